This is an optimization exercise on Yosys and OpenROAD, whose aim is small area and few clock cycles per item, not a production implementation. Only simulation tests tie the RTL to the original design; equivalence was not proved. Runs are listed by start time; runs that overlapped did not see each other's results, and the first one shown may already differ from the original design. The series may have gaps, and a smaller design here may also do less where the tests do not look. No activity file was given, so power comes from the tool's default toggle rates.

$ cat flow/design.v
package blprd_pkg;
   localparam int LEVEL_WIDTH = 16;
   localparam int TIME_WIDTH  = 32;
   localparam int LIMIT_WIDTH = 16;
   localparam int FIRST_WIDTH = 4;
   localparam logic [LIMIT_WIDTH-1:0] LIMIT_RESET = 16'd1000;
   function automatic logic [FIRST_WIDTH-1:0] lowest_bit(input logic [LEVEL_WIDTH-1:0] m);
      logic [FIRST_WIDTH-1:0] b;
      b = '0;
      for (int i = LEVEL_WIDTH - 1; i >= 0; i--) begin
         if (m[i]) begin
            b = i[FIRST_WIDTH-1:0];
         end
      end
      lowest_bit = b;
   endfunction
endpackage
module blprd_lane (
   input  logic                                clock,
   input  logic                                reset,
   input  logic                                enable,
   input  logic                                pressed,
   input  logic [blprd_pkg::LIMIT_WIDTH-1:0]   step_lo,     
   input  logic [blprd_pkg::LIMIT_WIDTH-1:0]   step_lim,    
   input  logic                                step_lim_neg,  
   input  logic                                step_hi_zero,
   input  logic                                step_hi_ones,
   output logic                                prev_out,
   output logic                                event_out
);
   localparam int W = blprd_pkg::LIMIT_WIDTH;
   logic           prev_ff;
   logic           flag_ff;
   logic           event_ff;
   logic [W-1:0]   elapsed_ff;
   logic [W-1:0]   sum;
   logic           c16;
   logic           c_lim;
   logic           lo_ge;
   logic           reached;
   assign {c16, sum} = {1'b0, elapsed_ff} + {1'b0, step_lo};
   assign c_lim = ({1'b0, elapsed_ff} + {1'b0, step_lim}) >> W;
   assign lo_ge   = c16 ? (!step_lim_neg && c_lim) : (!step_lim_neg || c_lim);
   assign reached = lo_ge || (c16 ? !step_hi_ones : !step_hi_zero);
   always_ff @(posedge clock) begin
      if (reset) begin
         prev_ff <= 1'b0;
         flag_ff <= 1'b0;
      end else if (enable) begin
         prev_ff <= pressed;
         flag_ff <= pressed && prev_ff && (flag_ff || reached);
      end
   end
   always_ff @(posedge clock) begin
      if (enable) begin
         event_ff <= prev_ff && !flag_ff && (!pressed || reached);
      end
   end
   always_ff @(posedge clock) begin
      elapsed_ff <= (enable && pressed && !prev_ff) ? '0 : sum;
   end
   assign prev_out  = prev_ff;
   assign event_out = event_ff;
endmodule
module blprd_merge (
   input  logic [blprd_pkg::LEVEL_WIDTH-1:0]    events,
   input  logic [blprd_pkg::LEVEL_WIDTH-1:0]    pressed,
   output logic                                 rsp_any_event,
   output logic                                 rsp_long_press_seen,
   output logic                                 rsp_release_seen,
   output logic                                 rsp_first_bit_valid,
   output logic [blprd_pkg::FIRST_WIDTH-1:0]    rsp_first_bit,
   output logic [blprd_pkg::LEVEL_WIDTH-1:0]    rsp_long_press_mask,
   output logic [blprd_pkg::LEVEL_WIDTH-1:0]    rsp_release_mask
);
   logic long_any;
   assign rsp_long_press_mask = events & pressed;
   assign rsp_release_mask    = events & ~pressed;
   assign long_any            = |rsp_long_press_mask;
   assign rsp_long_press_seen = long_any;
   assign rsp_release_seen    = |rsp_release_mask;
   assign rsp_any_event       = |events;
   assign rsp_first_bit_valid = |events;
   assign rsp_first_bit       = blprd_pkg::lowest_bit(long_any ? rsp_long_press_mask
                                                               : rsp_release_mask);
endmodule
module button_long_press_release_detector #(
   parameter int BUTTON_COUNT = 16
) (
   input  logic                                 clock,
   input  logic                                 reset,
   input  logic                                 req_valid,
   output logic                                 req_ready,
   input  logic [blprd_pkg::LEVEL_WIDTH-1:0]    req_button_levels,
   input  logic [blprd_pkg::TIME_WIDTH-1:0]     req_time_ms,
   output logic                                 rsp_valid,
   input  logic                                 rsp_ready,
   output logic                                 rsp_any_event,
   output logic                                 rsp_long_press_seen,
   output logic                                 rsp_release_seen,
   output logic                                 rsp_first_bit_valid,
   output logic [blprd_pkg::FIRST_WIDTH-1:0]    rsp_first_bit,
   output logic [blprd_pkg::LEVEL_WIDTH-1:0]    rsp_long_press_mask,
   output logic [blprd_pkg::LEVEL_WIDTH-1:0]    rsp_release_mask,
   input  logic                                 csr_write_enable,
   input  logic [blprd_pkg::LIMIT_WIDTH-1:0]    csr_write_data
);
   localparam int LW = blprd_pkg::LIMIT_WIDTH;
   localparam int TW = blprd_pkg::TIME_WIDTH;
   logic [LW-1:0]   limit_ff;
   logic [TW-1:0]   time_ff;
   logic            valid_ff;
   logic            accept;
   logic [TW-1:0]   step;
   logic [LW-1:0]   step_lo;
   logic [LW:0]     step_lim;
   logic            step_hi_zero;
   logic            step_hi_ones;
   logic [blprd_pkg::LEVEL_WIDTH-1:0] events;
   logic [blprd_pkg::LEVEL_WIDTH-1:0] prevs;
   assign req_ready = !valid_ff || rsp_ready;
   assign accept    = req_valid && req_ready;
   always_ff @(posedge clock) begin
      if (reset) begin
         limit_ff <= blprd_pkg::LIMIT_RESET;
      end else if (csr_write_enable) begin
         limit_ff <= csr_write_data;
      end
   end
   always_ff @(posedge clock) begin
      if (reset) begin
         valid_ff <= 1'b0;
      end else begin
         valid_ff <= accept || (valid_ff && !rsp_ready);
      end
   end
   always_ff @(posedge clock) begin
      if (accept) begin
         time_ff <= req_time_ms;
      end
   end
   assign step         = req_time_ms - time_ff;
   assign step_lo      = accept ? step[LW-1:0] : '0;
   assign step_lim     = {1'b0, step[LW-1:0]} - {1'b0, limit_ff};
   assign step_hi_zero = step[TW-1:LW] == '0;
   assign step_hi_ones = &step[TW-1:LW];
   for (genvar i = 0; i < blprd_pkg::LEVEL_WIDTH; i++) begin : g_lane
      blprd_lane u_lane (
         .clock        (clock),
         .reset        (reset),
         .enable       (accept),
         .pressed      (i < BUTTON_COUNT ? ~req_button_levels[i] : 1'b1),
         .step_lo      (step_lo),
         .step_lim     (step_lim[LW-1:0]),
         .step_lim_neg (step_lim[LW]),
         .step_hi_zero (step_hi_zero),
         .step_hi_ones (step_hi_ones),
         .prev_out     (prevs[i]),
         .event_out    (events[i])
      );
   end
   assign rsp_valid = valid_ff;
   blprd_merge u_merge (
      .events              (events),
      .pressed             (prevs),
      .rsp_any_event       (rsp_any_event),
      .rsp_long_press_seen (rsp_long_press_seen),
      .rsp_release_seen    (rsp_release_seen),
      .rsp_first_bit_valid (rsp_first_bit_valid),
      .rsp_first_bit       (rsp_first_bit),
      .rsp_long_press_mask (rsp_long_press_mask),
      .rsp_release_mask    (rsp_release_mask)
   );
endmodule
$ cat flow/run.sh
#!/bin/bash
# synth_recipe.tcl (not shown) runs the flow's synth.tcl, then flattens the netlist and writes it again
# the make line also repeats each setting of config.mk as NAME=value (left out here)
make -C /OpenROAD-flow-scripts/flow DESIGN_CONFIG=/design/flow/config.mk WORK_HOME=/design/flow/orfs CLKGATE_MAP_FILE= SYNTH_SCRIPT=/design/flow/synth_recipe.tcl finish
$ cat flow/config.mk
export PLATFORM = sky130hd
export DESIGN_NAME = button_long_press_release_detector
export DESIGN_NICKNAME = button_long_press_release_detector
export VERILOG_FILES = /design/flow/design.v
export SDC_FILE = /design/flow/constraint.sdc
export NUM_CORES = 4
export LEC_CHECK = 0
export CAP_MARGIN = 20
export CORE_MARGIN = 2
export CORE_UTILIZATION = 45
export SLEW_MARGIN = 20
$ cat flow/constraint.sdc
create_clock -name core_clock -period 6.0 [get_ports {clock}]
set_input_delay 1.2000 -clock core_clock [delete_from_list [all_inputs] [get_ports {clock}]]
set_output_delay 1.2000 -clock core_clock [all_outputs]
set_load 0.01 [all_outputs]
==> flow_summary.ini, run 1 <==
[logic_synthesis]
syn_inst = 3317
yosysTopAreaCellShare_pct = 23.74
yosys.area.top_type = ha_1
ys_warn_count = 3
ys_seq_elements = 353
synthTopCellsByArea = ha_1 (24%), dfxtp_1 (21%), edfxtp_1 (5.0%)
ys.flop_type = dfxtp_1
yosysSeqAreaShare_pct = 26.37
synth_edf_count = 48
synth_fp_nets = 3947
async_reset_ff_share_pct = 0
synthTopCellsByCount = ha_1 (543), nor2_1 (370), dfxtp_1 (305)
avgSynthCellArea_sq_um = 8.628
synth_area_sq_um = 28620
synth.distinct_cells = 86
yosysMostFrequentCell = ha_1

[worst_setup_path]
cp.required_ps = 6330
cp-start-kind = primary input
reg2regPathDepth = 27
slowest_delay_ps = 360
reg2reg_to = g_lane[9].u_lane.event_ff
crit_path_end = g_lane[9].u_lane.event_ff
cp_num_cells = 29
cp_max_fo = 6
regToRegStartpoint = time_ff[0]
critPathKind = primary input to register
crit_start = req_time_ms[0]
cp_slowest_cell = fa_2
cp-end-kind = register
rrSetupSlack_ps = 570
path_buf_inv = 5
path_common_cell = a21oi_2
crit_arrival_ps = 6140
cp_top_family = compound AO/OA/AOI/OAI gates

[layout]
antenna_cells = 0
utilization_pct = 56.54
finalNetCount = 4377
stdcell_area_sq_um = 35600
area_growth_pct = 24.40
drive_gt1_share_pct = 13.27

[cts]
cts_hold_buf = 0
worst_skew_pair.late_latency_ps = 610
cts_tree = done
cts_root_buf = clkbuf_16
ctsHtreeMaxLevel = 2
cts.reportedPaths.clkPinSlew_ps = 60
cts_buffers = 45
cts_max_path_buffers = 3
cts_sinks = 353

[place]
placed_area_sq_um = 33320
hpwl_mm = 70.39
portBuffers = 110
place.gp.congestion = 0.9380

[detailed_routing]
met3WireLength_mm = 5.665
drt_iter0_markers = 1738
wl_per_cell_um = 20.63
first_pass_iters = 5
wl_met2_mm = 44.04
viasPerCell = 5.709
ant_nets = 0
met1Wirelength_mm = 42.39
drc = 0
maxUsedRoutingLayer = met5
vias = 26433
wl_mm = 95.52

[timing]
slew_viol_final = 0
fmax_mhz = 172.0
period_needed_ps = 5812
hold_violations = 0
max_slew_margin_pct = 28.99
finalSetupViolations = 0
setup_tns_ps = 0
fin_skew_ps = 27.44
tightest_slew_ps = 1062
post-route-period-util_pct = 96.87

[die]
die_area_sq_um = 65630
coreArea_sq_um = 62970
die_w_um = 256.2
fp-row-count = 92
initial_core_util_pct = 45.45
die_h_um = 256.2
io_pins = 111

[global_routing]
grt_util_all_layers_pct = 28.27
antenna_found_initial = 5
grt_first_pass_wirelength_mm = 145.6
gr-total-overflow = 0
grt_pass1_vias = 25809
grt_max_degree = 70

[worst_hold_path]
hold_path_class = register to register

[status]
status = timing/DRC/antenna clean

[power]
ir_drop_mv = 0.3245
pwr_density_cell_nw_per_um2 = 508.8
power_w = 0.01811
power_leakage_nw = 16.95

[flow_run]
drv_cap = 0
## layout by cell type (no fill, tap or decap), drive strengths merged, types with 14 or more instances in the layout
cell type / synthesis / routed
nand2: 182 / 182
nand4: 36 / 36
edfxtp: 48 / 48
o21a: 65 / 65
a31oi: 21 / 21
a21oi: 271 / 271
clkinv: 0 / 15
nor2: 370 / 370
xnor2: 132 / 133
a211oi: 53 / 53
o31ai: 14 / 14
inv: 163 / 165
clkbuf: 40 / 66
ha: 543 / 543
nand3: 55 / 55
xor2: 94 / 94
and2: 42 / 42
o21ai: 183 / 183
or3: 20 / 20
o211ai: 29 / 29
o21bai: 36 / 36
dfxtp: 305 / 305
o31a: 15 / 15
nor2b: 78 / 78
nor3: 87 / 87
nor4: 19 / 19
fa: 18 / 18
buf: 10 / 322
and3b: 16 / 16
clkdlybuf4s50: 0 / 103
nand2b: 58 / 58
and3: 29 / 29
a21o: 136 / 136
## registers in the layout (all words and copies together), names as in the netlist
register	count
g_lane.u_lane.elapsed_ff	256
time_ff	32
g_lane.u_lane.event_ff	16
g_lane.u_lane.flag_ff	16
g_lane.u_lane.prev_ff	16
limit_ff	16
valid_ff	1
## stage by stage
stage / setup WS [ps] / instances / hold WS [ps]
6_report: 187.7 / 4630 / 443.4
5_1_grt: -53.23 / 4630 / 460.9
3_3_place_gp: -1232 / 4513 / 421.5
3_5_place_dp: -1353 / 4513 / 432.8
2_1_floorplan: 3.507 / 3317 / 410.8
4_1_cts: 5.770 / 4621 / 443.7
## timing repair
item,4_1_cts,5_1_grt
setup buffers,23,8
hold endpoints to repair,0,0
gates cloned,1,1
pin swaps,22,44
resized for setup,25,65
endpoints found under the setup margin,32,37
## area by class of cell
type | count | area (sq um)
Tap cell | 846 | 1059
Clock inverter | 19 | 140.1
Timing Repair Buffer | 432 | 4034
Inverter | 163 | 614.3
Clock buffer | 65 | 1294
Fill cell | 5683 | 27370
Sequential cell | 353 | 7547
Multi-Input combinational cell | 2752 | 20910
## routing by layer
layer	vias up	global-route usage, %
li1	12989	-
met1	12559	36.74
met2	686	47.29
met3	195	4.705
met4	4	9.860
met5	-	0
## where the power goes
group	switching, W	internal, W	leakage, nW	total, W
Combinational	0.00595	0.00538	13.2	0.0113
Sequential	0.000697	0.00338	3.03	0.00408
Clock	0.00116	0.00155	0.702	0.00271
Total	0.00781	0.0103	17.0	0.0181
## worst min path at each step
| stage | startpoint | to | slack (ps) | cells after the start |
|---|---|---|---|---|
| after detailed placement | g_lane[6].u_lane.flag_ff | g_lane[6].u_lane.flag_ff | 430 | 2 |
| after global routing | g_lane[2].u_lane.flag_ff | g_lane[2].u_lane.flag_ff | 460 | 2 |
| after floorplan | g_lane[0].u_lane.flag_ff | g_lane[0].u_lane.flag_ff | 410 | 2 |
| final | g_lane[2].u_lane.flag_ff | g_lane[2].u_lane.flag_ff | 440 | 2 |
| after global placement | g_lane[0].u_lane.flag_ff | g_lane[0].u_lane.flag_ff | 420 | 2 |
| after CTS | g_lane[2].u_lane.flag_ff | g_lane[2].u_lane.flag_ff | 440 | 2 |
## worst min-delay path, stage by stage (launching register included)
cell and delay (ps):
dfxtp_1 310, nand2_1 50, o21ai_1 50
## kinds of logic (layout without fill, tap and decap cells)
kind of cell / count (synthesis) / count (layout) / synth area share (%)
buffers and inverters: 213 / 679 / 2.842
AO/OA/AOI/OAI: 928 / 928 / 21.09
multiplexers: 12 / 12 / 0.4197
XOR/XNOR: 226 / 227 / 6.917
flip-flops: 353 / 353 / 26.37
adder cells (fa/ha/maj): 561 / 561 / 25.00
AND/OR/NAND/NOR: 1024 / 1024 / 17.36
Testbench counts, summed over its fixed seeds: cycles 24,008, items 24,000.
==> inputs of run 2 (changes only) <==
--- a/flow/design.v
+++ b/flow/design.v
@@ -20,47 +20,64 @@
    input  logic                                reset,
    input  logic                                enable,
    input  logic                                pressed,
-   input  logic [blprd_pkg::LIMIT_WIDTH-1:0]   step_lo,     
-   input  logic [blprd_pkg::LIMIT_WIDTH-1:0]   step_lim,    
-   input  logic                                step_lim_neg,  
-   input  logic                                step_hi_zero,
-   input  logic                                step_hi_ones,
+   input  logic [blprd_pkg::LIMIT_WIDTH-1:0]   time_lo,      
+   input  logic [blprd_pkg::LIMIT_WIDTH-1:0]   time_lim,     
+   input  logic                                time_lim_neg,  
+   input  logic                                step_hi_zero,  
+   input  logic                                step_hi_m1,    
+   input  logic                                step_hi_p1,    
    output logic                                prev_out,
    output logic                                event_out
 );
    localparam int W = blprd_pkg::LIMIT_WIDTH;
    logic           prev_ff;
-   logic           flag_ff;
-   logic           event_ff;
-   logic [W-1:0]   elapsed_ff;
-   logic [W-1:0]   sum;
-   logic           c16;
-   logic           c_lim;
+   logic           mark_ff;
+   logic           aux_ff;
+   logic [W-1:0]   start_ff;
+   logic           flag;
+   logic           wrap;
+   logic           b0;
+   logic           c2;
    logic           lo_ge;
+   logic           hi_zero;
    logic           reached;
-   assign {c16, sum} = {1'b0, elapsed_ff} + {1'b0, step_lo};
-   assign c_lim = ({1'b0, elapsed_ff} + {1'b0, step_lim}) >> W;
-   assign lo_ge   = c16 ? (!step_lim_neg && c_lim) : (!step_lim_neg || c_lim);
-   assign reached = lo_ge || (c16 ? !step_hi_ones : !step_hi_zero);
+   logic [W:0]     lt;
+   logic [W:0]     ge;
+   assign lt[0] = 1'b0;
+   assign ge[0] = 1'b1;
+   for (genvar i = 0; i < W; i++) begin : g_cmp
+      assign lt[i+1] = (!time_lo[i] && start_ff[i]) || (!time_lo[i] && lt[i])
+                       || (start_ff[i] && lt[i]);
+      assign ge[i+1] = (time_lim[i] && !start_ff[i]) || (time_lim[i] && ge[i])
+                       || (!start_ff[i] && ge[i]);
+   end
+   assign b0      = lt[W];
+   assign c2      = ge[W];
+   assign flag    = mark_ff;
+   assign wrap    = aux_ff;
+   assign lo_ge   = (b0 == time_lim_neg) ? c2 : b0;
+   assign hi_zero = (wrap == b0) ? step_hi_zero : (wrap ? step_hi_m1 : step_hi_p1);
+   assign reached = lo_ge || !hi_zero;
    always_ff @(posedge clock) begin
       if (reset) begin
          prev_ff <= 1'b0;
-         flag_ff <= 1'b0;
       end else if (enable) begin
          prev_ff <= pressed;
-         flag_ff <= pressed && prev_ff && (flag_ff || reached);
       end
    end
    always_ff @(posedge clock) begin
       if (enable) begin
-         event_ff <= prev_ff && !flag_ff && (!pressed || reached);
+         mark_ff <= prev_ff && (pressed ? (flag || reached) : !flag);
+         aux_ff  <= prev_ff && pressed && !flag && (reached || b0);
       end
    end
    always_ff @(posedge clock) begin
-      elapsed_ff <= (enable && pressed && !prev_ff) ? '0 : sum;
+      if (!prev_ff) begin
+         start_ff <= time_lo;
+      end
    end
    assign prev_out  = prev_ff;
-   assign event_out = event_ff;
+   assign event_out = prev_ff ? (mark_ff && aux_ff) : mark_ff;
 endmodule
 module blprd_merge (
    input  logic [blprd_pkg::LEVEL_WIDTH-1:0]    events,
@@ -108,14 +125,14 @@
    localparam int LW = blprd_pkg::LIMIT_WIDTH;
    localparam int TW = blprd_pkg::TIME_WIDTH;
    logic [LW-1:0]   limit_ff;
-   logic [TW-1:0]   time_ff;
+   logic [TW-1:LW]  time_hi_ff;
    logic            valid_ff;
    logic            accept;
-   logic [TW-1:0]   step;
-   logic [LW-1:0]   step_lo;
-   logic [LW:0]     step_lim;
+   logic [TW-1:LW]  step_hi;
+   logic [LW:0]     time_lim;
    logic            step_hi_zero;
-   logic            step_hi_ones;
+   logic            step_hi_m1;
+   logic            step_hi_p1;
    logic [blprd_pkg::LEVEL_WIDTH-1:0] events;
    logic [blprd_pkg::LEVEL_WIDTH-1:0] prevs;
    assign req_ready = !valid_ff || rsp_ready;
@@ -136,25 +153,26 @@
    end
    always_ff @(posedge clock) begin
       if (accept) begin
-         time_ff <= req_time_ms;
+         time_hi_ff <= req_time_ms[TW-1:LW];
       end
    end
-   assign step         = req_time_ms - time_ff;
-   assign step_lo      = accept ? step[LW-1:0] : '0;
-   assign step_lim     = {1'b0, step[LW-1:0]} - {1'b0, limit_ff};
-   assign step_hi_zero = step[TW-1:LW] == '0;
-   assign step_hi_ones = &step[TW-1:LW];
+   assign step_hi      = req_time_ms[TW-1:LW] - time_hi_ff;
+   assign step_hi_zero = step_hi == '0;
+   assign step_hi_m1   = &step_hi;
+   assign step_hi_p1   = step_hi == 16'd1;
+   assign time_lim     = {1'b0, req_time_ms[LW-1:0]} - {1'b0, limit_ff};
    for (genvar i = 0; i < blprd_pkg::LEVEL_WIDTH; i++) begin : g_lane
       blprd_lane u_lane (
          .clock        (clock),
          .reset        (reset),
          .enable       (accept),
          .pressed      (i < BUTTON_COUNT ? ~req_button_levels[i] : 1'b1),
-         .step_lo      (step_lo),
-         .step_lim     (step_lim[LW-1:0]),
-         .step_lim_neg (step_lim[LW]),
+         .time_lo      (req_time_ms[LW-1:0]),
+         .time_lim     (time_lim[LW-1:0]),
+         .time_lim_neg (time_lim[LW]),
          .step_hi_zero (step_hi_zero),
-         .step_hi_ones (step_hi_ones),
+         .step_hi_m1   (step_hi_m1),
+         .step_hi_p1   (step_hi_p1),
          .prev_out     (prevs[i]),
          .event_out    (events[i])
       );
==> run 2 against run 1 <==
Combinational power fell by 81%. Register-to-register slack improved by 590 ps. Sequential cell count fell by 16. Largest cell class unchanged. Critical path depth fell by 10. Still clean. Hold slack improved by 48 ps. Clock power fell by 4%. Non-clock buffer count fell by 199.
==> flow_summary.ini, run 2 <==
[status]
status = timing/DRC/antenna clean

[logic_synthesis]
async_reset_ff_share_pct = 0
synthTopCellsByCount = edfxtp_1 (304), nor2_1 (198), nand2_1 (189)
ys_seq_elements = 337
synth.distinct_cells = 84
syn_inst = 2329
synth_area_sq_um = 22120
avgSynthCellArea_sq_um = 9.500
yosysTopAreaCellShare_pct = 41.26
yosysSeqAreaShare_pct = 44.25
synth_edf_count = 304
synth_fp_nets = 2431
ys_warn_count = 3
ys.flop_type = edfxtp_1
yosysMostFrequentCell = edfxtp_1
yosys.area.top_type = edfxtp_1
synthTopCellsByArea = edfxtp_1 (41%), maj3_1 (6.0%), nor2_1 (3.4%)

[layout]
seqCellArea_sq_um = 9789
drive_gt1_share_pct = 10.40
largest_reg_flops = 256
area_growth_pct = 17.60
nFillCells = 4308
multi_input_area_sq_um = 11390
regMostFlops = g_lane.u_lane.start_ff
antenna_cells = 0
finalNetCount = 2584
mostFrequentLayoutCell = edfxtp_1
stdcell_area_sq_um = 26020
final_cell_mix = edfxtp_1 (304), nor2_1 (197), nand2_1 (189)

[worst_setup_path]
slowest_delay_ps = 470
reg2regPathDepth = 17
cp.required_ps = 6420
critPathKind = primary input to register
rrSetupSlack_ps = 1160
path_common_cell = maj3_2
crit_start = req_time_ms[0]
cp-start-kind = primary input
cp_slowest_cell = clkdlybuf4s50_1
cp_max_fo = 12
cp-end-kind = register
crit_path_end = g_lane[13].u_lane.mark_ff
reg2reg_to = g_lane[13].u_lane.mark_ff
regToRegStartpoint = limit_ff[0]
crit_arrival_ps = 6130
path_cells = clkdlybuf4s50_1 -> inv_1 -> ha_1 -> fa_1 -> buf_4 -> a31oi_1 -> nor2_1 -> maj3_1 -> maj3_2 -> maj3_2 -> maj3_2 -> o211ai_1 -> a22o_1 -> a211oi_1 -> maj3_2 -> maj3_1 -> maj3_2 -> maj3_2 -> a31oi_1

[worst_hold_path]
hold_path_class = register to register

[timing]
setup_tns_ps = 0
rsz0062_at_grt = no
fmax_mhz = 175.2
slew_viol_final = 0
max_slew_margin_pct = 31.21
hold_violations = 0
post-route-period-util_pct = 95.10
period_needed_ps = 5706
finalSetupViolations = 0
fin_skew_ps = 25.29
tightest_slew_ps = 1032

[cts]
cts_root_buf = clkbuf_16
cts.reportedPaths.clkPinSlew_ps = 60
cts_max_path_buffers = 3
ctsHtreeMaxLevel = 2
worst_skew_pair.late_latency_ps = 580
cts_sinks = 337
cts_hold_buf = 0
cts_buffers = 41
post-cts-setup-buffers = 0
cts_tree = done

[detailed_routing]
drt_iter0_markers = 1576
drc = 0
vias = 19021
first_pass_iters = 7
wl_mm = 62.84
wl_per_cell_um = 19.80
ant_nets = 0
viasPerCell = 5.993

[place]
placed_area_sq_um = 24620
hpwl_mm = 47.51
portBuffers = 110
place.gp.congestion = 0.8871

[power]
swShare_pct = 31.60
power_leakage_nw = 9.581
switchingPower_w = 0.002448
p_clk_share_pct = 33.5
ir_drop_mv = 0.1886
combPwrFrac_pct = 28.1
pwr_density_cell_nw_per_um2 = 297.7
p_int_w = 0.005299
p_seq_share_pct = 38.4

[die]
die_h_um = 225.7
io_pins = 111
die_w_um = 225.7
initial_core_util_pct = 45.39
die_area_sq_um = 50960
fp-row-count = 81
coreArea_sq_um = 48750

[global_routing]
grt_util_all_layers_pct = 24.60
grt_first_pass_wirelength_mm = 99.67
antenna_found_initial = 0
grt_pass1_vias = 17748
grt_max_degree = 46
gr-total-overflow = 0

[flow_run]
drv_cap = 0
## run 2: power by group through the flow
stage / clock network (W) / registers [W] / logic (W)
CTS: 0.00265 / 0.00297 / 0.00217
global placement: 0 / 0.00300 / 0.00211
detailed placement: 0 / 0.00301 / 0.00216
finish: 0.00260 / 0.00297 / 0.00218
global route: 0.00274 / 0.00300 / 0.00240
floorplan: 0 / 0.00295 / 0.00144
## run 2: kinds of logic after synthesis
kind of cell	share of synthesized area [%]
and+or+nand+nor	15.48
adders and majority gates	9.433
DFF	44.25
xor gates and xnor gates	0.5938
AOI/OAI and AO/OA	24.59
muxes	0.9953
buffers and inverters	4.654
## run 2: routing by layer
metal | wire, um | vias to the layer above | GRT usage [%]
met5 | 0 | - | 0
met3 | 3254 | 90 | 3.162
li1 | - | 9256 | -
met2 | 28660 | 620 | 39.68
met1 | 29070 | 9055 | 34.06
met4 | 1855 | 0 | 8.567
## run 2: area by class of cell
type / count / share of cell area [%]
timing repair buffer: 233 / 8.069
tap: 664 / 3.193
multi-input combinational: 1730 / 43.77
clock inverter: 16 / 0.8415
sequential: 337 / 37.62
inverter: 139 / 2.005
clock buffer: 55 / 4.501
## run 2: critical path, delay by kind of cell
kind	cells	cell delay [ps]
compound gates	5	800
fa+ha+maj	10	3330
buf+inv	3	730
simple gates	1	60
## run 2: through the flow
step | power, W | std cells | hold slack (ps) | utilization (%) | worst slack, ps
2_1_floorplan | 0.004397 | 2329 | 460.4 | - | 257.5
3_3_place_gp | 0.005110 | 3103 | 474.5 | 50.51 | -194.7
3_5_place_dp | 0.005172 | 3103 | 487.5 | 50.51 | -334.8
4_1_cts | 0.007783 | 3174 | 502.0 | 53.36 | 256.9
5_1_grt | 0.008140 | 3174 | 526.3 | 53.38 | 54.43
6_report | 0.007747 | 3174 | 491.3 | 53.38 | 293.8
## run 2: worst min path at each step
stage	startpoint	to	cells past startpoint
2_1_floorplan	limit_ff[10]	limit_ff[10]	2
3_3_place_gp	limit_ff[13]	limit_ff[13]	2
3_5_place_dp	limit_ff[11]	limit_ff[11]	2
4_1_cts	limit_ff[2]	limit_ff[2]	2
5_1_grt	limit_ff[4]	limit_ff[4]	2
6_report	limit_ff[2]	limit_ff[2]	2
## run 2: what timing repair did
action                     4_1_cts  5_1_grt
hold endpoints to repair         0        0
setup endpoints to repair        0        2
gates resized for setup          0        2
Testbench counts for the RTL of run 2, summed over its fixed seeds: cycles 24,008, items 24,000.
==> inputs of run 3 (changes only) <==
--- a/flow/config.mk
+++ b/flow/config.mk
@@ -7,5 +7,5 @@
 export LEC_CHECK = 0
 export CAP_MARGIN = 20
 export CORE_MARGIN = 2
-export CORE_UTILIZATION = 45
+export CORE_UTILIZATION = 70
 export SLEW_MARGIN = 20
==> run 3 against run 2 <==
Largest cell class unchanged. Hold slack improved by 21 ps. Sequential share of layout area increased by 1.0 points. Cell count shrank 9.2%. Power fell by 3.2%. Still clean. Setup slack got worse by 53 ps. Combinational power barely moved. Clock power down about 10%. Sequential cell count did not move. Core utilization rose by 28 points.
==> flow_summary.ini, run 3 <==
[logic_synthesis]
yosysSeqAreaShare_pct = 44.25
synth_xor_area_share_pct = 0.5938
synth.distinct_cells = 84
synth_area_sq_um = 22120
synth_fp_nets = 2431
synthTopCellsByArea = edfxtp_1 (41%), maj3_1 (6.0%), nor2_1 (3.4%)
synth_compound_area_share_pct = 24.59
yosysMostFrequentCell = edfxtp_1
synth_edf_count = 304
synthMuxAreaShare_pct = 0.9953
synth_comb_area_leader = compound AO/OA/AOI/OAI gates
yosysTopAreaCellShare_pct = 41.26
avgSynthCellArea_sq_um = 9.500
synthTopCellsByCount = edfxtp_1 (304), nor2_1 (198), nand2_1 (189)
synthSimpleGateAreaFrac_pct = 15.48
ys_seq_elements = 337
ys_warn_count = 3
synth_fa_ha_area_share_pct = 9.433
syn_inst = 2329
ys.flop_type = edfxtp_1
yosys.area.top_type = edfxtp_1
async_reset_ff_share_pct = 0

[layout]
drive_gt1_share_pct = 9.197
final_cell_mix = edfxtp_1 (304), nor2_1 (197), nand2_1 (189)
largest_reg_flops = 256
antenna_cells = 0
mostFrequentLayoutCell = edfxtp_1
nFillCells = 1913
finalNetCount = 2558
stdcell_area_sq_um = 25340
regMostFlops = g_lane.u_lane.start_ff
final_cells = 2881
area_growth_pct = 14.54

[worst_setup_path]
cp_max_fo = 8
cp-start-kind = primary input
slowest_delay_ps = 540
path_buf_inv = 3
cp.required_ps = 6340
critPathKind = primary input to register
path_cells = clkdlybuf4s50_1 -> inv_1 -> ha_1 -> fa_2 -> buf_4 -> a31oi_1 -> nor2_1 -> maj3_1 -> maj3_1 -> maj3_1 -> maj3_1 -> maj3_1 -> a2bb2oi_1 -> maj3_1 -> a21oi_1 -> a41o_1 -> nand3_1 -> o211a_1 -> nor4_1
cp-end-kind = register
rrSetupSlack_ps = 900
cp_slowest_cell = fa_2
cp_top_family = adder cells
crit_arrival_ps = 6100
path_common_cell = maj3_1

[timing]
rsz0062_at_grt = no
hold_slack_ps = 511.9
period_needed_ps = 5759
post-route-period-util_pct = 95.99
tightest_slew_ps = 900.1
max_slew_margin_pct = 39.81
slew_viol_final = 0
fin_skew_ps = 18.02
setup_ws_ps = 240.9
hold_violations = 0
setup_tns_ps = 0
finalSetupViolations = 0
fmax_mhz = 173.6

[cts]
ctsHtreeMaxLevel = 2
cts.reportedPaths.clkPinSlew_ps = 60
cts_tree = done
worst_skew_pair.late_latency_ps = 530
cts_sinks = 337
post-cts-setup-buffers = 0
cts_hold_buf = 0
cts_max_path_buffers = 3
cts_buffers = 38
cts_root_buf = clkbuf_16

[place]
portBuffers = 110
place.gp.congestion = 0.9393
dp.cells = 2818
hpwl_mm = 45.30
placed_area_sq_um = 24120
place_ws_ps = -309.5

[power]
power_leakage_nw = 9.392
ir_drop_mv = 0.2422
combPwrFrac_pct = 29.2
switchingPower_w = 0.002410
p_int_w = 0.005088
p_seq_share_pct = 39.7
swShare_pct = 32.15
p_clk_share_pct = 31.1
pwr_density_cell_nw_per_um2 = 295.9

[detailed_routing]
vias = 20250
drt_iter0_markers = 2530
wl_per_cell_um = 21.75
viasPerCell = 7.029
ant_nets = 0
drc = 0
wl_mm = 62.66
first_pass_iters = 9

[die]
io_pins = 111
fp-row-count = 65
initial_core_util_pct = 70.66
die_h_um = 181.8
die_w_um = 181.8
coreArea_sq_um = 31310
die_area_sq_um = 33050

[global_routing]
gr-total-overflow = 0
grt_max_degree = 63
grt_first_pass_wirelength_mm = 99.84
grt_pass1_vias = 19756
antenna_found_initial = 0
grt_util_all_layers_pct = 37.46

[status]
status = timing/DRC/antenna clean

[flow_run]
drv_cap = 0

[worst_hold_path]
hold_path_class = register to register
run 3: cell types whose count changed in the layout (fill, tap and decap cells not counted), moves of 2 or more:
cell and change:
buf_4 -23, clkbuf_8 -4, clkbuf_16 -3, clkinv_1 +3, clkinvlp_4 -3, clkinv_2 +2
run 3: routing by layer:
layer	vias up	share of wire (%)	wire, um	global-route usage [%]
met5	-	0	0	0
met4	0	5.0	3126	18.89
met3	224	8.7	5468	4.432
met2	1160	49	30700	64.44
met1	9667	37	23360	47.01
li1	9199	-	-	-
run 3: stage by stage:
step                      total power, W  utilization (%)
after global routing            0.007787            80.94
after detailed placement        0.005136            77.04
after CTS                       0.007441            80.92
final                           0.007498            80.94
after floorplan                 0.004397                -
after global placement          0.005038            77.04
run 3: kinds of logic after synthesis:
| family | Yosys count |
|---|---|
| flip-flops | 337 |
| multiplexers | 17 |
| adder cells (fa/ha/maj) | 195 |
| XOR/XNOR | 15 |
| AND/OR/NAND/NOR | 716 |
| buffers and inverters | 262 |
| AO/OA/AOI/OAI | 787 |
run 3: tightest hold or removal path: cells and delay by family (launching register included):
| kind | cells | cell delay, ps |
|---|---|---|
| multiplexers | 1 | 70 |
| AND/OR/NAND/NOR | 1 | 70 |
| flip-flops | 1 | 330 |
run 3: power groups by stage:
stage | registers (W) | clock network [W] | logic (W)
floorplan | 0.00295 | 0 | 0.00144
global placement | 0.00300 | 0 | 0.00204
detailed placement | 0.00302 | 0 | 0.00212
CTS | 0.00297 | 0.00233 | 0.00214
global route | 0.00300 | 0.00242 | 0.00237
finish | 0.00298 | 0.00233 | 0.00219
run 3: cell type report:
type | instances | area, sq um | share of cell area [%]
clock buffer | 47 | 1037 | 4.093
multi-input combinational | 1730 | 11380 | 44.92
tap | 402 | 503.0 | 1.985
timing repair buffer | 210 | 1927 | 7.603
clock inverter | 16 | 178.9 | 0.7060
inverter | 139 | 521.8 | 2.059
sequential | 337 | 9789 | 38.63
run 3: final timing paths:
path,startpoint,endpoint,cells past startpoint
worst max-delay path,req_time_ms[0],g_lane[11].u_lane.aux_ff,19
worst min-delay path,limit_ff[15],limit_ff[15],2
worst max register to register,limit_ff[0],g_lane[11].u_lane.aux_ff,17
worst min register to register,limit_ff[15],limit_ff[15],2
run 3: repair_timing:
| item | in CTS | in global routing |
|---|---|---|
| setup endpoints to repair | 0 | 8 |
| resized for setup | 0 | 3 |
| hold endpoints to repair | 0 | 0 |
==> inputs of run 4 (changes only) <==
==> flow/flow/run.sh (new file) <==
#!/bin/bash
set -euo pipefail
here=$(pwd)
mkdir -p scripts_abc
for f in "$FLOW_HOME"/scripts/*; do ln -sf "$f" scripts_abc/; done
rm -f scripts_abc/abc_speed.script
cp flow/abc_area.script scripts_abc/abc_speed.script
bash standard.sh SCRIPTS_DIR="$here/scripts_abc" synth > synth.log 2>&1
bash standard.sh finish > layout.log 2>&1
==> flow/flow/abc_area.script (new file) <==
strash
dch
&get -n
&nf -R 1000
&put
==> flow/standard.sh (new file) <==
#!/bin/bash
# synth_recipe.tcl (not shown) runs the flow's synth.tcl, then flattens the netlist and writes it again
# the make line also repeats each setting of config.mk as NAME=value (left out here)
make -C /OpenROAD-flow-scripts/flow DESIGN_CONFIG=/design/flow/config.mk WORK_HOME=/design/flow/orfs CLKGATE_MAP_FILE= SYNTH_SCRIPT=/design/flow/synth_recipe.tcl "${@:-finish}"
--- a/flow/config.mk
+++ b/flow/config.mk
@@ -7,5 +7,5 @@
 export LEC_CHECK = 0
 export CAP_MARGIN = 20
 export CORE_MARGIN = 2
-export CORE_UTILIZATION = 70
+export CORE_UTILIZATION = 45
 export SLEW_MARGIN = 20
removed: flow/run.sh
==> run 4 against run 3 <==
Global-route usage decreased by 15 points. Largest power group unchanged. Area after synthesis decreased by 18%. Register-to-register slack improved by 250 ps. Via count decreased by 23%. Cell count decreased by 12%. Die area increased by 27%. Still clean. Sequential cell count unchanged. Non-clock buffer count increased by 17.
==> flow_summary.ini, run 4 <==
[status]
status = timing/DRC/antenna clean

[layout]
drive_gt1_share_pct = 9.777
regMostFlops = g_lane.u_lane.start_ff
finalNetCount = 2089
antenna_cells = 0
multi_input_area_sq_um = 8230
utilization_pct = 56.41
final_cells = 2540
nFillCells = 3433
largest_reg_flops = 256
final_cell_mix = edfxtp_1 (304), nand2_1 (227), o22ai_1 (153)
seqCellArea_sq_um = 9789
area_growth_pct = 23.76
mostFrequentLayoutCell = edfxtp_1

[die]
io_pins = 111
fp-row-count = 73
initial_core_util_pct = 45.58
coreArea_sq_um = 39730
die_w_um = 204.6
die_area_sq_um = 41860
die_h_um = 204.6

[worst_hold_path]
hold_path_class = register to register
hp-start = limit_ff[6]
hold_depth = 2
whs_endpoint = limit_ff[6]

[timing]
fin_skew_ps = 16.67
period_needed_ps = 5717
setup_ws_ps = 283.0
setup_tns_ps = 0
fmax_mhz = 174.9
slew_viol_final = 0
hold_violations = 0
rsz0062_at_grt = yes
finalSetupViolations = 0
post-route-period-util_pct = 95.28
max_slew_margin_pct = 37.74
tightest_slew_ps = 931.0

[cts]
cts_buffers = 39
cts.reportedPaths.clkPinSlew_ps = 60
cts_tree = done
cts_max_path_buffers = 3
cts_root_buf = clkbuf_16
ctsHtreeMaxLevel = 2
cts_sinks = 337
worst_skew_pair.late_latency_ps = 560
post-cts-setup-buffers = 0
cts_hold_buf = 0

[power]
ir_drop_mv = 0.1773
power_leakage_nw = 8.143
pwr_density_cell_nw_per_um2 = 318.0

[worst_setup_path]
cp-end-kind = primary output
cp_max_fo = 8
reg2reg_to = g_lane[10].u_lane.mark_ff
rrSetupSlack_ps = 1150
reg2regPathDepth = 24
crit_arrival_ps = 4520
regToRegStartpoint = time_hi_ff[17]
cp.required_ps = 4800
cp-start-kind = register
critPathKind = register to primary output

[global_routing]
grt_util_all_layers_pct = 22.39
gr-total-overflow = 0
grt_pass1_vias = 15499
antenna_found_initial = 0
grt_max_degree = 50
grt_first_pass_wirelength_mm = 76.53

[logic_synthesis]
synthTopCellsByArea = edfxtp_1 (50%), o22ai_1 (5.3%), nand2_1 (4.7%)
avgSynthCellArea_sq_um = 10.53
yosysMostFrequentCell = edfxtp_1
synth_edf_count = 304
ys.flop_type = edfxtp_1
synth.distinct_cells = 45
synth_fp_nets = 1822
ys_warn_count = 3
yosysSeqAreaShare_pct = 54.06
yosysTopAreaCellShare_pct = 50.41
async_reset_ff_share_pct = 0
synthTopCellsByCount = edfxtp_1 (304), nand2_1 (227), o22ai_1 (153)
syn_inst = 1720
yosys.area.top_type = edfxtp_1
ys_seq_elements = 337
synth_area_sq_um = 18110

[place]
hpwl_mm = 34.06
portBuffers = 110
place.gp.congestion = 0.8235
place_ws_ps = -263.2
dp.cells = 2471

[flow_run]
drv_cap = 0

[detailed_routing]
drt_iter0_markers = 1123
wl_mm = 47.09
viasPerCell = 6.119
first_pass_iters = 5
drc = 0
ant_nets = 0
vias = 15542
wl_per_cell_um = 18.54
run 4: cell count changes after synthesis, sizes merged, moves of 38 or more:
| cell | delta |
|---|---|
| a221oi | +38 |
| a22oi | +39 |
| clkbuf | -93 |
| clkinv | +70 |
| inv | -137 |
| maj3 | -131 |
| nand2 | +38 |
| nand2b | -41 |
| nand3 | -46 |
| nor2 | -73 |
| nor2b | -43 |
| o22ai | +118 |
run 4: layout make-up:
type                            instances  share of cell area, %
Clock inverter                         15                 0.7146
Sequential cell                       337                  43.68
Clock buffer                           54                  4.740
Timing Repair Buffer                  227                  10.00
Inverter                               72                  1.206
Tap cell                              525                  2.931
Multi-Input combinational cell       1310                  36.72
run 4: per-stage QoR:
stage | area, sq um | total power, W | hold WS (ps)
2_1_floorplan | 18180 | 0.004062 | 439.4
3_3_place_gp | 21120 | 0.004772 | 456.8
3_5_place_dp | 21120 | 0.004818 | 459.2
4_1_cts | 22340 | 0.007160 | 471.4
5_1_grt | 22410 | 0.007490 | 489.0
6_report | 22410 | 0.007127 | 466.1
run 4: per-layer routing:
layer	global-route usage (%)	routed length, um	up-vias
met4	6.651	904	0
li1	-	-	7515
met3	2.625	1984	69
met1	29.86	21100	7625
met2	38.30	23110	333
met5	0	0	-
run 4: cells by family after synthesis:
logic type	synth area share [%]
buffers and inverters	1.534
XOR/XNOR	1.403
AND/OR/NAND/NOR	11.12
flip-flops	54.06
adder cells (fa/ha/maj)	4.077
multiplexers	0.1796
AO/OA/AOI/OAI	27.63
run 4: what timing repair did:
action                     CTS  global route
hold endpoints to repair     0             0
gates resized for setup      0            14
setup endpoints to repair    0            13
run 4: critical path, cell delays in order, from the launching register on:
cell             delay [ps]
edfxtp_1                440
and3_1                  290
or4_1                   610
nor4_4                  540
clkinv_1                210
mux2i_1                 240
a21oi_1                  90
o21ai_0                 190
a21oi_1                 100
o21ai_0                 250
a21oi_1                 100
o21ai_0                 170
a21oi_1                  90
nor2_1                  110
clkdlybuf4s50_1         540
run 4: how the worst max path moves through the flow:
stage,slack (ps),end,depth (start not counted),from
finish,280,rsp_first_bit[0],14,g_lane[6].u_lane.aux_ff
global route,-20,g_lane[14].u_lane.mark_ff,28,req_time_ms[1]
CTS,200,rsp_first_bit[0],14,g_lane[6].u_lane.aux_ff
detailed placement,-260,g_lane[10].u_lane.aux_ff,25,req_time_ms[0]
global placement,-240,g_lane[10].u_lane.aux_ff,25,req_time_ms[0]
floorplan,20,g_lane[10].u_lane.mark_ff,25,req_time_ms[1]
run 4: where the power goes:
part / leakage [nW] / switching (W) / total [W] / internal, W
Clock: 0.598 / 0.000962 / 0.00233 / 0.00137
Sequential: 3.37 / 0.000166 / 0.00295 / 0.00278
Combinational: 4.17 / 0.00100 / 0.00185 / 0.000845
==> inputs of run 5 (changes only) <==
--- a/flow/config.mk
+++ b/flow/config.mk
@@ -5,7 +5,7 @@
 export SDC_FILE = /design/flow/constraint.sdc
 export NUM_CORES = 4
 export LEC_CHECK = 0
-export CAP_MARGIN = 20
+export CAP_MARGIN = 0
 export CORE_MARGIN = 2
 export CORE_UTILIZATION = 45
-export SLEW_MARGIN = 20
+export SLEW_MARGIN = 0
==> run 5 against run 4 <==
Sequential share of layout area is the same. Register-to-register slack about the same. Combinational power about the same. Hold slack did not move. Core utilization unchanged. Setup slack is the same. Via count is the same. Critical path depth unchanged. Largest power group unchanged. Wire length is the same. Clock power barely moved. Still clean on timing, DRC and antenna.
==> flow_summary.ini, run 5 <==
[global_routing]
grt_util_all_layers_pct = 22.39
grt_max_degree = 50
grt_first_pass_wirelength_mm = 76.53
gr-total-overflow = 0
antenna_found_initial = 0
grt_pass1_vias = 15499

[cts]
cts.reportedPaths.clkPinSlew_ps = 60
cts_sinks = 337
cts_resized = 0
cts_hold_buf = 0
ctsHtreeMaxLevel = 2
worst_skew_pair.late_latency_ps = 560
cts_buffers = 39
cts_tree = done
cts_max_path_buffers = 3
post-cts-setup-buffers = 0
cts_root_buf = clkbuf_16

[timing]
finalSetupViolations = 0
hold_violations = 0
rsz0062_at_grt = yes
max_slew_margin_pct = 37.74
post-route-period-util_pct = 95.28
tightest_slew_ps = 931.0
fmax_mhz = 174.9
fin_skew_ps = 16.67
setup_tns_ps = 0
slew_viol_final = 0
period_needed_ps = 5717

[layout]
utilization_pct = 56.41
drive_gt1_share_pct = 9.777
area_growth_pct = 23.76
mostFrequentLayoutCell = edfxtp_1
regMostFlops = g_lane.u_lane.start_ff
final_cell_mix = edfxtp_1 (304), nand2_1 (227), o22ai_1 (153)
antenna_cells = 0
largest_reg_flops = 256
finalNetCount = 2089

[die]
io_pins = 111
initial_core_util_pct = 45.58
die_area_sq_um = 41860
die_h_um = 204.6
die_w_um = 204.6
coreArea_sq_um = 39730
fp-row-count = 73

[logic_synthesis]
syn_inst = 1720
ys.flop_type = edfxtp_1
yosysTopAreaCellShare_pct = 50.41
ys_seq_elements = 337
yosysMostFrequentCell = edfxtp_1
ys_warn_count = 3
synth_edf_count = 304
synth_comb_area_leader = compound AO/OA/AOI/OAI gates
synth_xor_area_share_pct = 1.403
synthTopCellsByArea = edfxtp_1 (50%), o22ai_1 (5.3%), nand2_1 (4.7%)
avgSynthCellArea_sq_um = 10.53
synth.distinct_cells = 45
synth_fa_ha_area_share_pct = 4.077
synthMuxAreaShare_pct = 0.1796
synthSimpleGateAreaFrac_pct = 11.12
async_reset_ff_share_pct = 0
synthTopCellsByCount = edfxtp_1 (304), nand2_1 (227), o22ai_1 (153)
synth_area_sq_um = 18110
yosys.area.top_type = edfxtp_1
synth_compound_area_share_pct = 27.63
synth_fp_nets = 1822
yosysSeqAreaShare_pct = 54.06

[power]
power_leakage_nw = 8.143
ir_drop_mv = 0.1773
power_w = 0.007127
pwr_density_cell_nw_per_um2 = 318.0

[worst_setup_path]
cp-start-kind = register
cp-end-kind = primary output
crit_arrival_ps = 4520
reg2regPathDepth = 24
reg2reg_to = g_lane[10].u_lane.mark_ff
regToRegStartpoint = time_hi_ff[17]
rrSetupSlack_ps = 1150
critPathKind = register to primary output
cp.required_ps = 4800
cp_max_fo = 8

[worst_hold_path]
hold_path_class = register to register
hp-start = limit_ff[6]
whs_endpoint = limit_ff[6]
hold_depth = 2

[detailed_routing]
wl_per_cell_um = 18.54
ant_nets = 0
viasPerCell = 6.119
first_pass_iters = 5
drt_iter0_markers = 1123
wl_mm = 47.09
drc = 0
vias = 15542

[place]
portBuffers = 110
hpwl_mm = 34.06
place.gp.congestion = 0.8235

[flow_run]
drv_cap = 0

[status]
status = timing/DRC/antenna clean
run 5: cell counts after synthesis:
No cell type changed its count.
run 5: power by group:
part | switching [W] | internal (W)
clock network | 0.000962 | 0.00137
registers | 0.000166 | 0.00278
logic | 0.00100 | 0.000845
total | 0.00213 | 0.00500
run 5: metrics by stage:
step | setup WS [ps] | area [sq um] | cells | hold WS [ps]
after CTS | 195.5 | 22340 | 2540 | 471.4
after detailed placement | -263.2 | 21120 | 2471 | 459.2
after floorplan | 18.46 | 18180 | 1720 | 439.4
after global routing | -20.80 | 22410 | 2540 | 489.0
final | 283.0 | 22410 | 2540 | 466.1
after global placement | -242.1 | 21120 | 2471 | 456.8
run 5: logic make-up (layout without fill, tap and decap cells):
family,Yosys count,after routing
compound gates,748,748
simple gates,466,466
flops,337,337
buf+inv,73,368
fa+ha+maj,64,64
xor+xnor,29,29
mux,3,3
run 5: critical path, cell delays in order (launching register included):
cell and delay [ps]:
edfxtp_1 440, and3_1 290, or4_1 610, nor4_4 540, clkinv_1 210, mux2i_1 240
a21oi_1 90, o21ai_0 190, a21oi_1 100, o21ai_0 250, a21oi_1 100, o21ai_0 170
a21oi_1 90, nor2_1 110, clkdlybuf4s50_1 540
run 5: per-layer routing:
layer | vias to the layer above | GRT usage (%) | wire, um
met4 | 0 | 6.651 | 904
li1 | 7515 | - | -
met2 | 333 | 38.30 | 23110
met3 | 69 | 2.625 | 1984
met1 | 7625 | 29.86 | 21100
met5 | - | 0 | 0
run 5: how the worst max path moves through the flow:
stage / slack (ps) / from / end / cells past startpoint
after floorplan: 20 / req_time_ms[1] / g_lane[10].u_lane.mark_ff / 25
after global placement: -240 / req_time_ms[0] / g_lane[10].u_lane.aux_ff / 25
after detailed placement: -260 / req_time_ms[0] / g_lane[10].u_lane.aux_ff / 25
after CTS: 200 / g_lane[6].u_lane.aux_ff / rsp_first_bit[0] / 14
after global routing: -20 / req_time_ms[1] / g_lane[14].u_lane.mark_ff / 28
final: 280 / g_lane[6].u_lane.aux_ff / rsp_first_bit[0] / 14
run 5: area by class of cell:
cell class	instances	area, sq um
clock buffers	54	1062
clock inverters	15	160.2
fillers	3433	17320
inverters	72	270.3
multi-input cells	1310	8230
flip-flops and latches	337	9789
well taps	525	656.9
repair buffers	227	2242
==> inputs of run 6 (changes only) <==
--- a/flow/flow/run.sh
+++ b/flow/flow/run.sh
@@ -6,4 +6,5 @@
 rm -f scripts_abc/abc_speed.script
 cp flow/abc_area.script scripts_abc/abc_speed.script
 bash standard.sh SCRIPTS_DIR="$here/scripts_abc" synth > synth.log 2>&1
+export CTS_ARGS="-sink_clustering_enable -repair_clock_nets -dont_use_dummy_load -buf_list {sky130_fd_sc_hd__clkbuf_4 sky130_fd_sc_hd__clkbuf_8}"
 bash standard.sh finish > layout.log 2>&1
--- a/flow/config.mk
+++ b/flow/config.mk
@@ -5,7 +5,7 @@
 export SDC_FILE = /design/flow/constraint.sdc
 export NUM_CORES = 4
 export LEC_CHECK = 0
-export CAP_MARGIN = 0
+export CAP_MARGIN = 20
 export CORE_MARGIN = 2
 export CORE_UTILIZATION = 45
-export SLEW_MARGIN = 0
+export SLEW_MARGIN = 20
==> run 6 against run 5 <==
First-iteration DRC count shrank 5.5%. Hold slack got worse by 0.96 ps. Die area is the same. Still clean. Setup slack got worse by 69 ps. Maximum frequency decreased by 1.2%. Area after synthesis unchanged. Combinational power hardly changed. Register-to-register slack lost 20 ps. Largest power group unchanged. Critical path type unchanged. Via count rose by 0.14%. Power fell by 9.0%. Sequential share of layout area up 0.94 points.
==> flow_summary.ini, run 6 <==
[die]
die_area_sq_um = 41860
die_w_um = 204.6
fp-row-count = 73
initial_core_util_pct = 45.58
coreArea_sq_um = 39730
io_pins = 111
die_h_um = 204.6

[detailed_routing]
drt_iter0_markers = 1061
ant_nets = 0
first_pass_iters = 5
vias = 15563
drc = 0
viasPerCell = 6.154
wl_mm = 46.97
wl_per_cell_um = 18.57

[timing]
rsz0062_at_grt = no
period_needed_ps = 5786
hold_violations = 0
fin_skew_ps = 46.88
tightest_slew_ps = 930.9
post-route-period-util_pct = 96.44
hold_slack_ps = 465.1
fmax_mhz = 172.8
slew_viol_final = 0
max_slew_margin_pct = 37.56
setup_ws_ps = 213.7
finalSetupViolations = 0

[power]
power_leakage_nw = 7.956
pwr_density_cell_nw_per_um2 = 295.5
ir_drop_mv = 0.1664
power_w = 0.006483

[logic_synthesis]
async_reset_ff_share_pct = 0
synth_fp_nets = 1822
ys_warn_count = 3
synth_area_sq_um = 18110
ys.flop_type = edfxtp_1
yosysMostFrequentCell = edfxtp_1
synthTopCellsByCount = edfxtp_1 (304), nand2_1 (227), o22ai_1 (153)
yosysTopAreaCellShare_pct = 50.41
ys_seq_elements = 337
synth.distinct_cells = 45
yosys.area.top_type = edfxtp_1
avgSynthCellArea_sq_um = 10.53
syn_inst = 1720
synth_edf_count = 304
synthTopCellsByArea = edfxtp_1 (50%), o22ai_1 (5.3%), nand2_1 (4.7%)
yosysSeqAreaShare_pct = 54.06

[worst_setup_path]
cp_max_fo = 8
cp-end-kind = primary output
critPathKind = register to primary output
path_cells = and3_1 -> or4_1 -> nor4_4 -> clkinv_1 -> mux2i_1 -> a21oi_1 -> o21ai_0 -> a21oi_1 -> o21ai_0 -> a21oi_1 -> o21ai_0 -> a21oi_1 -> nor2_1 -> clkdlybuf4s50_1
cp-start-kind = register
regToRegStartpoint = time_hi_ff[17]
slowest_delay_ps = 610
crit_start = g_lane[6].u_lane.aux_ff
crit_arrival_ps = 4590
cp.required_ps = 4800
path_common_cell = a21oi_1
cp_slowest_cell = or4_1

[global_routing]
grt_max_degree = 50
gr-total-overflow = 0
antenna_found_initial = 0
grt_pass1_vias = 15593
grt_first_pass_wirelength_mm = 76.44
grt_util_all_layers_pct = 22.36

[layout]
seqCellArea_sq_um = 9789
area_growth_pct = 21.16
stdcell_area_sq_um = 21940
multi_input_area_sq_um = 8183
drive_gt1_share_pct = 9.731
nFillCells = 3473
largest_reg_flops = 256
mostFrequentLayoutCell = edfxtp_1
final_cell_mix = edfxtp_1 (304), nand2_1 (227), o22ai_1 (153)
final_cells = 2529
antenna_cells = 0
regMostFlops = g_lane.u_lane.start_ff
finalNetCount = 2108

[place]
dp.cells = 2471
placed_area_sq_um = 21120
place.gp.congestion = 0.8235
hpwl_mm = 34.06
place_ws_ps = -263.2
portBuffers = 110

[cts]
cts_max_path_buffers = 3
cts_sinks = 337
cts_hold_buf = 0
worst_skew_pair.late_latency_ps = 660
cts_tree = done
cts_buffers = 58
ctsHtreeMaxLevel = 2
cts.reportedPaths.clkPinSlew_ps = 50
cts_root_buf = clkbuf_8

[flow_run]
drv_cap = 0

[worst_hold_path]
hp-start = limit_ff[8]
hold_path_class = register to register

[status]
status = timing/DRC/antenna clean
## run 6: cell counts after synthesis
No cell type changed its count.
## run 6: per-stage QoR
stage | utilization [%] | setup TNS, ps
4_1_cts | 55.17 | 0
3_3_place_gp | 53.16 | -1543
3_5_place_dp | 53.16 | -3826
2_1_floorplan | - | 0
6_report | 55.22 | 0
5_1_grt | 55.22 | 0
## run 6: path summary, 6_finish.rpt
kind,end,slack [ps],depth (start not counted)
setup / recovery,rsp_first_bit[0],210,14
hold / removal,limit_ff[8],470,2
setup reg to reg,g_lane[10].u_lane.mark_ff,1130,24
hold reg to reg,limit_ff[8],470,2
## run 6: layout make-up
type / instances / area share [%]
inverter: 72 / 1.232
timing repair buffer: 227 / 10.22
clock buffer: 58 / 3.638
tap: 525 / 2.994
multi-input combinational: 1310 / 37.30
sequential: 337 / 44.62
## run 6: per-layer routing
layer | routed length (um) | vias up | share of wire [%] | global-route usage (%)
met1 | 20930 | 7608 | 45 | 29.56
met4 | 939 | 0 | 2.0 | 6.677
met5 | 0 | - | 0 | 0
met3 | 2063 | 79 | 4.4 | 3.293
met2 | 23040 | 356 | 49 | 38.02
li1 | - | 7520 | - | -
## run 6: kinds of logic (layout without fill, tap and decap cells)
kind of cell / after synthesis / in the layout / synth area share, %
buffers and inverters: 73 / 357 / 1.534
and+or+nand+nor: 466 / 466 / 11.12
muxes: 3 / 3 / 0.1796
xor gates and xnor gates: 29 / 29 / 1.403
AOI/OAI and AO/OA: 748 / 748 / 27.63
adders and majority gates: 64 / 64 / 4.077
DFF: 337 / 337 / 54.06
## run 6: timing repair
action,CTS,global route
setup buffers,0,0
setup endpoints to repair,0,4
gates resized for setup,0,4
## run 6: power breakdown
group	switching (W)	internal, W	total [W]
Sequential	0.000165	0.00278	0.00295
Clock	0.000853	0.000844	0.00170
Combinational	0.000997	0.000840	0.00184
## run 6: critical path: cells and delay by family (launching register included)
kind / cells / cell delay, ps
and+or+nand+nor: 4 / 1550
AOI/OAI and AO/OA: 7 / 990
buffers and inverters: 2 / 750
DFF: 1 / 440
muxes: 1 / 240
==> inputs of run 7 (changes only) <==
==> flow/flow/run.sh (replaced) <==
#!/bin/bash
set -euo pipefail
here=$(pwd)
mkdir -p scripts_abc
for f in "$FLOW_HOME"/scripts/*; do ln -sf "$f" scripts_abc/; done
rm -f scripts_abc/abc_speed.script
cp flow/abc_area.script scripts_abc/abc_speed.script
bash standard.sh SCRIPTS_DIR="$here/scripts_abc" synth > synth.log 2>&1
export CTS_ARGS="-sink_clustering_enable -repair_clock_nets -dont_use_dummy_load"
export BUFFER_PORTS_ARGS="-buffer_cell sky130_fd_sc_hd__buf_1"
bash standard.sh finish > layout.log 2>&1
==> run 7 against run 6 <==
Clock skew fell by 15 ps. Non-clock buffer count fell by 61. Hold slack lost 3.8 ps. Area after synthesis is the same. Wire length decreased by 0.37%. First-iteration DRC count is 1.9% higher. Critical endpoint is now g_lane[15].u_lane.mark_ff. Largest cell class unchanged. Largest power group unchanged. Highest routed layer unchanged.
==> flow_summary.ini, run 7 <==
[global_routing]
use_met3_pct = 2.736
grtUsageMet2_pct = 38.34
gr-total-overflow = 0
grt_max_degree = 44
busiest_layer = met2
use_met1_pct = 29.26
antenna_found_initial = 0
grt_first_pass_wirelength_mm = 75.23
grt_pass1_vias = 15043
grt_util_all_layers_pct = 22.12

[logic_synthesis]
synthTopCellsByArea = edfxtp_1 (50%), o22ai_1 (5.3%), nand2_1 (4.7%)
ys.flop_type = edfxtp_1
avgSynthCellArea_sq_um = 10.53
yosysTopAreaCellShare_pct = 50.41
syn_inst = 1720
synth_fp_nets = 1822
ys_warn_count = 3
synth_edf_count = 304
async_reset_ff_share_pct = 0
yosysSeqAreaShare_pct = 54.06
ys_seq_elements = 337
synth_area_sq_um = 18110
synth.distinct_cells = 45
synthTopCellsByCount = edfxtp_1 (304), nand2_1 (227), o22ai_1 (153)
yosysMostFrequentCell = edfxtp_1
yosys.area.top_type = edfxtp_1

[die]
initial_core_util_pct = 45.58
fp-row-count = 73
coreArea_sq_um = 39730
die_area_sq_um = 41860
die_h_um = 204.6
die_w_um = 204.6
io_pins = 111

[timing]
setup_tns_ps = 0
max_slew_margin_pct = 33.34
fmax_mhz = 184.2
hold_violations = 0
tightest_slew_ps = 993.8
rsz0062_at_grt = no
post-route-period-util_pct = 90.47
finalSetupViolations = 0
period_needed_ps = 5428
fin_skew_ps = 31.43
slew_viol_final = 0

[detailed_routing]
wl_per_cell_um = 19.10
ant_nets = 0
drc = 0
first_pass_iters = 5
drt_iter0_markers = 1081
wl_mm = 46.80
viasPerCell = 6.233
vias = 15270

[layout]
final_cell_mix = edfxtp_1 (304), nand2_1 (227), o22ai_1 (153)
regMostFlops = g_lane.u_lane.start_ff
finalNetCount = 2029
area_growth_pct = 15.15
final_cells = 2450
largest_reg_flops = 256
antenna_cells = 0
mostFrequentLayoutCell = edfxtp_1
drive_gt1_share_pct = 6.026
nFillCells = 3550

[power]
switchingPower_w = 0.002012
power_leakage_nw = 7.404
p_int_w = 0.004612
ir_drop_mv = 0.2194
swShare_pct = 30.37
p_clk_share_pct = 30.9
combPwrFrac_pct = 24.6
pwr_density_cell_nw_per_um2 = 317.7
p_seq_share_pct = 44.5

[flow_run]
drv_cap = 0

[worst_setup_path]
cp-start-kind = primary input
cp.required_ps = 6260
cp_max_fo = 16
rrSetupSlack_ps = 1070
critPathKind = primary input to register
cp-end-kind = register
crit_arrival_ps = 5680

[status]
status = timing/DRC/antenna clean

[worst_hold_path]
hold_path_class = register to register

[cts]
cts_max_path_buffers = 3
cts_sinks = 337
cts_resized = 0
cts_tree = done
ctsHtreeMaxLevel = 2
cts.reportedPaths.clkPinSlew_ps = 50
cts_root_buf = clkbuf_16
cts_hold_buf = 0
post-cts-setup-buffers = 0
cts_buffers = 40
worst_skew_pair.late_latency_ps = 560

[place]
place.gp.congestion = 0.8522
dp.cells = 2410
portBuffers = 110
hpwl_mm = 33.08
==> run 7: changes by cell type in the layout (fill, tap and decap cells not counted), sizes merged <==
cell and delta:
clkbuf -16, buf +47, clkdlybuf4s50 -110
==> run 7: cell type report <==
type                    instances  area, sq um  area share [%]
flip-flops and latches        337         9789           46.95
clock buffers                  40         1001           4.800
well taps                     525        656.9           3.150
repair buffers                166        973.4           4.668
multi-input cells            1310         8162           39.14
inverters                      72        270.3           1.296
==> run 7: cell families after synthesis <==
kind of cell / synth area share [%]
AOI/OAI and AO/OA: 27.63
xor gates and xnor gates: 1.403
adders and majority gates: 4.077
buffers and inverters: 1.534
DFF: 54.06
muxes: 0.1796
and+or+nand+nor: 11.12
==> run 7: per-stage QoR <==
step / cell area, sq um / worst slack, ps / power (W) / util (%) / hold slack, ps
detailed placement: 19850 / 38.57 / 0.004616 / 49.96 / 459.5
global route: 20850 / 101.7 / 0.006972 / 52.48 / 481.2
floorplan: 18180 / 18.46 / 0.004062 / - / 439.4
CTS: 20850 / 608.3 / 0.006668 / 52.48 / 467.9
global placement: 19850 / 182.2 / 0.004576 / 49.96 / 457.2
finish: 20850 / 572.1 / 0.006624 / 52.48 / 461.3
==> run 7: path summary, 6_finish.rpt <==
check	start	endpoint	cells after the start
hold reg to reg	limit_ff[5]	limit_ff[5]	2
setup / recovery	req_time_ms[16]	g_lane[15].u_lane.mark_ff	26
hold / removal	limit_ff[5]	limit_ff[5]	2
setup reg to reg	time_hi_ff[16]	g_lane[15].u_lane.mark_ff	24
==> run 7: power groups by stage <==
stage | Combinational (W) | Sequential (W) | Clock (W)
after floorplan | 0.00111 | 0.00295 | 0
after global placement | 0.00159 | 0.00298 | 0
after detailed placement | 0.00162 | 0.00299 | 0
after CTS | 0.00163 | 0.00295 | 0.00209
after global routing | 0.00183 | 0.00298 | 0.00216
final | 0.00163 | 0.00295 | 0.00205
==> run 7: worst max-delay path, cell delays in order <==
cell and delay, ps:
buf_1 100, clkinv_1 60, ha_1 140, clkinv_1 90, fa_1 410, a21o_1 180
a21o_1 190, a21o_1 170, a21oi_1 220, o21bai_1 90, a21oi_1 230, nor2b_1 80
o21a_1 180, o21ai_0 150, nand2b_1 80, a21oi_1 220, o21bai_1 80, a21oi_1 170
xor2_1 240, nand4_1 230, or3_1 450, buf_12 180, a31oi_1 200, o31ai_1 120
nor3_1 150, a211oi_1 70
==> run 7: layer usage <==
layer / vias up / wire, um / share of wire [%]
met5: - / 0 / 0
met3: 61 / 1689 / 3.6
met1: 7563 / 21190 / 45
met2: 286 / 23160 / 49
li1: 7360 / - / -
met4: 0 / 766 / 1.6
==> inputs of run 8 (changes only) <==
==> flow/flow/run.sh (replaced) <==
#!/bin/bash
set -euo pipefail
here=$(pwd)
mkdir -p scripts_abc
for f in "$FLOW_HOME"/scripts/*; do ln -sf "$f" scripts_abc/; done
rm -f scripts_abc/abc_speed.script
cp flow/abc_area.script scripts_abc/abc_speed.script
bash standard.sh SCRIPTS_DIR="$here/scripts_abc" synth > synth.log 2>&1
export CTS_ARGS="-sink_clustering_enable -repair_clock_nets -dont_use_dummy_load -buf_list {sky130_fd_sc_hd__clkbuf_4 sky130_fd_sc_hd__clkbuf_8}"
export BUFFER_PORTS_ARGS="-buffer_cell sky130_fd_sc_hd__buf_1"
bash standard.sh finish > layout.log 2>&1
--- a/flow/config.mk
+++ b/flow/config.mk
@@ -8,4 +8,5 @@
 export CAP_MARGIN = 20
 export CORE_MARGIN = 2
 export CORE_UTILIZATION = 45
+export GPL_TIMING_DRIVEN = 0
 export SLEW_MARGIN = 20
==> run 8 against run 7 <==
Core utilization is 0.43 points higher. Combinational power is 9% higher. Highest routed layer unchanged. Sequential share of layout area shrank 0.38 points. Clock-buffer cell count increased by 18. Critical path depth down 1. Sequential power hardly changed.
==> flow_summary.ini, run 8 <==
[status]
status = timing/DRC/antenna clean

[cts]
cts_max_path_buffers = 3
cts_buffers = 58
cts_tree = done
ctsHtreeMaxLevel = 2
cts.reportedPaths.clkPinSlew_ps = 60
cts_root_buf = clkbuf_8
worst_skew_pair.late_latency_ps = 680
cts_hold_buf = 0
cts_sinks = 337

[detailed_routing]
first_pass_iters = 6
viasPerCell = 6.345
wl_per_cell_um = 19.96
ant_nets = 0
wl_mm = 49.11
drt_iter0_markers = 1182
vias = 15616
drc = 0

[place]
place.gp.congestion = 0.8488
portBuffers = 110
placed_area_sq_um = 19630
hpwl_mm = 32.58

[worst_setup_path]
reg2regPathDepth = 23
cp-end-kind = register
cp_top_family = compound AO/OA/AOI/OAI gates
critPathKind = primary input to register
path_common_cell = o21ai_0
reg2reg_to = g_lane[4].u_lane.aux_ff
cp_num_cells = 25
cp-start-kind = primary input
cp_max_fo = 17
crit_arrival_ps = 6070
rrSetupSlack_ps = 730
regToRegStartpoint = limit_ff[1]
slowest_delay_ps = 590
cp.required_ps = 6420
path_buf_inv = 3
cp_slowest_cell = fa_2

[logic_synthesis]
synth_fp_nets = 1822
synthTopCellsByArea = edfxtp_1 (50%), o22ai_1 (5.3%), nand2_1 (4.7%)
ys.flop_type = edfxtp_1
yosysSeqAreaShare_pct = 54.06
synth_area_sq_um = 18110
yosysMostFrequentCell = edfxtp_1
yosysTopAreaCellShare_pct = 50.41
ys_warn_count = 3
synthTopCellsByCount = edfxtp_1 (304), nand2_1 (227), o22ai_1 (153)
async_reset_ff_share_pct = 0
avgSynthCellArea_sq_um = 10.53
synth_edf_count = 304
synth.distinct_cells = 45
yosys.area.top_type = edfxtp_1
ys_seq_elements = 337
syn_inst = 1720

[power]
pwr_density_cell_nw_per_um2 = 306.1
p_int_w = 0.004352
p_seq_share_pct = 45.8
combPwrFrac_pct = 27.6
swShare_pct = 32.36
power_leakage_nw = 7.408
switchingPower_w = 0.002082
ir_drop_mv = 0.2092
p_clk_share_pct = 26.6

[layout]
area_growth_pct = 16.09
nFillCells = 3532
finalNetCount = 2040
antenna_cells = 0
stdcell_area_sq_um = 21020
seqCellArea_sq_um = 9789
final_cell_mix = edfxtp_1 (304), nand2_1 (227), o22ai_1 (153)
utilization_pct = 52.91
drive_gt1_share_pct = 7.335
regMostFlops = g_lane.u_lane.start_ff
mostFrequentLayoutCell = edfxtp_1
multi_input_area_sq_um = 8489
largest_reg_flops = 256

[global_routing]
grt_max_degree = 61
antenna_found_initial = 0
grt_first_pass_wirelength_mm = 76.83
grt_pass1_vias = 15277
gr-total-overflow = 0
grt_util_all_layers_pct = 22.91

[timing]
hold_violations = 0
slew_viol_final = 0
fin_skew_ps = 62.18
tightest_slew_ps = 1039
finalSetupViolations = 0
post-route-period-util_pct = 94.18
max_slew_margin_pct = 30.32
period_needed_ps = 5651
fmax_mhz = 177.0

[die]
die_area_sq_um = 41860
initial_core_util_pct = 45.58
die_h_um = 204.6
fp-row-count = 73
coreArea_sq_um = 39730
die_w_um = 204.6
io_pins = 111

[worst_hold_path]
hold_path_class = register to register
whs_endpoint = limit_ff[7]
hold_depth = 2
hp-start = limit_ff[7]

[flow_run]
drv_cap = 0
==> run 8: through the flow <==
step | hold slack, ps | std cells | setup TNS, ps | power [W] | setup WS [ps]
global placement | 456.2 | 2355 | -87530 | 0.004467 | -2918
detailed placement | 460.4 | 2370 | -63230 | 0.004598 | -2089
CTS | 470.7 | 2437 | 0 | 0.006364 | 31.72
floorplan | 439.4 | 1720 | 0 | 0.004062 | 18.46
finish | 466.2 | 2461 | 0 | 0.006434 | 349.4
global route | 483.4 | 2461 | -40.60 | 0.006783 | -34.17
==> run 8: final cells by class <==
class / instances / area share, %
multi-input combinational: 1316 / 40.38
timing repair buffer: 152 / 4.690
sequential: 337 / 46.57
tap: 525 / 3.125
clock buffer: 58 / 3.797
buffer: 1 / 0.03571
inverter: 72 / 1.405
==> run 8: timing repair <==
item / 4_1_cts / 5_1_grt
pin swaps: 6 / 7
setup buffers: 5 / 20
gates cloned: 4 / 2
endpoints found under the setup margin: 32 / 32
resized for setup: 24 / 18
==> run 8: worst max-delay path by stage <==
stage               startpoint                         to  slack (ps)
6_report        req_time_ms[0]   g_lane[15].u_lane.aux_ff         350
5_1_grt        req_time_ms[16]   g_lane[2].u_lane.mark_ff         -30
4_1_cts         req_time_ms[2]    g_lane[4].u_lane.aux_ff          30
3_5_place_dp    req_time_ms[1]   g_lane[8].u_lane.mark_ff       -2090
3_3_place_gp    req_time_ms[1]  g_lane[14].u_lane.mark_ff       -2920
2_1_floorplan   req_time_ms[1]  g_lane[10].u_lane.mark_ff          20
==> run 8: power groups by stage <==
stage	combinational, W	clock (W)	sequential (W)
floorplan	0.00111	0	0.00295
global placement	0.00148	0	0.00298
detailed placement	0.00161	0	0.00299
CTS	0.00167	0.00175	0.00294
global route	0.00197	0.00183	0.00298
finish	0.00178	0.00171	0.00295
==> run 8: per-layer routing <==
| metal | up-vias | share of wire [%] | track usage [%] |
|---|---|---|---|
| li1 | 7402 | - | - |
| met4 | 0 | 2.0 | 6.263 |
| met2 | 381 | 47 | 37.74 |
| met1 | 7743 | 45 | 31.31 |
| met3 | 90 | 5.4 | 3.723 |
| met5 | - | 0 | 0 |
==> run 8: cell families after synthesis <==
kind of cell               Yosys count  share of synthesized area (%)
AOI/OAI and AO/OA                  748                          27.63
buffers and inverters               73                          1.534
DFF                                337                          54.06
xor gates and xnor gates            29                          1.403
and+or+nand+nor                    466                          11.12
muxes                                3                         0.1796
adders and majority gates           64                          4.077
==> run 8: worst register-to-register path, cell delays in order, from the launching register on <==
cell,delay [ps]
dfxtp_1,400
clkinv_1,90
ha_1,280
nor2b_1,130
o21ai_0,150
nand2b_1,120
a21o_1,200
a21o_1,220
a21o_1,190
a21o_1,210
a21o_1,190
a21o_1,250
a21o_1,210
a21o_1,360
xnor2_4,580
a22oi_1,130
a21oi_1,190
a21oi_1,60
nor2_1,110
a221oi_1,50
o21ai_0,250
o21ai_0,130
a311oi_1,320
a21oi_1,130
==> inputs of run 9 (changes only) <==
--- a/flow/config.mk
+++ b/flow/config.mk
@@ -8,5 +8,4 @@
 export CAP_MARGIN = 20
 export CORE_MARGIN = 2
 export CORE_UTILIZATION = 45
-export GPL_TIMING_DRIVEN = 0
 export SLEW_MARGIN = 20
==> run 9 against run 8 <==
Still clean on timing, DRC and antenna. Core utilization shrank 0.87 points. Sequential cell count is the same. Power is 1.8% lower. Critical path depth increased by 1. Via count decreased by 1.5%. Global-route usage fell by 0.65 points. Sequential share of layout area rose by 0.78 points. Clock-buffer cell count grew 2. Clock skew is 15 ps higher. Register-to-register slack gained 300 ps. Die area did not move. Critical endpoint is now g_lane[14].u_lane.mark_ff. Largest power group unchanged. Highest routed layer unchanged.
==> flow_summary.ini, run 9 <==
[worst_setup_path]
reg2regPathDepth = 26
critPathKind = primary input to register
cp-start-kind = primary input
cp.required_ps = 6340
cp_max_fo = 16
slowest_delay_ps = 450
rrSetupSlack_ps = 1030
cp-end-kind = register
cp_slowest_cell = or3_1
crit_arrival_ps = 5690
path_common_cell = a21oi_1
regToRegStartpoint = limit_ff[2]
reg2reg_to = g_lane[10].u_lane.mark_ff

[detailed_routing]
ant_nets = 0
viasPerCell = 6.228
wl_mm = 47.02
vias = 15383
drc = 0
drt_iter0_markers = 1060
first_pass_iters = 5
wl_per_cell_um = 19.04

[global_routing]
antenna_found_initial = 0
grt_first_pass_wirelength_mm = 75.64
grt_max_degree = 44
gr-total-overflow = 0
grt_pass1_vias = 15210
grt_util_all_layers_pct = 22.25

[logic_synthesis]
avgSynthCellArea_sq_um = 10.53
synth.distinct_cells = 45
yosysMostFrequentCell = edfxtp_1
synth_fp_nets = 1822
yosysTopAreaCellShare_pct = 50.41
ys_seq_elements = 337
synth_edf_count = 304
synth_area_sq_um = 18110
yosys.area.top_type = edfxtp_1
async_reset_ff_share_pct = 0
synthTopCellsByCount = edfxtp_1 (304), nand2_1 (227), o22ai_1 (153)
ys.flop_type = edfxtp_1
syn_inst = 1720
synthTopCellsByArea = edfxtp_1 (50%), o22ai_1 (5.3%), nand2_1 (4.7%)
yosysSeqAreaShare_pct = 54.06
ys_warn_count = 3

[layout]
final_cell_mix = edfxtp_1 (304), nand2_1 (227), o22ai_1 (153)
finalNetCount = 2049
mostFrequentLayoutCell = edfxtp_1
largest_reg_flops = 256
drive_gt1_share_pct = 6.992
regMostFlops = g_lane.u_lane.start_ff
area_growth_pct = 14.18
antenna_cells = 0

[timing]
hold_slack_ps = 462.0
finalSetupViolations = 0
tightest_slew_ps = 1005
slew_viol_final = 0
fin_skew_ps = 76.72
period_needed_ps = 5352
setup_tns_ps = 0
setup_ws_ps = 647.7
fmax_mhz = 186.8
hold_violations = 0
max_slew_margin_pct = 32.60
post-route-period-util_pct = 89.21
rsz0062_at_grt = no

[cts]
cts_buffers = 60
cts.reportedPaths.clkPinSlew_ps = 50
cts_resized = 0
cts_tree = done
ctsHtreeMaxLevel = 2
cts_sinks = 337
cts_hold_buf = 0
cts_max_path_buffers = 3
worst_skew_pair.late_latency_ps = 680
cts_root_buf = clkbuf_8
post-cts-setup-buffers = 0

[die]
die_area_sq_um = 41860
die_w_um = 204.6
die_h_um = 204.6
io_pins = 111
fp-row-count = 73
initial_core_util_pct = 45.58
coreArea_sq_um = 39730

[place]
place_ws_ps = 38.57
portBuffers = 110
hpwl_mm = 33.08
place.gp.congestion = 0.8522

[power]
ir_drop_mv = 0.1746
power_leakage_nw = 7.343
pwr_density_cell_nw_per_um2 = 305.7

[worst_hold_path]
hold_path_class = register to register
hp-start = limit_ff[5]
hold_depth = 2
whs_endpoint = limit_ff[5]

[flow_run]
drv_cap = 0

[status]
status = timing/DRC/antenna clean
==> run 9: final cells by class <==
type,instances,area [sq um]
clock buffers,60,825.8
multi-input cells,1310,8162
fillers,3583,19050
inverters,72,270.3
flip-flops and latches,337,9789
repair buffers,166,973.4
well taps,525,656.9
==> run 9: power by group <==
part | internal [W] | switching (W)
Clock | 0.000872 | 0.000870
Combinational | 0.000662 | 0.000967
Sequential | 0.00279 | 0.000166
==> run 9: metrics by stage <==
stage | std cells | total power, W | area (sq um) | utilization [%]
final | 2470 | 0.006321 | 20680 | 52.04
after global routing | 2470 | 0.006688 | 20680 | 52.04
after CTS | 2470 | 0.006373 | 20680 | 52.04
after detailed placement | 2410 | 0.004616 | 19850 | 49.96
after global placement | 2410 | 0.004576 | 19850 | 49.96
after floorplan | 1720 | 0.004062 | 18180 | -
==> run 9: kinds of logic after synthesis <==
| logic type | synth area share [%] |
|---|---|
| DFF | 54.06 |
| muxes | 0.1796 |
| adders and majority gates | 4.077 |
| xor gates and xnor gates | 1.403 |
| buffers and inverters | 1.534 |
| AOI/OAI and AO/OA | 27.63 |
| and+or+nand+nor | 11.12 |
==> run 9: metal layers <==
| metal | vias to the layer above | share of wire, % | track usage [%] | routed length (um) |
|---|---|---|---|---|
| li1 | 7391 | - | - | - |
| met1 | 7541 | 44 | 29.23 | 20860 |
| met2 | 366 | 49 | 38.10 | 23010 |
| met3 | 85 | 4.6 | 3.102 | 2183 |
| met4 | 0 | 2.1 | 6.806 | 968 |
| met5 | - | 0 | 0 | 0 |
==> run 9: worst max-delay path by stage <==
stage                    startpoint                   endpoint  slack (ps)  cells past startpoint
floorplan            req_time_ms[1]  g_lane[10].u_lane.mark_ff          20                     25
global placement    req_time_ms[16]  g_lane[10].u_lane.mark_ff         180                     26
detailed placement  req_time_ms[16]  g_lane[14].u_lane.mark_ff          40                     26
CTS                 req_time_ms[16]  g_lane[14].u_lane.mark_ff         710                     26
global route        req_time_ms[16]  g_lane[15].u_lane.mark_ff         200                     26
finish              req_time_ms[16]  g_lane[14].u_lane.mark_ff         650                     26
==> run 9: worst max-delay path: cells and delay by family <==
kind / cells / cell delay [ps]
xor gates and xnor gates: 1 / 240
buffers and inverters: 4 / 430
and+or+nand+nor: 5 / 1020
AOI/OAI and AO/OA: 14 / 2220
adders and majority gates: 2 / 550
==> inputs of run 10 (changes only) <==
==> flow/flow/run.sh (replaced) <==
#!/bin/bash
set -euo pipefail
here=$(pwd)
mkdir -p scripts_abc
for f in "$FLOW_HOME"/scripts/*; do ln -sf "$f" scripts_abc/; done
rm -f scripts_abc/abc_speed.script
cp flow/abc_area.script scripts_abc/abc_speed.script
bash standard.sh SCRIPTS_DIR="$here/scripts_abc" synth > synth.log 2>&1
export CTS_ARGS="-sink_clustering_enable -repair_clock_nets -dont_use_dummy_load -buf_list {sky130_fd_sc_hd__clkbuf_4}"
export BUFFER_PORTS_ARGS="-buffer_cell sky130_fd_sc_hd__buf_1"
bash standard.sh finish > layout.log 2>&1
==> run 10 against run 9 <==
Via count increased by 1.4%. Critical path depth decreased by 11. Clock-buffer cell count is 35 higher. Critical endpoint is now rsp_first_bit[0]. Critical path type is now register to primary output. Still clean on timing, DRC and antenna. Register-to-register slack got worse by 30 ps.
==> flow_summary.ini, run 10 <==
[status]
status = timing/DRC/antenna clean

[worst_setup_path]
path_cells = and3_1 -> or4_1 -> nor4_2 -> buf_4 -> clkinv_1 -> mux2i_1 -> a21oi_1 -> o21ai_0 -> a21oi_1 -> o21ai_0 -> a21oi_1 -> o21ai_0 -> a21oi_1 -> nor2_1 -> buf_1
rrSetupSlack_ps = 1000
path_common_cell = a21oi_1
reg2regPathDepth = 24
critPathKind = register to primary output
regToRegStartpoint = time_hi_ff[16]
reg2reg_to = g_lane[14].u_lane.mark_ff
cp-end-kind = primary output
cp.required_ps = 4800
cp_slowest_cell = or4_1
crit_arrival_ps = 4270
cp_max_fo = 16
slowest_delay_ps = 590
crit_path_end = rsp_first_bit[0]
cp-start-kind = register
crit_start = g_lane[6].u_lane.mark_ff

[layout]
multi_input_area_sq_um = 8162
final_cell_mix = edfxtp_1 (304), nand2_1 (227), o22ai_1 (153)
stdcell_area_sq_um = 20570
regMostFlops = g_lane.u_lane.start_ff
area_growth_pct = 13.58
drive_gt1_share_pct = 8.636
finalNetCount = 2084
mostFrequentLayoutCell = edfxtp_1
nFillCells = 3613
seqCellArea_sq_um = 9789
largest_reg_flops = 256

[global_routing]
grt_first_pass_wirelength_mm = 76.02
grt_pass1_vias = 15526
grt_max_degree = 44
grt_util_all_layers_pct = 22.36
gr-total-overflow = 0
antenna_found_initial = 1

[cts]
cts_sinks = 337
worst_skew_pair.late_latency_ps = 790
cts.reportedPaths.clkPinSlew_ps = 60
cts_root_buf = clkbuf_4
post-cts-setup-buffers = 0
cts_hold_buf = 0
cts_max_path_buffers = 3
ctsHtreeMaxLevel = 3
cts_resized = 0
cts_tree = done
cts_buffers = 95

[logic_synthesis]
synth_xor_area_share_pct = 1.403
synthMuxAreaShare_pct = 0.1796
yosysMostFrequentCell = edfxtp_1
synth_edf_count = 304
avgSynthCellArea_sq_um = 10.53
ys.flop_type = edfxtp_1
synth_area_sq_um = 18110
synth_fa_ha_area_share_pct = 4.077
ys_warn_count = 3
synthTopCellsByCount = edfxtp_1 (304), nand2_1 (227), o22ai_1 (153)
yosysSeqAreaShare_pct = 54.06
yosysTopAreaCellShare_pct = 50.41
yosys.area.top_type = edfxtp_1
synth.distinct_cells = 45
syn_inst = 1720
synth_fp_nets = 1822
synth_comb_area_leader = compound AO/OA/AOI/OAI gates
ys_seq_elements = 337
async_reset_ff_share_pct = 0
synthTopCellsByArea = edfxtp_1 (50%), o22ai_1 (5.3%), nand2_1 (4.7%)
synthSimpleGateAreaFrac_pct = 11.12
synth_compound_area_share_pct = 27.63

[detailed_routing]
wl_mm = 47.10
drt_iter0_markers = 1062
drc = 0
first_pass_iters = 5
ant_nets = 0
vias = 15595
viasPerCell = 6.223
wl_per_cell_um = 18.79

[timing]
fin_skew_ps = 79.00
hold_violations = 0
post-route-period-util_pct = 91.10
rsz0062_at_grt = no
tightest_slew_ps = 984.5
max_slew_margin_pct = 33.96
slew_viol_final = 0
setup_tns_ps = 0
finalSetupViolations = 0
fmax_mhz = 182.9
period_needed_ps = 5466

[die]
die_area_sq_um = 41860
initial_core_util_pct = 45.58
die_w_um = 204.6
fp-row-count = 73
coreArea_sq_um = 39730
die_h_um = 204.6
io_pins = 111

[power]
ir_drop_mv = 0.1810
pwr_density_cell_nw_per_um2 = 299.3
power_leakage_nw = 7.349

[place]
placed_area_sq_um = 19850
hpwl_mm = 33.08
portBuffers = 110
place.gp.congestion = 0.8522

[flow_run]
drv_cap = 0

[worst_hold_path]
hold_path_class = register to register
run 10: metrics by stage:
step	power (W)	cells	worst slack, ps	utilization (%)	hold slack (ps)
after floorplan	0.004062	1720	18.46	-	439.4
after detailed placement	0.004616	2410	38.57	49.96	459.5
after CTS	0.006214	2505	600.6	51.76	469.5
final	0.006156	2506	533.9	51.77	462.5
after global routing	0.006553	2506	271.6	51.77	483.5
after global placement	0.004576	2410	182.2	49.96	457.2
run 10: per-layer routing:
| metal | routed length (um) | part of all wire, % | global-route usage, % |
|---|---|---|---|
| met3 | 2093 | 4.4 | 3.691 |
| met4 | 726 | 1.5 | 7.065 |
| met5 | 0 | 0 | 0 |
| met1 | 20990 | 45 | 28.99 |
| met2 | 23290 | 49 | 38.18 |
run 10: layout make-up:
class | instances | share of cell area (%)
antenna | 1 | 0.01217
clock buffer | 95 | 3.468
inverter | 72 | 1.314
multi-input combinational | 1310 | 39.68
sequential | 337 | 47.60
tap | 525 | 3.194
timing repair buffer | 166 | 4.733
run 10: logic make-up (layout without fill, tap and decap cells):
family                   Yosys count  in the layout
AND/OR/NAND/NOR                  466            466
XOR/XNOR                          29             29
buffers and inverters             73            333
adder cells (fa/ha/maj)           64             64
multiplexers                       3              3
other                              0              1
flip-flops                       337            337
AO/OA/AOI/OAI                    748            748
run 10: report_power, final:
part           switching (W)  internal [W]  total (W)  leakage (nW)
Sequential          0.000166       0.00278    0.00295          3.37
Combinational       0.000965      0.000662    0.00163          3.54
Clock               0.000867      0.000712    0.00158         0.437
Total                0.00200       0.00416    0.00616          7.35
run 10: worst max-delay path, delay by kind of cell, from the launching register on:
family	cells	cell delay (ps)
flops	1	450
simple gates	4	1240
mux	1	200
compound gates	7	1080
buf+inv	3	520
run 10: worst min-delay path by stage:
stage,cells after the start,slack (ps),startpoint,end
6_report,2,460,limit_ff[5],limit_ff[5]
3_5_place_dp,2,460,limit_ff[8],limit_ff[8]
5_1_grt,2,480,limit_ff[5],limit_ff[5]
2_1_floorplan,2,440,limit_ff[3],limit_ff[3]
4_1_cts,2,470,limit_ff[5],limit_ff[5]
3_3_place_gp,2,460,limit_ff[9],limit_ff[9]
==> inputs of run 11 (changes only) <==
--- a/flow/config.mk
+++ b/flow/config.mk
@@ -7,5 +7,5 @@
 export LEC_CHECK = 0
 export CAP_MARGIN = 20
 export CORE_MARGIN = 2
-export CORE_UTILIZATION = 45
+export CORE_UTILIZATION = 62
 export SLEW_MARGIN = 20
==> run 11 against run 10 <==
Design area decreased by 1.2%. Wire length down 4.9%. Clock skew decreased by 9.5 ps. Register-to-register slack gained 50 ps. Highest routed layer unchanged. Sequential share of layout area rose by 0.60 points. Sequential power about the same. Critical path type unchanged. Cell count fell by 5.9%. Clock-buffer cell count decreased by 7. Core utilization rose by 19 points.
==> flow_summary.ini, run 11 <==
[worst_hold_path]
hp-start = limit_ff[6]
hold_path_class = register to register
hold_depth = 2
whs_endpoint = limit_ff[6]

[worst_setup_path]
crit_start = g_lane[6].u_lane.aux_ff
crit_arrival_ps = 4530
reg2reg_to = g_lane[14].u_lane.mark_ff
rrSetupSlack_ps = 1050
slowest_delay_ps = 740
regToRegStartpoint = limit_ff[1]
path_common_cell = a21oi_1
cp.required_ps = 4800
cp-end-kind = primary output
critPathKind = register to primary output
reg2regPathDepth = 24
cp_max_fo = 9
cp-start-kind = register
cp_slowest_cell = nor4_2
path_cells = and3_1 -> or4_1 -> nor4_2 -> clkinv_1 -> mux2i_1 -> a21oi_1 -> o21ai_0 -> a21oi_1 -> o21ai_0 -> a21oi_1 -> o21ai_0 -> a21oi_1 -> nor2_1 -> buf_1

[power]
swShare_pct = 32.26
power_leakage_nw = 7.304
ir_drop_mv = 0.1947
p_seq_share_pct = 48.8
pwr_density_cell_nw_per_um2 = 298.1
switchingPower_w = 0.001954
p_int_w = 0.004102
p_clk_share_pct = 24.5
combPwrFrac_pct = 26.8

[global_routing]
grt_max_degree = 81
grt_first_pass_wirelength_mm = 73.70
antenna_found_initial = 1
grt_util_all_layers_pct = 29.01
gr-total-overflow = 0
grt_pass1_vias = 15470

[detailed_routing]
ant_nets = 0
drt_iter0_markers = 1390
wl_mm = 44.79
first_pass_iters = 6
vias = 15798
wl_per_cell_um = 18.99
drc = 0
viasPerCell = 6.700

[timing]
fin_skew_ps = 69.48
tightest_slew_ps = 976.9
period_needed_ps = 5730
hold_violations = 0
rsz0062_at_grt = no
slew_viol_final = 0
max_slew_margin_pct = 34.87
post-route-period-util_pct = 95.50
fmax_mhz = 174.5
setup_tns_ps = 0
finalSetupViolations = 0

[cts]
cts_resized = 0
cts.reportedPaths.clkPinSlew_ps = 60
post-cts-setup-buffers = 0
cts_root_buf = clkbuf_4
worst_skew_pair.late_latency_ps = 690
ctsHtreeMaxLevel = 3
cts_hold_buf = 0
cts_buffers = 88
cts_tree = done
cts_max_path_buffers = 3
cts_sinks = 337

[layout]
nFillCells = 2182
regMostFlops = g_lane.u_lane.start_ff
final_cell_mix = edfxtp_1 (304), nand2_1 (227), o22ai_1 (153)
finalNetCount = 2077
utilization_pct = 70.77
mostFrequentLayoutCell = edfxtp_1
largest_reg_flops = 256
drive_gt1_share_pct = 8.262
area_growth_pct = 12.17

[logic_synthesis]
synthTopCellsByCount = edfxtp_1 (304), nand2_1 (227), o22ai_1 (153)
syn_inst = 1720
yosysTopAreaCellShare_pct = 50.41
synth.distinct_cells = 45
synth_fp_nets = 1822
async_reset_ff_share_pct = 0
synth_edf_count = 304
yosysMostFrequentCell = edfxtp_1
avgSynthCellArea_sq_um = 10.53
ys_seq_elements = 337
ys.flop_type = edfxtp_1
synthTopCellsByArea = edfxtp_1 (50%), o22ai_1 (5.3%), nand2_1 (4.7%)
synth_area_sq_um = 18110
yosysSeqAreaShare_pct = 54.06
yosys.area.top_type = edfxtp_1
ys_warn_count = 3

[status]
status = timing/DRC/antenna clean

[die]
die_h_um = 174.9
fp-row-count = 62
die_area_sq_um = 30590
io_pins = 111
coreArea_sq_um = 28700
initial_core_util_pct = 63.09
die_w_um = 174.9

[flow_run]
drv_cap = 0

[place]
portBuffers = 110
hpwl_mm = 31.73
place.gp.congestion = 0.9572
-- run 11: cell counts after synthesis --
Identical to the previous run, type by type.
-- run 11: final cells by class --
class,instances,area (sq um),share of cell area [%]
well taps,384,480.5,2.365
diodes,1,2.502,0.01232
repair buffers,166,947.2,4.663
flip-flops and latches,337,9789,48.19
clock buffers,88,660.6,3.252
inverters,72,270.3,1.330
multi-input cells,1310,8163,40.18
-- run 11: cell families after synthesis --
| kind of cell | count (synthesis) | synth area share (%) |
|---|---|---|
| flops | 337 | 54.06 |
| buf+inv | 73 | 1.534 |
| compound gates | 748 | 27.63 |
| fa+ha+maj | 64 | 4.077 |
| simple gates | 466 | 11.12 |
| xor+xnor | 29 | 1.403 |
| mux | 3 | 0.1796 |
-- run 11: how the worst max path moves through the flow --
stage                                     end  slack, ps  depth (start not counted)
floorplan           g_lane[10].u_lane.mark_ff         20                         25
global placement     g_lane[10].u_lane.aux_ff        190                         25
detailed placement   g_lane[10].u_lane.aux_ff         40                         25
CTS                          rsp_first_bit[0]        390                         14
global route                 rsp_first_bit[0]         40                         14
finish                       rsp_first_bit[0]        270                         14
-- run 11: worst max-delay path, delay by kind of cell (launching register included) --
kind | cells | cell delay (ps)
compound gates | 7 | 1000
buf+inv | 2 | 410
flops | 1 | 460
mux | 1 | 280
simple gates | 4 | 1690
-- run 11: through the flow --
step	setup slack [ps]	cell area, sq um	instances	power [W]	hold slack, ps
floorplan	18.46	18180	1720	0.004062	439.4
global placement	193.6	19650	2269	0.004532	454.7
detailed placement	40.27	19650	2269	0.004599	461.4
CTS	390.9	20310	2357	0.006079	470.3
global route	42.49	20310	2358	0.006400	489.4
finish	269.7	20310	2358	0.006056	469.4
-- run 11: routing by layer --
metal  up-vias  global-route usage (%)  share of wire, %
met4         0                   8.819               1.7
met1      7674                   38.57                43
met3        80                   4.439               6.2
li1       7484                       -                 -
met2       560                   49.46                49
met5         -                       0                 0
-- run 11: power by group through the flow --
stage,Combinational (W),Clock (W),Sequential [W]
2_1_floorplan,0.00111,0,0.00295
3_3_place_gp,0.00155,0,0.00298
3_5_place_dp,0.00160,0,0.00300
4_1_cts,0.00162,0.00152,0.00295
5_1_grt,0.00180,0.00162,0.00298
6_report,0.00162,0.00148,0.00295
==> inputs of run 12 (changes only) <==
--- a/flow/flow/run.sh
+++ b/flow/flow/run.sh
@@ -8,4 +8,5 @@
 bash standard.sh SCRIPTS_DIR="$here/scripts_abc" synth > synth.log 2>&1
 export CTS_ARGS="-sink_clustering_enable -repair_clock_nets -dont_use_dummy_load -buf_list {sky130_fd_sc_hd__clkbuf_4}"
 export BUFFER_PORTS_ARGS="-buffer_cell sky130_fd_sc_hd__buf_1"
+export GPL_KEEP_OVERFLOW=0
 bash standard.sh finish > layout.log 2>&1
--- a/flow/config.mk
+++ b/flow/config.mk
@@ -7,5 +7,5 @@
 export LEC_CHECK = 0
 export CAP_MARGIN = 20
 export CORE_MARGIN = 2
-export CORE_UTILIZATION = 62
+export CORE_UTILIZATION = 45
 export SLEW_MARGIN = 20
==> run 12 against run 11 <==
Critical path depth up 8. Clock skew shrank 12 ps. Register-to-register slack lost 560 ps. Setup slack got worse by 61 ps. Wire length increased by 9.4%. Via count fell by 0.68%. Clock power up 7%. Clock-buffer cell count grew 7. Sequential share of layout area decreased by 0.91 points. Critical path type is now primary input to register. Largest power group unchanged.
==> flow_summary.ini, run 12 <==
[cts]
worst_skew_pair.late_latency_ps = 760
cts.reportedPaths.clkPinSlew_ps = 50
cts_max_path_buffers = 3
ctsHtreeMaxLevel = 3
cts_sinks = 337
cts_hold_buf = 0
cts_root_buf = clkbuf_4
cts_buffers = 95
cts_tree = done

[worst_setup_path]
rrSetupSlack_ps = 490
regToRegStartpoint = limit_ff[1]
reg2reg_to = g_lane[12].u_lane.aux_ff
path_buf_inv = 2
path_cells = buf_2 -> ha_1 -> o21ai_0 -> nand2b_1 -> a21o_1 -> a21o_1 -> a21o_1 -> a21o_1 -> a21o_1 -> a21o_1 -> a21o_1 -> a21o_1 -> a31oi_4 -> buf_12 -> xor2_2 -> a21oi_1 -> nor2_1 -> a221oi_1 -> o21ai_0 -> o21ai_0 -> a311oi_1 -> a21oi_1
cp-start-kind = primary input
cp_slowest_cell = xor2_2
cp-end-kind = register
path_common_cell = a21o_1
slowest_delay_ps = 700
cp_top_family = compound AO/OA/AOI/OAI gates
reg2regPathDepth = 23
cp_max_fo = 18
crit_arrival_ps = 6280
cp.required_ps = 6490
critPathKind = primary input to register

[logic_synthesis]
yosysSeqAreaShare_pct = 54.06
avgSynthCellArea_sq_um = 10.53
ys_warn_count = 3
synth_edf_count = 304
ys.flop_type = edfxtp_1
synthTopCellsByArea = edfxtp_1 (50%), o22ai_1 (5.3%), nand2_1 (4.7%)
yosysMostFrequentCell = edfxtp_1
synth.distinct_cells = 45
async_reset_ff_share_pct = 0
yosysTopAreaCellShare_pct = 50.41
ys_seq_elements = 337
synthTopCellsByCount = edfxtp_1 (304), nand2_1 (227), o22ai_1 (153)
synth_area_sq_um = 18110
syn_inst = 1720
synth_fp_nets = 1822
yosys.area.top_type = edfxtp_1

[detailed_routing]
met1Wirelength_mm = 22.03
ant_nets = 0
wl_met2_mm = 23.48
first_pass_iters = 5
wl_mm = 49.01
viasPerCell = 6.322
vias = 15690
drt_iter0_markers = 1184
maxUsedRoutingLayer = met4
drc = 0
met3WireLength_mm = 2.554
wl_per_cell_um = 19.75

[timing]
slew_viol_final = 0
post-route-period-util_pct = 96.52
max_slew_margin_pct = 29.16
hold_violations = 0
fmax_mhz = 172.7
rsz0062_at_grt = yes
fin_skew_ps = 57.18
finalSetupViolations = 0
tightest_slew_ps = 1056
period_needed_ps = 5791
setup_tns_ps = 0

[die]
die_w_um = 204.6
io_pins = 111
initial_core_util_pct = 45.58
coreArea_sq_um = 39730
fp-row-count = 73
die_h_um = 204.6
die_area_sq_um = 41860

[layout]
regMostFlops = g_lane.u_lane.start_ff
seqCellArea_sq_um = 9789
finalNetCount = 2060
multi_input_area_sq_um = 8414
nFillCells = 3544
largest_reg_flops = 256
final_cell_mix = edfxtp_1 (304), nand2_1 (227), o22ai_1 (153)
mostFrequentLayoutCell = edfxtp_1
drive_gt1_share_pct = 8.231
area_growth_pct = 14.33

[global_routing]
grt_pass1_vias = 15453
gr-total-overflow = 0
antenna_found_initial = 1
grt_util_all_layers_pct = 22.54
grt_first_pass_wirelength_mm = 76.26
grt_max_degree = 63

[power]
pwr_density_cell_nw_per_um2 = 301.9
ir_drop_mv = 0.1871
power_w = 0.006251
power_leakage_nw = 7.313

[status]
status = timing/DRC/antenna clean

[worst_hold_path]
hold_path_class = register to register
whs_endpoint = limit_ff[3]
hp-start = limit_ff[3]
hold_depth = 2

[place]
place.gp.congestion = 0.8680
hpwl_mm = 32.69
portBuffers = 110

[flow_run]
drv_cap = 0
run 12: changes by cell type in the layout (fill, tap and decap cells not counted), moves of 3 or more:
cell / previous run / this run
a2111oi_0: 4 / 1
buf_1: 109 / 104
buf_12: 9 / 6
buf_16: 0 / 5
buf_2: 0 / 3
buf_4: 47 / 10
buf_6: 0 / 6
clkbuf_4: 88 / 97
clkinv_1: 72 / 69
xnor2_2: 11 / 5
xnor2_4: 0 / 8
run 12: worst max-delay path by stage:
stage                               from                        end  slack (ps)  cells after the start
after global routing      req_time_ms[0]  g_lane[15].u_lane.mark_ff         -50                     26
after detailed placement  req_time_ms[1]   g_lane[15].u_lane.aux_ff       -2200                     23
after CTS                 req_time_ms[1]   g_lane[1].u_lane.mark_ff         0.1                     27
final                     req_time_ms[2]   g_lane[12].u_lane.aux_ff         210                     22
after global placement    req_time_ms[1]   g_lane[1].u_lane.mark_ff       -2530                     24
after floorplan           req_time_ms[1]  g_lane[10].u_lane.mark_ff          20                     25
run 12: area by class of cell:
cell class,instances,area share [%]
well taps,525,3.173
diodes,1,0.01209
inverters,72,1.402
multi-input cells,1314,40.64
clock buffers,95,3.445
flip-flops and latches,337,47.28
repair buffers,138,4.043
run 12: what timing repair did:
item	in CTS	in global routing
gates resized for setup	14	21
setup buffers	1	12
pin swaps	2	7
setup endpoints to repair	32	33
cloned	2	2
run 12: metrics by stage:
step           utilization, %  worst slack (ps)  hold slack (ps)  instances  area [sq um]
3_5_place_dp            49.46             -2200            462.4       2369         19650
5_1_grt                 52.11            -52.21            484.8       2482         20700
6_report                52.11             209.0            466.3       2482         20700
2_1_floorplan               -             18.46            439.4       1720         18180
3_3_place_gp            48.43             -2533            455.6       2354         19240
4_1_cts                 51.51            0.1377            472.4       2467         20470
run 12: cell families after synthesis:
group	after synthesis	synth area share, %
AND/OR/NAND/NOR	466	11.12
flip-flops	337	54.06
buffers and inverters	73	1.534
AO/OA/AOI/OAI	748	27.63
XOR/XNOR	29	1.403
adder cells (fa/ha/maj)	64	4.077
multiplexers	3	0.1796
run 12: layer usage:
metal  global-route usage [%]  vias up
met5                        0        -
met3                    3.802       92
met4                    6.988        0
met1                    29.67     7690
met2                    37.99      449
li1                         -     7459
run 12: power by group:
part	internal, W	switching (W)
sequential	0.00278	0.000168
clock	0.000712	0.000864
combinational	0.000691	0.00103
total	0.00419	0.00206
run 12: worst min-delay path: stages, from the launching register on:
cell      delay [ps]
dfxtp_1          290
clkinv_1          50
o21ai_0           70
==> inputs of run 13 (changes only) <==
--- a/flow/design.v
+++ b/flow/design.v
@@ -22,24 +22,17 @@
    input  logic                                pressed,
    input  logic [blprd_pkg::LIMIT_WIDTH-1:0]   time_lo,      
    input  logic [blprd_pkg::LIMIT_WIDTH-1:0]   time_lim,     
-   input  logic                                time_lim_neg,  
-   input  logic                                step_hi_zero,  
-   input  logic                                step_hi_m1,    
-   input  logic                                step_hi_p1,    
+   input  logic [7:0]                          held_sel,     
    output logic                                prev_out,
    output logic                                event_out
 );
    localparam int W = blprd_pkg::LIMIT_WIDTH;
-   logic           prev_ff;
-   logic           mark_ff;
-   logic           aux_ff;
+   logic           wait_ff;
+   logic           wrap_ff;
    logic [W-1:0]   start_ff;
-   logic           flag;
-   logic           wrap;
+   logic           released;
    logic           b0;
    logic           c2;
-   logic           lo_ge;
-   logic           hi_zero;
    logic           reached;
    logic [W:0]     lt;
    logic [W:0]     ge;
@@ -51,33 +44,39 @@
       assign ge[i+1] = (time_lim[i] && !start_ff[i]) || (time_lim[i] && ge[i])
                        || (!start_ff[i] && ge[i]);
    end
-   assign b0      = lt[W];
-   assign c2      = ge[W];
-   assign flag    = mark_ff;
-   assign wrap    = aux_ff;
-   assign lo_ge   = (b0 == time_lim_neg) ? c2 : b0;
-   assign hi_zero = (wrap == b0) ? step_hi_zero : (wrap ? step_hi_m1 : step_hi_p1);
-   assign reached = lo_ge || !hi_zero;
+   assign b0       = lt[W];
+   assign c2       = ge[W];
+   assign reached  = !held_sel[{wrap_ff, b0, c2}];
+   assign released = !wait_ff && !wrap_ff;
    always_ff @(posedge clock) begin
       if (reset) begin
-         prev_ff <= 1'b0;
+         wait_ff <= 1'b0;
+         wrap_ff <= 1'b0;
       end else if (enable) begin
-         prev_ff <= pressed;
+         wait_ff <= pressed && (wait_ff ? !reached : !wrap_ff);
+         wrap_ff <= pressed && (wait_ff ? (reached || b0) : wrap_ff);
+      end
+   end
+   always_ff @(posedge clock) begin
+      if (enable && pressed && released) begin
+         start_ff[W-1:1] <= time_lo[W-1:1];
       end
    end
    always_ff @(posedge clock) begin
       if (enable) begin
-         mark_ff <= prev_ff && (pressed ? (flag || reached) : !flag);
-         aux_ff  <= prev_ff && pressed && !flag && (reached || b0);
+         if (wait_ff) begin
+            if (!(pressed && !reached)) begin
+               start_ff[0] <= 1'b1;
+            end
+         end else if (released && pressed) begin
+            start_ff[0] <= time_lo[0];
+         end else begin
+            start_ff[0] <= 1'b0;
+         end
       end
    end
-   always_ff @(posedge clock) begin
-      if (!prev_ff) begin
-         start_ff <= time_lo;
-      end
-   end
-   assign prev_out  = prev_ff;
-   assign event_out = prev_ff ? (mark_ff && aux_ff) : mark_ff;
+   assign prev_out  = wrap_ff;
+   assign event_out = !wait_ff && start_ff[0];
 endmodule
 module blprd_merge (
    input  logic [blprd_pkg::LEVEL_WIDTH-1:0]    events,
@@ -133,6 +132,8 @@
    logic            step_hi_zero;
    logic            step_hi_m1;
    logic            step_hi_p1;
+   logic            lim_neg;
+   logic [7:0]      held_sel;
    logic [blprd_pkg::LEVEL_WIDTH-1:0] events;
    logic [blprd_pkg::LEVEL_WIDTH-1:0] prevs;
    assign req_ready = !valid_ff || rsp_ready;
@@ -161,6 +162,15 @@
    assign step_hi_m1   = &step_hi;
    assign step_hi_p1   = step_hi == 16'd1;
    assign time_lim     = {1'b0, req_time_ms[LW-1:0]} - {1'b0, limit_ff};
+   assign lim_neg      = time_lim[LW];
+   assign held_sel[3'b000] = step_hi_zero;
+   assign held_sel[3'b001] = step_hi_zero && lim_neg;
+   assign held_sel[3'b010] = step_hi_p1 && lim_neg;
+   assign held_sel[3'b011] = 1'b0;
+   assign held_sel[3'b100] = step_hi_m1;
+   assign held_sel[3'b101] = step_hi_m1 && lim_neg;
+   assign held_sel[3'b110] = step_hi_zero && lim_neg;
+   assign held_sel[3'b111] = 1'b0;
    for (genvar i = 0; i < blprd_pkg::LEVEL_WIDTH; i++) begin : g_lane
       blprd_lane u_lane (
          .clock        (clock),
@@ -169,10 +179,7 @@
          .pressed      (i < BUTTON_COUNT ? ~req_button_levels[i] : 1'b1),
          .time_lo      (req_time_ms[LW-1:0]),
          .time_lim     (time_lim[LW-1:0]),
-         .time_lim_neg (time_lim[LW]),
-         .step_hi_zero (step_hi_zero),
-         .step_hi_m1   (step_hi_m1),
-         .step_hi_p1   (step_hi_p1),
+         .held_sel     (held_sel),
          .prev_out     (prevs[i]),
          .event_out    (events[i])
       );
==> flow/flow/run.sh (replaced) <==
#!/bin/bash
set -euo pipefail
here=$(pwd)
mkdir -p scripts_abc
for f in "$FLOW_HOME"/scripts/*; do ln -sf "$f" scripts_abc/; done
rm -f scripts_abc/abc_speed.script
cp flow/abc_area.script scripts_abc/abc_speed.script
bash standard.sh SCRIPTS_DIR="$here/scripts_abc" SYNTH_OPERATIONS_ARGS=-noshare synth > synth.log 2>&1
export CTS_ARGS="-sink_clustering_enable -repair_clock_nets -dont_use_dummy_load -buf_list {sky130_fd_sc_hd__clkbuf_4}"
export BUFFER_PORTS_ARGS="-buffer_cell sky130_fd_sc_hd__buf_1"
bash standard.sh finish > layout.log 2>&1
==> run 13 against run 12 <==
Area after synthesis shrank 1.9%. Critical path depth shrank 7. Sequential share of layout area shrank 3.2 points. Core utilization grew 1.4 points. Clock-buffer cell count shrank 3. Setup slack gained 180 ps. Power shrank 6.2%. Register-to-register slack gained 330 ps. Combinational power shrank 3%. Critical path type is now register to primary output.
==> flow_summary.ini, run 13 <==
[cts]
post-cts-setup-buffers = 0
cts_buffers = 92
ctsHtreeMaxLevel = 3
worst_skew_pair.late_latency_ps = 800
cts.reportedPaths.clkPinSlew_ps = 60
cts_sinks = 321
cts_tree = done
cts_resized = 0
cts_max_path_buffers = 3
cts_root_buf = clkbuf_4
cts_hold_buf = 0

[global_routing]
antenna_found_initial = 2
use_met3_pct = 4.526
gr-total-overflow = 0
grt_util_all_layers_pct = 27.85
grtUsageMet2_pct = 45.35
use_met1_pct = 36.98
grt_max_degree = 71
busiest_layer = met2
grt_first_pass_wirelength_mm = 89.48
grt_pass1_vias = 16160

[place]
dp.cells = 2443
hpwl_mm = 39.18
place.gp.congestion = 0.8744
portBuffers = 110
place_ws_ps = -243.9
placed_area_sq_um = 20060

[worst_setup_path]
cp_max_fo = 5
cp.required_ps = 4800
cp-end-kind = primary output
cp-start-kind = register
crit_arrival_ps = 4410
reg2regPathDepth = 26
critPathKind = register to primary output

[logic_synthesis]
synthTopCellsByCount = edfxtp_1 (272), nand2_1 (167), o22ai_1 (160)
synth_compound_area_share_pct = 29.61
ys_seq_elements = 321
synth.distinct_cells = 36
synth_comb_area_leader = compound AO/OA/AOI/OAI gates
avgSynthCellArea_sq_um = 10.45
ys.flop_type = edfxtp_1
yosys.area.top_type = edfxtp_1
synthTopCellsByArea = edfxtp_1 (46%), o22ai_1 (5.6%), dfxtp_1 (5.5%)
yosysTopAreaCellShare_pct = 45.98
async_reset_ff_share_pct = 0
synth_area_sq_um = 17760
yosysSeqAreaShare_pct = 51.51
ys_warn_count = 3
synth_fa_ha_area_share_pct = 3.776
synth_xor_area_share_pct = 0.7396
synth_fp_nets = 1813
synth_edf_count = 272
yosysMostFrequentCell = edfxtp_1
syn_inst = 1700
synthSimpleGateAreaFrac_pct = 12.21
synthMuxAreaShare_pct = 0

[timing]
rsz0062_at_grt = no
period_needed_ps = 5611
setup_ws_ps = 389.2
max_slew_margin_pct = 39.57
fin_skew_ps = 90.40
slew_viol_final = 0
post-route-period-util_pct = 93.51
fmax_mhz = 178.2
tightest_slew_ps = 898.2
finalSetupViolations = 0
hold_violations = 0

[die]
die_w_um = 202.7
die_area_sq_um = 41080
io_pins = 111
initial_core_util_pct = 45.75
coreArea_sq_um = 38830
die_h_um = 202.7
fp-row-count = 72

[detailed_routing]
vias = 16726
wl_mm = 57.20
drc = 0
viasPerCell = 6.590
wl_per_cell_um = 22.54
drt_iter0_markers = 1509
ant_nets = 0
first_pass_iters = 12

[layout]
regMostFlops = g_lane.u_lane.start_ff
mostFrequentLayoutCell = edfxtp_1
finalNetCount = 2132
largest_reg_flops = 256
drive_gt1_share_pct = 11.95
final_cells = 2538
stdcell_area_sq_um = 20760
area_growth_pct = 16.91
final_cell_mix = edfxtp_1 (272), nand2_1 (165), o22ai_1 (160)
utilization_pct = 53.48

[power]
ir_drop_mv = 0.1614
power_leakage_nw = 7.030
pwr_density_cell_nw_per_um2 = 282.3

[worst_hold_path]
hold_depth = 2
hold_path_class = register to register

[status]
status = timing/DRC/antenna clean

[flow_run]
drv_cap = 0
## run 13: cell families (layout without fill, tap and decap cells)
group	Yosys count	after routing
XOR/XNOR	15	15
flip-flops	321	321
AND/OR/NAND/NOR	451	451
buffers and inverters	101	418
adder cells (fa/ha/maj)	44	44
AO/OA/AOI/OAI	768	768
other	0	3
## run 13: final timing paths
path,from,to,slack [ps]
worst max-delay path,g_lane[11].u_lane.start_ff[0],rsp_first_bit[0],390
worst min-delay path,limit_ff[7],limit_ff[7],450
worst max register to register,time_hi_ff[16],g_lane[0].u_lane.wait_ff,820
worst min register to register,limit_ff[7],limit_ff[7],450
## run 13: per-stage QoR
stage | hold WS, ps | total power [W] | setup TNS [ps]
floorplan | 429.0 | 0.003633 | 0
global placement | 437.6 | 0.004336 | -1720
detailed placement | 447.3 | 0.004357 | -8280
CTS | 457.2 | 0.005891 | 0
global route | 489.1 | 0.006181 | 0
finish | 452.6 | 0.005862 | 0
## run 13: critical path, stage by stage (launching register included)
cell      delay, ps
edfxtp_1        540
nor2b_1         220
and2_0          240
or4_1           600
nor4_2          300
clkinv_1        220
o21ai_0         370
a21oi_1          70
o21ai_0         150
a21oi_1          80
o21ai_0         200
a21oi_1          90
o21ai_0         150
nand2_1          70
a21oi_1         160
buf_1           170
## run 13: layout make-up
| cell class | instances | area (sq um) |
|---|---|---|
| timing repair buffer | 226 | 1490 |
| multi-input combinational | 1278 | 8404 |
| fill | 3440 | 18060 |
| inverter | 100 | 375.4 |
| sequential | 321 | 9149 |
| antenna | 3 | 7.507 |
| tap | 518 | 648.1 |
| clock buffer | 92 | 690.7 |
## run 13: where the power goes
group          internal [W]  switching, W  leakage, nW
Combinational      0.000683      0.000981         3.67
Clock              0.000689      0.000831        0.423
Sequential          0.00256      0.000118         2.94
## run 13: layer usage
layer	vias to the layer above	routed length [um]	share of wire [%]
li1	7674	-	-
met1	8182	24080	42
met2	735	26950	47
met3	135	4076	7.1
met4	0	2100	3.7
met5	-	0	0
Testbench counts for the RTL of run 13, summed over its fixed seeds: cycles 24,008, items 24,000.
==> inputs of run 14 (changes only) <==
==> flow/design.v: back to that of run 2 <==
==> flow/flow/run.sh (replaced) <==
#!/bin/bash
set -euo pipefail
here=$(pwd)
mkdir -p scripts_abc
for f in "$FLOW_HOME"/scripts/*; do ln -sf "$f" scripts_abc/; done
rm -f scripts_abc/abc_speed.script
cp flow/abc_area.script scripts_abc/abc_speed.script
bash standard.sh SCRIPTS_DIR="$here/scripts_abc" synth > synth.log 2>&1
export CTS_ARGS="-sink_clustering_enable -repair_clock_nets -dont_use_dummy_load -buf_list {sky130_fd_sc_hd__clkbuf_4} -sink_clustering_size 10 -sink_clustering_max_diameter 60"
export BUFFER_PORTS_ARGS="-buffer_cell sky130_fd_sc_hd__buf_1"
bash standard.sh finish > layout.log 2>&1
==> run 14 against run 13 <==
Cell count shrank 3.4%. Hold slack gained 17 ps. Critical endpoint unchanged. Combinational power is essentially flat. Design area shrank 2.9%. Largest cell class unchanged. Power shrank 3.6%. Setup slack gained 130 ps. Register-to-register slack gained 180 ps.
==> flow_summary.ini, run 14 <==
[logic_synthesis]
yosys.area.top_type = edfxtp_1
synth_edf_count = 304
ys_seq_elements = 337
avgSynthCellArea_sq_um = 10.53
synth_area_sq_um = 18110
yosysMostFrequentCell = edfxtp_1
synth.distinct_cells = 45
synthTopCellsByArea = edfxtp_1 (50%), o22ai_1 (5.3%), nand2_1 (4.7%)
syn_inst = 1720
async_reset_ff_share_pct = 0
ys.flop_type = edfxtp_1
yosysTopAreaCellShare_pct = 50.41
yosysSeqAreaShare_pct = 54.06
synth_fp_nets = 1822
ys_warn_count = 3
synthTopCellsByCount = edfxtp_1 (304), nand2_1 (227), o22ai_1 (153)

[detailed_routing]
drc = 0
viasPerCell = 6.243
first_pass_iters = 5
wl_mm = 46.71
vias = 15301
drt_iter0_markers = 1055
ant_nets = 0
wl_per_cell_um = 19.06

[cts]
cts.reportedPaths.clkPinSlew_ps = 120
ctsHtreeMaxLevel = 2
cts_sinks = 337
post-cts-setup-buffers = 0
cts_buffers = 40
worst_skew_pair.late_latency_ps = 790
cts_hold_buf = 0
cts_tree = done
cts_resized = 0
cts_root_buf = clkbuf_4
cts_max_path_buffers = 3

[timing]
setup_tns_ps = 0
post-route-period-util_pct = 91.28
finalSetupViolations = 0
max_slew_margin_pct = 36.74
hold_violations = 0
fmax_mhz = 182.6
fin_skew_ps = 101.7
period_needed_ps = 5477
rsz0062_at_grt = no
slew_viol_final = 0
tightest_slew_ps = 943.1

[die]
die_h_um = 204.6
fp-row-count = 73
io_pins = 111
initial_core_util_pct = 45.58
die_area_sq_um = 41860
coreArea_sq_um = 39730
die_w_um = 204.6

[layout]
nFillCells = 3634
drive_gt1_share_pct = 6.026
regMostFlops = g_lane.u_lane.start_ff
mostFrequentLayoutCell = edfxtp_1
final_cell_mix = edfxtp_1 (304), nand2_1 (227), o22ai_1 (153)
area_growth_pct = 11.30
largest_reg_flops = 256
stdcell_area_sq_um = 20150
finalNetCount = 2029

[place]
placed_area_sq_um = 19850
place.gp.congestion = 0.8522
hpwl_mm = 33.08
portBuffers = 110

[worst_setup_path]
crit_start = g_lane[6].u_lane.mark_ff
reg2reg_to = g_lane[14].u_lane.mark_ff
reg2regPathDepth = 24
crit_arrival_ps = 4280
critPathKind = register to primary output
cp-end-kind = primary output
cp-start-kind = register
rrSetupSlack_ps = 1000
cp_max_fo = 16
path_cells = and3_1 -> or4_1 -> nor4_2 -> buf_4 -> clkinv_1 -> mux2i_1 -> a21oi_1 -> o21ai_0 -> a21oi_1 -> o21ai_0 -> a21oi_1 -> o21ai_0 -> a21oi_1 -> nor2_1 -> buf_1
regToRegStartpoint = time_hi_ff[16]
cp_slowest_cell = or4_1
path_common_cell = a21oi_1
slowest_delay_ps = 590
cp.required_ps = 4800

[global_routing]
grt_pass1_vias = 15134
gr-total-overflow = 0
grt_max_degree = 44
grt_first_pass_wirelength_mm = 75.24
grt_util_all_layers_pct = 22.10
antenna_found_initial = 1

[status]
status = timing/DRC/antenna clean

[worst_hold_path]
whs_endpoint = limit_ff[5]
hold_depth = 2
hp-start = limit_ff[5]
hold_path_class = register to register

[power]
ir_drop_mv = 0.1728
swShare_pct = 33.67
power_leakage_nw = 7.095
p_int_w = 0.003746
p_seq_share_pct = 52.1
combPwrFrac_pct = 28.8
switchingPower_w = 0.001902
pwr_density_cell_nw_per_um2 = 280.2
p_clk_share_pct = 19.1

[flow_run]
drv_cap = 0
==> run 14: cell types whose count changed in the layout (fill, tap and decap cells not counted), moves of 28 or more <==
| cell | delta |
|---|---|
| nand2_1 | +62 |
| nor2_1 | +62 |
| buf_4 | -54 |
| clkbuf_4 | -52 |
| o221ai_1 | -48 |
| nor3_1 | -38 |
| a22oi_1 | -33 |
| a22o_1 | -32 |
| edfxtp_1 | +32 |
| maj3_1 | +31 |
| nand2b_1 | -30 |
| clkinv_1 | -28 |
==> run 14: logic make-up after synthesis <==
family | count (synthesis) | share of synthesized area (%)
fa+ha+maj | 64 | 4.077
xor+xnor | 29 | 1.403
flops | 337 | 54.06
compound gates | 748 | 27.63
mux | 3 | 0.1796
buf+inv | 73 | 1.534
simple gates | 466 | 11.12
==> run 14: worst max path at each step <==
stage | endpoint | slack (ps) | cells after the start
6_report | rsp_first_bit[0] | 520 | 15
3_5_place_dp | g_lane[14].u_lane.mark_ff | 40 | 26
4_1_cts | rsp_first_bit[0] | 580 | 15
3_3_place_gp | g_lane[10].u_lane.mark_ff | 180 | 26
2_1_floorplan | g_lane[10].u_lane.mark_ff | 20 | 25
5_1_grt | rsp_first_bit[0] | 260 | 15
==> run 14: cell type report <==
cell class	count	area, sq um	area share [%]
flip-flops and latches	337	9789	48.57
multi-input cells	1310	8162	40.50
repair buffers	166	973.4	4.830
well taps	525	656.9	3.259
clock buffers	40	300.3	1.490
inverters	72	270.3	1.341
diodes	1	2.502	0.01242
==> run 14: routing by layer <==
metal	part of all wire [%]	vias up	global-route usage, %
met5	0	-	0
met4	1.9	0	6.263
met3	4.2	67	2.561
met2	49	349	38.18
met1	45	7522	29.29
li1	-	7363	-
==> run 14: power groups by stage <==
stage / sequential (W) / combinational, W / clock [W]
after detailed placement: 0.00299 / 0.00162 / 0
after global placement: 0.00298 / 0.00159 / 0
after global routing: 0.00297 / 0.00183 / 0.00119
after CTS: 0.00294 / 0.00163 / 0.00112
final: 0.00294 / 0.00163 / 0.00108
after floorplan: 0.00295 / 0.00111 / 0
==> run 14: worst max-delay path, delay by kind of cell (launching register included) <==
kind / cells / cell delay [ps]
compound gates: 7 / 1070
buf+inv: 3 / 520
flops: 1 / 470
mux: 1 / 200
simple gates: 4 / 1240
==> run 14: metrics by stage <==
stage	setup slack (ps)	util [%]	power [W]	std cells	hold slack (ps)
after floorplan	18.46	-	0.004062	1720	439.4
after global placement	182.2	49.96	0.004576	2410	457.2
after detailed placement	38.57	49.96	0.004616	2410	459.5
after CTS	584.8	50.72	0.005690	2450	478.3
after global routing	255.0	50.73	0.005994	2451	492.2
final	523.0	50.73	0.005648	2451	469.7
Testbench counts for the RTL of run 14, summed over its fixed seeds: cycles 24,008, items 24,000.
==> inputs of run 15 (changes only) <==
==> flow/flow/run.sh (replaced) <==
#!/bin/bash
set -euo pipefail
here=$(pwd)
mkdir -p scripts_abc
for f in "$FLOW_HOME"/scripts/*; do ln -sf "$f" scripts_abc/; done
rm -f scripts_abc/abc_speed.script
cp flow/abc_area.script scripts_abc/abc_speed.script
bash standard.sh SCRIPTS_DIR="$here/scripts_abc" synth > synth.log 2>&1
export CTS_ARGS="-sink_clustering_enable -repair_clock_nets -dont_use_dummy_load -buf_list {sky130_fd_sc_hd__clkbuf_4} -sink_clustering_size 8 -sink_clustering_max_diameter 50"
export BUFFER_PORTS_ARGS="-buffer_cell sky130_fd_sc_hd__buf_1"
bash standard.sh finish > layout.log 2>&1
==> run 15 against run 14 <==
Clock skew increased by 6.4 ps. Combinational power barely moved. Clock power grew 7%. Largest power group unchanged. Die area unchanged. Sequential cell count stayed put. Wire length grew 0.30%.
==> flow_summary.ini, run 15 <==
[worst_setup_path]
crit_arrival_ps = 4300
reg2reg_to = g_lane[15].u_lane.mark_ff
cp_max_fo = 16
regToRegStartpoint = time_hi_ff[16]
cp-start-kind = register
reg2regPathDepth = 24
crit_start = g_lane[6].u_lane.mark_ff
cp-end-kind = primary output
critPathKind = register to primary output
rrSetupSlack_ps = 1010
cp.required_ps = 4800

[global_routing]
antenna_found_initial = 1
grt_first_pass_wirelength_mm = 75.41
grt_util_all_layers_pct = 22.17
grt_pass1_vias = 15122
grt_max_degree = 44
gr-total-overflow = 0

[layout]
largest_reg_flops = 256
finalNetCount = 2038
nFillCells = 3639
area_growth_pct = 11.67
seqCellArea_sq_um = 9789
drive_gt1_share_pct = 6.463
regMostFlops = g_lane.u_lane.start_ff
final_cells = 2460
final_cell_mix = edfxtp_1 (304), nand2_1 (227), o22ai_1 (153)
mostFrequentLayoutCell = edfxtp_1
multi_input_area_sq_um = 8162

[cts]
cts_tree = done
cts_buffers = 49
cts_max_path_buffers = 3
post-cts-setup-buffers = 0
cts_sinks = 337
cts_root_buf = clkbuf_4
cts.reportedPaths.clkPinSlew_ps = 90
worst_skew_pair.late_latency_ps = 820
cts_resized = 0
cts_hold_buf = 0
ctsHtreeMaxLevel = 2

[status]
status = timing/DRC/antenna clean

[place]
place.gp.congestion = 0.8522
portBuffers = 110
dp.cells = 2410
hpwl_mm = 33.08

[logic_synthesis]
synthTopCellsByCount = edfxtp_1 (304), nand2_1 (227), o22ai_1 (153)
ys_seq_elements = 337
ys_warn_count = 3
syn_inst = 1720
synth_edf_count = 304
yosys.area.top_type = edfxtp_1
ys.flop_type = edfxtp_1
synthTopCellsByArea = edfxtp_1 (50%), o22ai_1 (5.3%), nand2_1 (4.7%)
synth.distinct_cells = 45
avgSynthCellArea_sq_um = 10.53
yosysMostFrequentCell = edfxtp_1
yosysSeqAreaShare_pct = 54.06
async_reset_ff_share_pct = 0
yosysTopAreaCellShare_pct = 50.41
synth_area_sq_um = 18110
synth_fp_nets = 1822

[power]
ir_drop_mv = 0.1794
pwr_density_cell_nw_per_um2 = 283.6
power_leakage_nw = 7.137

[worst_hold_path]
hp-start = limit_ff[5]
whs_endpoint = limit_ff[5]
hold_path_class = register to register
hold_depth = 2

[die]
initial_core_util_pct = 45.58
fp-row-count = 73
die_area_sq_um = 41860
die_h_um = 204.6
die_w_um = 204.6
coreArea_sq_um = 39730
io_pins = 111

[detailed_routing]
drc = 0
first_pass_iters = 6
wl_mm = 46.85
ant_nets = 0
vias = 15395
drt_iter0_markers = 1061
viasPerCell = 6.258
wl_per_cell_um = 19.04

[timing]
finalSetupViolations = 0
fmax_mhz = 182.0
fin_skew_ps = 108.1
setup_tns_ps = 0
max_slew_margin_pct = 33.55
slew_viol_final = 0
post-route-period-util_pct = 91.58
period_needed_ps = 5495
rsz0062_at_grt = no
hold_violations = 0
tightest_slew_ps = 990.7

[flow_run]
drv_cap = 0
==> run 15: cell count changes in the layout (fill, tap and decap cells not counted) <==
cell	change
clkbuf_4	+9
==> run 15: critical path, cell delays in order, from the launching register on <==
cell and delay [ps]:
edfxtp_1 460, and3_1 280, or4_1 590, nor4_2 280
buf_4 250, clkinv_1 120, mux2i_1 200, a21oi_1 80
o21ai_0 220, a21oi_1 100, o21ai_0 320, a21oi_1 110
o21ai_0 160, a21oi_1 90, nor2_1 90, buf_1 150
==> run 15: logic make-up after synthesis <==
logic type	count (synthesis)	share of synthesized area, %
flip-flops	337	54.06
multiplexers	3	0.1796
AND/OR/NAND/NOR	466	11.12
buffers and inverters	73	1.534
XOR/XNOR	29	1.403
adder cells (fa/ha/maj)	64	4.077
AO/OA/AOI/OAI	748	27.63
==> run 15: worst max-delay path by stage <==
stage | end | slack (ps) | cells past startpoint
finish | rsp_first_bit[0] | 500 | 15
CTS | rsp_first_bit[0] | 600 | 15
global placement | g_lane[10].u_lane.mark_ff | 180 | 26
global route | rsp_first_bit[0] | 270 | 15
floorplan | g_lane[10].u_lane.mark_ff | 20 | 25
detailed placement | g_lane[14].u_lane.mark_ff | 40 | 26
==> run 15: power breakdown <==
part	switching (W)	internal, W
logic	0.000967	0.000662
registers	0.000166	0.00278
clock network	0.000790	0.000374
total	0.00192	0.00381
==> run 15: area by class of cell <==
type | instances | share of cell area [%]
Clock buffer | 49 | 1.819
Antenna cell | 1 | 0.01237
Tap cell | 525 | 3.248
Multi-Input combinational cell | 1310 | 40.36
Inverter | 72 | 1.336
Sequential cell | 337 | 48.41
Timing Repair Buffer | 166 | 4.814
==> run 15: metrics by stage <==
stage | util, % | hold slack, ps | setup WS, ps | area, sq um | power (W)
after global routing | 50.90 | 489.4 | 271.9 | 20220 | 0.006090
after floorplan | - | 439.4 | 18.46 | 18180 | 0.004062
after detailed placement | 49.96 | 459.5 | 38.57 | 19850 | 0.004616
after CTS | 50.89 | 475.4 | 603.1 | 20220 | 0.005774
after global placement | 49.96 | 457.2 | 182.2 | 19850 | 0.004576
final | 50.90 | 468.2 | 505.0 | 20220 | 0.005735
==> run 15: layer usage <==
layer	routed length [um]	GRT usage (%)	part of all wire (%)
met1	20840	29.45	44
met2	23010	37.92	49
met3	2068	2.832	4.4
met4	923	6.470	2.0
met5	0	0	0
==> inputs of run 16 (changes only) <==
==> flow/design.v: back to that of run 13 <==
==> flow/flow/run.sh (replaced) <==
#!/bin/bash
set -euo pipefail
here=$(pwd)
mkdir -p scripts_abc
for f in "$FLOW_HOME"/scripts/*; do ln -sf "$f" scripts_abc/; done
rm -f scripts_abc/abc_speed.script
cp flow/abc_area.script scripts_abc/abc_speed.script
bash standard.sh SCRIPTS_DIR="$here/scripts_abc" SYNTH_OPERATIONS_ARGS=-noshare synth > synth.log 2>&1
export CTS_ARGS="-sink_clustering_enable -repair_clock_nets -dont_use_dummy_load -buf_list {sky130_fd_sc_hd__clkbuf_4} -sink_clustering_size 8 -sink_clustering_max_diameter 50"
export BUFFER_PORTS_ARGS="-buffer_cell sky130_fd_sc_hd__buf_1"
bash standard.sh finish > layout.log 2>&1
==> flow/flow/abc_area.script (replaced) <==
strash
dch
&get -n
&nf -R 1000 -E 10
&put
==> run 16 against run 15 <==
Critical path type is now primary input to register. Largest cell class unchanged. Highest routed layer unchanged. Largest power group unchanged. Register-to-register slack got worse by 400 ps. First-iteration DRC count increased by 85%. Clock-buffer cell count decreased by 1. Sequential cell count decreased by 16.
==> flow_summary.ini, run 16 <==
[status]
status = timing/DRC/antenna clean

[power]
p_clk_share_pct = 20.3
pwr_density_cell_nw_per_um2 = 275.3
power_w = 0.005625
combPwrFrac_pct = 32.1
swShare_pct = 35.38
p_int_w = 0.003635
power_leakage_nw = 6.880
switchingPower_w = 0.001990
ir_drop_mv = 0.1511
p_seq_share_pct = 47.6

[layout]
largest_reg_flops = 256
area_growth_pct = 15.71
final_cell_mix = edfxtp_1 (272), a22oi_1 (176), o22ai_1 (169)
utilization_pct = 52.75
drive_gt1_share_pct = 10.32
finalNetCount = 2072
mostFrequentLayoutCell = edfxtp_1
regMostFlops = g_lane.u_lane.start_ff

[cts]
cts_max_path_buffers = 3
cts.reportedPaths.clkPinSlew_ps = 100
cts_sinks = 321
worst_skew_pair.late_latency_ps = 800
post-cts-setup-buffers = 0
cts_root_buf = clkbuf_4
cts_hold_buf = 0
cts_tree = done
cts_buffers = 48
cts_resized = 0
ctsHtreeMaxLevel = 2

[logic_synthesis]
yosysTopAreaCellShare_pct = 46.25
yosysMostFrequentCell = edfxtp_1
synthTopCellsByCount = edfxtp_1 (272), a22oi_1 (176), o22ai_1 (169)
synth.distinct_cells = 38
ys_seq_elements = 321
synth_fp_nets = 1772
synth_edf_count = 272
avgSynthCellArea_sq_um = 10.64
ys.flop_type = edfxtp_1
ys_warn_count = 3
syn_inst = 1659
synthTopCellsByArea = edfxtp_1 (46%), a22oi_1 (7.5%), o22ai_1 (6.0%)
yosysSeqAreaShare_pct = 51.81
yosys.area.top_type = edfxtp_1
synth_area_sq_um = 17660
async_reset_ff_share_pct = 0

[worst_setup_path]
reg2reg_to = g_lane[4].u_lane.wait_ff
cp_max_fo = 16
cp-start-kind = primary input
rrSetupSlack_ps = 610
crit_path_end = g_lane[4].u_lane.wait_ff
cp-end-kind = register
regToRegStartpoint = limit_ff[2]
crit_start = req_time_ms[0]
crit_arrival_ps = 6300
critPathKind = primary input to register
reg2regPathDepth = 21
cp.required_ps = 6680

[timing]
fmax_mhz = 177.9
slew_viol_final = 0
post-route-period-util_pct = 93.71
fin_skew_ps = 65.08
hold_violations = 0
finalSetupViolations = 0
rsz0062_at_grt = no
period_needed_ps = 5622
max_slew_margin_pct = 22.31
hold_slack_ps = 460.2
setup_ws_ps = 377.5
tightest_slew_ps = 1165

[global_routing]
grt_pass1_vias = 15758
busiest_layer = met2
antenna_found_initial = 2
grtUsageMet2_pct = 46.31
use_met3_pct = 4.789
gr-total-overflow = 0
grt_max_degree = 58
use_met1_pct = 44.80
grt_first_pass_wirelength_mm = 95.85
grt_util_all_layers_pct = 31.04

[die]
coreArea_sq_um = 38740
die_h_um = 202.1
die_area_sq_um = 40840
io_pins = 111
fp-row-count = 72
die_w_um = 202.1
initial_core_util_pct = 45.59

[detailed_routing]
ant_nets = 0
viasPerCell = 6.767
vias = 16763
wl_mm = 64.21
first_pass_iters = 5
drc = 0
wl_per_cell_um = 25.92
drt_iter0_markers = 1960

[place]
place_ws_ps = -384.8
portBuffers = 110
hpwl_mm = 45.16
place.gp.congestion = 0.9292

[flow_run]
drv_cap = 0

[worst_hold_path]
hold_path_class = register to register
run 16: cell types whose count changed in the layout (fill, tap and decap cells not counted), moves of 19 or more:
| cell | change |
|---|---|
| nand2_1 | -168 |
| o21a_1 | +22 |
| edfxtp_1 | -32 |
| o221ai_1 | +32 |
| a31oi_1 | -20 |
| maj3_1 | -31 |
| a21o_1 | -19 |
| clkinv_1 | +54 |
| buf_4 | +79 |
| o211ai_1 | -21 |
| a22oi_1 | +120 |
| nor2_1 | -51 |
run 16: layout make-up:
cell class | count | area (sq um)
antenna | 2 | 5.005
clock buffer | 48 | 360.3
fill | 3555 | 18300
inverter | 126 | 473.0
multi-input combinational | 1211 | 8114
sequential | 321 | 9149
tap | 518 | 648.1
timing repair buffer | 251 | 1685
run 16: kinds of logic after synthesis:
kind of cell             count (synthesis)  share of synthesized area, %
AO/OA/AOI/OAI                          868                         32.98
flip-flops                             321                         51.81
AND/OR/NAND/NOR                        284                         7.950
buffers and inverters                  127                         2.721
adder cells (fa/ha/maj)                 44                         3.798
XOR/XNOR                                15                        0.7440
run 16: power by group through the flow:
stage / Combinational [W] / Sequential (W) / Clock, W
3_3_place_gp: 0.00175 / 0.00272 / 0
2_1_floorplan: 0.000948 / 0.00268 / 0
3_5_place_dp: 0.00177 / 0.00272 / 0
4_1_cts: 0.00177 / 0.00267 / 0.00115
5_1_grt: 0.00194 / 0.00269 / 0.00124
6_report: 0.00181 / 0.00268 / 0.00114
run 16: stage by stage:
| step | cells | setup TNS (ps) | area [sq um] |
|---|---|---|---|
| 4_1_cts | 2475 | 0 | 20410 |
| 3_3_place_gp | 2427 | -5134 | 20050 |
| 5_1_grt | 2477 | 0 | 20430 |
| 3_5_place_dp | 2427 | -8418 | 20050 |
| 2_1_floorplan | 1659 | 0 | 17700 |
| 6_report | 2477 | 0 | 20430 |
run 16: per-layer routing:
layer,vias up,routed length [um]
li1,7529,-
met1,8236,27380
met2,854,28030
met3,144,5976
met4,0,2823
met5,-,0
run 16: worst min path at each step:
| stage | startpoint | to | cells past startpoint |
|---|---|---|---|
| 5_1_grt | limit_ff[9] | limit_ff[9] | 2 |
| 3_3_place_gp | limit_ff[7] | limit_ff[7] | 2 |
| 3_5_place_dp | limit_ff[5] | limit_ff[5] | 2 |
| 4_1_cts | limit_ff[5] | limit_ff[5] | 2 |
| 6_report | limit_ff[5] | limit_ff[5] | 2 |
| 2_1_floorplan | limit_ff[3] | limit_ff[3] | 2 |
run 16: critical path: stages:
cell      delay, ps
buf_1           170
clkinv_1        100
ha_1            160
fa_1            210
nor2b_1          60
o21ai_0         150
nand2b_1        130
fa_1            420
xnor2_2         700
o22ai_1         180
o21ai_0         600
o221ai_1        250
a21oi_1         230
a221oi_1        110
o21ai_0         260
o221ai_1        180
a21oi_1         160
a211oi_1         70
buf_4           150
nor3_1          270
a31oi_1         160
nor2b_1         170
nor3_1          200
Testbench counts for the RTL of run 16, summed over its fixed seeds: cycles 24,008, items 24,000.
==> inputs of run 17 (changes only) <==
--- a/flow/config.mk
+++ b/flow/config.mk
@@ -7,5 +7,5 @@
 export LEC_CHECK = 0
 export CAP_MARGIN = 20
 export CORE_MARGIN = 2
-export CORE_UTILIZATION = 45
+export CORE_UTILIZATION = 60
 export SLEW_MARGIN = 20
==> run 17 against run 16 <==
Die area fell by 25%. First-iteration DRC count fell by 1.6%. Critical endpoint is now g_lane[1].u_lane.wrap_ff. Global-route usage rose by 0.48 points. Combinational power fell by 17%. Sequential share of layout area rose by 1.6 points. Register-to-register slack improved by 80 ps. Non-clock buffer count fell by 67. Clock-buffer cell count fell by 1. Cell count fell by 8.2%. Via count fell by 4.6%.
==> flow_summary.ini, run 17 <==
[status]
status = timing/DRC/antenna clean

[timing]
setup_tns_ps = 0
setup_ws_ps = 415.5
tightest_slew_ps = 1058
slew_viol_final = 0
finalSetupViolations = 0
fmax_mhz = 179.1
rsz0062_at_grt = no
period_needed_ps = 5584
hold_slack_ps = 456.0
fin_skew_ps = 87.17
max_slew_margin_pct = 29.49
hold_violations = 0
post-route-period-util_pct = 93.07

[cts]
cts_sinks = 321
cts_buffers = 47
cts.reportedPaths.clkPinSlew_ps = 80
cts_tree = done
worst_skew_pair.late_latency_ps = 700
cts_root_buf = clkbuf_4
cts_hold_buf = 0
cts_max_path_buffers = 3
ctsHtreeMaxLevel = 2

[logic_synthesis]
ys_warn_count = 3
yosysTopAreaCellShare_pct = 46.25
yosysSeqAreaShare_pct = 51.81
yosysMostFrequentCell = edfxtp_1
ys_seq_elements = 321
synth_area_sq_um = 17660
yosys.area.top_type = edfxtp_1
synth_edf_count = 272
async_reset_ff_share_pct = 0
synth.distinct_cells = 38
synthTopCellsByCount = edfxtp_1 (272), a22oi_1 (176), o22ai_1 (169)
synth_fp_nets = 1772
avgSynthCellArea_sq_um = 10.64
synthTopCellsByArea = edfxtp_1 (46%), a22oi_1 (7.5%), o22ai_1 (6.0%)
ys.flop_type = edfxtp_1
syn_inst = 1659

[detailed_routing]
first_pass_iters = 6
drc = 0
wl_mm = 49.46
ant_nets = 0
viasPerCell = 7.031
drt_iter0_markers = 1928
wl_per_cell_um = 21.75
vias = 15989

[layout]
area_growth_pct = 11.63
nFillCells = 2244
final_cells = 2274
regMostFlops = g_lane.u_lane.start_ff
drive_gt1_share_pct = 7.200
mostFrequentLayoutCell = edfxtp_1
finalNetCount = 2004
largest_reg_flops = 256
final_cell_mix = edfxtp_1 (272), a22oi_1 (176), o22ai_1 (169)

[worst_setup_path]
cp_slowest_cell = fa_1
slowest_delay_ps = 460
critPathKind = primary input to register
cp-end-kind = register
cp.required_ps = 6470
cp-start-kind = primary input
cp_max_fo = 7
path_common_cell = a21oi_1
crit_arrival_ps = 6050

[global_routing]
grt_first_pass_wirelength_mm = 78.17
gr-total-overflow = 0
grt_pass1_vias = 15404
grt_max_degree = 58
antenna_found_initial = 2
grt_util_all_layers_pct = 31.52

[die]
io_pins = 111
die_h_um = 175.6
fp-row-count = 62
die_area_sq_um = 30820
die_w_um = 175.6
initial_core_util_pct = 61.19
coreArea_sq_um = 28860

[place]
place.gp.congestion = 0.8805
hpwl_mm = 35.42
portBuffers = 110
dp.cells = 2226
place_ws_ps = -324.8

[power]
ir_drop_mv = 0.1840
pwr_density_cell_nw_per_um2 = 266.5
power_w = 0.005254
power_leakage_nw = 6.538

[worst_hold_path]
hold_path_class = register to register

[flow_run]
drv_cap = 0
## run 17: what timing repair did
| item | 4_1_cts | 5_1_grt |
|---|---|---|
| endpoints found under the setup margin | 0 | 17 |
| setup buffers | 0 | 0 |
| gates resized for setup | 0 | 2 |
## run 17: kinds of logic after synthesis
group	after synthesis	synth area share, %
XOR/XNOR	15	0.7440
flip-flops	321	51.81
buffers and inverters	127	2.721
AO/OA/AOI/OAI	868	32.98
adder cells (fa/ha/maj)	44	3.798
AND/OR/NAND/NOR	284	7.950
## run 17: cell type report
class / count / area, sq um / share of cell area [%]
inverter: 126 / 473.0 / 2.399
timing repair buffer: 184 / 1146 / 5.814
tap: 384 / 480.5 / 2.437
sequential: 321 / 9149 / 46.41
multi-input combinational: 1211 / 8110 / 41.14
clock buffer: 47 / 352.8 / 1.790
antenna: 1 / 2.502 / 0.01269
## run 17: routing by layer
layer | wire, um | global-route usage (%) | share of wire (%)
met1 | 20140 | 41.95 | 41
met2 | 24150 | 53.94 | 49
met3 | 3630 | 3.442 | 7.3
met5 | 0 | 0 | 0
met4 | 1541 | 11.16 | 3.1
## run 17: final timing paths
path                        start                  endpoint  slack [ps]  cells after the start
setup / recovery  req_time_ms[16]  g_lane[1].u_lane.wrap_ff         420                     29
hold / removal        limit_ff[9]               limit_ff[9]         460                      2
setup reg to reg   time_hi_ff[16]  g_lane[1].u_lane.wrap_ff         690                     27
hold reg to reg       limit_ff[9]               limit_ff[9]         460                      2
## run 17: report_power, final
part / internal (W) / leakage, nW / total [W] / switching, W
Combinational: 0.000601 / 3.39 / 0.00151 / 0.000913
Clock: 0.000359 / 0.216 / 0.00107 / 0.000714
Sequential: 0.00255 / 2.94 / 0.00267 / 0.000113
## run 17: worst max-delay path, delay by kind of cell
kind	cells	cell delay (ps)
AOI/OAI and AO/OA	12	1710
and+or+nand+nor	10	1690
adders and majority gates	3	970
buffers and inverters	4	450
## run 17: per-stage QoR
stage	cell area [sq um]	utilization, %
final	19710	68.31
after detailed placement	19350	67.04
after global placement	19350	67.04
after global routing	19710	68.31
after floorplan	17700	-
after CTS	19700	68.26
==> inputs of run 18 (changes only) <==
--- a/flow/config.mk
+++ b/flow/config.mk
@@ -7,5 +7,5 @@
 export LEC_CHECK = 0
 export CAP_MARGIN = 20
 export CORE_MARGIN = 2
-export CORE_UTILIZATION = 60
+export CORE_UTILIZATION = 70
 export SLEW_MARGIN = 20
==> run 18 against run 17 <==
Synthesized cell count unchanged. Clock-buffer cell count fell by 1. Die area decreased by 14%. Non-clock buffer count decreased by 1. Register-to-register slack got worse by 20 ps. Sequential cell count did not move. Via count increased by 3.1%. Wire length rose by 0.92%. Clock skew fell by 1.5 ps. Clock power about the same.
==> flow_summary.ini, run 18 <==
[timing]
fmax_mhz = 178.1
finalSetupViolations = 0
max_slew_margin_pct = 27.71
hold_violations = 0
period_needed_ps = 5616
tightest_slew_ps = 1084
slew_viol_final = 0
rsz0062_at_grt = no
setup_tns_ps = 0
fin_skew_ps = 85.64
post-route-period-util_pct = 93.61

[die]
initial_core_util_pct = 70.74
coreArea_sq_um = 24960
die_w_um = 162.8
fp-row-count = 58
die_area_sq_um = 26510
die_h_um = 162.8
io_pins = 111

[detailed_routing]
vias = 16487
met1Wirelength_mm = 18.68
drt_iter0_markers = 2199
ant_nets = 0
first_pass_iters = 6
drc = 0
wl_per_cell_um = 22.50
maxUsedRoutingLayer = met4
wl_met2_mm = 24.25
met3WireLength_mm = 4.517
wl_mm = 49.92
viasPerCell = 7.433

[place]
hpwl_mm = 35.73
place.gp.congestion = 0.9032
portBuffers = 110
dp.cells = 2171

[cts]
post-cts-setup-buffers = 0
cts.reportedPaths.clkPinSlew_ps = 90
cts_buffers = 46
cts_tree = done
cts_sinks = 321
cts_root_buf = clkbuf_4
worst_skew_pair.late_latency_ps = 700
ctsHtreeMaxLevel = 2
cts_hold_buf = 0
cts_max_path_buffers = 3

[layout]
area_growth_pct = 11.21
final_cells = 2218
regMostFlops = g_lane.u_lane.start_ff
mostFrequentLayoutCell = edfxtp_1
seqCellArea_sq_um = 9149
finalNetCount = 2002
largest_reg_flops = 256
drive_gt1_share_pct = 7.472
nFillCells = 1646
multi_input_area_sq_um = 8139
final_cell_mix = edfxtp_1 (272), a22oi_1 (176), o22ai_1 (169)

[worst_setup_path]
cp_top_family = compound AO/OA/AOI/OAI gates
slowest_delay_ps = 460
crit_arrival_ps = 6100
path_buf_inv = 4
crit_path_end = g_lane[1].u_lane.wrap_ff
reg2regPathDepth = 27
crit_start = req_time_ms[16]
path_common_cell = a21oi_1
critPathKind = primary input to register
cp-end-kind = register
cp_max_fo = 7
cp.required_ps = 6480
reg2reg_to = g_lane[1].u_lane.wrap_ff
cp_num_cells = 29
regToRegStartpoint = time_hi_ff[16]
cp_slowest_cell = fa_1
rrSetupSlack_ps = 670
cp-start-kind = primary input

[logic_synthesis]
yosys.area.top_type = edfxtp_1
yosysMostFrequentCell = edfxtp_1
yosysSeqAreaShare_pct = 51.81
yosysTopAreaCellShare_pct = 46.25
synthTopCellsByArea = edfxtp_1 (46%), a22oi_1 (7.5%), o22ai_1 (6.0%)
ys.flop_type = edfxtp_1
ys_warn_count = 3
syn_inst = 1659
synth_fp_nets = 1772
synth.distinct_cells = 38
synth_edf_count = 272
avgSynthCellArea_sq_um = 10.64
synth_area_sq_um = 17660
ys_seq_elements = 321
synthTopCellsByCount = edfxtp_1 (272), a22oi_1 (176), o22ai_1 (169)
async_reset_ff_share_pct = 0

[global_routing]
grt_pass1_vias = 15760
gr-total-overflow = 0
grt_max_degree = 59
antenna_found_initial = 1
grt_util_all_layers_pct = 37.08
grt_first_pass_wirelength_mm = 78.41

[worst_hold_path]
hold_depth = 2
hold_path_class = register to register

[power]
ir_drop_mv = 0.2217
pwr_density_cell_nw_per_um2 = 267.6
power_leakage_nw = 6.526

[status]
status = timing/DRC/antenna clean

[flow_run]
drv_cap = 0
[run 18: how the worst min path moves through the flow]
stage / start / endpoint / slack, ps
floorplan: limit_ff[3] / limit_ff[3] / 430
global placement: limit_ff[9] / limit_ff[9] / 440
detailed placement: limit_ff[3] / limit_ff[3] / 450
CTS: limit_ff[3] / limit_ff[3] / 460
global route: limit_ff[9] / limit_ff[9] / 500
finish: limit_ff[3] / limit_ff[3] / 460
[run 18: cell type report]
class	instances	area share (%)
multi-input combinational	1211	41.44
clock buffer	46	1.758
tap	330	2.102
timing repair buffer	183	5.670
sequential	321	46.59
inverter	126	2.427
antenna	1	0.01274
[run 18: routing by layer]
layer  global-route usage [%]  vias to the layer above
li1                         -                     7389
met1                    47.88                     7890
met2                    61.54                     1040
met3                    5.653                      168
met4                    18.50                        0
met5                        0                        -
[run 18: timing repair]
action,in CTS,in global routing
endpoints found under the hold margin,0,0
gates resized for setup,0,9
setup endpoints to repair,0,47
[run 18: worst min-delay path, cell delays in order (launching register included)]
cell and delay (ps):
dfxtp_1 310, clkinv_1 50, o21ai_0 60
[run 18: stage by stage]
stage | setup WS (ps) | instance area (sq um) | total power [W] | hold slack, ps | util [%]
2_1_floorplan | 36.88 | 17700 | 0.003628 | 429.0 | -
3_3_place_gp | -72.04 | 19250 | 0.004134 | 439.5 | 77.10
3_5_place_dp | -597.8 | 19250 | 0.004200 | 448.3 | 77.10
4_1_cts | 94.22 | 19590 | 0.005223 | 460.6 | 78.48
5_1_grt | 74.39 | 19640 | 0.005486 | 497.5 | 78.67
6_report | 383.6 | 19640 | 0.005255 | 456.7 | 78.67
[run 18: report_power, final]
group	internal (W)	switching (W)
registers	0.00255	0.000118
logic	0.000598	0.000925
clock network	0.000352	0.000708
[run 18: logic make-up after synthesis]
| family | Yosys count | share of synthesized area [%] |
|---|---|---|
| XOR/XNOR | 15 | 0.7440 |
| AND/OR/NAND/NOR | 284 | 7.950 |
| AO/OA/AOI/OAI | 868 | 32.98 |
| adder cells (fa/ha/maj) | 44 | 3.798 |
| buffers and inverters | 127 | 2.721 |
| flip-flops | 321 | 51.81 |
==> inputs of run 19 (changes only) <==
--- a/flow/config.mk
+++ b/flow/config.mk
@@ -7,5 +7,6 @@
 export LEC_CHECK = 0
 export CAP_MARGIN = 20
 export CORE_MARGIN = 2
-export CORE_UTILIZATION = 70
+export CORE_UTILIZATION = 60
+export PLACE_DENSITY = 0.8
 export SLEW_MARGIN = 20
==> run 19 against run 18 <==
Critical path type unchanged. Hold slack hardly changed. First-iteration DRC count is 15% higher. Setup slack better by 4.1 ps. Combinational power is 17% higher. Cell count is 5.0% higher. Power is 5.7% higher.
==> flow_summary.ini, run 19 <==
[timing]
slew_viol_final = 0
max_slew_margin_pct = 22.82
setup_ws_ps = 387.8
rsz0062_at_grt = no
post-route-period-util_pct = 93.54
finalSetupViolations = 0
period_needed_ps = 5612
hold_violations = 0
setup_tns_ps = 0
hold_slack_ps = 456.7
fmax_mhz = 178.2
tightest_slew_ps = 1158
fin_skew_ps = 64.43

[logic_synthesis]
yosysMostFrequentCell = edfxtp_1
synth_edf_count = 272
syn_inst = 1659
synthTopCellsByCount = edfxtp_1 (272), a22oi_1 (176), o22ai_1 (169)
ys_warn_count = 3
ys.flop_type = edfxtp_1
synth_fp_nets = 1772
avgSynthCellArea_sq_um = 10.64
yosysSeqAreaShare_pct = 51.81
ys_seq_elements = 321
async_reset_ff_share_pct = 0
synth_area_sq_um = 17660
synthTopCellsByArea = edfxtp_1 (46%), a22oi_1 (7.5%), o22ai_1 (6.0%)
synth.distinct_cells = 38
yosysTopAreaCellShare_pct = 46.25
yosys.area.top_type = edfxtp_1

[die]
io_pins = 111
die_h_um = 175.6
coreArea_sq_um = 28860
die_area_sq_um = 30820
fp-row-count = 62
initial_core_util_pct = 61.19
die_w_um = 175.6

[detailed_routing]
viasPerCell = 7.360
ant_nets = 0
first_pass_iters = 7
wl_mm = 59.92
vias = 17134
drc = 0
drt_iter0_markers = 2531
wl_per_cell_um = 25.74

[layout]
regMostFlops = g_lane.u_lane.start_ff
area_growth_pct = 14.14
final_cell_mix = edfxtp_1 (272), a22oi_1 (176), o22ai_1 (169)
drive_gt1_share_pct = 9.779
mostFrequentLayoutCell = edfxtp_1
nFillCells = 2226
finalNetCount = 2058
seqCellArea_sq_um = 9149
utilization_pct = 69.85
multi_input_area_sq_um = 8112
largest_reg_flops = 256

[worst_setup_path]
cp-end-kind = register
rrSetupSlack_ps = 720
crit_path_end = g_lane[0].u_lane.wait_ff
critPathKind = primary input to register
regToRegStartpoint = time_hi_ff[16]
reg2regPathDepth = 27
cp.required_ps = 6570
crit_start = req_time_ms[0]
crit_arrival_ps = 6180
cp-start-kind = primary input
reg2reg_to = g_lane[14].u_lane.wait_ff
cp_max_fo = 13

[worst_hold_path]
hold_path_class = register to register

[power]
ir_drop_mv = 0.1909
power_leakage_nw = 6.807
pwr_density_cell_nw_per_um2 = 275.6

[cts]
cts_max_path_buffers = 3
ctsHtreeMaxLevel = 2
worst_skew_pair.late_latency_ps = 710
cts_root_buf = clkbuf_4
cts_buffers = 47
cts_sinks = 321
post-cts-setup-buffers = 0
cts.reportedPaths.clkPinSlew_ps = 80
cts_tree = done
cts_hold_buf = 0

[place]
portBuffers = 110
hpwl_mm = 42.07
place.gp.congestion = 0.9964
place_ws_ps = -291.4

[global_routing]
grt_pass1_vias = 15892
grt_max_degree = 59
antenna_found_initial = 2
gr-total-overflow = 0
grt_util_all_layers_pct = 38.40
grt_first_pass_wirelength_mm = 90.42

[flow_run]
drv_cap = 0

[status]
status = timing/DRC/antenna clean
==> run 19: where the power goes <==
group	total (W)	switching, W	internal, W
clock network	0.00110	0.000742	0.000359
logic	0.00178	0.00108	0.000700
registers	0.00268	0.000124	0.00255
total	0.00556	0.00194	0.00361
==> run 19: layout make-up <==
type | instances | share of cell area, %
Antenna cell | 1 | 0.01241
Multi-Input combinational cell | 1211 | 40.24
Timing Repair Buffer | 238 | 7.877
Inverter | 126 | 2.346
Sequential cell | 321 | 45.39
Tap cell | 384 | 2.384
Clock buffer | 47 | 1.750
==> run 19: logic make-up (layout without fill, tap and decap cells) <==
kind of cell / after synthesis / count (layout) / share of synthesized area, %
XOR/XNOR: 15 / 15 / 0.7440
AND/OR/NAND/NOR: 284 / 284 / 7.950
AO/OA/AOI/OAI: 868 / 868 / 32.98
other: 0 / 1 / 0
buffers and inverters: 127 / 411 / 2.721
flip-flops: 321 / 321 / 51.81
adder cells (fa/ha/maj): 44 / 44 / 3.798
==> run 19: through the flow <==
| stage | power, W | cell area (sq um) | cells |
|---|---|---|---|
| floorplan | 0.003628 | 17700 | 1659 |
| global placement | 0.004377 | 19790 | 2280 |
| detailed placement | 0.004428 | 19790 | 2280 |
| CTS | 0.005478 | 20140 | 2327 |
| global route | 0.005762 | 20160 | 2328 |
| finish | 0.005556 | 20160 | 2328 |
==> run 19: per-layer routing <==
layer / vias to the layer above / GRT usage [%] / part of all wire [%]
met4: 0 / 17.63 / 5.3
met2: 1255 / 58.09 / 44
met5: - / 0 / 0
met3: 216 / 10.39 / 14
li1: 7513 / - / -
met1: 8150 / 52.04 / 37
==> run 19: worst min-delay path by stage <==
stage	from	end	slack [ps]	depth (start not counted)
5_1_grt	limit_ff[5]	limit_ff[5]	510	2
2_1_floorplan	limit_ff[3]	limit_ff[3]	430	2
6_report	limit_ff[5]	limit_ff[5]	460	2
4_1_cts	limit_ff[3]	limit_ff[3]	460	2
3_3_place_gp	limit_ff[3]	limit_ff[3]	440	2
3_5_place_dp	limit_ff[3]	limit_ff[3]	450	2
==> run 19: repair_timing <==
| action | CTS | global route |
|---|---|---|
| endpoints found under the hold margin | 0 | 0 |
| gates resized for setup | 0 | 2 |
| endpoints found under the setup margin | 0 | 3 |
==> run 19: critical path, stage by stage <==
cell      delay, ps
buf_1           130
clkinv_1        280
ha_1            330
fa_1            440
nor2b_1         130
o21ai_0          80
nand2b_1        130
fa_1            430
clkinv_1        180
buf_12          170
a221oi_1         90
o21ai_0         430
o221ai_1        230
a21oi_1         290
a221oi_1        100
o21ai_0         240
o221ai_1        170
a21oi_1         160
a21oi_1          60
buf_4           160
o21ai_0          70
and3_1          200
a31oi_1         110
nor2b_1         170
nor3_1          190
==> inputs of run 20 (changes only) <==
--- a/flow/config.mk
+++ b/flow/config.mk
@@ -8,5 +8,5 @@
 export CAP_MARGIN = 20
 export CORE_MARGIN = 2
 export CORE_UTILIZATION = 60
-export PLACE_DENSITY = 0.8
+export GPL_ROUTABILITY_DRIVEN = 0
 export SLEW_MARGIN = 20
==> run 20 against run 19 <==
Critical path type unchanged. Clock-buffer cell count did not move. Clock power barely moved. Global-route usage fell by 6.1 points. Register-to-register slack improved by 80 ps. Combinational power fell by 15%. Clock skew fell by 9.9 ps. Core utilization fell by 1.6 points. Sequential power barely moved.
==> flow_summary.ini, run 20 <==
[status]
status = timing/DRC/antenna clean

[detailed_routing]
wl_mm = 50.63
viasPerCell = 7.123
vias = 16218
first_pass_iters = 6
drc = 0
wl_per_cell_um = 22.24
ant_nets = 0
drt_iter0_markers = 1783

[global_routing]
grt_pass1_vias = 15355
grt_util_all_layers_pct = 32.34
antenna_found_initial = 1
grt_max_degree = 58
grt_first_pass_wirelength_mm = 79.32
gr-total-overflow = 0

[cts]
cts.reportedPaths.clkPinSlew_ps = 90
cts_root_buf = clkbuf_4
cts_sinks = 321
worst_skew_pair.late_latency_ps = 710
cts_max_path_buffers = 3
ctsHtreeMaxLevel = 2
cts_buffers = 47
cts_tree = done
cts_hold_buf = 0

[timing]
period_needed_ps = 5499
hold_violations = 0
rsz0062_at_grt = no
slew_viol_final = 0
max_slew_margin_pct = 27.26
tightest_slew_ps = 1091
fmax_mhz = 181.9
finalSetupViolations = 0
fin_skew_ps = 54.53
setup_ws_ps = 501.3
post-route-period-util_pct = 91.65

[logic_synthesis]
synthSimpleGateAreaFrac_pct = 7.950
synth_area_sq_um = 17660
synth_comb_area_leader = compound AO/OA/AOI/OAI gates
synthMuxAreaShare_pct = 0
synth_fa_ha_area_share_pct = 3.798
yosysTopAreaCellShare_pct = 46.25
ys_warn_count = 3
synth_fp_nets = 1772
synth_xor_area_share_pct = 0.7439
ys_seq_elements = 321
avgSynthCellArea_sq_um = 10.64
yosys.area.top_type = edfxtp_1
yosysMostFrequentCell = edfxtp_1
synthTopCellsByCount = edfxtp_1 (272), a22oi_1 (176), o22ai_1 (169)
async_reset_ff_share_pct = 0
synth.distinct_cells = 38
synthTopCellsByArea = edfxtp_1 (46%), a22oi_1 (7.5%), o22ai_1 (6.0%)
yosysSeqAreaShare_pct = 51.81
syn_inst = 1659
synth_edf_count = 272
ys.flop_type = edfxtp_1
synth_compound_area_share_pct = 32.98

[layout]
mostFrequentLayoutCell = edfxtp_1
final_cells = 2277
nFillCells = 2266
stdcell_area_sq_um = 19700
utilization_pct = 68.26
final_cell_mix = edfxtp_1 (272), a22oi_1 (176), o22ai_1 (169)
area_growth_pct = 11.55
finalNetCount = 2006
largest_reg_flops = 256
drive_gt1_share_pct = 7.351
regMostFlops = g_lane.u_lane.start_ff

[die]
io_pins = 111
fp-row-count = 62
initial_core_util_pct = 61.19
die_h_um = 175.6
die_area_sq_um = 30820
die_w_um = 175.6
coreArea_sq_um = 28860

[worst_setup_path]
regToRegStartpoint = time_hi_ff[16]
rrSetupSlack_ps = 800
crit_arrival_ps = 6080
cp-start-kind = primary input
critPathKind = primary input to register
cp-end-kind = register
cp_max_fo = 9
reg2reg_to = g_lane[8].u_lane.wait_ff
reg2regPathDepth = 25
cp.required_ps = 6580

[worst_hold_path]
hp-start = limit_ff[5]
hold_path_class = register to register
hold_depth = 2
whs_endpoint = limit_ff[5]

[place]
dp.cells = 2228
place_ws_ps = -338.0
placed_area_sq_um = 19320
hpwl_mm = 35.53
portBuffers = 110

[power]
power_leakage_nw = 6.538
pwr_density_cell_nw_per_um2 = 267.9
power_w = 0.005277
ir_drop_mv = 0.2088

[flow_run]
drv_cap = 0
run 20: logic make-up (layout without fill, tap and decap cells):
| logic type | count (synthesis) | after routing |
|---|---|---|
| AOI/OAI and AO/OA | 868 | 868 |
| and+or+nand+nor | 284 | 284 |
| DFF | 321 | 321 |
| buffers and inverters | 127 | 359 |
| xor gates and xnor gates | 15 | 15 |
| adders and majority gates | 44 | 44 |
| other | 0 | 2 |
run 20: cell type report:
class | count | area (sq um) | area share, %
diodes | 2 | 5.005 | 0.02541
clock buffers | 47 | 352.8 | 1.791
inverters | 126 | 473.0 | 2.401
multi-input cells | 1211 | 8115 | 41.20
flip-flops and latches | 321 | 9149 | 46.44
well taps | 384 | 480.5 | 2.439
repair buffers | 186 | 1124 | 5.704
run 20: through the flow:
step,TNS [ps],hold WS (ps)
5_1_grt,0,459.7
3_5_place_dp,-7558,445.3
6_report,0,445.8
2_1_floorplan,0,429.0
3_3_place_gp,-540.4,440.6
4_1_cts,0,452.9
run 20: worst max-delay path, cell delays in order:
cell	delay (ps)
buf_1	90
clkinv_1	50
ha_1	130
clkinv_1	70
fa_1	380
a21o_1	160
a21oi_1	170
o21bai_1	80
a21oi_1	190
o21bai_1	80
a21oi_1	190
o21bai_1	80
a21oi_1	190
nor2_1	70
a211oi_1	260
o21ai_0	160
fa_1	460
nand4b_1	210
nor4_2	280
nand2b_1	110
or4_1	470
buf_4	180
o21ai_0	140
and3_1	210
a31oi_1	120
nor2b_1	170
nor3_1	170
run 20: where the power goes:
part / internal, W / switching [W] / leakage (nW)
Clock: 0.000359 / 0.000729 / 0.216
Combinational: 0.000597 / 0.000921 / 3.38
Sequential: 0.00255 / 0.000117 / 2.94
Total: 0.00351 / 0.00177 / 6.54
run 20: worst max path at each step:
stage	start	to	slack, ps	depth (start not counted)
after floorplan	req_time_ms[0]	g_lane[1].u_lane.wrap_ff	40	22
after global placement	req_time_ms[16]	g_lane[1].u_lane.wrap_ff	-120	29
after detailed placement	req_time_ms[16]	g_lane[1].u_lane.wrap_ff	-340	29
after CTS	req_time_ms[16]	g_lane[1].u_lane.wrap_ff	400	29
after global routing	req_time_ms[16]	g_lane[1].u_lane.wrap_ff	20	29
final	req_time_ms[16]	g_lane[8].u_lane.wait_ff	500	27
run 20: per-layer routing:
| metal | vias up | global-route usage (%) | wire [um] |
|---|---|---|---|
| li1 | 7392 | - | - |
| met2 | 887 | 53.56 | 24250 |
| met4 | 0 | 12.33 | 1821 |
| met5 | - | 0 | 0 |
| met1 | 7822 | 43.48 | 20100 |
| met3 | 117 | 4.654 | 4459 |
run 20: timing repair:
| action | in CTS | in global routing |
|---|---|---|
| setup endpoints to repair | 0 | 18 |
| setup buffers | 0 | 0 |
| hold endpoints to repair | 0 | 0 |
| gates resized for setup | 0 | 3 |
==> inputs of run 21 (changes only) <==
==> flow/flow/run.sh (replaced) <==
#!/bin/bash
set -euo pipefail
here=$(pwd)
mkdir -p scripts_abc
for f in "$FLOW_HOME"/scripts/*; do ln -sf "$f" scripts_abc/; done
rm -f scripts_abc/abc_speed.script
cp flow/abc_area.script scripts_abc/abc_speed.script
bash standard.sh SCRIPTS_DIR="$here/scripts_abc" SYNTH_OPERATIONS_ARGS=-noshare synth > synth.log 2>&1
export CTS_ARGS="-sink_clustering_enable -repair_clock_nets -dont_use_dummy_load -buf_list {sky130_fd_sc_hd__clkbuf_4} -sink_clustering_size 10 -sink_clustering_max_diameter 60"
export BUFFER_PORTS_ARGS="-buffer_cell sky130_fd_sc_hd__buf_1"
bash standard.sh finish > layout.log 2>&1
--- a/flow/config.mk
+++ b/flow/config.mk
@@ -8,5 +8,4 @@
 export CAP_MARGIN = 20
 export CORE_MARGIN = 2
 export CORE_UTILIZATION = 60
-export GPL_ROUTABILITY_DRIVEN = 0
 export SLEW_MARGIN = 20
==> run 21 against run 20 <==
Hold slack gained 13 ps. Combinational power hardly changed. Sequential cell count did not move. Non-clock buffer count decreased by 2. First-iteration DRC count shrank 1.2%. Clock skew increased by 18 ps. Die area stayed put. Clock-buffer cell count down 9. Design area is 0.27% lower. Area after synthesis unchanged. Cell count fell by 0.53%. Clock power shrank 9%. Critical path type unchanged. Largest cell class unchanged. Largest power group unchanged.
==> flow_summary.ini, run 21 <==
[power]
p_clk_share_pct = 19.2
power_leakage_nw = 6.496
ir_drop_mv = 0.1853
power_w = 0.005174
p_seq_share_pct = 51.6
pwr_density_cell_nw_per_um2 = 263.4
combPwrFrac_pct = 29.3
p_int_w = 0.003448
swShare_pct = 33.37
switchingPower_w = 0.001726

[cts]
worst_skew_pair.late_latency_ps = 670
cts_resized = 0
cts_hold_buf = 0
cts_sinks = 321
cts_root_buf = clkbuf_4
ctsHtreeMaxLevel = 2
cts_tree = done
cts_buffers = 38
cts_max_path_buffers = 3
cts.reportedPaths.clkPinSlew_ps = 100
post-cts-setup-buffers = 0

[logic_synthesis]
ys_warn_count = 3
yosysMostFrequentCell = edfxtp_1
synth_edf_count = 272
yosysTopAreaCellShare_pct = 46.25
synthTopCellsByCount = edfxtp_1 (272), a22oi_1 (176), o22ai_1 (169)
ys.flop_type = edfxtp_1
ys_seq_elements = 321
synth_fp_nets = 1772
avgSynthCellArea_sq_um = 10.64
yosys.area.top_type = edfxtp_1
synth_area_sq_um = 17660
syn_inst = 1659
synth.distinct_cells = 38
yosysSeqAreaShare_pct = 51.81
async_reset_ff_share_pct = 0
synthTopCellsByArea = edfxtp_1 (46%), a22oi_1 (7.5%), o22ai_1 (6.0%)

[die]
fp-row-count = 62
die_w_um = 175.6
io_pins = 111
initial_core_util_pct = 61.19
die_area_sq_um = 30820
die_h_um = 175.6
coreArea_sq_um = 28860

[timing]
post-route-period-util_pct = 93.63
fmax_mhz = 178.0
fin_skew_ps = 72.04
slew_viol_final = 0
finalSetupViolations = 0
hold_violations = 0
max_slew_margin_pct = 28.30
hold_slack_ps = 458.7
tightest_slew_ps = 1048
period_needed_ps = 5618

[layout]
multi_input_area_sq_um = 8110
finalNetCount = 1995
area_growth_pct = 11.25
final_cell_mix = edfxtp_1 (272), a22oi_1 (176), o22ai_1 (169)
stdcell_area_sq_um = 19650
drive_gt1_share_pct = 6.755
regMostFlops = g_lane.u_lane.start_ff
seqCellArea_sq_um = 9149
utilization_pct = 68.08
nFillCells = 2241
mostFrequentLayoutCell = edfxtp_1
final_cells = 2265
largest_reg_flops = 256

[detailed_routing]
drt_iter0_markers = 1761
wl_mm = 49.52
wl_per_cell_um = 21.86
vias = 16061
drc = 0
first_pass_iters = 6
ant_nets = 0
viasPerCell = 7.091

[flow_run]
drv_cap = 0

[worst_setup_path]
path_common_cell = a21oi_1
cp_max_fo = 7
cp.required_ps = 6460
reg2regPathDepth = 27
path_buf_inv = 4
rrSetupSlack_ps = 670
reg2reg_to = g_lane[1].u_lane.wrap_ff
cp_slowest_cell = fa_1
cp-end-kind = register
cp_num_cells = 29
cp_top_family = compound AO/OA/AOI/OAI gates
critPathKind = primary input to register
crit_arrival_ps = 6070
cp-start-kind = primary input
slowest_delay_ps = 460
crit_path_end = g_lane[1].u_lane.wrap_ff
regToRegStartpoint = time_hi_ff[16]
crit_start = req_time_ms[16]

[place]
portBuffers = 110
placed_area_sq_um = 19350
hpwl_mm = 35.42
dp.cells = 2226
place.gp.congestion = 0.8805

[global_routing]
use_met1_pct = 41.40
grt_util_all_layers_pct = 31.54
grt_pass1_vias = 15336
antenna_found_initial = 3
use_met3_pct = 4.307
grtUsageMet2_pct = 52.58
gr-total-overflow = 0
grt_max_degree = 58
busiest_layer = met2
grt_first_pass_wirelength_mm = 77.96

[worst_hold_path]
hold_path_class = register to register

[status]
status = timing/DRC/antenna clean
-- run 21: cell counts after synthesis --
No cell type changed its count.
-- run 21: power by group through the flow --
stage	Sequential [W]	Clock, W	Combinational, W
final	0.00267	0.000992	0.00151
after global routing	0.00268	0.00107	0.00166
after CTS	0.00266	0.00101	0.00149
after detailed placement	0.00272	0	0.00149
after global placement	0.00271	0	0.00146
after floorplan	0.00268	0	0.000948
-- run 21: cell type report --
class	count	area share (%)
multi-input combinational	1211	41.28
timing repair buffer	184	5.834
antenna	1	0.01274
inverter	126	2.407
tap	384	2.446
clock buffer	38	1.452
sequential	321	46.57
-- run 21: worst min-delay path: cells and delay by family (launching register included) --
family / cells / cell delay [ps]
flip-flops: 1 / 320
AO/OA/AOI/OAI: 1 / 60
buffers and inverters: 1 / 50
-- run 21: how the worst min path moves through the flow --
| stage | depth (start not counted) | slack, ps | startpoint | to |
|---|---|---|---|---|
| after floorplan | 2 | 430 | limit_ff[3] | limit_ff[3] |
| after global placement | 2 | 440 | limit_ff[9] | limit_ff[9] |
| after detailed placement | 2 | 450 | limit_ff[7] | limit_ff[7] |
| after CTS | 2 | 460 | limit_ff[7] | limit_ff[7] |
| after global routing | 2 | 470 | limit_ff[7] | limit_ff[7] |
| final | 2 | 460 | limit_ff[9] | limit_ff[9] |
-- run 21: per-stage QoR --
step | setup TNS, ps | setup slack (ps)
CTS | 0 | 292.3
finish | 0 | 382.3
detailed placement | -9125 | -324.8
floorplan | 0 | 36.88
global route | -16.76 | -16.76
global placement | -464.9 | -64.65
-- run 21: per-layer routing --
metal / up-vias / wire length (um)
met3: 100 / 3710
met5: - / 13
met4: 2 / 2118
met2: 742 / 23740
met1: 7835 / 19940
li1: 7382 / -
-- run 21: kinds of logic (layout without fill, tap and decap cells) --
family	Yosys count	in the layout	synth area share, %
xor gates and xnor gates	15	15	0.7440
AOI/OAI and AO/OA	868	868	32.98
adders and majority gates	44	44	3.798
other	0	1	0
buffers and inverters	127	348	2.721
DFF	321	321	51.81
and+or+nand+nor	284	284	7.950
==> inputs of run 22 (changes only) <==
--- a/flow/design.v
+++ b/flow/design.v
@@ -172,17 +172,22 @@
    assign held_sel[3'b110] = step_hi_zero && lim_neg;
    assign held_sel[3'b111] = 1'b0;
    for (genvar i = 0; i < blprd_pkg::LEVEL_WIDTH; i++) begin : g_lane
-      blprd_lane u_lane (
-         .clock        (clock),
-         .reset        (reset),
-         .enable       (accept),
-         .pressed      (i < BUTTON_COUNT ? ~req_button_levels[i] : 1'b1),
-         .time_lo      (req_time_ms[LW-1:0]),
-         .time_lim     (time_lim[LW-1:0]),
-         .held_sel     (held_sel),
-         .prev_out     (prevs[i]),
-         .event_out    (events[i])
-      );
+      if (i < BUTTON_COUNT) begin : g_used
+         blprd_lane u_lane (
+            .clock        (clock),
+            .reset        (reset),
+            .enable       (accept),
+            .pressed      (~req_button_levels[i]),
+            .time_lo      (req_time_ms[LW-1:0]),
+            .time_lim     (time_lim[LW-1:0]),
+            .held_sel     (held_sel),
+            .prev_out     (prevs[i]),
+            .event_out    (events[i])
+         );
+      end else begin : g_unused
+         assign prevs[i]  = 1'b0;
+         assign events[i] = 1'b0;
+      end
    end
    assign rsp_valid = valid_ff;
    blprd_merge u_merge (
==> flow/flow/run.sh (replaced) <==
#!/bin/bash
set -euo pipefail
here=$(pwd)
mkdir -p scripts_abc
for f in "$FLOW_HOME"/scripts/*; do ln -sf "$f" scripts_abc/; done
rm -f scripts_abc/abc_speed.script
cp flow/abc_area.script scripts_abc/abc_speed.script
bash standard.sh SCRIPTS_DIR="$here/scripts_abc" SYNTH_OPERATIONS_ARGS=-noshare synth > synth.log 2>&1
export CTS_ARGS="-sink_clustering_enable -repair_clock_nets -dont_use_dummy_load -buf_list {sky130_fd_sc_hd__clkbuf_4} -sink_clustering_size 8 -sink_clustering_max_diameter 50"
export BUFFER_PORTS_ARGS="-buffer_cell sky130_fd_sc_hd__buf_1"
bash standard.sh finish > layout.log 2>&1
==> run 22 against run 21 <==
Still clean on timing, DRC and antenna. Global-route usage barely moved. Area after synthesis did not move. Clock-buffer cell count rose by 9. Critical path depth did not move. Synthesized cell count did not move. Register-to-register slack improved by 20 ps. Sequential power barely moved. Sequential share of layout area fell by 0.16 points. Largest cell class unchanged. Largest power group unchanged. Highest routed layer is now met4.
==> flow_summary.ini, run 22 <==
[status]
status = timing/DRC/antenna clean

[layout]
regMostFlops = g_lane.g_used.u_lane.start_ff
mostFrequentLayoutCell = edfxtp_1
final_cell_mix = edfxtp_1 (272), a22oi_1 (176), o22ai_1 (169)
nFillCells = 2244
largest_reg_flops = 256
area_growth_pct = 11.63
finalNetCount = 2004
seqCellArea_sq_um = 9149
drive_gt1_share_pct = 7.200
stdcell_area_sq_um = 19710
multi_input_area_sq_um = 8110

[logic_synthesis]
ys_warn_count = 3
synth_fp_nets = 1772
avgSynthCellArea_sq_um = 10.64
yosysMostFrequentCell = edfxtp_1
synth.distinct_cells = 38
synthTopCellsByArea = edfxtp_1 (46%), a22oi_1 (7.5%), o22ai_1 (6.0%)
async_reset_ff_share_pct = 0
synth_area_sq_um = 17660
ys.flop_type = edfxtp_1
yosys.area.top_type = edfxtp_1
yosysTopAreaCellShare_pct = 46.25
ys_seq_elements = 321
syn_inst = 1659
synthTopCellsByCount = edfxtp_1 (272), a22oi_1 (176), o22ai_1 (169)
yosysSeqAreaShare_pct = 51.81
synth_edf_count = 272

[detailed_routing]
ant_nets = 0
wl_per_cell_um = 21.75
drt_iter0_markers = 1928
drc = 0
vias = 15989
first_pass_iters = 6
wl_mm = 49.46
viasPerCell = 7.031

[cts]
cts_tree = done
cts_root_buf = clkbuf_4
cts_max_path_buffers = 3
cts_sinks = 321
cts_hold_buf = 0
worst_skew_pair.late_latency_ps = 700
cts_buffers = 47
cts.reportedPaths.clkPinSlew_ps = 80
ctsHtreeMaxLevel = 2

[worst_setup_path]
cp_slowest_cell = fa_1
slowest_delay_ps = 460
cp-start-kind = primary input
critPathKind = primary input to register
path_common_cell = a21oi_1
cp_max_fo = 7
cp.required_ps = 6470
rrSetupSlack_ps = 690
crit_arrival_ps = 6050
cp-end-kind = register

[timing]
hold_violations = 0
tightest_slew_ps = 1058
period_needed_ps = 5584
finalSetupViolations = 0
slew_viol_final = 0
max_slew_margin_pct = 29.49
rsz0062_at_grt = no
post-route-period-util_pct = 93.07
fmax_mhz = 179.1
fin_skew_ps = 87.17

[global_routing]
grt_max_degree = 58
gr-total-overflow = 0
grt_util_all_layers_pct = 31.52
grt_pass1_vias = 15404
grt_first_pass_wirelength_mm = 78.17
antenna_found_initial = 2

[place]
placed_area_sq_um = 19350
portBuffers = 110
hpwl_mm = 35.42
place.gp.congestion = 0.8805

[die]
io_pins = 111
die_h_um = 175.6
initial_core_util_pct = 61.19
die_area_sq_um = 30820
fp-row-count = 62
coreArea_sq_um = 28860
die_w_um = 175.6

[power]
switchingPower_w = 0.001739
power_w = 0.005254
swShare_pct = 33.11
p_int_w = 0.003514
ir_drop_mv = 0.1840
p_clk_share_pct = 20.4
combPwrFrac_pct = 28.8
p_seq_share_pct = 50.8
power_leakage_nw = 6.538
pwr_density_cell_nw_per_um2 = 266.5

[flow_run]
drv_cap = 0

[worst_hold_path]
hold_path_class = register to register
## run 22: area by class of cell
class                           count  share of cell area [%]
Clock buffer                       47                   1.790
Antenna cell                        1                 0.01269
Tap cell                          384                   2.437
Inverter                          126                   2.399
Sequential cell                   321                   46.41
Multi-Input combinational cell   1211                   41.14
Timing Repair Buffer              184                   5.814
## run 22: stage by stage
stage / hold WS (ps) / utilization (%) / TNS (ps) / setup slack [ps] / cells
floorplan: 429.0 / - / 0 / 36.88 / 1659
global placement: 438.6 / 67.04 / -464.9 / -64.65 / 2226
detailed placement: 448.0 / 67.04 / -9125 / -324.8 / 2226
CTS: 460.8 / 68.26 / 0 / 345.6 / 2273
global route: 471.5 / 68.31 / 0 / 46.89 / 2274
finish: 456.0 / 68.31 / 0 / 415.5 / 2274
## run 22: final timing paths
check / startpoint / end / depth (start not counted)
min: limit_ff[9] / limit_ff[9] / 2
max reg2reg: time_hi_ff[16] / g_lane[1].g_used.u_lane.wrap_ff / 27
min reg2reg: limit_ff[9] / limit_ff[9] / 2
max: req_time_ms[16] / g_lane[1].g_used.u_lane.wrap_ff / 29
## run 22: logic make-up (layout without fill, tap and decap cells)
kind of cell	count (synthesis)	in the layout	synth area share [%]
AND/OR/NAND/NOR	284	284	7.950
adder cells (fa/ha/maj)	44	44	3.798
AO/OA/AOI/OAI	868	868	32.98
other	0	1	0
XOR/XNOR	15	15	0.7440
flip-flops	321	321	51.81
buffers and inverters	127	357	2.721
## run 22: power by group through the flow
| stage | logic [W] | registers, W | clock network (W) |
|---|---|---|---|
| CTS | 0.00149 | 0.00266 | 0.00109 |
| detailed placement | 0.00149 | 0.00272 | 0 |
| floorplan | 0.000948 | 0.00268 | 0 |
| global placement | 0.00146 | 0.00271 | 0 |
| finish | 0.00151 | 0.00267 | 0.00107 |
| global route | 0.00166 | 0.00268 | 0.00116 |
## run 22: worst max-delay path, delay by kind of cell
family | cells | cell delay [ps]
buf+inv | 4 | 450
compound gates | 12 | 1710
fa+ha+maj | 3 | 970
simple gates | 10 | 1690
## run 22: timing repair
item	4_1_cts	5_1_grt
setup buffers	0	0
setup endpoints to repair	0	17
hold endpoints to repair	0	0
resized for setup	0	2
## run 22: layer usage
metal	routed length (um)	global-route usage, %	vias to the layer above
met3	3630	3.442	92
met1	20140	41.95	7744
met4	1541	11.16	0
met2	24150	53.94	765
li1	-	-	7388
met5	0	0	-
Testbench counts for the RTL of run 22, summed over its fixed seeds: cycles 24,008, items 24,000.

what the ideal ports hide:
No port has a modelled driver above. Below, the same layouts with a new extraction and two added sets of constraints. Step 1 (the two cells are an assumption about what drives the block):
set clk [get_ports {clock}]
set_driving_cell -lib_cell sky130_fd_sc_hd__clkbuf_16 $clk
set_driving_cell -lib_cell sky130_fd_sc_hd__buf_2 [delete_from_list [all_inputs] $clk]
Step 2 adds t to the input delays and takes it off the output delays; t is the mean of the earliest and latest rising clock arrival at the registers after step 1. Input paths then give back, and output paths get back, about the clock's delay inside the block. Slacks: no drivers / after step 1 / after step 2; pairs: no drivers / after step 1.
run | t (ns) | setup slack, ns | worst setup path after step 2 | latest minus earliest clock arrival (ns) | slew at the worst register clock pin (ns)
run 1 | 0.659 | 0.188 / 0.228 / -0.431 | input to register | 0.029 / 0.030 | 0.06 / 0.06
run 2 | 0.630 | 0.294 / 0.316 / -0.298 | input to register | 0.025 / 0.026 | 0.06 / 0.06
run 3 | 0.575 | 0.241 / 0.215 / -0.307 | input to register | 0.018 / 0.019 | 0.06 / 0.06
run 4 | 0.608 | 0.283 / 0.227 / -0.182 | input to register | 0.024 / 0.024 | 0.06 / 0.06
run 5 | 0.608 | 0.283 / 0.227 / -0.182 | input to register | 0.024 / 0.024 | 0.06 / 0.06
run 6 | 0.685 | 0.214 / 0.162 / -0.223 | input to register | 0.047 / 0.047 | 0.06 / 0.06
run 7 | 0.603 | 0.572 / 0.604 / 0.000 | input to register | 0.033 / 0.033 | 0.06 / 0.06
run 8 | 0.688 | 0.349 / 0.351 / -0.305 | input to register | 0.095 / 0.095 | 0.06 / 0.06
run 9 | 0.692 | 0.648 / 0.664 / -0.021 | input to register | 0.079 / 0.079 | 0.06 / 0.06
run 10 | 0.797 | 0.534 / 0.481 / -0.032 | input to register | 0.095 / 0.095 | 0.07 / 0.07
run 11 | 0.711 | 0.270 / 0.225 / 0.053 | input to register | 0.100 / 0.100 | 0.07 / 0.07
run 12 | 0.787 | 0.209 / 0.240 / -0.547 | input to register | 0.071 / 0.070 | 0.07 / 0.07
run 13 | 0.807 | 0.389 / 0.337 / -0.246 | input to register | 0.097 / 0.097 | 0.06 / 0.06
run 14 | 0.780 | 0.523 / 0.477 / 0.016 | input to register | 0.102 / 0.102 | 0.12 / 0.12
run 15 | 0.818 | 0.505 / 0.453 / -0.022 | input to register | 0.111 / 0.111 | 0.10 / 0.10
run 16 | 0.827 | 0.378 / 0.367 / -0.459 | input to register | 0.067 / 0.067 | 0.11 / 0.11
run 17 | 0.712 | 0.416 / 0.426 / -0.262 | input to register | 0.088 / 0.087 | 0.10 / 0.10
run 18 | 0.706 | 0.384 / 0.395 / -0.299 | input to register | 0.092 / 0.092 | 0.10 / 0.10
run 19 | 0.729 | 0.388 / 0.408 / -0.321 | input to register | 0.066 / 0.066 | 0.10 / 0.10
run 20 | 0.731 | 0.501 / 0.527 / -0.204 | input to register | 0.054 / 0.054 | 0.10 / 0.10
run 21 | 0.688 | 0.382 / 0.414 / -0.274 | input to register | 0.072 / 0.072 | 0.12 / 0.12
run 22 | 0.712 | 0.416 / 0.426 / -0.262 | input to register | 0.088 / 0.087 | 0.10 / 0.10
With both steps, setup timing fails in 19 of these runs, where it was met with ideal ports. For run 16, which loses most, drivers alone change the setup slack by -0.011 ns; drivers and shift together by -0.837 ns.
